This design comes from an exercise in tuning for small area, a short achievable clock period and few clock cycles per item on the open sky130 flow, not from production work. RTL that was checked went through simulation tests only; none was proved equivalent to the original. Order is by start time. A run may have started before the one above it ended, and the first run may already hold edits. Not every run is shown, and edits may drop behaviour that the tests do not exercise. The RTL of runs 16, 17 and 21 was laid out without a check of its function.

### config.mk
export PLATFORM = sky130hd
export DESIGN_NAME = sprite_pixel_alpha_blend
export DESIGN_NICKNAME = sprite_pixel_alpha_blend
export VERILOG_FILES = /design/flow/design.v
export SDC_FILE = /design/flow/constraint.sdc
export NUM_CORES = 4
export LEC_CHECK = 0
export CAP_MARGIN = 20
export CORE_MARGIN = 2
export CORE_UTILIZATION = 40
export SLEW_MARGIN = 20
### design.v
package spab_pkg;
  localparam logic [1:0] MODE_8BIT  = 2'd0;
  localparam logic [1:0] MODE_16BIT = 2'd1;
  localparam logic [1:0] MODE_ARGB  = 2'd2;
  localparam logic REG_DEPTH_MODE = 1'b0;
  localparam logic REG_KEY_COLOR  = 1'b1;
  localparam logic [1:0]  DEPTH_MODE_RESET = MODE_ARGB;
  localparam logic [15:0] KEY_COLOR_RESET  = 16'h0000;
  localparam logic [7:0]  MAX8 = 8'd255;
  localparam logic [15:0] RECIP_255 = 16'h8081;
  localparam int NUM_CHAN = 3;
  localparam int DIV_W      = 24;
  localparam int DIV_STEPS  = 6;
  localparam int DIV_STAGES = DIV_W / DIV_STEPS;
  localparam int DIV_FIRST  = 2;
  localparam int DIV_LAST   = DIV_FIRST + DIV_STAGES - 1;
  localparam int Q_STAGE    = DIV_LAST + 1;
  localparam int OUT_STAGE  = Q_STAGE + 1;
  localparam int NUM_STAGES = OUT_STAGE + 1;
endpackage
import spab_pkg::*;
module sprite_pixel_alpha_blend (
  input  logic              clk,
  input  logic              rst,
  input  logic              item_valid,
  output logic              item_ready,
  input  logic [31:0]       src_pixel,
  input  logic [31:0]       dst_pixel,
  output logic              result_valid,
  input  logic              result_ready,
  output logic [31:0]       out_pixel,
  output logic              write_enable,
  input  logic              psel,
  input  logic              penable,
  input  logic              pwrite,
  input  logic [2:0]        paddr,
  input  logic [31:0]       pwdata,
  output logic [31:0]       prdata,
  output logic              pready
);
  logic [1:0]  depth_mode;
  logic [15:0] key_color;
  logic [NUM_STAGES-1:0] vld;
  logic [NUM_STAGES-1:0] adv;
  logic                         in_blend;
  logic                         in_we;
  logic [31:0]                  in_pix;
  logic [OUT_STAGE-1:0]         ctl_blend;
  logic [OUT_STAGE-1:0]         ctl_we;
  logic [OUT_STAGE-1:0][31:0]   ctl_pix;
  logic [7:0]  inv_sa_s;
  logic [15:0] p_s;
  logic [NUM_CHAN-1:0][15:0] m1_s;
  logic [NUM_CHAN-1:0][15:0] m2_s;
  logic [Q_STAGE:1][7:0] oa_s;
  logic [DIV_LAST:1][NUM_CHAN-1:0][31:0] div_s;
  logic [DIV_LAST:1][NUM_CHAN-1:0][31:0] div_d;
  logic [NUM_CHAN-1:0][7:0] q1_s;
  logic [NUM_CHAN-1:0][7:0] qd_s;
  logic        out_we;
  function automatic logic [31:0] div_steps(input logic [31:0] d, input logic [7:0] divisor);
    logic [7:0]       rem;
    logic [DIV_W-1:0] dq;
    logic [9:0]       diff;
    rem = d[31:24];
    dq  = d[23:0];
    for (int i = 0; i < DIV_STEPS; i++) begin
      diff = {1'b0, rem, dq[DIV_W-1]} - {2'b00, divisor};
      if (!diff[9]) begin
        rem = diff[7:0];
        dq  = {dq[DIV_W-2:0], 1'b1};
      end else begin
        rem = {rem[6:0], dq[DIV_W-1]};
        dq  = {dq[DIV_W-2:0], 1'b0};
      end
    end
    div_steps = {rem, dq};
  endfunction
  assign pready = 1'b1;
  always_ff @(posedge clk) begin
    if (rst) begin
      depth_mode <= DEPTH_MODE_RESET;
      key_color  <= KEY_COLOR_RESET;
    end else if (psel && penable && pwrite) begin
      case (paddr[2])
        REG_DEPTH_MODE: depth_mode <= pwdata[1:0];
        REG_KEY_COLOR:  key_color  <= pwdata[15:0];
        default: ;
      endcase
    end
  end
  always_comb begin
    case (paddr[2])
      REG_DEPTH_MODE: prdata = {30'b0, depth_mode};
      REG_KEY_COLOR:  prdata = {16'b0, key_color};
      default:        prdata = 32'b0;
    endcase
  end
  always_comb begin
    adv[OUT_STAGE] = !vld[OUT_STAGE] || result_ready;
    for (int k = OUT_STAGE - 1; k >= 0; k--) begin
      adv[k] = !vld[k] || adv[k+1];
    end
  end
  assign item_ready = adv[0] && !rst;
  always_ff @(posedge clk) begin
    if (rst) begin
      vld <= '0;
    end else begin
      if (adv[0]) vld[0] <= item_valid;
      for (int k = 1; k < NUM_STAGES; k++) begin
        if (adv[k]) vld[k] <= vld[k-1];
      end
    end
  end
  always_comb begin
    in_blend = 1'b0;
    in_we    = 1'b0;
    in_pix   = dst_pixel;
    case (depth_mode)
      MODE_8BIT: begin
        if ({8'b0, src_pixel[7:0]} != key_color) begin
          in_we  = 1'b1;
          in_pix = {24'b0, src_pixel[7:0]};
        end
      end
      MODE_16BIT: begin
        if (src_pixel[15:0] != key_color) begin
          in_we  = 1'b1;
          in_pix = {16'b0, src_pixel[15:0]};
        end
      end
      MODE_ARGB: begin
        if (src_pixel[31:24] != 8'd0) begin
          in_blend = 1'b1;
          in_we    = 1'b1;
        end
      end
      default: ;
    endcase
  end
  always_ff @(posedge clk) begin
    if (adv[0]) begin
      ctl_blend[0] <= in_blend;
      ctl_we[0]    <= in_we;
      ctl_pix[0]   <= in_pix;
    end
    for (int k = 1; k < OUT_STAGE; k++) begin
      if (adv[k]) begin
        ctl_blend[k] <= ctl_blend[k-1];
        ctl_we[k]    <= ctl_we[k-1];
        ctl_pix[k]   <= ctl_pix[k-1];
      end
    end
  end
  always_ff @(posedge clk) begin
    if (adv[0]) begin
      inv_sa_s <= MAX8 - src_pixel[31:24];
      p_s      <= {8'b0, MAX8 - src_pixel[31:24]} *
                  {8'b0, MAX8 - dst_pixel[31:24]};
      for (int c = 0; c < NUM_CHAN; c++) begin
        m1_s[c] <= {8'b0, src_pixel[31:24]} * {8'b0, src_pixel[c*8 +: 8]};
        m2_s[c] <= {8'b0, dst_pixel[31:24]} * {8'b0, dst_pixel[c*8 +: 8]};
      end
    end
  end
  logic [31:0] p_scaled;
  assign p_scaled = {16'b0, p_s} * {16'b0, RECIP_255};
  logic [NUM_CHAN-1:0][31:0] qd_prod;
  logic [NUM_CHAN-1:0][31:0] div_d_last;
  always_comb begin
    for (int c = 0; c < NUM_CHAN; c++) begin
      div_d_last[c] = div_d[DIV_LAST][c];
      qd_prod[c] = {16'b0, div_d_last[c][15:0]} * {16'b0, RECIP_255};
    end
  end
  always_ff @(posedge clk) begin
    if (adv[1]) begin
      oa_s[1] <= MAX8 - p_scaled[30:23];
      for (int c = 0; c < NUM_CHAN; c++) begin
        div_s[1][c] <= {8'd0, 8'b0, m1_s[c]};
        div_d[1][c] <= {8'd0, 24'({8'b0, m2_s[c]} * {16'b0, inv_sa_s})};
      end
    end
    for (int k = DIV_FIRST; k <= DIV_LAST; k++) begin
      if (adv[k]) begin
        oa_s[k] <= oa_s[k-1];
        for (int c = 0; c < NUM_CHAN; c++) begin
          div_s[k][c] <= div_steps(div_s[k-1][c], oa_s[k-1]);
          div_d[k][c] <= div_steps(div_d[k-1][c], oa_s[k-1]);
        end
      end
    end
    if (adv[Q_STAGE]) begin
      oa_s[Q_STAGE] <= oa_s[DIV_LAST];
      for (int c = 0; c < NUM_CHAN; c++) begin
        q1_s[c] <= div_s[DIV_LAST][c][7:0];
        qd_s[c] <= qd_prod[c][30:23];
      end
    end
  end
  logic [NUM_CHAN-1:0][8:0] chan_sum;
  logic [23:0] rgb;
  always_comb begin
    for (int c = 0; c < NUM_CHAN; c++) begin
      chan_sum[c]    = {1'b0, q1_s[c]} + {1'b0, qd_s[c]};
      rgb[c*8 +: 8]  = chan_sum[c][8] ? MAX8 : chan_sum[c][7:0];
    end
  end
  always_ff @(posedge clk) begin
    if (adv[OUT_STAGE]) begin
      out_pixel <= ctl_blend[Q_STAGE] ? {oa_s[Q_STAGE], rgb} : ctl_pix[Q_STAGE];
      out_we    <= ctl_we[Q_STAGE];
    end
  end
  assign result_valid = vld[OUT_STAGE];
  assign write_enable = out_we;
endmodule
### constraint.sdc
create_clock -name core_clock -period 17.0 [get_ports {clk}]
set_input_delay 3.4000 -clock core_clock [delete_from_list [all_inputs] [get_ports {clk}]]
set_output_delay 3.4000 -clock core_clock [all_outputs]
set_load 0.01 [all_outputs]
### run.sh
#!/bin/bash
# synth_recipe.tcl (not shown) runs the flow's synth.tcl, then flattens the netlist and writes it again
# the make line also repeats each setting of config.mk as NAME=value (left out here)
make -C /OpenROAD-flow-scripts/flow DESIGN_CONFIG=/design/flow/config.mk WORK_HOME=/design/flow/orfs CLKGATE_MAP_FILE= SYNTH_SCRIPT=/design/flow/synth_recipe.tcl finish
==> metrics.yaml, run 1 <==
synth-edff-count: 1065
grt_max_degree: 131
drc: 0
min_period_ns: 15.56
via_per_inst: 5.339
required_ns: 17.52
die_height_um: 530.1
overflow: 0
dp.final_hpwl_um: 210300
slew_headroom_pct: 27.40
dieWidth_um: 530.1
drt-total-wl_um: 275800
syn2layout_area_growth_pct: 9.379
slowest_delay_ns: 0.52
final.fill_count: 25670
worstHoldPathType: "reg -> reg"
clk_latency_ns: 0.80
synthesis.area_um2: 110700
yosysSeqAreaShare_pct: 29.35
cpMaxStageDelayCell: "inv_1"
ctsResizeCount: 0
end_kind: "register"
setup_tns_ns: 0
final_common_cell: "ha_1"
grt_pass1_vias: 80290
synth_compound_area_share_pct: 13.32
syn_inst: 11020
wl_per_cell_um: 18.37
nets: 13570
yosys_warnings: 1
cts_buffer_depth: 3
fp.dieArea_um2: 281000
grt_usage_pct: 19.56
synth_adder_area_share_pct: 29.68
num_rows: 193
arrival_ns: 16.09
drt_iter0_drc: 4863
tritoncts: "built"
clkSinkCount: 1091
antenna_found_initial: 29
setup_viol: 0
worst_path_most_repeated_cell: "o21ai_0"
synth_comb_area_leader: "adder cells"
muxShareOfSynthArea_pct: 5.206
cap_violations: 0
clock_skew_ns: 0.02925
yosysUniqueCellTypes: 124
period_share_pct: 91.56
synthSimpleGateAreaFrac_pct: 12.02
start_kind: "register"
port_buffers: 138
grt_pass1_wl_um: 439200
hold_viol_final: 0
vias: 80170
drive_above_1_share_pct: 7.393
worstPathMaxFanout: 19
core_area_um2: 276000
fmax_mhz: 64.25
ys.flop_type: "edfxtp_1"
final_cell_mix: "1636 x ha_1, 1204 x inv_1, 1065 x edfxtp_1"
grt_setup_unrepaired: "no"
synth_xor_area_share_pct: 5.339
avgSynthCellArea_um2: 10.05
clk_pin_slew_ns: 0.06
cts-root-buf: "clkbuf_16"
first_pass_iters: 6
worst_pin_slew_ns: 1.089
cts.htree.levels: 4
initial_utilization_pct: 40.11
globalplace.congestion: 0.8740
outcome: "no timing/DRC/antenna violations"
ant_nets: 0
numCtsBuffers: 132
slew_violations: 0
io_pins: 174
async_flop_share_pct: 0
worst-setup-path-type: "reg -> reg"
ys_ff_latch: 1091
## registers in the layout, summed over array words and instances (netlist names), 32 cells and up
signal and count:
ctl_pix 224, div_d 294, div_d_last 48, div_s 236
m1_s 48, m2_s 48, oa_s 48, out_pixel 32
## metrics by stage
step	instance area, um2	utilization [%]	instances	worst slack, ns	hold slack, ns
after global placement	116700	42.29	14770	1.803	0.4012
after global routing	121100	43.88	15010	0.08107	0.4104
final	121100	43.88	15020	1.435	0.3977
after CTS	121100	43.86	15010	1.357	0.3939
after detailed placement	116700	42.29	14770	1.449	0.4045
after floorplan	110800	-	11050	1.697	0.4003
## cell usage after synthesis (40+ instances only)
| library cell | number | area (um2) |
|---|---|---|
| ha_1 | 1636 | 20470 |
| nor2b_1 | 194 | 1214 |
| mux2_2 | 331 | 3727 |
| xor2_1 | 233 | 2041 |
| nor2_1 | 706 | 2650 |
| mux2i_1 | 133 | 1331 |
| fa_1 | 619 | 12390 |
| nand3_1 | 66 | 330.3 |
| inv_1 | 1217 | 4568 |
| a211oi_1 | 40 | 300.3 |
| xnor2_1 | 442 | 3871 |
| a21o_1 | 257 | 1929 |
| clkbuf_1 | 162 | 608.1 |
| nand2_1 | 789 | 2962 |
| o21ai_0 | 561 | 2808 |
| nand2b_1 | 144 | 900.9 |
| and2_1 | 474 | 2965 |
| edfxtp_1 | 1065 | 31980 |
| or2_2 | 53 | 331.6 |
| o21bai_1 | 62 | 465.5 |
| or3_1 | 42 | 262.8 |
| o31a_1 | 63 | 551.8 |
| a21oi_1 | 716 | 3583 |
| nor3_1 | 108 | 540.5 |
| a21boi_0 | 87 | 653.1 |
| o21a_1 | 164 | 1231 |
## layer usage
| layer | up-vias | global-route usage, % | wire length, um |
|---|---|---|---|
| li1 | 38930 | - | - |
| met2 | 1701 | 31.59 | 125200 |
| met4 | 2 | 5.069 | 6474 |
| met5 | - | 0 | 11 |
| met3 | 328 | 1.950 | 12660 |
| met1 | 39210 | 27.89 | 131400 |
## what timing repair did
item,4_1_cts,5_1_grt
setup buffers,0,4
hold buffers,0,0
endpoints found under the hold margin,0,0
setup endpoints to repair,0,6
## worst paths after layout
kind	cells after the start	from	endpoint	slack, ns
setup / recovery	62	oa_s[11]	div_d[220]	1.44
hold / removal	0	div_d[209]	div_d[311]	0.40
setup reg to reg	62	oa_s[11]	div_d[220]	1.44
hold reg to reg	0	div_d[209]	div_d[311]	0.40
## cell families after synthesis
group / count (synthesis)
flops: 1091
simple gates: 2725
compound gates: 2305
xor+xnor: 675
fa+ha+maj: 2255
other cells: 2
buf+inv: 1455
mux: 512
## critical path, delay by kind of cell, from the launching register on
family / cells / cell delay [ns]
compound gates: 35 / 8.40
simple gates: 14 / 3.22
fa+ha+maj: 6 / 1.89
buf+inv: 6 / 1.06
flops: 1 / 0.39
mux: 1 / 0.31
## final cells by class
cell class | instances | area [um2] | area share, %
inverter | 1231 | 4633 | 3.826
tap | 3705 | 4636 | 3.828
clock inverter | 81 | 922.1 | 0.7614
clock buffer | 156 | 3436 | 2.837
antenna | 2 | 5.005 | 0.004133
multi-input combinational | 8501 | 72750 | 60.07
timing repair buffer | 248 | 2227 | 1.839
sequential | 1091 | 32500 | 26.84
Testbench counts, summed over its fixed seeds: cycles 11,584, items 11,200.
Power of run 1 is not shown: default switching activity piles up to over one toggle a cycle in this logic, so the estimate is an artifact.
==> run 2: changes to the inputs <==
==> design.v (replaced) <==
package spab_pkg;
  localparam logic [1:0] MODE_8BIT  = 2'd0;
  localparam logic [1:0] MODE_16BIT = 2'd1;
  localparam logic [1:0] MODE_ARGB  = 2'd2;
  localparam logic REG_DEPTH_MODE = 1'b0;
  localparam logic REG_KEY_COLOR  = 1'b1;
  localparam logic [1:0]  DEPTH_MODE_RESET = MODE_ARGB;
  localparam logic [15:0] KEY_COLOR_RESET  = 16'h0000;
  localparam logic [7:0]  MAX8 = 8'd255;
  localparam logic [15:0] RECIP_255 = 16'h8081;
  localparam int NUM_CHAN = 3;
  localparam int DIV_W      = 24;
  localparam int DIV_STEPS  = 6;
  localparam int DIV_STAGES = DIV_W / DIV_STEPS;
  localparam int DIV_FIRST  = 2;
  localparam int DIV_LAST   = DIV_FIRST + DIV_STAGES - 1;
  localparam int Q_STAGE    = DIV_LAST + 1;
  localparam int OUT_STAGE  = Q_STAGE + 1;
  localparam int NUM_STAGES = OUT_STAGE + 1;
endpackage
import spab_pkg::*;
module sprite_pixel_alpha_blend (
  input  logic              clk,
  input  logic              rst,
  input  logic              item_valid,
  output logic              item_ready,
  input  logic [31:0]       src_pixel,
  input  logic [31:0]       dst_pixel,
  output logic              result_valid,
  input  logic              result_ready,
  output logic [31:0]       out_pixel,
  output logic              write_enable,
  input  logic              psel,
  input  logic              penable,
  input  logic              pwrite,
  input  logic [2:0]        paddr,
  input  logic [31:0]       pwdata,
  output logic [31:0]       prdata,
  output logic              pready
);
  localparam int S2_STEPS = 4;
  logic [1:0]  depth_mode;
  logic [15:0] key_color;
  assign pready = 1'b1;
  always_ff @(posedge clk) begin
    if (rst) begin
      depth_mode <= DEPTH_MODE_RESET;
      key_color  <= KEY_COLOR_RESET;
    end else if (psel && penable && pwrite) begin
      case (paddr[2])
        REG_DEPTH_MODE: depth_mode <= pwdata[1:0];
        REG_KEY_COLOR:  key_color  <= pwdata[15:0];
        default: ;
      endcase
    end
  end
  always_comb begin
    case (paddr[2])
      REG_DEPTH_MODE: prdata = {30'b0, depth_mode};
      REG_KEY_COLOR:  prdata = {16'b0, key_color};
      default:        prdata = 32'b0;
    endcase
  end
  function automatic logic [15:0] div_steps(input logic [15:0] s, input logic [7:0] oa,
                                            input int n);
    logic [15:0] r;
    logic [8:0]  t;
    logic [9:0]  diff;
    r = s;
    for (int i = 0; i < 8; i++) begin
      if (i < n) begin
        t    = {r[15:8], r[7]};
        diff = {1'b0, t} - {2'b00, oa};
        r    = diff[9] ? {t[7:0], r[6:0], 1'b0} : {diff[7:0], r[6:0], 1'b1};
      end
    end
    div_steps = r;
  endfunction
  function automatic logic [7:0] div255(input logic [15:0] x);
    logic [16:0] y;
    y = 17'(x) + 17'(x[15:8]) + 17'd1;
    div255 = y[15:8];
  endfunction
  function automatic logic [15:0] div255w(input logic [23:0] x);
    logic [24:0] y;
    logic [40:0] z;
    y = 25'(x) + 25'd1;
    z = {y, 16'b0} + {8'b0, y, 8'b0} + {16'b0, y};
    div255w = z[39:24];
  endfunction
  logic en;
  logic v1, v2, v3;
  assign en         = !result_valid || result_ready;
  assign item_ready = en;
  always_ff @(posedge clk) begin
    if (rst) begin
      v1           <= 1'b0;
      v2           <= 1'b0;
      v3           <= 1'b0;
      result_valid <= 1'b0;
    end else if (en) begin
      v1           <= item_valid;
      v2           <= v1;
      v3           <= v2;
      result_valid <= v3;
    end
  end
  logic [7:0]  sa0;
  logic [23:0] sc0, dc0;
  logic [15:0] w0;
  logic        we0, az0;
  logic [31:0] word0;
  always_comb begin
    we0   = 1'b0;
    word0 = dst_pixel;
    sa0   = 8'd0;
    case (depth_mode)
      MODE_8BIT: begin
        if ({8'b0, src_pixel[7:0]} != key_color) begin
          we0   = 1'b1;
          word0 = {24'b0, src_pixel[7:0]};
        end
      end
      MODE_16BIT: begin
        if (src_pixel[15:0] != key_color) begin
          we0   = 1'b1;
          word0 = {16'b0, src_pixel[15:0]};
        end
      end
      MODE_ARGB: begin
        sa0 = src_pixel[31:24];
        we0 = src_pixel[31:24] != 8'd0;
      end
      default: ;
    endcase
    az0 = (sa0 == 8'd0) && (word0[31:24] == 8'd0);
    w0  = az0 ? 16'd65025 : 16'(dst_pixel[31:24] * 8'(~sa0));
    dc0 = word0[23:0];
    sc0 = src_pixel[23:0];
  end
  logic [7:0]  sa1;
  logic [23:0] sc1, dc1;
  logic [15:0] w1;
  logic        we1, az1;
  always_ff @(posedge clk) begin
    if (en) begin
      sa1 <= sa0;
      sc1 <= sc0;
      dc1 <= dc0;
      w1  <= w0;
      we1 <= we0;
      az1 <= az0;
    end
  end
  logic [7:0]  k1, r1, oa1;
  logic [NUM_CHAN-1:0][15:0] a1, b1;
  always_comb begin
    k1  = div255(w1);
    r1  = w1[7:0] + k1;
    oa1 = sa1 + k1 + {7'd0, r1 != 8'd0};
    for (int c = 0; c < NUM_CHAN; c++) begin
      a1[c] = sa1 * sc1[c*8 +: 8];
      b1[c] = div255w(24'(dc1[c*8 +: 8] * w1));
    end
  end
  logic [7:0]  oa2;
  logic        we2, az2;
  logic [NUM_CHAN-1:0][15:0] a2, b2;
  always_ff @(posedge clk) begin
    if (en) begin
      oa2 <= oa1;
      we2 <= we1;
      az2 <= az1;
      a2  <= a1;
      b2  <= b1;
    end
  end
  logic [NUM_CHAN-1:0][15:0] a2n, b2n;
  always_comb begin
    for (int c = 0; c < NUM_CHAN; c++) begin
      a2n[c] = div_steps(a2[c], oa2, S2_STEPS);
      b2n[c] = div_steps(b2[c], oa2, S2_STEPS);
    end
  end
  logic [7:0]  oa3;
  logic        we3, az3;
  logic [NUM_CHAN-1:0][15:0] a3, b3;
  always_ff @(posedge clk) begin
    if (en) begin
      oa3 <= oa2;
      we3 <= we2;
      az3 <= az2;
      a3  <= a2n;
      b3  <= b2n;
    end
  end
  logic [NUM_CHAN-1:0][15:0] a3n, b3n;
  logic [23:0] rgb3;
  always_comb begin
    for (int c = 0; c < NUM_CHAN; c++) begin
      a3n[c] = div_steps(a3[c], oa3, 8 - S2_STEPS);
      b3n[c] = div_steps(b3[c], oa3, 8 - S2_STEPS);
      rgb3[c*8 +: 8] = a3n[c][7:0] + b3n[c][7:0];
    end
  end
  always_ff @(posedge clk) begin
    if (en) begin
      out_pixel    <= {az3 ? 8'd0 : oa3, rgb3};
      write_enable <= we3;
    end
  end
endmodule
==> run 2 against run 1 <==
- clock skew decreased by 0.0093 ns
- count of clock-buffer cells in the layout down 110
- still clean on timing, DRC and antenna
- register-to-register slack improved by 4.3 ns
- wire length fell by 52%
- cell count decreased by 48%
- non-clock buffer count decreased by 53
- critical path type unchanged
- critical path depth shrank 18
- fmax is 38% higher
- area after synthesis fell by 51%
==> metrics.yaml, run 2 <==
grt_setup_unrepaired: "no"
grt_usage_pct: 18.97
worst-setup-path-type: "reg -> reg"
drt-total-wl_um: 131300
final_common_cell: "inv_1"
busiest_layer: "met2"
worst_pin_slew_ns: 1.019
yosys.area.top_type_share_pct: 19.17
post_cts_buffers: 0
clk_pin_slew_ns: 0.06
num_rows: 135
rrSetupSlack_ns: 5.72
overflow: 0
clkSinkCount: 341
antenna_found_initial: 2
ant_nets: 0
hp-start: "a2[0]"
yosys_warnings: 1
hold_viol_final: 0
utilization_pct: 43.96
worstPathMaxFanout: 31
ys_ff_latch: 341
synth-edff-count: 319
start_kind: "register"
numCtsBuffers: 44
synthesis.area_um2: 54370
yosys.area.top_type: "ha_1"
synthTopCellsByCount: "847 x inv_1, 833 x ha_1, 553 x nand2_1"
ys.flop_type: "edfxtp_1"
slowest_delay_ns: 0.58
grtUsageMet1_pct: 26.01
diodes: 0
setup_viol: 0
grt_max_degree: 71
hold_depth: 0
io_pins: 174
slew_headroom_pct: 32.10
syn2layout_area_growth_pct: 9.256
globalplace.congestion: 0.8493
required_ns: 17.35
async_flop_share_pct: 0
port_buffers: 138
setup_tns_ns: 0
drc: 0
period_share_pct: 66.36
end_kind: "register"
clk_latency_ns: 0.61
syn_inst: 5924
worstHoldPathType: "reg -> reg"
critical-path-top-delay-family: "compound AO/OA/AOI/OAI gates"
grt_use_met3_pct: 2.276
cap_violations: 0
grt_pass1_wl_um: 216400
vias: 40780
dp.final_hpwl_um: 104300
die_height_um: 372.7
cts_buffer_depth: 3
drive_above_1_share_pct: 5.874
grt_use_met2_pct: 31.57
tritoncts: "built"
first_pass_iters: 6
cts.htree.levels: 2
initial_utilization_pct: 40.23
final.hold.worst_slack_ns: 0.4073
yosys-top-cells-area: "ha_1 19%, edfxtp_1 18%, fa_1 17%"
cts-root-buf: "clkbuf_16"
core_area_um2: 135100
finalInstanceArea_um2: 59400
via_per_inst: 5.189
reg2reg_depth: 44
grt_pass1_vias: 41720
drt_iter0_drc: 1967
slew_violations: 0
rr_startpoint: "oa3[1]"
clock_skew_ns: 0.01996
dieWidth_um: 372.7
final.fill_count: 13140
postCtsHoldBufs: 0
yosysUniqueCellTypes: 90
crit_buf_inv: 2
min_period_ns: 11.28
nets: 7453
wl_per_cell_um: 16.71
yosysSeqAreaShare_pct: 18.43
avgSynthCellArea_um2: 9.177
fmax_mhz: 88.64
cpMaxStageDelayCell: "a2111o_1"
outcome: "no timing/DRC/antenna violations"
ctsResizeCount: 0
fp.dieArea_um2: 138900
r2r_end: "out_pixel[14]"
post_dp_cell_area_um2: 57880
final_cell_mix: "845 x inv_1, 833 x ha_1, 553 x nand2_1"
arrival_ns: 11.63
post-synth-top-count-cell: "inv_1"
min_to: "a3[4]"
run 2: changes by cell type in the layout (fill, tap and decap cells not counted), moves of 204 or more:
cell | previous run | this run
o21ai_0 | 561 | 254
a21oi_1 | 716 | 273
edfxtp_1 | 1065 | 319
nor2_1 | 706 | 314
xnor2_1 | 442 | 238
ha_1 | 1636 | 833
nand2_1 | 786 | 553
inv_1 | 1204 | 845
run 2: worst max-delay path by stage:
stage	start	to	slack (ns)	depth (start not counted)
after CTS	oa3[1]	out_pixel[14]	5.60	44
final	oa3[1]	out_pixel[14]	5.72	44
after floorplan	result_ready	item_ready	1.26	2
after detailed placement	oa3[1]	out_pixel[14]	5.64	44
after global routing	oa3[1]	out_pixel[15]	4.50	45
after global placement	oa3[1]	out_pixel[14]	5.79	44
run 2: cell families after synthesis:
family	after synthesis	synth area share [%]
and+or+nand+nor	1592	14.23
muxes	224	4.522
xor gates and xnor gates	332	5.374
other	2	0.01381
AOI/OAI and AO/OA	1138	13.94
buffers and inverters	991	6.973
DFF	341	18.43
adders and majority gates	1304	36.51
run 2: per-layer routing:
| metal | vias up | wire [um] |
|---|---|---|
| met4 | 0 | 3594 |
| met5 | - | 0 |
| li1 | 20370 | - |
| met2 | 660 | 59830 |
| met1 | 19570 | 62620 |
| met3 | 184 | 5287 |
run 2: final cells by class:
type | instances | area [um2] | area share, %
Sequential cell | 341 | 10020 | 16.87
Clock inverter | 35 | 359.1 | 0.6046
Multi-Input combinational cell | 4607 | 40630 | 68.39
Tap cell | 1781 | 2228 | 3.752
Inverter | 854 | 3206 | 5.397
Clock buffer | 46 | 1151 | 1.938
Timing Repair Buffer | 195 | 1809 | 3.046
run 2: metrics by stage:
step | cells | worst slack [ns]
2_1_floorplan | 5939 | 1.258
4_1_cts | 7859 | 5.600
3_5_place_dp | 7778 | 5.641
3_3_place_gp | 7778 | 5.794
5_1_grt | 7859 | 4.503
6_report | 7859 | 5.719
Testbench counts for the RTL of run 2, summed over its fixed seeds: cycles 11,392, items 11,200.
Power of run 2 is left out for the same reason.
==> run 3: changes to the inputs <==
--- a/design.v
+++ b/design.v
@@ -40,3 +40,4 @@
 );
-  localparam int S2_STEPS = 4;
+  localparam int S2_STEPS = 3;
+  localparam int S3_STEPS = 3;
   logic [1:0]  depth_mode;
@@ -91,3 +92,3 @@
   logic en;
-  logic v1, v2, v3;
+  logic v1, v2, v3, v4;
   assign en         = !result_valid || result_ready;
@@ -99,2 +100,3 @@
       v3           <= 1'b0;
+      v4           <= 1'b0;
       result_valid <= 1'b0;
@@ -104,3 +106,4 @@
       v3           <= v2;
-      result_valid <= v3;
+      v4           <= v3;
+      result_valid <= v4;
     end
@@ -197,14 +200,33 @@
   logic [NUM_CHAN-1:0][15:0] a3n, b3n;
-  logic [23:0] rgb3;
-  always_comb begin
-    for (int c = 0; c < NUM_CHAN; c++) begin
-      a3n[c] = div_steps(a3[c], oa3, 8 - S2_STEPS);
-      b3n[c] = div_steps(b3[c], oa3, 8 - S2_STEPS);
-      rgb3[c*8 +: 8] = a3n[c][7:0] + b3n[c][7:0];
-    end
-  end
-  always_ff @(posedge clk) begin
-    if (en) begin
-      out_pixel    <= {az3 ? 8'd0 : oa3, rgb3};
-      write_enable <= we3;
+  always_comb begin
+    for (int c = 0; c < NUM_CHAN; c++) begin
+      a3n[c] = div_steps(a3[c], oa3, S3_STEPS);
+      b3n[c] = div_steps(b3[c], oa3, S3_STEPS);
+    end
+  end
+  logic [7:0]  oa4;
+  logic        we4, az4;
+  logic [NUM_CHAN-1:0][15:0] a4, b4;
+  always_ff @(posedge clk) begin
+    if (en) begin
+      oa4 <= oa3;
+      we4 <= we3;
+      az4 <= az3;
+      a4  <= a3n;
+      b4  <= b3n;
+    end
+  end
+  logic [NUM_CHAN-1:0][15:0] a4n, b4n;
+  logic [23:0] rgb4;
+  always_comb begin
+    for (int c = 0; c < NUM_CHAN; c++) begin
+      a4n[c] = div_steps(a4[c], oa4, 8 - S2_STEPS - S3_STEPS);
+      b4n[c] = div_steps(b4[c], oa4, 8 - S2_STEPS - S3_STEPS);
+      rgb4[c*8 +: 8] = a4n[c][7:0] + b4n[c][7:0];
+    end
+  end
+  always_ff @(posedge clk) begin
+    if (en) begin
+      out_pixel    <= {az4 ? 8'd0 : oa4, rgb4};
+      write_enable <= we4;
     end
==> run 3 against run 2 <==
- largest cell class unchanged
- sequential share of layout area rose by 4.2 points
- count of clock-buffer cells in the layout is 18 higher
- cell area increased by 5.8%
- clock skew up 0.033 ns
==> metrics.yaml, run 3 <==
outcome: "no timing/DRC/antenna violations"
cts-root-buf: "clkbuf_16"
fmax_mhz: 113.4
final_common_cell: "ha_1"
drive_above_1_share_pct: 7.119
grt_pass1_vias: 40940
synth_adder_area_share_pct: 34.84
synthTopCellsByCount: "833 x ha_1, 787 x inv_1, 485 x and2_1"
yosys.area.top_type: "edfxtp_1"
setup_tns_ns: 0
drt_iter0_drc: 1812
end_kind: "register"
post-synth-top-count-cell: "ha_1"
required_ns: 17.40
worstHoldPathType: "reg -> reg"
setup_viol: 0
via_per_inst: 5.063
yosys_warnings: 1
diodes: 0
post_cts_buffers: 0
dp.final_hpwl_um: 100400
clk_pin_slew_ns: 0.06
port_buffers: 138
core_area_um2: 141400
ys.flop_type: "edfxtp_1"
syn_inst: 5828
final.fill_count: 13320
ys_ff_latch: 448
yosys.area.top_type_share_pct: 22.40
drc: 0
globalplace.congestion: 0.8775
syn2layout_area_growth_pct: 10.32
initial_utilization_pct: 40.29
clkSinkCount: 448
grt_usage_pct: 18.09
slew_headroom_pct: 34.16
hold_viol_final: 0
clk_latency_ns: 0.71
seqCellArea_um2: 13220
synth_compound_area_share_pct: 11.27
wl_per_cell_um: 16.44
cts_buffer_depth: 3
vias: 40010
antenna_found_initial: 3
num_rows: 138
ctsResizeCount: 0
nets: 7373
final_cell_mix: "833 x ha_1, 787 x inv_1, 485 x and2_1"
postCtsHoldBufs: 0
muxShareOfSynthArea_pct: 5.106
numCtsBuffers: 57
synthSimpleGateAreaFrac_pct: 13.62
synthesis.area_um2: 56980
worst_pin_slew_ns: 0.9876
clock_skew_ns: 0.05326
ant_nets: 0
overflow: 0
min_period_ns: 8.818
cap_violations: 0
dieWidth_um: 381.4
die_height_um: 381.4
synth-edff-count: 425
avgSynthCellArea_um2: 9.776
period_share_pct: 51.87
synth_xor_area_share_pct: 5.688
yosys-top-cells-area: "edfxtp_1 22%, ha_1 18%, fa_1 17%"
first_pass_iters: 7
yosysSeqAreaShare_pct: 23.21
slew_violations: 0
grt_max_degree: 183
grt_pass1_wl_um: 214400
worstPathMaxFanout: 16
grt_setup_unrepaired: "no"
multiInputGateArea_um2: 40260
tritoncts: "built"
cts.htree.levels: 2
synth_comb_area_leader: "adder cells"
yosysUniqueCellTypes: 82
arrival_ns: 9.22
fp.dieArea_um2: 145500
io_pins: 174
drt-total-wl_um: 129900
async_flop_share_pct: 0
start_kind: "register"
worst-setup-path-type: "reg -> reg"
[run 3: critical path, cell delays in order (launching register included)]
cell and delay (ns):
edfxtp_1 0.85, nand2_1 0.18, fa_1 0.54, fa_1 0.54, inv_1 0.05, fa_1 0.48
inv_1 0.05, fa_1 0.47, inv_1 0.04, ha_1 0.33, o21a_1 0.12, o21ai_0 0.23
o31ai_1 0.22, a2111oi_0 0.84, o21ai_1 0.24, a21o_1 0.22, a21oi_1 0.17, xnor2_1 0.27
fa_1 0.48, ha_1 0.32, and4_1 0.22, o31a_1 0.10, a31o_2 0.22, or2_2 0.32
a41o_1 0.29, a21o_1 0.22, a2111oi_0 0.35, nor3_1 0.13
[run 3: cell families after synthesis]
| kind of cell | Yosys count |
|---|---|
| AND/OR/NAND/NOR | 1527 |
| adder cells (fa/ha/maj) | 1304 |
| AO/OA/AOI/OAI | 986 |
| buffers and inverters | 927 |
| flip-flops | 448 |
| XOR/XNOR | 370 |
| multiplexers | 264 |
| other | 2 |
[run 3: final timing paths]
kind,startpoint,endpoint,slack [ns],depth (start not counted)
min reg2reg,b2[17],b3[20],0.37,0
max reg2reg,dc1[10],b2[24],8.18,27
min,b2[17],b3[20],0.37,0
max,dc1[10],b2[24],8.18,27
[run 3: final cells by class]
| class | count | share of cell area, % |
|---|---|---|
| clock buffer | 64 | 2.343 |
| clock inverter | 44 | 1.105 |
| inverter | 787 | 4.700 |
| multi-input combinational | 4468 | 64.05 |
| sequential | 448 | 21.04 |
| tap | 1890 | 3.762 |
| timing repair buffer | 201 | 3.002 |
[run 3: through the flow]
stage	instances	setup WS (ns)	hold WS [ns]	util (%)	instance area, um2
2_1_floorplan	5843	4.716	0.4003	-	57030
3_3_place_gp	7793	8.191	0.4003	42.90	60670
3_5_place_dp	7793	8.170	0.4045	42.90	60670
4_1_cts	7901	8.137	0.3705	44.43	62830
5_1_grt	7902	7.530	0.3883	44.45	62860
6_report	7902	8.182	0.3732	44.45	62860
[run 3: routing by layer]
metal  track usage [%]  wire [um]  vias to the layer above
met4             5.336       3651                        0
met2             30.53      60240                      656
li1                  -          -                    19970
met3             2.274       5476                      189
met5                 0          0                        -
met1             24.20      60550                    19190
Testbench counts for the RTL of run 3, summed over its fixed seeds: cycles 11,440, items 11,200.
Power of run 3 is left out for the same reason.
==> run 4: changes to the inputs <==
==> flow/run.sh (new file) <==
#!/bin/bash
# The standard layout, with timing repair aiming below the clock period: repair_timing keeps
# working until every path has SETUP_SLACK_MARGIN ns of slack. The SDC is unchanged.
set -euo pipefail
bash standard.sh SETUP_SLACK_MARGIN=${MARGIN:-9.8} finish > standard_flow.log 2>&1
==> standard.sh (new file) <==
#!/bin/bash
# synth_recipe.tcl (not shown) runs the flow's synth.tcl, then flattens the netlist and writes it again
# the make line also repeats each setting of config.mk as NAME=value (left out here)
make -C /OpenROAD-flow-scripts/flow DESIGN_CONFIG=/design/flow/config.mk WORK_HOME=/design/flow/orfs CLKGATE_MAP_FILE= SYNTH_SCRIPT=/design/flow/synth_recipe.tcl "${@:-finish}"
removed: run.sh
==> run 4 against run 3 <==
- still clean
- worst setup slack improved by 1.3 ns
- clock skew decreased by 0.00067 ns
- first-iteration DRC count increased by 15%
- sequential cell count unchanged
- cell count increased by 3.0%
- register-to-register slack improved by 1.3 ns
- worst hold slack improved by 0.0048 ns
- synthesized cell count unchanged
- die area unchanged
- fmax increased by 18%
==> metrics.yaml, run 4 <==
min_period_ns: 7.502
async_flop_share_pct: 0
final_common_cell: "ha_1"
avgSynthCellArea_um2: 9.776
fmax_mhz: 133.3
worstHoldPathType: "reg -> reg"
worstPathMaxFanout: 5
arrival_ns: 7.88
globalplace.congestion: 0.8504
fp.dieArea_um2: 145500
syn2layout_area_growth_pct: 17.77
clock_skew_ns: 0.05259
worst-setup-path-type: "reg -> reg"
dieWidth_um: 381.4
via_per_inst: 5.127
drt_iter0_drc: 2082
port_buffers: 138
yosys-top-cells-area: "edfxtp_1 22%, ha_1 18%, fa_1 17%"
synthTopCellsByCount: "833 x ha_1, 787 x inv_1, 485 x and2_1"
core_area_um2: 141400
period_share_pct: 44.13
start_kind: "register"
numCtsBuffers: 54
fin_ws_ns: 9.498
drive_above_1_share_pct: 15.50
vias: 41740
ys.flop_type: "edfxtp_1"
yosys.area.top_type_share_pct: 22.40
drt-total-wl_um: 142300
worst_pin_slew_ns: 1.002
synthSimpleGateAreaFrac_pct: 13.62
synthesis.area_um2: 56980
clkSinkCount: 448
hp-start: "b3[18]"
slowest_delay_ns: 0.54
syn_inst: 5828
setup_viol: 0
cts_buffer_depth: 3
required_ns: 17.38
dp.final_hpwl_um: 103800
end_kind: "register"
synth_adder_area_share_pct: 34.84
post-synth-top-count-cell: "ha_1"
synth_comb_area_leader: "adder cells"
grt_pass1_wl_um: 226400
clk_pin_slew_ns: 0.06
yosys.area.top_type: "edfxtp_1"
first_pass_iters: 7
num_rows: 138
io_pins: 174
cpMaxStageDelayCell: "fa_1"
cap_violations: 0
muxShareOfSynthArea_pct: 5.106
die_height_um: 381.4
slew_violations: 0
grt_usage_pct: 19.32
cts-root-buf: "clkbuf_16"
hold_viol_final: 0
setup_tns_ns: 0
clk_latency_ns: 0.68
initial_utilization_pct: 40.29
synth_xor_area_share_pct: 5.688
nets: 7615
worst_path_most_repeated_cell: "fa_1"
grt_setup_unrepaired: "yes"
drc: 0
ys_ff_latch: 448
synth-edff-count: 425
overflow: 0
yosysUniqueCellTypes: 82
cts.htree.levels: 2
critPathLaunch: "w1[5]"
slew_headroom_pct: 33.19
ant_nets: 0
wl_per_cell_um: 17.48
yosys_warnings: 1
rr_startpoint: "w1[5]"
final_cell_mix: "788 x ha_1, 772 x inv_1, 465 x fa_1"
antenna_found_initial: 1
outcome: "no timing/DRC/antenna violations"
synth_compound_area_share_pct: 11.27
final.fill_count: 13130
post-place-ws_ns: 8.373
yosysSeqAreaShare_pct: 23.21
grt_max_degree: 80
tritoncts: "built"
grt_pass1_vias: 42340
==> run 4: cell counts after synthesis <==
No cell type changed its count.
==> run 4: worst paths after layout <==
check | endpoint | slack [ns] | cells after the start
setup / recovery | b2[24] | 9.50 | 31
hold / removal | b4[21] | 0.38 | 0
setup reg to reg | b2[24] | 9.50 | 31
hold reg to reg | b4[21] | 0.38 | 0
==> run 4: cell families after synthesis <==
group / count (synthesis)
XOR/XNOR: 370
flip-flops: 448
buffers and inverters: 927
AND/OR/NAND/NOR: 1527
multiplexers: 264
other: 2
adder cells (fa/ha/maj): 1304
AO/OA/AOI/OAI: 986
==> run 4: area by class of cell <==
cell class                      count  area [um2]  share of cell area, %
Sequential cell                   448       13220                  19.71
Clock inverter                     40       504.2                 0.7515
Antenna cell                        1       2.502               0.003729
Timing Repair Buffer              443        4210                  6.275
Timing Repair inverter              1       5.005               0.007459
Inverter                          787        2969                  4.425
Multi-Input combinational cell   4470       42440                  63.25
Clock buffer                       61        1378                  2.053
Tap cell                         1890        2365                  3.524
==> run 4: per-layer routing <==
| layer | share of wire, % | up-vias | routed length (um) | GRT usage, % |
|---|---|---|---|---|
| met3 | 4.2 | 186 | 5947 | 2.664 |
| met1 | 46 | 20380 | 65430 | 26.11 |
| li1 | - | 20430 | - | - |
| met4 | 2.8 | 0 | 3915 | 5.007 |
| met5 | 0 | - | 0 | 0 |
| met2 | 47 | 736 | 67030 | 32.44 |
==> run 4: through the flow <==
stage | util (%) | hold WS, ns | cell area, um2 | cells
2_1_floorplan | - | 0.4003 | 57630 | 5843
3_3_place_gp | 43.16 | 0.4022 | 61030 | 7785
3_5_place_dp | 43.16 | 0.4045 | 61030 | 7785
4_1_cts | 46.26 | 0.3632 | 65420 | 8037
5_1_grt | 47.45 | 0.3801 | 67100 | 8140
6_report | 47.45 | 0.3780 | 67100 | 8141
==> run 4: repair_timing <==
action | 4_1_cts | 5_1_grt
setup buffers | 145 | 100
cloned | 6 | 2
hold endpoints to repair | 0 | 0
setup endpoints to repair | 177 | 168
hold buffers | 0 | 0
gates resized for setup | 317 | 199
pin swaps | 92 | 142
==> run 4: worst max-delay path, delay by kind of cell (launching register included) <==
family / cells / cell delay, ns
xor gates and xnor gates: 1 / 0.23
DFF: 1 / 0.41
AOI/OAI and AO/OA: 13 / 2.45
adders and majority gates: 7 / 2.96
and+or+nand+nor: 4 / 0.62
buffers and inverters: 6 / 0.54
Power of run 4 is left out for the same reason.
==> run 5: changes to the inputs <==
--- a/config.mk
+++ b/config.mk
@@ -7,2 +7,3 @@
 export LEC_CHECK = 0
+export ABC_AREA = 1
 export CAP_MARGIN = 20
==> run 5 against run 4 <==
- still clean on timing, DRC and antenna
- wire length rose by 15%
- sequential share of layout area down 0.79 points
- clock skew is 0.010 ns higher
- fmax is 3.6% higher
- worst hold slack improved by 0.0059 ns
- via count up 25%
- die area up 11%
- count of clock-buffer cells in the layout increased by 2
- cell count is 31% higher
==> metrics.yaml, run 5 <==
end_kind: "primary output"
required_ns: 13.60
drt_iter0_drc: 3265
fmax_mhz: 138.1
final_common_cell: "nand2_1"
yosys-top-cells-area: "edfxtp_1 20%, ha_1 16%, fa_1 15%"
drive_above_1_share_pct: 5.549
synthSimpleGateAreaFrac_pct: 23.15
r2r_end: "b2[28]"
rr_startpoint: "dc1[11]"
setup_tns_ns: 0
grt_use_met2_pct: 33.73
start_kind: "input pin"
yosys_warnings: 1
ys.flop_type: "edfxtp_1"
seqCellArea_um2: 13220
yosysSeqAreaShare_pct: 20.87
initial_utilization_pct: 40.15
avgSynthCellArea_um2: 7.523
fp.dieArea_um2: 161600
yosys.area.top_type: "edfxtp_1"
numCtsBuffers: 55
first_pass_iters: 6
cap_violations: 0
drc: 0
multiInputGateArea_um2: 43110
cts.htree.levels: 2
syn_inst: 8423
clkSinkCount: 448
wl_per_cell_um: 15.27
via_per_inst: 4.893
synthesis.area_um2: 63370
slew_violations: 0
drt-total-wl_um: 163200
io_pins: 174
busiest_layer: "met2"
synthTopCellsByCount: "2435 x nand2_1, 1744 x inv_1, 833 x ha_1"
reg2reg_depth: 29
min_period_ns: 7.241
grt_use_met3_pct: 1.610
muxShareOfSynthArea_pct: 0
grtUsageMet1_pct: 28.06
async_flop_share_pct: 0
synth-edff-count: 425
yosysUniqueCellTypes: 61
min_to: "a4[3]"
port_buffers: 138
grt_usage_pct: 20.10
grt_max_degree: 165
diodes: 0
globalplace.congestion: 0.9132
outcome: "no timing/DRC/antenna violations"
rrSetupSlack_ns: 10.12
setup_viol: 0
period_share_pct: 42.59
worstPathMaxFanout: 2
postCtsHoldBufs: 0
ys_ff_latch: 448
nets: 9979
antenna_found_initial: 1
worst_pin_slew_ns: 0.9727
overflow: 0
clk_pin_slew_ns: 0.06
dieWidth_um: 402.0
clk_latency_ns: 0.70
core_area_um2: 157800
synth_compound_area_share_pct: 8.021
vias: 52280
grt_pass1_wl_um: 265800
hold_viol_final: 0
cts_buffer_depth: 3
grt_pass1_vias: 51340
worstHoldPathType: "reg -> reg"
tritoncts: "built"
post-synth-top-count-cell: "nand2_1"
synth_adder_area_share_pct: 31.33
num_rows: 146
worst-setup-path-type: "in -> out"
yosys.area.top_type_share_pct: 20.14
syn2layout_area_growth_pct: 10.30
dp.final_hpwl_um: 130000
clock_skew_ns: 0.06300
synth_xor_area_share_pct: 4.810
grt_setup_unrepaired: "yes"
slew_headroom_pct: 35.15
synth_comb_area_leader: "adder cells"
final.fill_count: 15850
ant_nets: 0
cts-root-buf: "clkbuf_16"
arrival_ns: 3.84
hold_depth: 0
hp-start: "a3[0]"
final_cell_mix: "2418 x nand2_1, 1726 x inv_1, 821 x ha_1"
die_height_um: 402.0
run 5: changes by cell type in the layout (fill, tap and decap cells not counted), moves of 74 or more:
cell / before / now
nor2b_1: 89 / 0
inv_1: 772 / 1726
and2_1: 463 / 4
nand2_1: 389 / 2418
nand4_1: 19 / 94
xnor2_1: 232 / 158
a21oi_1: 218 / 384
xor2_1: 107 / 183
buf_4: 252 / 97
a21o_1: 134 / 49
mux2_2: 184 / 0
nand3_1: 37 / 362
nor2_1: 274 / 382
run 5: final cells by class:
type | count | share of cell area, %
clock inverters | 39 | 0.5191
clock buffers | 63 | 2.012
well taps | 2072 | 3.709
repair inverters | 1 | 0.007161
inverters | 1757 | 9.463
flip-flops and latches | 448 | 18.92
multi-input cells | 6041 | 61.68
repair buffers | 265 | 3.695
run 5: how the worst max path moves through the flow:
stage                       from         end  slack (ns)  cells after the start
floorplan           result_ready  item_ready        5.39                      2
global placement        paddr[2]   prdata[0]        8.39                      4
detailed placement      paddr[2]   prdata[0]        8.42                      4
CTS                 result_ready  item_ready        9.73                      4
global route              w1[11]      b2[46]        9.72                     35
finish              result_ready  item_ready        9.76                      4
run 5: worst max-delay path, cell delays in order:
cell	delay, ns
buf_6	0.10
nor2_4	0.10
clkinvlp_4	0.11
buf_6	0.13
run 5: per-stage QoR:
| stage | util [%] | cells | hold WS, ns | instance area (um2) | setup slack [ns] |
|---|---|---|---|---|---|
| after floorplan | - | 8438 | 0.4003 | 63480 | 5.388 |
| after global placement | 42.42 | 10510 | 0.4017 | 66950 | 8.385 |
| after detailed placement | 42.42 | 10510 | 0.4045 | 66950 | 8.418 |
| after CTS | 43.82 | 10650 | 0.3978 | 69160 | 9.727 |
| after global routing | 44.28 | 10690 | 0.3920 | 69890 | 9.720 |
| final | 44.28 | 10690 | 0.3840 | 69890 | 9.759 |
run 5: cells by family (layout without fill, tap and decap cells):
group	Yosys count	after routing
xor gates and xnor gates	348	348
DFF	448	448
other	2	17
and+or+nand+nor	3488	3488
buffers and inverters	1949	2125
AOI/OAI and AO/OA	884	884
adders and majority gates	1304	1304
run 5: layer usage:
metal  vias to the layer above  wire (um)
li1                      26710          -
met1                     24300      77950
met2                      1085      75170
met3                       196       6396
met4                         0       3663
met5                         -          0
run 5: what timing repair did:
action | 4_1_cts | 5_1_grt
endpoints found under the setup margin | 46 | 47
pin swaps | 3 | 24
gates cloned | 1 | 2
resized for setup | 115 | 101
setup buffers | 42 | 31
Power of run 5 is left out for the same reason.
==> run 6: changes to the inputs <==
--- a/config.mk
+++ b/config.mk
@@ -7,6 +7,5 @@
 export LEC_CHECK = 0
-export ABC_AREA = 1
 export CAP_MARGIN = 20
 export CORE_MARGIN = 2
-export CORE_UTILIZATION = 40
+export CORE_UTILIZATION = 60
 export SLEW_MARGIN = 20
==> run 6 against run 5 <==
- non-clock buffer count is 165 higher
- synthesized cell count is 31% lower
- die area is 40% lower
- cell count is 30% lower
- worst hold slack better by 0.025 ns
- global-route usage is 7.9 points higher
- utilization is 26 points higher
- clock skew is 0.029 ns lower
- critical path depth is 26 higher
- critical path type is now reg -> reg
- critical endpoint is now b2[24]
- largest cell class unchanged
==> metrics.yaml, run 6 <==
fin_cells: 7499
min_to: "a3[19]"
yosysUniqueCellTypes: 82
required_ns: 17.40
tritoncts: "built"
synthTopCellsByCount: "833 x ha_1, 787 x inv_1, 485 x and2_1"
grt_max_degree: 76
worst_pin_slew_ns: 0.9864
finalInstanceArea_um2: 66140
critical-path-top-delay-family: "adder cells"
drt-total-wl_um: 136000
min_period_ns: 7.391
die_height_um: 312.2
end_kind: "register"
reg2reg_depth: 30
post-synth-top-count-cell: "ha_1"
setup_viol: 0
numCtsBuffers: 55
cts_buffer_depth: 3
synth-edff-count: 425
vias: 41830
cpMaxStageDelayCell: "fa_1"
ys.flop_type: "edfxtp_1"
setup_tns_ns: 0
cts-root-buf: "clkbuf_16"
fmax_mhz: 135.3
grt_pass1_wl_um: 219200
yosys.area.top_type_share_pct: 22.40
fp.dieArea_um2: 97440
arrival_ns: 7.79
rr_startpoint: "dc1[11]"
final_common_cell: "ha_1"
diodes: 0
rrSetupSlack_ns: 9.61
dieWidth_um: 312.2
ys_ff_latch: 448
yosysSeqAreaShare_pct: 23.21
grt_setup_unrepaired: "yes"
slew_headroom_pct: 34.24
num_rows: 113
slew_violations: 0
ant_nets: 0
final.hold.worst_slack_ns: 0.4092
via_per_inst: 5.578
yosys_warnings: 1
syn_inst: 5828
period_share_pct: 43.48
synthesis.area_um2: 56980
cts.htree.levels: 2
yosys-top-cells-area: "edfxtp_1 22%, ha_1 18%, fa_1 17%"
slowest_delay_ns: 0.53
numPlacedInstances: 7157
drive_above_1_share_pct: 15.30
drt_iter0_drc: 2186
dp.final_hpwl_um: 98360
grt_pass1_vias: 41740
final.fill_count: 7306
nets: 7602
core_area_um2: 94590
io_pins: 174
worstPathMaxFanout: 5
clock_skew_ns: 0.03449
cap_violations: 0
worst-setup-path-type: "reg -> reg"
first_pass_iters: 6
outcome: "no timing/DRC/antenna violations"
clkSinkCount: 448
yosys.area.top_type: "edfxtp_1"
async_flop_share_pct: 0
worstHoldPathType: "reg -> reg"
crit_buf_inv: 5
final_cell_mix: "786 x ha_1, 772 x inv_1, 457 x fa_1"
post_dp_cell_area_um2: 60230
hp-start: "a2[16]"
hold_depth: 0
wl_per_cell_um: 18.13
antenna_found_initial: 1
start_kind: "register"
globalplace.congestion: 0.9048
avgSynthCellArea_um2: 9.776
drc: 0
clk_pin_slew_ns: 0.07
grt_usage_pct: 28.04
overflow: 0
hold_viol_final: 0
r2r_end: "b2[24]"
worst_path_most_repeated_cell: "fa_1"
syn2layout_area_growth_pct: 16.09
port_buffers: 138
postCtsHoldBufs: 0
clk_latency_ns: 0.67
initial_utilization_pct: 60.24
## run 6: changes by cell type in the layout (fill, tap and decap cells not counted), sizes merged, moves of 163 or more
cell   delta
and2    +481
buf     +163
inv     -970
mux2    +213
nand2  -2036
nand3   -349
## run 6: metrics by stage
stage | setup WS, ns | utilization [%]
after floorplan | 8.978 | -
after global placement | 8.457 | 63.68
final | 9.609 | 69.93
after detailed placement | 8.447 | 63.68
after CTS | 9.630 | 68.42
after global routing | 9.385 | 69.93
## run 6: logic make-up after synthesis
group	count (synthesis)	share of synthesized area (%)
AOI/OAI and AO/OA	986	11.27
xor gates and xnor gates	370	5.688
adders and majority gates	1304	34.84
buffers and inverters	927	6.254
DFF	448	23.21
muxes	264	5.106
other	2	0.01318
and+or+nand+nor	1527	13.62
## run 6: layout make-up
| type | count | area (um2) | share of cell area, % |
|---|---|---|---|
| clock inverters | 37 | 466.7 | 0.7056 |
| flip-flops and latches | 448 | 13220 | 19.99 |
| inverters | 787 | 2969 | 4.489 |
| repair buffers | 430 | 4193 | 6.339 |
| repair inverters | 1 | 5.005 | 0.007566 |
| multi-input cells | 4469 | 42280 | 63.92 |
| clock buffers | 62 | 1424 | 2.153 |
| well taps | 1265 | 1583 | 2.393 |
## run 6: worst max path at each step
stage / from / to / slack [ns] / cells after the start
3_5_place_dp: paddr[2] / prdata[0] / 8.45 / 3
2_1_floorplan: result_ready / item_ready / 8.98 / 2
5_1_grt: w1[2] / b2[24] / 9.39 / 31
6_report: dc1[11] / b2[24] / 9.61 / 30
3_3_place_gp: paddr[2] / prdata[0] / 8.46 / 3
4_1_cts: w1[4] / b2[47] / 9.63 / 30
## run 6: what timing repair did
item / in CTS / in global routing
cloned: 9 / 2
resized for setup: 314 / 203
pin swaps: 114 / 115
setup endpoints to repair: 177 / 177
hold endpoints to repair: 0 / 0
setup buffers: 156 / 76
## run 6: layer usage
layer	routed length [um]	vias up	track usage, %
li1	-	20400	-
met1	61450	20290	38.21
met2	63190	905	46.51
met3	6161	233	3.464
met4	5147	2	9.451
met5	13	-	0
Power of run 6 is left out for the same reason.
==> run 7: changes to the inputs <==
--- a/flow/run.sh
+++ b/flow/run.sh
@@ -4,2 +4,2 @@
 set -euo pipefail
-bash standard.sh SETUP_SLACK_MARGIN=${MARGIN:-9.8} finish > standard_flow.log 2>&1
+bash standard.sh SETUP_SLACK_MARGIN=${MARGIN:-9.6} finish > standard_flow.log 2>&1
==> run 7 against run 6 <==
- sequential share of layout area increased by 0.11 points
- worst hold slack improved by 0.0042 ns
- sequential cell count unchanged
- cell area decreased by 0.57%
- cell count increased by 0.28%
- count of clock-buffer cells in the layout increased by 3
- first-iteration DRC count increased by 0.18%
- fmax increased by 0.13%
==> metrics.yaml, run 7 <==
clk_latency_ns: 0.65
postCtsHoldBufs: 0
setup_viol: 0
grt_max_degree: 78
final_common_cell: "ha_1"
period_share_pct: 43.42
initial_utilization_pct: 60.24
grt_setup_unrepaired: "yes"
worst-setup-path-type: "in -> out"
wl_met3_um: 5225
drive_above_1_share_pct: 14.82
start_kind: "input pin"
port_buffers: 138
drc: 0
worstHoldPathType: "reg -> reg"
yosys-top-cells-area: "edfxtp_1 22%, ha_1 18%, fa_1 17%"
cts.htree.levels: 2
dp.final_hpwl_um: 100100
first_pass_iters: 6
avgSynthCellArea_um2: 9.776
highest_layer: "met4"
synth-edff-count: 425
ant_nets: 0
yosysSeqAreaShare_pct: 23.21
dr_wl_met2_um: 64930
drt_iter0_drc: 2190
drt-total-wl_um: 136200
vias: 41560
globalplace.congestion: 0.8994
clk_pin_slew_ns: 0.06
numCtsBuffers: 54
slew_violations: 0
nets: 7623
ys.flop_type: "edfxtp_1"
grt_usage_pct: 27.65
wl_met1_um: 60950
syn_inst: 5828
fp.dieArea_um2: 97440
min_period_ns: 7.382
grt_pass1_vias: 41730
worst_pin_slew_ns: 1.338
final_cell_mix: "789 x ha_1, 772 x inv_1, 467 x and2_1"
antenna_found_initial: 7
dieWidth_um: 312.2
slew_headroom_pct: 10.60
via_per_inst: 5.526
async_flop_share_pct: 0
core_area_um2: 94590
outcome: "no timing/DRC/antenna violations"
tritoncts: "built"
cts-root-buf: "clkbuf_16"
cap_violations: 0
end_kind: "primary output"
worstPathMaxFanout: 9
setup_tns_ns: 0
clkSinkCount: 448
post-synth-top-count-cell: "ha_1"
die_height_um: 312.2
yosys.area.top_type: "edfxtp_1"
num_rows: 113
arrival_ns: 3.98
io_pins: 174
required_ns: 13.60
synthTopCellsByCount: "833 x ha_1, 787 x inv_1, 485 x and2_1"
cts_buffer_depth: 3
yosys_warnings: 1
wl_per_cell_um: 18.12
final.fill_count: 7446
fmax_mhz: 135.5
overflow: 0
clock_skew_ns: 0.02922
yosys.area.top_type_share_pct: 22.40
grt_pass1_wl_um: 217000
syn2layout_area_growth_pct: 15.43
yosysUniqueCellTypes: 82
synthesis.area_um2: 56980
hold_viol_final: 0
ys_ff_latch: 448
==> run 7: final timing paths <==
path,startpoint,to,slack [ns],cells after the start
setup reg to reg,w1[4],b2[24],9.62,30
setup / recovery,paddr[2],prdata[4],9.62,3
hold / removal,b2[33],b3[36],0.41,0
hold reg to reg,b2[33],b3[36],0.41,0
==> run 7: what timing repair did <==
action / in CTS / in global routing
cloned: 1 / 9
endpoints found under the setup margin: 253 / 234
gates resized for setup: 166 / 294
pin swaps: 48 / 171
setup buffers: 115 / 133
==> run 7: layout make-up <==
class / count / area [um2] / share of cell area [%]
clock inverters: 31 / 305.3 / 0.4642
inverters: 787 / 2969 / 4.514
well taps: 1265 / 1583 / 2.407
diodes: 2 / 5.005 / 0.007610
multi-input cells: 4469 / 41940 / 63.77
clock buffers: 65 / 1456 / 2.214
flip-flops and latches: 448 / 13220 / 20.10
repair buffers: 453 / 4289 / 6.521
==> run 7: routing by layer <==
layer  up-vias  global-route usage [%]
met5         -                       0
met1     20060                   36.96
met3       225                   3.092
met4         0                   8.545
li1      20470                       -
met2       801                   47.30
==> run 7: logic make-up after synthesis <==
family | after synthesis | synth area share [%]
multiplexers | 264 | 5.106
XOR/XNOR | 370 | 5.688
other | 2 | 0.01318
flip-flops | 448 | 23.21
adder cells (fa/ha/maj) | 1304 | 34.84
AO/OA/AOI/OAI | 986 | 11.27
AND/OR/NAND/NOR | 1527 | 13.62
buffers and inverters | 927 | 6.254
==> run 7: critical path, stage by stage <==
cell and delay [ns]:
clkbuf_16 0.14, and2_1 0.15, dlygate4sd2_1 0.29
==> run 7: through the flow <==
stage	hold slack [ns]	cells	util [%]	area [um2]	worst slack, ns
floorplan	0.4003	5843	-	57190	8.978
global placement	0.4006	7164	63.37	59940	8.425
detailed placement	0.4045	7164	63.37	59940	8.393
CTS	0.4174	7376	67.01	63380	9.565
global route	0.4198	7519	69.53	65770	9.260
finish	0.4134	7520	69.53	65770	9.618
Power of run 7 is left out for the same reason.
==> run 8: changes to the inputs <==
--- a/design.v
+++ b/design.v
@@ -91,22 +91,58 @@
   endfunction
-  logic en;
-  logic v1, v2, v3, v4;
-  assign en         = !result_valid || result_ready;
-  assign item_ready = en;
+  logic v1, v2, v3, v4, vx;
+  logic h1, h2, h3, h4, hx;
+  logic blk;
+  logic go, ofree, take, ring_next;
+  logic [32:0] fin4;    
+  logic [32:0] xres;
+  assign item_ready = !vx && !blk;
+  assign take       = item_valid && item_ready;
+  assign ofree      = !result_valid || result_ready;
+  assign go         = v4 && h4 && ofree;
+  assign ring_next  = vx || take || v1 || v2 || v3 || (v4 && !go);
   always_ff @(posedge clk) begin
     if (rst) begin
-      v1           <= 1'b0;
-      v2           <= 1'b0;
-      v3           <= 1'b0;
-      v4           <= 1'b0;
+      v1  <= 1'b0;
+      v2  <= 1'b0;
+      v3  <= 1'b0;
+      v4  <= 1'b0;
+      vx  <= 1'b0;
+      h1  <= 1'b0;
+      h2  <= 1'b0;
+      h3  <= 1'b0;
+      h4  <= 1'b0;
+      hx  <= 1'b0;
+      blk <= 1'b0;
+    end else begin
+      v1  <= vx || take;
+      v2  <= v1;
+      v3  <= v2;
+      v4  <= v3;
+      vx  <= v4 && !go;
+      h1  <= vx ? (hx || (go && !v3 && !v2 && !v1))
+                : (take && !(v1 || v2 || v3 || (v4 && !go)));
+      h2  <= h1 || (go && !v3 && !v2 && v1);
+      h3  <= h2 || (go && !v3 && v2);
+      h4  <= h3 || (go && v3);
+      hx  <= h4 && !go;
+      blk <= (blk || (v4 && !go)) && ring_next;
+    end
+  end
+  always_ff @(posedge clk) begin
+    if (rst) begin
       result_valid <= 1'b0;
-    end else if (en) begin
-      v1           <= item_valid;
-      v2           <= v1;
-      v3           <= v2;
-      v4           <= v3;
-      result_valid <= v4;
-    end
-  end
-  logic [7:0]  sa0;
+    end else if (ofree) begin
+      result_valid <= go;
+    end
+  end
+  always_ff @(posedge clk) begin
+    if (go) begin
+      out_pixel    <= fin4[31:0];
+      write_enable <= fin4[32];
+    end
+  end
+  always_ff @(posedge clk) begin
+    xres <= fin4;
+  end
+  logic [7:0]  sa0, da0;
   logic [23:0] sc0, dc0;
@@ -119,23 +155,29 @@
     sa0   = 8'd0;
-    case (depth_mode)
-      MODE_8BIT: begin
-        if ({8'b0, src_pixel[7:0]} != key_color) begin
-          we0   = 1'b1;
-          word0 = {24'b0, src_pixel[7:0]};
+    if (vx) begin
+      we0   = xres[32];
+      word0 = xres[31:0];
+    end else begin
+      case (depth_mode)
+        MODE_8BIT: begin
+          if ({8'b0, src_pixel[7:0]} != key_color) begin
+            we0   = 1'b1;
+            word0 = {24'b0, src_pixel[7:0]};
+          end
         end
-      end
-      MODE_16BIT: begin
-        if (src_pixel[15:0] != key_color) begin
-          we0   = 1'b1;
-          word0 = {16'b0, src_pixel[15:0]};
+        MODE_16BIT: begin
+          if (src_pixel[15:0] != key_color) begin
+            we0   = 1'b1;
+            word0 = {16'b0, src_pixel[15:0]};
+          end
         end
-      end
-      MODE_ARGB: begin
-        sa0 = src_pixel[31:24];
-        we0 = src_pixel[31:24] != 8'd0;
-      end
-      default: ;
-    endcase
+        MODE_ARGB: begin
+          sa0 = src_pixel[31:24];
+          we0 = src_pixel[31:24] != 8'd0;
+        end
+        default: ;
+      endcase
+    end
+    da0 = vx ? xres[31:24] : dst_pixel[31:24];
     az0 = (sa0 == 8'd0) && (word0[31:24] == 8'd0);
-    w0  = az0 ? 16'd65025 : 16'(dst_pixel[31:24] * 8'(~sa0));
+    w0  = az0 ? 16'd65025 : 16'(da0 * 8'(~sa0));
     dc0 = word0[23:0];
@@ -148,10 +190,8 @@
   always_ff @(posedge clk) begin
-    if (en) begin
-      sa1 <= sa0;
-      sc1 <= sc0;
-      dc1 <= dc0;
-      w1  <= w0;
-      we1 <= we0;
-      az1 <= az0;
-    end
+    sa1 <= sa0;
+    sc1 <= sc0;
+    dc1 <= dc0;
+    w1  <= w0;
+    we1 <= we0;
+    az1 <= az0;
   end
@@ -172,9 +212,7 @@
   always_ff @(posedge clk) begin
-    if (en) begin
-      oa2 <= oa1;
-      we2 <= we1;
-      az2 <= az1;
-      a2  <= a1;
-      b2  <= b1;
-    end
+    oa2 <= oa1;
+    we2 <= we1;
+    az2 <= az1;
+    a2  <= a1;
+    b2  <= b1;
   end
@@ -191,9 +229,7 @@
   always_ff @(posedge clk) begin
-    if (en) begin
-      oa3 <= oa2;
-      we3 <= we2;
-      az3 <= az2;
-      a3  <= a2n;
-      b3  <= b2n;
-    end
+    oa3 <= oa2;
+    we3 <= we2;
+    az3 <= az2;
+    a3  <= a2n;
+    b3  <= b2n;
   end
@@ -210,9 +246,7 @@
   always_ff @(posedge clk) begin
-    if (en) begin
-      oa4 <= oa3;
-      we4 <= we3;
-      az4 <= az3;
-      a4  <= a3n;
-      b4  <= b3n;
-    end
+    oa4 <= oa3;
+    we4 <= we3;
+    az4 <= az3;
+    a4  <= a3n;
+    b4  <= b3n;
   end
@@ -226,8 +260,3 @@
     end
-  end
-  always_ff @(posedge clk) begin
-    if (en) begin
-      out_pixel    <= {az4 ? 8'd0 : oa4, rgb4};
-      write_enable <= we4;
-    end
+    fin4 = {we4, az4 ? 8'd0 : oa4, rgb4};
   end
==> run 8 against run 7 <==
- still clean on timing, DRC and antenna
- utilization decreased by 0.92 points
- wire length rose by 2.0%
- non-clock buffer count down 151
- cell count decreased by 0.28%
- first-iteration DRC count grew 14%
- sequential share of layout area decreased by 3.6 points
- global-route usage increased by 1.6 points
- worst hold slack lost 0.10 ns
- critical path depth is 26 higher
- sequential cell count rose by 40
- critical path type is now reg -> reg
==> metrics.yaml, run 8 <==
cpMaxStageDelayCell: "fa_1"
yosys_warnings: 1
outcome: "no timing/DRC/antenna violations"
hold_depth: 0
period_share_pct: 43.59
post-place-ws_ns: 8.137
cts_buffer_depth: 3
io_pins: 174
worst-setup-path-type: "reg -> reg"
overflow: 0
grt_max_degree: 69
avgSynthCellArea_um2: 9.048
synthesis.area_um2: 54690
yosysSeqAreaShare_pct: 18.47
wl_per_cell_um: 18.52
ant_nets: 0
dp.final_hpwl_um: 105600
slew_violations: 0
die_height_um: 305.9
final_cell_mix: "804 x ha_1, 802 x inv_1, 463 x fa_1"
cts-root-buf: "clkbuf_16"
numPlacedInstances: 7285
drt_iter0_drc: 2491
final_common_cell: "ha_1"
initial_utilization_pct: 60.66
port_buffers: 138
syn_inst: 6044
post-synth-top-count-cell: "ha_1"
yosys-top-cells-area: "ha_1 19%, fa_1 17%, dfxtp_1 17%"
cap_violations: 0
start_kind: "register"
worst_pin_slew_ns: 1.051
setup_viol: 0
ys_ff_latch: 488
worstHoldPathType: "reg -> reg"
postCtsHoldBufs: 0
clk_latency_ns: 0.65
grt_setup_unrepaired: "yes"
rr_startpoint: "w1[11]"
clock_skew_ns: 0.03083
worst_path_most_repeated_cell: "fa_1"
reg2reg_depth: 29
grt_usage_pct: 29.20
final.fill_count: 7268
syn2layout_area_growth_pct: 13.10
clkSinkCount: 488
clk_pin_slew_ns: 0.07
fmax_mhz: 134.9
final.hold.worst_slack_ns: 0.3133
end_kind: "register"
num_rows: 110
nets: 7685
min_period_ns: 7.411
core_area_um2: 90150
synthTopCellsByCount: "833 x ha_1, 816 x inv_1, 471 x fa_1"
worstPathMaxFanout: 6
vias: 41890
r2r_end: "b2[47]"
slew_headroom_pct: 29.90
synth-edff-count: 33
min_to: "az2"
tritoncts: "built"
hp-start: "az1"
hold_viol_final: 0
grt_pass1_wl_um: 217600
drive_above_1_share_pct: 12.39
via_per_inst: 5.586
arrival_ns: 7.98
required_ns: 17.57
multiInputGateArea_um2: 42170
yosys.area.top_type_share_pct: 19.06
numCtsBuffers: 55
antenna_found_initial: 13
seqCellArea_um2: 10220
rrSetupSlack_ns: 9.59
ys.flop_type: "dfxtp_1"
async_flop_share_pct: 0
fin_cells: 7499
drc: 0
yosysUniqueCellTypes: 83
slowest_delay_ns: 0.52
first_pass_iters: 5
fp.dieArea_um2: 93570
setup_tns_ns: 0
drt-total-wl_um: 138900
grt_pass1_vias: 41220
globalplace.congestion: 0.9080
cts.htree.levels: 2
dieWidth_um: 305.9
yosys.area.top_type: "ha_1"
fin_ws_ns: 9.589
-- run 8: per-stage QoR --
stage	instance area, um2	util [%]
finish	61850	68.61
global route	61850	68.61
CTS	60040	66.60
detailed placement	57400	63.68
global placement	57400	63.68
floorplan	54760	-
-- run 8: final cells by class --
type / instances / share of cell area, %
inverters: 818 / 4.990
repair buffers: 302 / 4.952
clock inverters: 33 / 0.5118
well taps: 1176 / 2.379
multi-input cells: 4610 / 68.18
clock buffers: 71 / 2.468
flip-flops and latches: 488 / 16.52
diodes: 1 / 0.004046
-- run 8: worst max-delay path, delay by kind of cell, from the launching register on --
kind / cells / cell delay [ns]
xor gates and xnor gates: 2 / 0.32
and+or+nand+nor: 6 / 1.49
adders and majority gates: 7 / 3.18
AOI/OAI and AO/OA: 8 / 1.29
DFF: 1 / 0.36
buffers and inverters: 6 / 0.70
-- run 8: routing by layer --
layer  track usage (%)  part of all wire [%]  vias up
met1             40.55                    46    20120
met3             5.081                   6.6      220
li1                  -                     -    20520
met2             46.65                    44     1027
met4             8.604                   3.2        6
met5                 0                 0.030        -
-- run 8: kinds of logic after synthesis --
| family | after synthesis | synth area share, % |
|---|---|---|
| AOI/OAI and AO/OA | 1035 | 12.49 |
| xor gates and xnor gates | 330 | 5.324 |
| adders and majority gates | 1304 | 36.30 |
| buffers and inverters | 961 | 6.743 |
| DFF | 488 | 18.47 |
| muxes | 297 | 6.061 |
| other | 2 | 0.01373 |
| and+or+nand+nor | 1627 | 14.60 |
-- run 8: what timing repair did --
action	CTS	global route
pin swaps	19	108
cloned	1	8
gates resized for setup	173	260
endpoints found under the setup margin	147	150
setup buffers	29	71
-- run 8: how the worst max path moves through the flow --
stage	startpoint	to	slack, ns	cells past startpoint
2_1_floorplan	w1[5]	b2[31]	9.58	29
3_3_place_gp	w1[4]	b2[31]	8.18	29
3_5_place_dp	w1[4]	b2[31]	8.14	29
4_1_cts	w1[5]	b2[30]	9.57	29
5_1_grt	w1[7]	b2[31]	9.37	28
6_report	w1[11]	b2[47]	9.59	29
Testbench counts for the RTL of run 8, summed over its fixed seeds: cycles 11,440, items 11,200.
Power of run 8 is left out for the same reason.
==> run 9: changes to the inputs <==
==> flow/run.sh (replaced) <==
#!/bin/bash
# The standard layout, with two changes to how it is made (the SDC is unchanged):
# - timing repair aims below the clock period: repair_timing keeps working until every path
#   has SETUP_SLACK_MARGIN ns of slack;
# - the port buffers that the standard flow puts on every input and output are plain buffers
#   rather than the delay cells buffer_ports picks on its own.
set -euo pipefail
bash standard.sh SETUP_SLACK_MARGIN=${MARGIN:-9.6} \
  "BUFFER_PORTS_ARGS=-buffer_cell sky130_fd_sc_hd__buf_1" finish > standard_flow.log 2>&1
==> run 9 against run 8 <==
- fmax is 0.35% higher
- cell count is 0.41% higher
- non-clock buffer count is 22 higher
- register-to-register slack better by 0.03 ns
- clock skew is 0.015 ns higher
- still clean
- sequential cell count stayed put
- count of clock-buffer cells in the layout is 2 higher
==> metrics.yaml, run 9 <==
clkSinkCount: 488
fmax_mhz: 135.4
postCtsHoldBufs: 0
async_flop_share_pct: 0
die_height_um: 305.9
hold_viol_final: 0
num_rows: 110
reg2reg_depth: 32
worstPathMaxFanout: 6
post-synth-top-count-cell: "ha_1"
worst_pin_slew_ns: 1.070
dieWidth_um: 305.9
clk_pin_slew_ns: 0.06
yosys_warnings: 1
final.hold.worst_slack_ns: 0.3229
nets: 7710
drc: 0
cpMaxStageDelayCell: "fa_1"
io_pins: 174
arrival_ns: 7.94
globalplace.congestion: 0.9179
synthTopCellsByCount: "833 x ha_1, 816 x inv_1, 471 x fa_1"
busiest_layer: "met2"
setup_tns_ns: 0
overflow: 0
fp.dieArea_um2: 93570
via_per_inst: 5.619
numCtsBuffers: 58
grt_pass1_wl_um: 219100
rrSetupSlack_ns: 9.61
synth-edff-count: 33
grt_pass1_vias: 41540
yosys.area.top_type_share_pct: 19.06
final_common_cell: "inv_1"
syn_inst: 6044
cts-root-buf: "clkbuf_16"
vias: 42310
slew_violations: 0
min_period_ns: 7.385
yosys-top-cells-area: "ha_1 19%, fa_1 17%, dfxtp_1 17%"
avgSynthCellArea_um2: 9.048
ys.flop_type: "dfxtp_1"
min_to: "oa4[4]"
required_ns: 17.56
start_kind: "register"
cts.htree.levels: 2
hp-start: "oa3[4]"
drt-total-wl_um: 140500
initial_utilization_pct: 60.66
tritoncts: "built"
ys_ff_latch: 488
yosysSeqAreaShare_pct: 18.47
yosysUniqueCellTypes: 83
grt_use_met3_pct: 4.839
worst-setup-path-type: "reg -> reg"
period_share_pct: 43.44
dp.final_hpwl_um: 104900
worstHoldPathType: "reg -> reg"
cts_buffer_depth: 3
grt_use_met2_pct: 47.50
end_kind: "register"
wl_per_cell_um: 18.65
antenna_found_initial: 11
rr_startpoint: "w1[4]"
grt_max_degree: 69
drt_iter0_drc: 2100
first_pass_iters: 5
setup_viol: 0
hold_depth: 0
synthesis.area_um2: 54690
syn2layout_area_growth_pct: 12.57
grt_setup_unrepaired: "yes"
final.fill_count: 7318
ant_nets: 0
slew_headroom_pct: 28.66
final_cell_mix: "805 x inv_1, 802 x ha_1, 466 x fa_1"
outcome: "no timing/DRC/antenna violations"
r2r_end: "b2[31]"
port_buffers: 138
grt_usage_pct: 29.29
grtUsageMet1_pct: 40.83
drive_above_1_share_pct: 12.84
clk_latency_ns: 0.67
slowest_delay_ns: 0.54
core_area_um2: 90150
yosys.area.top_type: "ha_1"
worst_path_most_repeated_cell: "fa_1"
cap_violations: 0
clock_skew_ns: 0.04571
[run 9: worst max-delay path: cells and delay by family, from the launching register on]
kind	cells	cell delay [ns]
fa+ha+maj	7	2.95
compound gates	10	2.15
simple gates	7	1.06
buf+inv	6	0.45
flops	1	0.37
xor+xnor	2	0.31
[run 9: cell type report]
cell class | instances | area [um2] | share of cell area [%]
clock inverters | 36 | 475.5 | 0.7723
flip-flops and latches | 488 | 10200 | 16.58
repair buffers | 324 | 2476 | 4.022
multi-input cells | 4610 | 42190 | 68.53
clock buffers | 73 | 1642 | 2.666
diodes | 5 | 12.51 | 0.02032
inverters | 818 | 3089 | 5.018
well taps | 1176 | 1471 | 2.390
[run 9: per-stage QoR]
| step | utilization, % | cell area, um2 | std cells | worst slack (ns) |
|---|---|---|---|---|
| 6_report | 68.29 | 61560 | 7530 | 9.615 |
| 5_1_grt | 68.28 | 61550 | 7526 | 9.294 |
| 4_1_cts | 66.07 | 59560 | 7428 | 9.554 |
| 3_5_place_dp | 62.76 | 56580 | 7290 | 8.437 |
| 3_3_place_gp | 62.76 | 56580 | 7290 | 8.484 |
| 2_1_floorplan | - | 54760 | 6059 | 9.578 |
[run 9: timing repair]
action                     4_1_cts  5_1_grt
gates cloned                     2        8
setup buffers                   27       89
resized for setup              151      247
pin swaps                       22      115
setup endpoints to repair      167      150
[run 9: metal layers]
metal	share of wire [%]	wire (um)
met5	0.030	42
met4	2.8	3915
met3	6.1	8585
met2	45	63090
met1	46	64830
[run 9: worst max-delay path by stage]
stage,start,to,slack (ns),cells after the start
floorplan,w1[5],b2[31],9.58,29
global placement,dc1[10],b2[31],8.48,28
detailed placement,dc1[10],b2[31],8.44,28
CTS,w1[4],b2[31],9.55,30
global route,w1[4],b2[31],9.29,30
finish,w1[4],b2[31],9.61,32
[run 9: kinds of logic (layout without fill, tap and decap cells)]
| logic type | after synthesis | after routing | synth area share [%] |
|---|---|---|---|
| xor gates and xnor gates | 330 | 330 | 5.324 |
| adders and majority gates | 1304 | 1304 | 36.30 |
| DFF | 488 | 488 | 18.47 |
| muxes | 297 | 297 | 6.061 |
| and+or+nand+nor | 1627 | 1627 | 14.60 |
| other | 2 | 22 | 0.01373 |
| buffers and inverters | 961 | 1251 | 6.743 |
| AOI/OAI and AO/OA | 1035 | 1035 | 12.49 |
Power of run 9 is left out for the same reason.
==> run 10: changes to the inputs <==
--- a/config.mk
+++ b/config.mk
@@ -9,3 +9,3 @@
 export CORE_MARGIN = 2
-export CORE_UTILIZATION = 60
+export CORE_UTILIZATION = 75
 export SLEW_MARGIN = 20
==> run 10 against run 9 <==
- global-route usage grew 7.2 points
- critical path depth shrank 5
- clock skew decreased by 0.017 ns
- critical endpoint is now b2[29]
- sequential cell count did not move
- cell area is 1.3% lower
- first-iteration DRC count rose by 30%
- via count grew 3.7%
- die area shrank 20%
==> metrics.yaml, run 10 <==
cpMaxStageDelayCell: "fa_1"
crit_buf_inv: 3
post-synth-top-count-cell: "ha_1"
yosys.area.top_type_share_pct: 19.06
grt_pass1_wl_um: 218100
yosysSeqAreaShare_pct: 18.47
post-place-ws_ns: 8.326
grt_usage_pct: 36.46
clkSinkCount: 488
cp_num_cells: 27
vias: 43890
drive_above_1_share_pct: 12.16
start_kind: "register"
first_pass_iters: 5
core_area_um2: 72590
outcome: "no timing/DRC/antenna violations"
syn_inst: 6044
endpoint: "b2[29]"
overflow: 0
min_period_ns: 7.500
io_pins: 174
avgSynthCellArea_um2: 9.048
cap_violations: 0
grt_max_degree: 69
slowest_delay_ns: 0.62
rr_startpoint: "w1[4]"
clk_pin_slew_ns: 0.07
fp.dieArea_um2: 75090
fin_ws_ns: 9.500
yosys_warnings: 1
cts-root-buf: "clkbuf_16"
critical-path-top-delay-family: "adder cells"
tritoncts: "built"
slew_violations: 0
critPathLaunch: "w1[4]"
cts.htree.levels: 2
synth-edff-count: 33
worstHoldPathType: "reg -> reg"
ys_ff_latch: 488
reg2reg_depth: 27
clk_latency_ns: 0.62
seqCellArea_um2: 10200
yosys.area.top_type: "ha_1"
rrSetupSlack_ns: 9.50
multiInputGateArea_um2: 42270
required_ns: 17.49
period_share_pct: 44.12
setup_tns_ns: 0
worstPathMaxFanout: 10
antenna_found_initial: 4
worst-setup-path-type: "reg -> reg"
hold_viol_final: 0
yosysUniqueCellTypes: 83
num_rows: 99
die_height_um: 274.0
clock_skew_ns: 0.02902
final_common_cell: "inv_1"
numCtsBuffers: 52
drc: 0
grt_setup_unrepaired: "yes"
setup_viol: 0
r2r_end: "b2[29]"
port_buffers: 138
syn2layout_area_growth_pct: 11.11
cts_buffer_depth: 3
synthTopCellsByCount: "833 x ha_1, 816 x inv_1, 471 x fa_1"
globalplace.congestion: 0.9483
worst_path_most_repeated_cell: "fa_1"
ys.flop_type: "dfxtp_1"
final_cell_mix: "802 x inv_1, 801 x ha_1, 470 x fa_1"
dieWidth_um: 274.0
grt_pass1_vias: 42370
wl_per_cell_um: 20.04
end_kind: "register"
drt-total-wl_um: 145700
async_flop_share_pct: 0
nets: 7674
yosys-top-cells-area: "ha_1 19%, fa_1 17%, dfxtp_1 17%"
via_per_inst: 6.038
final.fill_count: 4461
synthesis.area_um2: 54690
dp.final_hpwl_um: 104400
drt_iter0_drc: 2738
fmax_mhz: 133.3
slew_headroom_pct: 32.23
ant_nets: 0
initial_utilization_pct: 75.34
worst_pin_slew_ns: 1.015
arrival_ns: 7.99
[run 10: cell counts after synthesis]
Identical to the previous run, type by type.
[run 10: worst min path at each step]
stage | cells past startpoint | from | end | slack, ns
after CTS | 0 | b3[20] | b4[23] | 0.31
after global placement | 0 | a3[3] | a4[6] | 0.31
after global routing | 0 | b3[20] | b4[23] | 0.32
after floorplan | 0 | a2[16] | a3[19] | 0.31
final | 0 | b3[2] | b4[5] | 0.32
after detailed placement | 0 | a2[16] | a3[19] | 0.31
[run 10: timing repair]
| item | 4_1_cts | 5_1_grt |
|---|---|---|
| setup buffers | 13 | 79 |
| hold buffers | 0 | 0 |
| gates cloned | 2 | 10 |
| resized for setup | 150 | 245 |
| setup endpoints to repair | 145 | 152 |
| pin swaps | 15 | 100 |
| endpoints found under the hold margin | 0 | 0 |
[run 10: layout make-up]
cell class | count | share of cell area (%)
diodes | 3 | 0.01236
clock inverters | 40 | 0.7166
flip-flops and latches | 488 | 16.79
multi-input cells | 4612 | 69.58
well taps | 959 | 1.975
repair buffers | 292 | 3.589
inverters | 818 | 5.103
clock buffers | 56 | 2.236
[run 10: cell families (layout without fill, tap and decap cells)]
family          count (synthesis)  count (layout)  share of synthesized area, %
mux                           297             297                         6.061
flops                         488             488                         18.47
fa+ha+maj                    1304            1304                         36.30
other cells                     2              20                       0.01373
buf+inv                       961            1206                         6.743
simple gates                 1627            1627                         14.60
xor+xnor                      330             330                         5.324
compound gates               1035            1037                         12.49
[run 10: metrics by stage]
step / area, um2 / instances / util, % / hold WS, ns
after floorplan: 54760 / 6059 / - / 0.3096
after global placement: 56250 / 7065 / 77.49 / 0.3101
after detailed placement: 56250 / 7065 / 77.49 / 0.3121
after CTS: 58800 / 7176 / 81.00 / 0.3139
after global routing: 60750 / 7266 / 83.70 / 0.3230
final: 60760 / 7268 / 83.71 / 0.3202
[run 10: metal layers]
metal | wire length [um] | GRT usage [%] | up-vias
met5 | 17 | 0 | -
met4 | 6866 | 15.10 | 2
met3 | 12430 | 6.822 | 429
met2 | 66080 | 57.96 | 1669
met1 | 60290 | 49.04 | 21260
li1 | - | - | 20530
Power of run 10 is left out for the same reason.
==> run 11: changes to the inputs <==
--- a/config.mk
+++ b/config.mk
@@ -9,3 +9,4 @@
 export CORE_MARGIN = 2
-export CORE_UTILIZATION = 75
+export CORE_UTILIZATION = 60
+export CTS_BUF_LIST = sky130_fd_sc_hd__clkbuf_8
 export SLEW_MARGIN = 20
==> run 11 against run 10 <==
- critical path depth grew 2
- highest routed layer unchanged
- largest cell class unchanged
- register-to-register slack gained 0.15 ns
- utilization shrank 16 points
==> metrics.yaml, run 11 <==
core_area_um2: 90150
antenna_found_initial: 13
cts-root-buf: "clkbuf_8"
r2r_end: "b2[31]"
final_cell_mix: "822 x inv_1, 807 x ha_1, 468 x fa_1"
grt_max_degree: 69
outcome: "no timing/DRC/antenna violations"
overflow: 0
grt_setup_unrepaired: "yes"
postCtsHoldBufs: 0
worst_pin_slew_ns: 1.021
muxShareOfSynthArea_pct: 6.061
arrival_ns: 8.00
drc: 0
cpMaxStageDelayCell: "fa_1"
fp.dieArea_um2: 93570
ys_ff_latch: 488
setup_tns_ns: 0
yosys-top-cells-area: "ha_1 19%, fa_1 17%, dfxtp_1 17%"
grt_pass1_wl_um: 219800
synth_compound_area_share_pct: 12.49
setup_viol: 0
via_per_inst: 5.582
required_ns: 17.65
post_dp_cell_area_um2: 56580
syn2layout_area_growth_pct: 11.31
rr_startpoint: "w1[11]"
rrSetupSlack_ns: 9.65
globalplace.congestion: 0.9179
initial_utilization_pct: 60.66
drt_iter0_drc: 2163
drt-total-wl_um: 138500
cts.htree.levels: 3
numCtsBuffers: 87
cap_violations: 0
wl_per_cell_um: 18.36
nets: 7700
hold_viol_final: 0
ant_nets: 0
end_kind: "register"
endpoint: "b2[31]"
syn_inst: 6044
worst_path_most_repeated_cell: "fa_1"
period_share_pct: 43.25
clk_pin_slew_ns: 0.07
port_buffers: 138
yosys_warnings: 1
dp.final_hpwl_um: 104900
post-synth-top-count-cell: "ha_1"
min_period_ns: 7.353
fin_cells: 7545
numPlacedInstances: 7290
yosys.area.top_type: "ha_1"
final.hold.worst_slack_ns: 0.2947
start_kind: "register"
avgSynthCellArea_um2: 9.048
yosysUniqueCellTypes: 83
synth_adder_area_share_pct: 36.30
yosysSeqAreaShare_pct: 18.47
reg2reg_depth: 29
synth-edff-count: 33
clock_skew_ns: 0.05817
fmax_mhz: 136.0
cts_buffer_depth: 3
worstPathMaxFanout: 20
num_rows: 110
worstHoldPathType: "reg -> reg"
slew_violations: 0
clkSinkCount: 488
tritoncts: "built"
first_pass_iters: 6
synthesis.area_um2: 54690
worst-setup-path-type: "reg -> reg"
finalInstanceArea_um2: 60870
io_pins: 174
slew_headroom_pct: 31.83
synthTopCellsByCount: "833 x ha_1, 816 x inv_1, 471 x fa_1"
synthSimpleGateAreaFrac_pct: 14.60
dieWidth_um: 305.9
slowest_delay_ns: 0.55
vias: 42120
clk_latency_ns: 0.75
grt_usage_pct: 29.43
grt_pass1_vias: 41850
final_common_cell: "inv_1"
ys.flop_type: "dfxtp_1"
async_flop_share_pct: 0
yosys.area.top_type_share_pct: 19.06
drive_above_1_share_pct: 12.42
synth_comb_area_leader: "adder cells"
critPathLaunch: "w1[11]"
die_height_um: 305.9
synth_xor_area_share_pct: 5.324
[run 11: cell counts after synthesis]
No cell type changed its count.
[run 11: cell type report]
class / instances / area (um2)
multi-input combinational: 4610 / 42040
inverter: 818 / 3085
sequential: 488 / 10200
fill: 7436 / 29280
clock buffer: 103 / 1418
clock inverter: 59 / 618.1
timing repair buffer: 285 / 2017
antenna: 6 / 15.01
tap: 1176 / 1471
[run 11: kinds of logic (layout without fill, tap and decap cells)]
family	count (synthesis)	in the layout
multiplexers	297	297
adder cells (fa/ha/maj)	1304	1304
other	2	23
buffers and inverters	961	1265
AO/OA/AOI/OAI	1035	1035
AND/OR/NAND/NOR	1627	1627
XOR/XNOR	330	330
flip-flops	488	488
[run 11: per-layer routing]
| layer | wire length (um) | up-vias | track usage, % |
|---|---|---|---|
| met2 | 62510 | 1040 | 47.59 |
| met4 | 3506 | 2 | 7.790 |
| met3 | 8895 | 208 | 5.060 |
| li1 | - | 20580 | - |
| met1 | 63600 | 20290 | 40.75 |
| met5 | 13 | - | 0 |
[run 11: metrics by stage]
step                      utilization (%)  setup WS [ns]
after global placement              62.76          8.484
final                               67.52          9.647
after global routing                67.51          9.306
after CTS                           65.93          9.558
after floorplan                         -          9.578
after detailed placement            62.76          8.437
[run 11: timing repair]
| action | CTS | global route |
|---|---|---|
| resized for setup | 151 | 210 |
| setup buffers | 25 | 56 |
| cloned | 1 | 5 |
| pin swaps | 21 | 82 |
| endpoints found under the setup margin | 164 | 150 |
[run 11: worst min path at each step]
stage / end / start / cells after the start / slack (ns)
after CTS: az3 / az2 / 0 / 0.28
after floorplan: a3[19] / a2[16] / 0 / 0.31
after detailed placement: a3[7] / a2[4] / 0 / 0.31
final: az3 / az2 / 0 / 0.29
after global placement: a4[21] / a3[18] / 0 / 0.31
after global routing: az3 / az2 / 0 / 0.30
[run 11: worst max-delay path, delay by kind of cell, from the launching register on]
kind,cells,cell delay (ns)
simple gates,6,1.28
buf+inv,3,0.26
xor+xnor,1,0.17
compound gates,12,2.14
flops,1,0.40
fa+ha+maj,7,3.01
Power of run 11 is left out for the same reason.
==> run 12: changes to the inputs <==
--- a/config.mk
+++ b/config.mk
@@ -10,3 +10,4 @@
 export CORE_UTILIZATION = 60
-export CTS_BUF_LIST = sky130_fd_sc_hd__clkbuf_8
+export CTS_BUF_LIST = sky130_fd_sc_hd__clkbuf_4 sky130_fd_sc_hd__clkbuf_8
+export CTS_CLUSTER_SIZE = 20
 export SLEW_MARGIN = 20
==> run 12 against run 11 <==
- highest routed layer unchanged
- critical endpoint is now b2[15]
- still clean on timing, DRC and antenna
- die area did not move
- global-route usage is essentially flat
- utilization rose by 0.40 points
==> metrics.yaml, run 12 <==
synthTopCellsByCount: "833 x ha_1, 816 x inv_1, 471 x fa_1"
end_kind: "register"
drc: 0
min_period_ns: 7.373
synth-edff-count: 33
crit_buf_inv: 9
cpMaxStageDelayCell: "fa_1"
ys.flop_type: "dfxtp_1"
first_pass_iters: 8
ant_nets: 0
endpoint: "b2[15]"
setup_tns_ns: 0
critical-path-top-delay-family: "adder cells"
rrSetupSlack_ns: 9.63
cp_num_cells: 30
post-place-ws_ns: 8.437
syn2layout_area_growth_pct: 11.97
arrival_ns: 7.98
outcome: "no timing/DRC/antenna violations"
ys_ff_latch: 488
io_pins: 174
synthesis.area_um2: 54690
grt_pass1_wl_um: 219600
yosys-top-cells-area: "ha_1 19%, fa_1 17%, dfxtp_1 17%"
clkSinkCount: 488
setup_viol: 0
slew_headroom_pct: 29.57
cap_violations: 0
post_dp_cell_area_um2: 56580
port_buffers: 138
drt_iter0_drc: 2269
vias: 42240
final.hold.worst_slack_ns: 0.3025
avgSynthCellArea_um2: 9.048
clk_latency_ns: 0.73
dieWidth_um: 305.9
nets: 7728
slowest_delay_ns: 0.54
initial_utilization_pct: 60.66
fmax_mhz: 135.6
via_per_inst: 5.581
worstPathMaxFanout: 6
final_common_cell: "inv_1"
cts_buffer_depth: 3
worst_path_most_repeated_cell: "fa_1"
r2r_end: "b2[15]"
grt_max_degree: 69
wl_per_cell_um: 18.43
final.fill_count: 7400
die_height_um: 305.9
yosys_warnings: 1
syn_inst: 6044
worst_pin_slew_ns: 1.057
fin_ws_ns: 9.627
worstHoldPathType: "reg -> reg"
worst-setup-path-type: "reg -> reg"
grt_pass1_vias: 41830
rr_startpoint: "w1[4]"
dp.final_hpwl_um: 104900
numCtsBuffers: 86
critPathLaunch: "w1[4]"
cts.htree.levels: 3
clock_skew_ns: 0.04184
cts-root-buf: "clkbuf_8"
start_kind: "register"
final_cell_mix: "805 x inv_1, 801 x ha_1, 465 x fa_1"
yosysUniqueCellTypes: 83
hold_viol_final: 0
drive_above_1_share_pct: 13.37
post-synth-top-count-cell: "ha_1"
antenna_found_initial: 13
yosys.area.top_type_share_pct: 19.06
globalplace.congestion: 0.9179
grt_usage_pct: 29.40
clk_pin_slew_ns: 0.06
core_area_um2: 90150
required_ns: 17.61
overflow: 0
reg2reg_depth: 30
fp.dieArea_um2: 93570
drt-total-wl_um: 139500
finalInstanceArea_um2: 61230
num_rows: 110
period_share_pct: 43.37
async_flop_share_pct: 0
yosys.area.top_type: "ha_1"
tritoncts: "built"
yosysSeqAreaShare_pct: 18.47
slew_violations: 0
grt_setup_unrepaired: "yes"
==> run 12: layout make-up <==
cell class / count / area [um2] / area share, %
well taps: 1176 / 1471 / 2.403
diodes: 4 / 10.01 / 0.01635
flip-flops and latches: 488 / 10200 / 16.66
clock buffers: 118 / 1543 / 2.520
multi-input cells: 4610 / 42190 / 68.90
inverters: 818 / 3085 / 5.039
repair buffers: 314 / 2292 / 3.744
clock inverters: 40 / 437.9 / 0.7152
==> run 12: cell families after synthesis <==
kind of cell	share of synthesized area [%]
adders and majority gates	36.30
and+or+nand+nor	14.60
AOI/OAI and AO/OA	12.49
buffers and inverters	6.743
other	0.01373
muxes	6.061
xor gates and xnor gates	5.324
DFF	18.47
==> run 12: metal layers <==
layer | track usage (%) | wire length (um)
met1 | 40.88 | 64200
met5 | 0 | 27
met3 | 4.949 | 8777
met4 | 7.996 | 4085
met2 | 47.32 | 62390
==> run 12: through the flow <==
stage                     instances  utilization, %
after global placement         7290           62.76
final                          7568           67.92
after detailed placement       7290           62.76
after CTS                      7474           65.85
after floorplan                6059               -
after global routing           7566           67.92
==> run 12: how the worst min path moves through the flow <==
stage / start / to / slack, ns / cells after the start
after floorplan: a2[16] / a3[19] / 0.31 / 0
after global placement: a3[18] / a4[21] / 0.31 / 0
after detailed placement: a2[4] / a3[7] / 0.31 / 0
after CTS: a2[20] / a3[23] / 0.31 / 0
after global routing: a2[20] / a3[23] / 0.30 / 0
final: a2[20] / a3[23] / 0.30 / 0
==> run 12: repair_timing <==
action	in CTS	in global routing
pin swaps	21	96
setup buffers	25	83
resized for setup	150	242
setup endpoints to repair	166	149
cloned	1	7
hold buffers	0	0
Power of run 12 is left out for the same reason.
==> run 13: changes to the inputs <==
--- a/design.v
+++ b/design.v
@@ -57,9 +57,3 @@
   end
-  always_comb begin
-    case (paddr[2])
-      REG_DEPTH_MODE: prdata = {30'b0, depth_mode};
-      REG_KEY_COLOR:  prdata = {16'b0, key_color};
-      default:        prdata = 32'b0;
-    endcase
-  end
+  assign prdata = ({32{paddr[2]}} & {16'b0, key_color}) | ({32{!paddr[2]}} & {30'b0, depth_mode});
   function automatic logic [15:0] div_steps(input logic [15:0] s, input logic [7:0] oa,
@@ -146,3 +140,6 @@
   end
-  logic [7:0]  sa0, da0;
+  logic [7:0]  sa0m;
+  logic [15:0] wm0;
+  spab_mul8x8 u_w (.a(vx ? xres[31:24] : dst_pixel[31:24]), .b(~sa0m), .y(wm0));
+  logic [7:0]  sa0;
   logic [23:0] sc0, dc0;
@@ -151,2 +148,3 @@
   logic [31:0] word0;
+  assign sa0m = (!vx && depth_mode == MODE_ARGB) ? src_pixel[31:24] : 8'd0;
   always_comb begin
@@ -179,5 +177,4 @@
     end
-    da0 = vx ? xres[31:24] : dst_pixel[31:24];
     az0 = (sa0 == 8'd0) && (word0[31:24] == 8'd0);
-    w0  = az0 ? 16'd65025 : 16'(da0 * 8'(~sa0));
+    w0  = az0 ? 16'd65025 : wm0;
     dc0 = word0[23:0];
@@ -199,2 +196,7 @@
   logic [NUM_CHAN-1:0][15:0] a1, b1;
+  logic [NUM_CHAN-1:0][23:0] bp1;
+  for (genvar c = 0; c < NUM_CHAN; c++) begin : g_mul
+    spab_mul8x8  u_a (.a(sa1), .b(sc1[c*8 +: 8]), .y(a1[c]));
+    spab_mul8x16 u_b (.a(dc1[c*8 +: 8]), .b(w1), .y(bp1[c]));
+  end
   always_comb begin
@@ -204,4 +206,3 @@
     for (int c = 0; c < NUM_CHAN; c++) begin
-      a1[c] = sa1 * sc1[c*8 +: 8];
-      b1[c] = div255w(24'(dc1[c*8 +: 8] * w1));
+      b1[c] = div255w(bp1[c]);
     end
@@ -263 +264,475 @@
 endmodule
+module spab_mul8x8 (
+  input  logic [7:0] a,
+  input  logic [7:0] b,
+  output logic [15:0] y
+);
+  wire n1 = a[0] & b[0];
+  wire n2 = a[0] & b[1];
+  wire n3 = a[0] & b[2];
+  wire n4 = a[0] & b[3];
+  wire n5 = a[0] & b[4];
+  wire n6 = a[0] & b[5];
+  wire n7 = a[0] & b[6];
+  wire n8 = a[0] & b[7];
+  wire n9 = a[1] & b[0];
+  wire n10 = a[1] & b[1];
+  wire n11 = a[1] & b[2];
+  wire n12 = a[1] & b[3];
+  wire n13 = a[1] & b[4];
+  wire n14 = a[1] & b[5];
+  wire n15 = a[1] & b[6];
+  wire n16 = a[1] & b[7];
+  wire n17 = a[2] & b[0];
+  wire n18 = a[2] & b[1];
+  wire n19 = a[2] & b[2];
+  wire n20 = a[2] & b[3];
+  wire n21 = a[2] & b[4];
+  wire n22 = a[2] & b[5];
+  wire n23 = a[2] & b[6];
+  wire n24 = a[2] & b[7];
+  wire n25 = a[3] & b[0];
+  wire n26 = a[3] & b[1];
+  wire n27 = a[3] & b[2];
+  wire n28 = a[3] & b[3];
+  wire n29 = a[3] & b[4];
+  wire n30 = a[3] & b[5];
+  wire n31 = a[3] & b[6];
+  wire n32 = a[3] & b[7];
+  wire n33 = a[4] & b[0];
+  wire n34 = a[4] & b[1];
+  wire n35 = a[4] & b[2];
+  wire n36 = a[4] & b[3];
+  wire n37 = a[4] & b[4];
+  wire n38 = a[4] & b[5];
+  wire n39 = a[4] & b[6];
+  wire n40 = a[4] & b[7];
+  wire n41 = a[5] & b[0];
+  wire n42 = a[5] & b[1];
+  wire n43 = a[5] & b[2];
+  wire n44 = a[5] & b[3];
+  wire n45 = a[5] & b[4];
+  wire n46 = a[5] & b[5];
+  wire n47 = a[5] & b[6];
+  wire n48 = a[5] & b[7];
+  wire n49 = a[6] & b[0];
+  wire n50 = a[6] & b[1];
+  wire n51 = a[6] & b[2];
+  wire n52 = a[6] & b[3];
+  wire n53 = a[6] & b[4];
+  wire n54 = a[6] & b[5];
+  wire n55 = a[6] & b[6];
+  wire n56 = a[6] & b[7];
+  wire n57 = a[7] & b[0];
+  wire n58 = a[7] & b[1];
+  wire n59 = a[7] & b[2];
+  wire n60 = a[7] & b[3];
+  wire n61 = a[7] & b[4];
+  wire n62 = a[7] & b[5];
+  wire n63 = a[7] & b[6];
+  wire n64 = a[7] & b[7];
+  wire n65 = n7 ^ n14;
+  wire n66 = n7 & n14;
+  wire n67 = n8 ^ n15 ^ n22;
+  wire n68 = (n8 & n15) | (n8 & n22) | (n15 & n22);
+  wire n69 = n29 ^ n36;
+  wire n70 = n29 & n36;
+  wire n71 = n16 ^ n23 ^ n30;
+  wire n72 = (n16 & n23) | (n16 & n30) | (n23 & n30);
+  wire n73 = n37 ^ n44;
+  wire n74 = n37 & n44;
+  wire n75 = n24 ^ n31 ^ n38;
+  wire n76 = (n24 & n31) | (n24 & n38) | (n31 & n38);
+  wire n77 = n5 ^ n12;
+  wire n78 = n5 & n12;
+  wire n79 = n6 ^ n13 ^ n20;
+  wire n80 = (n6 & n13) | (n6 & n20) | (n13 & n20);
+  wire n81 = n27 ^ n34;
+  wire n82 = n27 & n34;
+  wire n83 = n21 ^ n28 ^ n35;
+  wire n84 = (n21 & n28) | (n21 & n35) | (n28 & n35);
+  wire n85 = n42 ^ n49 ^ n65;
+  wire n86 = (n42 & n49) | (n42 & n65) | (n49 & n65);
+  wire n87 = n43 ^ n50 ^ n57;
+  wire n88 = (n43 & n50) | (n43 & n57) | (n50 & n57);
+  wire n89 = n66 ^ n67 ^ n69;
+  wire n90 = (n66 & n67) | (n66 & n69) | (n67 & n69);
+  wire n91 = n51 ^ n58 ^ n68;
+  wire n92 = (n51 & n58) | (n51 & n68) | (n58 & n68);
+  wire n93 = n70 ^ n71 ^ n73;
+  wire n94 = (n70 & n71) | (n70 & n73) | (n71 & n73);
+  wire n95 = n45 ^ n52 ^ n59;
+  wire n96 = (n45 & n52) | (n45 & n59) | (n52 & n59);
+  wire n97 = n72 ^ n74 ^ n75;
+  wire n98 = (n72 & n74) | (n72 & n75) | (n74 & n75);
+  wire n99 = n32 ^ n39 ^ n46;
+  wire n100 = (n32 & n39) | (n32 & n46) | (n39 & n46);
+  wire n101 = n53 ^ n60 ^ n76;
+  wire n102 = (n53 & n60) | (n53 & n76) | (n60 & n76);
+  wire n103 = n40 ^ n47 ^ n54;
+  wire n104 = (n40 & n47) | (n40 & n54) | (n47 & n54);
+  wire n105 = n4 ^ n11;
+  wire n106 = n4 & n11;
+  wire n107 = n19 ^ n26 ^ n33;
+  wire n108 = (n19 & n26) | (n19 & n33) | (n26 & n33);
+  wire n109 = n41 ^ n78 ^ n79;
+  wire n110 = (n41 & n78) | (n41 & n79) | (n78 & n79);
+  wire n111 = n80 ^ n82 ^ n83;
+  wire n112 = (n80 & n82) | (n80 & n83) | (n82 & n83);
+  wire n113 = n84 ^ n86 ^ n87;
+  wire n114 = (n84 & n86) | (n84 & n87) | (n86 & n87);
+  wire n115 = n88 ^ n90 ^ n91;
+  wire n116 = (n88 & n90) | (n88 & n91) | (n90 & n91);
+  wire n117 = n92 ^ n94 ^ n95;
+  wire n118 = (n92 & n94) | (n92 & n95) | (n94 & n95);
+  wire n119 = n96 ^ n98 ^ n99;
+  wire n120 = (n96 & n98) | (n96 & n99) | (n98 & n99);
+  wire n121 = n61 ^ n100 ^ n102;
+  wire n122 = (n61 & n100) | (n61 & n102) | (n100 & n102);
+  wire n123 = n48 ^ n55 ^ n62;
+  wire n124 = (n48 & n55) | (n48 & n62) | (n55 & n62);
+  wire n125 = n3 ^ n10;
+  wire n126 = n3 & n10;
+  wire n127 = n18 ^ n25 ^ n105;
+  wire n128 = (n18 & n25) | (n18 & n105) | (n25 & n105);
+  wire n129 = n77 ^ n106 ^ n107;
+  wire n130 = (n77 & n106) | (n77 & n107) | (n106 & n107);
+  wire n131 = n81 ^ n108 ^ n109;
+  wire n132 = (n81 & n108) | (n81 & n109) | (n108 & n109);
+  wire n133 = n85 ^ n110 ^ n111;
+  wire n134 = (n85 & n110) | (n85 & n111) | (n110 & n111);
+  wire n135 = n89 ^ n112 ^ n113;
+  wire n136 = (n89 & n112) | (n89 & n113) | (n112 & n113);
+  wire n137 = n93 ^ n114 ^ n115;
+  wire n138 = (n93 & n114) | (n93 & n115) | (n114 & n115);
+  wire n139 = n97 ^ n116 ^ n117;
+  wire n140 = (n97 & n116) | (n97 & n117) | (n116 & n117);
+  wire n141 = n101 ^ n118 ^ n119;
+  wire n142 = (n101 & n118) | (n101 & n119) | (n118 & n119);
+  wire n143 = n103 ^ n120 ^ n121;
+  wire n144 = (n103 & n120) | (n103 & n121) | (n120 & n121);
+  wire n145 = n104 ^ n122 ^ n123;
+  wire n146 = (n104 & n122) | (n104 & n123) | (n122 & n123);
+  wire n147 = n56 ^ n63 ^ n124;
+  wire n148 = (n56 & n63) | (n56 & n124) | (n63 & n124);
+  wire [15:0] ra = {1'b0, n64, n146, n144, n142, n140, n138, n136, n134, n132, n130, n128, n126, n17, n2, n1};
+  wire [15:0] rb = {1'b0, n148, n147, n145, n143, n141, n139, n137, n135, n133, n131, n129, n127, n125, n9, 1'b0};
+  assign y = ra + rb;
+endmodule
+module spab_mul8x16 (
+  input  logic [7:0] a,
+  input  logic [15:0] b,
+  output logic [23:0] y
+);
+  wire n1 = a[0] & b[0];
+  wire n2 = a[0] & b[1];
+  wire n3 = a[0] & b[2];
+  wire n4 = a[0] & b[3];
+  wire n5 = a[0] & b[4];
+  wire n6 = a[0] & b[5];
+  wire n7 = a[0] & b[6];
+  wire n8 = a[0] & b[7];
+  wire n9 = a[0] & b[8];
+  wire n10 = a[0] & b[9];
+  wire n11 = a[0] & b[10];
+  wire n12 = a[0] & b[11];
+  wire n13 = a[0] & b[12];
+  wire n14 = a[0] & b[13];
+  wire n15 = a[0] & b[14];
+  wire n16 = a[0] & b[15];
+  wire n17 = a[1] & b[0];
+  wire n18 = a[1] & b[1];
+  wire n19 = a[1] & b[2];
+  wire n20 = a[1] & b[3];
+  wire n21 = a[1] & b[4];
+  wire n22 = a[1] & b[5];
+  wire n23 = a[1] & b[6];
+  wire n24 = a[1] & b[7];
+  wire n25 = a[1] & b[8];
+  wire n26 = a[1] & b[9];
+  wire n27 = a[1] & b[10];
+  wire n28 = a[1] & b[11];
+  wire n29 = a[1] & b[12];
+  wire n30 = a[1] & b[13];
+  wire n31 = a[1] & b[14];
+  wire n32 = a[1] & b[15];
+  wire n33 = a[2] & b[0];
+  wire n34 = a[2] & b[1];
+  wire n35 = a[2] & b[2];
+  wire n36 = a[2] & b[3];
+  wire n37 = a[2] & b[4];
+  wire n38 = a[2] & b[5];
+  wire n39 = a[2] & b[6];
+  wire n40 = a[2] & b[7];
+  wire n41 = a[2] & b[8];
+  wire n42 = a[2] & b[9];
+  wire n43 = a[2] & b[10];
+  wire n44 = a[2] & b[11];
+  wire n45 = a[2] & b[12];
+  wire n46 = a[2] & b[13];
+  wire n47 = a[2] & b[14];
+  wire n48 = a[2] & b[15];
+  wire n49 = a[3] & b[0];
+  wire n50 = a[3] & b[1];
+  wire n51 = a[3] & b[2];
+  wire n52 = a[3] & b[3];
+  wire n53 = a[3] & b[4];
+  wire n54 = a[3] & b[5];
+  wire n55 = a[3] & b[6];
+  wire n56 = a[3] & b[7];
+  wire n57 = a[3] & b[8];
+  wire n58 = a[3] & b[9];
+  wire n59 = a[3] & b[10];
+  wire n60 = a[3] & b[11];
+  wire n61 = a[3] & b[12];
+  wire n62 = a[3] & b[13];
+  wire n63 = a[3] & b[14];
+  wire n64 = a[3] & b[15];
+  wire n65 = a[4] & b[0];
+  wire n66 = a[4] & b[1];
+  wire n67 = a[4] & b[2];
+  wire n68 = a[4] & b[3];
+  wire n69 = a[4] & b[4];
+  wire n70 = a[4] & b[5];
+  wire n71 = a[4] & b[6];
+  wire n72 = a[4] & b[7];
+  wire n73 = a[4] & b[8];
+  wire n74 = a[4] & b[9];
+  wire n75 = a[4] & b[10];
+  wire n76 = a[4] & b[11];
+  wire n77 = a[4] & b[12];
+  wire n78 = a[4] & b[13];
+  wire n79 = a[4] & b[14];
+  wire n80 = a[4] & b[15];
+  wire n81 = a[5] & b[0];
+  wire n82 = a[5] & b[1];
+  wire n83 = a[5] & b[2];
+  wire n84 = a[5] & b[3];
+  wire n85 = a[5] & b[4];
+  wire n86 = a[5] & b[5];
+  wire n87 = a[5] & b[6];
+  wire n88 = a[5] & b[7];
+  wire n89 = a[5] & b[8];
+  wire n90 = a[5] & b[9];
+  wire n91 = a[5] & b[10];
+  wire n92 = a[5] & b[11];
+  wire n93 = a[5] & b[12];
+  wire n94 = a[5] & b[13];
+  wire n95 = a[5] & b[14];
+  wire n96 = a[5] & b[15];
+  wire n97 = a[6] & b[0];
+  wire n98 = a[6] & b[1];
+  wire n99 = a[6] & b[2];
+  wire n100 = a[6] & b[3];
+  wire n101 = a[6] & b[4];
+  wire n102 = a[6] & b[5];
+  wire n103 = a[6] & b[6];
+  wire n104 = a[6] & b[7];
+  wire n105 = a[6] & b[8];
+  wire n106 = a[6] & b[9];
+  wire n107 = a[6] & b[10];
+  wire n108 = a[6] & b[11];
+  wire n109 = a[6] & b[12];
+  wire n110 = a[6] & b[13];
+  wire n111 = a[6] & b[14];
+  wire n112 = a[6] & b[15];
+  wire n113 = a[7] & b[0];
+  wire n114 = a[7] & b[1];
+  wire n115 = a[7] & b[2];
+  wire n116 = a[7] & b[3];
+  wire n117 = a[7] & b[4];
+  wire n118 = a[7] & b[5];
+  wire n119 = a[7] & b[6];
+  wire n120 = a[7] & b[7];
+  wire n121 = a[7] & b[8];
+  wire n122 = a[7] & b[9];
+  wire n123 = a[7] & b[10];
+  wire n124 = a[7] & b[11];
+  wire n125 = a[7] & b[12];
+  wire n126 = a[7] & b[13];
+  wire n127 = a[7] & b[14];
+  wire n128 = a[7] & b[15];
+  wire n129 = n7 ^ n22;
+  wire n130 = n7 & n22;
+  wire n131 = n8 ^ n23 ^ n38;
+  wire n132 = (n8 & n23) | (n8 & n38) | (n23 & n38);
+  wire n133 = n53 ^ n68;
+  wire n134 = n53 & n68;
+  wire n135 = n9 ^ n24 ^ n39;
+  wire n136 = (n9 & n24) | (n9 & n39) | (n24 & n39);
+  wire n137 = n54 ^ n69 ^ n84;
+  wire n138 = (n54 & n69) | (n54 & n84) | (n69 & n84);
+  wire n139 = n10 ^ n25 ^ n40;
+  wire n140 = (n10 & n25) | (n10 & n40) | (n25 & n40);
+  wire n141 = n55 ^ n70 ^ n85;
+  wire n142 = (n55 & n70) | (n55 & n85) | (n70 & n85);
+  wire n143 = n11 ^ n26 ^ n41;
+  wire n144 = (n11 & n26) | (n11 & n41) | (n26 & n41);
+  wire n145 = n56 ^ n71 ^ n86;
+  wire n146 = (n56 & n71) | (n56 & n86) | (n71 & n86);
+  wire n147 = n12 ^ n27 ^ n42;
+  wire n148 = (n12 & n27) | (n12 & n42) | (n27 & n42);
+  wire n149 = n57 ^ n72 ^ n87;
+  wire n150 = (n57 & n72) | (n57 & n87) | (n72 & n87);
+  wire n151 = n13 ^ n28 ^ n43;
+  wire n152 = (n13 & n28) | (n13 & n43) | (n28 & n43);
+  wire n153 = n58 ^ n73 ^ n88;
+  wire n154 = (n58 & n73) | (n58 & n88) | (n73 & n88);
+  wire n155 = n14 ^ n29 ^ n44;
+  wire n156 = (n14 & n29) | (n14 & n44) | (n29 & n44);
+  wire n157 = n59 ^ n74 ^ n89;
+  wire n158 = (n59 & n74) | (n59 & n89) | (n74 & n89);
+  wire n159 = n15 ^ n30 ^ n45;
+  wire n160 = (n15 & n30) | (n15 & n45) | (n30 & n45);
+  wire n161 = n60 ^ n75 ^ n90;
+  wire n162 = (n60 & n75) | (n60 & n90) | (n75 & n90);
+  wire n163 = n16 ^ n31 ^ n46;
+  wire n164 = (n16 & n31) | (n16 & n46) | (n31 & n46);
+  wire n165 = n61 ^ n76 ^ n91;
+  wire n166 = (n61 & n76) | (n61 & n91) | (n76 & n91);
+  wire n167 = n32 ^ n47 ^ n62;
+  wire n168 = (n32 & n47) | (n32 & n62) | (n47 & n62);
+  wire n169 = n77 ^ n92;
+  wire n170 = n77 & n92;
+  wire n171 = n48 ^ n63 ^ n78;
+  wire n172 = (n48 & n63) | (n48 & n78) | (n63 & n78);
+  wire n173 = n5 ^ n20;
+  wire n174 = n5 & n20;
+  wire n175 = n6 ^ n21 ^ n36;
+  wire n176 = (n6 & n21) | (n6 & n36) | (n21 & n36);
+  wire n177 = n51 ^ n66;
+  wire n178 = n51 & n66;
+  wire n179 = n37 ^ n52 ^ n67;
+  wire n180 = (n37 & n52) | (n37 & n67) | (n52 & n67);
+  wire n181 = n82 ^ n97 ^ n129;
+  wire n182 = (n82 & n97) | (n82 & n129) | (n97 & n129);
+  wire n183 = n83 ^ n98 ^ n113;
+  wire n184 = (n83 & n98) | (n83 & n113) | (n98 & n113);
+  wire n185 = n130 ^ n131 ^ n133;
+  wire n186 = (n130 & n131) | (n130 & n133) | (n131 & n133);
+  wire n187 = n99 ^ n114 ^ n132;
+  wire n188 = (n99 & n114) | (n99 & n132) | (n114 & n132);
+  wire n189 = n134 ^ n135 ^ n137;
+  wire n190 = (n134 & n135) | (n134 & n137) | (n135 & n137);
+  wire n191 = n100 ^ n115 ^ n136;
+  wire n192 = (n100 & n115) | (n100 & n136) | (n115 & n136);
+  wire n193 = n138 ^ n139 ^ n141;
+  wire n194 = (n138 & n139) | (n138 & n141) | (n139 & n141);
+  wire n195 = n101 ^ n116 ^ n140;
+  wire n196 = (n101 & n116) | (n101 & n140) | (n116 & n140);
+  wire n197 = n142 ^ n143 ^ n145;
+  wire n198 = (n142 & n143) | (n142 & n145) | (n143 & n145);
+  wire n199 = n102 ^ n117 ^ n144;
+  wire n200 = (n102 & n117) | (n102 & n144) | (n117 & n144);
+  wire n201 = n146 ^ n147 ^ n149;
+  wire n202 = (n146 & n147) | (n146 & n149) | (n147 & n149);
+  wire n203 = n103 ^ n118 ^ n148;
+  wire n204 = (n103 & n118) | (n103 & n148) | (n118 & n148);
+  wire n205 = n150 ^ n151 ^ n153;
+  wire n206 = (n150 & n151) | (n150 & n153) | (n151 & n153);
+  wire n207 = n104 ^ n119 ^ n152;
+  wire n208 = (n104 & n119) | (n104 & n152) | (n119 & n152);
+  wire n209 = n154 ^ n155 ^ n157;
+  wire n210 = (n154 & n155) | (n154 & n157) | (n155 & n157);
+  wire n211 = n105 ^ n120 ^ n156;
+  wire n212 = (n105 & n120) | (n105 & n156) | (n120 & n156);
+  wire n213 = n158 ^ n159 ^ n161;
+  wire n214 = (n158 & n159) | (n158 & n161) | (n159 & n161);
+  wire n215 = n106 ^ n121 ^ n160;
+  wire n216 = (n106 & n121) | (n106 & n160) | (n121 & n160);
+  wire n217 = n162 ^ n163 ^ n165;
+  wire n218 = (n162 & n163) | (n162 & n165) | (n163 & n165);
+  wire n219 = n107 ^ n122 ^ n164;
+  wire n220 = (n107 & n122) | (n107 & n164) | (n122 & n164);
+  wire n221 = n166 ^ n167 ^ n169;
+  wire n222 = (n166 & n167) | (n166 & n169) | (n167 & n169);
+  wire n223 = n93 ^ n108 ^ n123;
+  wire n224 = (n93 & n108) | (n93 & n123) | (n108 & n123);
+  wire n225 = n168 ^ n170 ^ n171;
+  wire n226 = (n168 & n170) | (n168 & n171) | (n170 & n171);
+  wire n227 = n64 ^ n79 ^ n94;
+  wire n228 = (n64 & n79) | (n64 & n94) | (n79 & n94);
+  wire n229 = n109 ^ n124 ^ n172;
+  wire n230 = (n109 & n124) | (n109 & n172) | (n124 & n172);
+  wire n231 = n80 ^ n95 ^ n110;
+  wire n232 = (n80 & n95) | (n80 & n110) | (n95 & n110);
+  wire n233 = n4 ^ n19;
+  wire n234 = n4 & n19;
+  wire n235 = n35 ^ n50 ^ n65;
+  wire n236 = (n35 & n50) | (n35 & n65) | (n50 & n65);
+  wire n237 = n81 ^ n174 ^ n175;
+  wire n238 = (n81 & n174) | (n81 & n175) | (n174 & n175);
+  wire n239 = n176 ^ n178 ^ n179;
+  wire n240 = (n176 & n178) | (n176 & n179) | (n178 & n179);
+  wire n241 = n180 ^ n182 ^ n183;
+  wire n242 = (n180 & n182) | (n180 & n183) | (n182 & n183);
+  wire n243 = n184 ^ n186 ^ n187;
+  wire n244 = (n184 & n186) | (n184 & n187) | (n186 & n187);
+  wire n245 = n188 ^ n190 ^ n191;
+  wire n246 = (n188 & n190) | (n188 & n191) | (n190 & n191);
+  wire n247 = n192 ^ n194 ^ n195;
+  wire n248 = (n192 & n194) | (n192 & n195) | (n194 & n195);
+  wire n249 = n196 ^ n198 ^ n199;
+  wire n250 = (n196 & n198) | (n196 & n199) | (n198 & n199);
+  wire n251 = n200 ^ n202 ^ n203;
+  wire n252 = (n200 & n202) | (n200 & n203) | (n202 & n203);
+  wire n253 = n204 ^ n206 ^ n207;
+  wire n254 = (n204 & n206) | (n204 & n207) | (n206 & n207);
+  wire n255 = n208 ^ n210 ^ n211;
+  wire n256 = (n208 & n210) | (n208 & n211) | (n210 & n211);
+  wire n257 = n212 ^ n214 ^ n215;
+  wire n258 = (n212 & n214) | (n212 & n215) | (n214 & n215);
+  wire n259 = n216 ^ n218 ^ n219;
+  wire n260 = (n216 & n218) | (n216 & n219) | (n218 & n219);
+  wire n261 = n220 ^ n222 ^ n223;
+  wire n262 = (n220 & n222) | (n220 & n223) | (n222 & n223);
+  wire n263 = n224 ^ n226 ^ n227;
+  wire n264 = (n224 & n226) | (n224 & n227) | (n226 & n227);
+  wire n265 = n125 ^ n228 ^ n230;
+  wire n266 = (n125 & n228) | (n125 & n230) | (n228 & n230);
+  wire n267 = n96 ^ n111 ^ n126;
+  wire n268 = (n96 & n111) | (n96 & n126) | (n111 & n126);
+  wire n269 = n3 ^ n18;
+  wire n270 = n3 & n18;
+  wire n271 = n34 ^ n49 ^ n233;
+  wire n272 = (n34 & n49) | (n34 & n233) | (n49 & n233);
+  wire n273 = n173 ^ n234 ^ n235;
+  wire n274 = (n173 & n234) | (n173 & n235) | (n234 & n235);
+  wire n275 = n177 ^ n236 ^ n237;
+  wire n276 = (n177 & n236) | (n177 & n237) | (n236 & n237);
+  wire n277 = n181 ^ n238 ^ n239;
+  wire n278 = (n181 & n238) | (n181 & n239) | (n238 & n239);
+  wire n279 = n185 ^ n240 ^ n241;
+  wire n280 = (n185 & n240) | (n185 & n241) | (n240 & n241);
+  wire n281 = n189 ^ n242 ^ n243;
+  wire n282 = (n189 & n242) | (n189 & n243) | (n242 & n243);
+  wire n283 = n193 ^ n244 ^ n245;
+  wire n284 = (n193 & n244) | (n193 & n245) | (n244 & n245);
+  wire n285 = n197 ^ n246 ^ n247;
+  wire n286 = (n197 & n246) | (n197 & n247) | (n246 & n247);
+  wire n287 = n201 ^ n248 ^ n249;
+  wire n288 = (n201 & n248) | (n201 & n249) | (n248 & n249);
+  wire n289 = n205 ^ n250 ^ n251;
+  wire n290 = (n205 & n250) | (n205 & n251) | (n250 & n251);
+  wire n291 = n209 ^ n252 ^ n253;
+  wire n292 = (n209 & n252) | (n209 & n253) | (n252 & n253);
+  wire n293 = n213 ^ n254 ^ n255;
+  wire n294 = (n213 & n254) | (n213 & n255) | (n254 & n255);
+  wire n295 = n217 ^ n256 ^ n257;
+  wire n296 = (n217 & n256) | (n217 & n257) | (n256 & n257);
+  wire n297 = n221 ^ n258 ^ n259;
+  wire n298 = (n221 & n258) | (n221 & n259) | (n258 & n259);
+  wire n299 = n225 ^ n260 ^ n261;
+  wire n300 = (n225 & n260) | (n225 & n261) | (n260 & n261);
+  wire n301 = n229 ^ n262 ^ n263;
+  wire n302 = (n229 & n262) | (n229 & n263) | (n262 & n263);
+  wire n303 = n231 ^ n264 ^ n265;
+  wire n304 = (n231 & n264) | (n231 & n265) | (n264 & n265);
+  wire n305 = n232 ^ n266 ^ n267;
+  wire n306 = (n232 & n266) | (n232 & n267) | (n266 & n267);
+  wire n307 = n112 ^ n127 ^ n268;
+  wire n308 = (n112 & n127) | (n112 & n268) | (n127 & n268);
+  wire [23:0] ra = {1'b0, n128, n306, n304, n302, n300, n298, n296, n294, n292, n290, n288, n286, n284, n282, n280, n278, n276, n274, n272, n270, n33, n2, n1};
+  wire [23:0] rb = {1'b0, n308, n307, n305, n303, n301, n299, n297, n295, n293, n291, n289, n287, n285, n283, n281, n279, n277, n275, n273, n271, n269, n17, 1'b0};
+  assign y = ra + rb;
+endmodule
--- a/config.mk
+++ b/config.mk
@@ -10,4 +10,3 @@
 export CORE_UTILIZATION = 60
-export CTS_BUF_LIST = sky130_fd_sc_hd__clkbuf_4 sky130_fd_sc_hd__clkbuf_8
-export CTS_CLUSTER_SIZE = 20
+export CTS_BUF_LIST = sky130_fd_sc_hd__clkbuf_8
 export SLEW_MARGIN = 20
==> run 13 against run 12 <==
- utilization shrank 0.34 points
- sequential share of layout area increased by 0.70 points
- wire length fell by 3.1%
- synthesized cell count shrank 2.4%
- first-iteration DRC count rose by 1.9%
- die area fell by 4.1%
- via count fell by 4.3%
- non-clock buffer count is 4 lower
- global-route usage increased by 0.92 points
- sequential cell count is the same
- fmax barely moved
- critical endpoint is now prdata[0]
- largest cell class unchanged
==> metrics.yaml, run 13 <==
hold_viol_final: 0
synthSimpleGateAreaFrac_pct: 15.14
wl_per_cell_um: 18.25
syn2layout_area_growth_pct: 11.67
seqCellArea_um2: 10160
synth_adder_area_share_pct: 34.75
nets: 7452
ys.flop_type: "dfxtp_1"
clk_pin_slew_ns: 0.06
synth-edff-count: 33
arrival_ns: 3.97
final.fill_count: 7336
core_area_um2: 86620
slew_violations: 0
drt_iter0_drc: 2311
globalplace.congestion: 0.8877
synthTopCellsByCount: "870 x inv_1, 707 x ha_1, 520 x nand2_1"
grt_pass1_vias: 40410
fp.dieArea_um2: 89750
die_height_um: 299.6
worstPathMaxFanout: 19
synth_xor_area_share_pct: 6.132
critical-path-top-delay-family: "multiplexers"
postCtsHoldBufs: 0
fmax_mhz: 135.7
io_pins: 174
min_period_ns: 7.370
clk_latency_ns: 0.74
initial_utilization_pct: 60.52
slew_headroom_pct: 30.98
overflow: 0
yosysUniqueCellTypes: 79
cts.htree.levels: 3
async_flop_share_pct: 0
numCtsBuffers: 89
avgSynthCellArea_um2: 8.886
ant_nets: 0
cp_num_cells: 3
drc: 0
clock_skew_ns: 0.03981
ys_ff_latch: 488
worstHoldPathType: "reg -> reg"
path_cells: "buf_12 -> mux2_4 -> buf_6"
grt_usage_pct: 30.32
hold_depth: 0
via_per_inst: 5.460
reg2reg_depth: 30
tritoncts: "built"
yosys-top-cells-area: "fa_1 18%, dfxtp_1 17%, ha_1 17%"
antenna_found_initial: 11
worst-setup-path-type: "in -> out"
crit_buf_inv: 2
period_share_pct: 43.36
syn_inst: 5899
drt-total-wl_um: 135100
post-synth-top-count-cell: "inv_1"
setup_viol: 0
synth_comb_area_leader: "adder cells"
worst_pin_slew_ns: 1.034
yosys.area.top_type: "fa_1"
first_pass_iters: 5
cpMaxStageDelayCell: "mux2_4"
cts-root-buf: "clkbuf_8"
num_rows: 108
dp.final_hpwl_um: 102300
end_kind: "primary output"
final_cell_mix: "878 x inv_1, 690 x ha_1, 512 x nand2_1"
synth_compound_area_share_pct: 12.24
slowest_delay_ns: 0.30
grt_max_degree: 68
setup_tns_ns: 0
muxShareOfSynthArea_pct: 4.969
dieWidth_um: 299.6
clkSinkCount: 488
yosysSeqAreaShare_pct: 19.27
yosys_warnings: 1
start_kind: "input pin"
grt_pass1_wl_um: 215200
outcome: "no timing/DRC/antenna violations"
vias: 40410
grt_setup_unrepaired: "yes"
synthesis.area_um2: 52420
drive_above_1_share_pct: 12.01
required_ns: 13.60
cap_violations: 0
cts_buffer_depth: 3
multiInputGateArea_um2: 39470
yosys.area.top_type_share_pct: 17.87
final_common_cell: "inv_1"
port_buffers: 138
## run 13: cell count changes in the layout (fill, tap and decap cells not counted), sizes merged, moves of 36 or more
cell,before,now
a21boi,94,58
ha,833,707
nand2,457,520
mux2,240,174
inv,820,889
nor2,398,301
## run 13: layout make-up
cell class	count	share of cell area, %
timing repair buffer	310	3.582
multi-input combinational	4406	67.42
clock inverter	62	1.096
sequential	488	17.36
antenna	3	0.01282
inverter	876	5.655
tap	1155	2.469
clock buffer	102	2.398
## run 13: worst paths after layout
kind	start	end	slack (ns)
hold / removal	we2	we3	0.31
setup / recovery	paddr[2]	prdata[0]	9.63
hold reg to reg	we2	we3	0.31
setup reg to reg	w1[5]	b2[47]	9.82
## run 13: cell families (layout without fill, tap and decap cells)
| family | Yosys count | count (layout) |
|---|---|---|
| flops | 488 | 488 |
| compound gates | 1001 | 1003 |
| other cells | 2 | 20 |
| mux | 237 | 237 |
| xor+xnor | 367 | 367 |
| simple gates | 1607 | 1607 |
| fa+ha+maj | 1175 | 1175 |
| buf+inv | 1022 | 1350 |
## run 13: repair_timing
action / in CTS / in global routing
gates cloned: 1 / 4
setup endpoints to repair: 167 / 153
setup buffers: 37 / 72
resized for setup: 116 / 195
pin swaps: 23 / 78
## run 13: layer usage
metal  wire [um]  global-route usage (%)  up-vias  part of all wire [%]
li1            -                       -    19860                     -
met1       62300                   41.78    19460                    46
met2       61510                   49.67      905                    46
met3        7524                   4.356      189                   5.6
met4        3777                   8.762        0                   2.8
met5           0                       0        -                     0
## run 13: worst register-to-register path, delay by kind of cell (launching register included)
kind | cells | cell delay (ns)
AOI/OAI and AO/OA | 7 | 1.38
xor gates and xnor gates | 2 | 0.26
buffers and inverters | 6 | 0.55
DFF | 1 | 0.38
adders and majority gates | 7 | 3.09
and+or+nand+nor | 8 | 1.45
## run 13: metrics by stage
stage	utilization, %	hold slack (ns)	instance area, um2	std cells	worst slack (ns)
after floorplan	-	0.3096	52500	5914	9.613
after global placement	62.68	0.3106	54290	7121	8.460
after detailed placement	62.68	0.3128	54290	7121	8.387
after CTS	65.97	0.3198	57140	7323	9.608
after global routing	67.58	0.3166	58530	7400	9.506
final	67.58	0.3139	58540	7402	9.630
Testbench counts for the RTL of run 13, summed over its fixed seeds: cycles 11,440, items 11,200.
Power of run 13 is left out for the same reason.
==> run 14: changes to the inputs <==
--- a/flow/run.sh
+++ b/flow/run.sh
@@ -7,3 +7,3 @@
 set -euo pipefail
-bash standard.sh SETUP_SLACK_MARGIN=${MARGIN:-9.6} \
+bash standard.sh SETUP_SLACK_MARGIN=${MARGIN:-9.4} \
   "BUFFER_PORTS_ARGS=-buffer_cell sky130_fd_sc_hd__buf_1" finish > standard_flow.log 2>&1
--- a/config.mk
+++ b/config.mk
@@ -10,3 +10,3 @@
 export CORE_UTILIZATION = 60
-export CTS_BUF_LIST = sky130_fd_sc_hd__clkbuf_8
+export CTS_BUF_LIST = sky130_fd_sc_hd__clkbuf_4
 export SLEW_MARGIN = 20
==> run 14 against run 13 <==
- count of clock-buffer cells in the layout rose by 84
- cell count rose by 0.69%
- cell area fell by 1.5%
- via count rose by 1.2%
- fmax fell by 2.4%
- utilization fell by 1.0 points
- still clean on timing, DRC and antenna
- register-to-register slack got worse by 0.21 ns
- critical path type unchanged
==> metrics.yaml, run 14 <==
syn_inst: 5899
muxShareOfSynthArea_pct: 4.969
worstHoldPathType: "reg -> reg"
grt_use_met2_pct: 50.28
drt_iter0_drc: 1996
path_cells: "buf_2 -> mux2_2 -> buf_1"
nets: 7467
hp-start: "b3[36]"
cts.htree.levels: 4
grt_setup_unrepaired: "yes"
start_kind: "input pin"
worst_pin_slew_ns: 1.107
core_area_um2: 86620
numCtsBuffers: 138
synth_xor_area_share_pct: 6.132
synth_adder_area_share_pct: 34.75
critical-path-top-delay-family: "buffers and inverters"
worstPathMaxFanout: 19
cpMaxStageDelayCell: "mux2_2"
drc: 0
cap_violations: 0
clkSinkCount: 488
antenna_found_initial: 14
vias: 40890
setup_viol: 0
first_pass_iters: 6
yosys-top-cells-area: "fa_1 18%, dfxtp_1 17%, ha_1 17%"
drt-total-wl_um: 136400
seqCellArea_um2: 10170
hold_depth: 0
yosys.area.top_type: "fa_1"
num_rows: 108
busiest_layer: "met2"
port_buffers: 138
worst-setup-path-type: "in -> out"
final.fill_count: 7392
numPlacedInstances: 7118
rr_startpoint: "w1[7]"
clk_latency_ns: 1.05
overflow: 0
syn2layout_area_growth_pct: 10.03
via_per_inst: 5.487
clk_pin_slew_ns: 0.07
reg2reg_depth: 30
clock_skew_ns: 0.08000
min_to: "b4[39]"
multiInputGateArea_um2: 39190
grt_max_degree: 67
io_pins: 174
fp.dieArea_um2: 89750
die_height_um: 299.6
initial_utilization_pct: 60.52
async_flop_share_pct: 0
post-synth-top-count-cell: "inv_1"
fmax_mhz: 132.4
grt_pass1_vias: 41000
synthSimpleGateAreaFrac_pct: 15.14
yosys.area.top_type_share_pct: 17.87
grt_use_met3_pct: 6.190
arrival_ns: 4.16
r2r_end: "b2[15]"
dp.final_hpwl_um: 104000
drive_above_1_share_pct: 11.62
outcome: "no timing/DRC/antenna violations"
synthesis.area_um2: 52420
crit_buf_inv: 2
avgSynthCellArea_um2: 8.886
ys.flop_type: "dfxtp_1"
grt_pass1_wl_um: 217200
slowest_delay_ns: 0.37
cts-root-buf: "clkbuf_4"
synthTopCellsByCount: "870 x inv_1, 707 x ha_1, 520 x nand2_1"
slew_headroom_pct: 26.09
min_period_ns: 7.555
grt_usage_pct: 30.87
synth_compound_area_share_pct: 12.24
yosysSeqAreaShare_pct: 19.27
final_common_cell: "inv_1"
synth_comb_area_leader: "adder cells"
globalplace.congestion: 0.9041
hold_viol_final: 0
rrSetupSlack_ns: 9.61
setup_tns_ns: 0
wl_per_cell_um: 18.31
final_cell_mix: "866 x inv_1, 695 x ha_1, 514 x nand2_1"
period_share_pct: 44.44
yosysUniqueCellTypes: 79
grtUsageMet1_pct: 41.33
slew_violations: 0
end_kind: "primary output"
ys_ff_latch: 488
ant_nets: 0
synth-edff-count: 33
required_ns: 13.60
fin_cells: 7453
tritoncts: "built"
dieWidth_um: 299.6
cts_buffer_depth: 3
yosys_warnings: 1
==> run 14: area by class of cell <==
| type | instances | area share, % |
|---|---|---|
| Clock inverter | 60 | 0.6182 |
| Antenna cell | 6 | 0.02603 |
| Timing Repair Buffer | 278 | 3.122 |
| Inverter | 876 | 5.727 |
| Multi-Input combinational cell | 4404 | 67.95 |
| Clock buffer | 186 | 2.421 |
| Tap cell | 1155 | 2.506 |
| Sequential cell | 488 | 17.63 |
==> run 14: what timing repair did <==
| item | in CTS | in global routing |
|---|---|---|
| setup endpoints to repair | 164 | 152 |
| cloned | 1 | 4 |
| hold buffers | 0 | 0 |
| gates resized for setup | 114 | 125 |
| setup buffers | 14 | 64 |
| pin swaps | 16 | 58 |
==> run 14: layer usage <==
metal	vias up	share of wire, %	wire [um]
met1	19660	45	61370
met3	231	6.5	8807
met5	-	0.018	25
li1	19970	-	-
met4	4	3.0	4156
met2	1025	46	62090
==> run 14: how the worst max path moves through the flow <==
stage | from | end | depth (start not counted)
4_1_cts | w1[5] | b2[15] | 30
3_3_place_gp | oa2[1] | b3[27] | 32
2_1_floorplan | w1[5] | b2[31] | 28
6_report | paddr[2] | prdata[1] | 3
5_1_grt | w1[7] | b2[47] | 30
3_5_place_dp | oa2[1] | b3[27] | 32
==> run 14: metrics by stage <==
stage	hold WS [ns]	cell area (um2)	utilization (%)	setup slack [ns]
after CTS	0.2532	56600	65.35	9.381
after detailed placement	0.3121	54250	62.63	8.128
final	0.2624	57680	66.59	9.445
after global placement	0.3116	54250	62.63	8.331
after global routing	0.2593	57680	66.59	9.296
after floorplan	0.3096	52480	-	9.557
==> run 14: cells by family after synthesis <==
logic type / Yosys count
simple gates: 1607
fa+ha+maj: 1175
buf+inv: 1022
compound gates: 1001
flops: 488
xor+xnor: 367
mux: 237
other cells: 2
Power of run 14 is left out for the same reason.
==> run 15: changes to the inputs <==
--- a/flow/run.sh
+++ b/flow/run.sh
@@ -7,3 +7,3 @@
 set -euo pipefail
-bash standard.sh SETUP_SLACK_MARGIN=${MARGIN:-9.4} \
+bash standard.sh SETUP_SLACK_MARGIN=${MARGIN:-9.8} \
   "BUFFER_PORTS_ARGS=-buffer_cell sky130_fd_sc_hd__buf_1" finish > standard_flow.log 2>&1
==> run 15 against run 14 <==
- die area unchanged
- critical path depth unchanged
- synthesized cell count unchanged
- fmax increased by 3.0%
- cell area increased by 3.7%
- global-route usage about the same
- utilization increased by 2.4 points
- count of clock-buffer cells in the layout increased by 3
- clock skew increased by 0.010 ns
- wire length increased by 2.5%
- sequential share of layout area decreased by 0.57 points
- sequential cell count unchanged
- critical endpoint is now prdata[0]
- largest cell class unchanged
- highest routed layer is now met4
==> metrics.yaml, run 15 <==
outcome: "no timing/DRC/antenna violations"
synth-edff-count: 33
clock_skew_ns: 0.09032
globalplace.congestion: 0.8836
cap_violations: 0
cts.htree.levels: 4
fp.dieArea_um2: 89750
clkSinkCount: 488
clk_latency_ns: 1.07
core_area_um2: 86620
period_share_pct: 43.15
slew_headroom_pct: 25.26
io_pins: 174
overflow: 0
first_pass_iters: 7
worstPathMaxFanout: 6
min_to: "b4[5]"
final_cell_mix: "853 x inv_1, 677 x ha_1, 507 x nand2_1"
async_flop_share_pct: 0
fmax_mhz: 136.3
yosys.area.top_type_share_pct: 17.87
yosys-top-cells-area: "fa_1 18%, dfxtp_1 17%, ha_1 17%"
numCtsBuffers: 138
worst_pin_slew_ns: 1.120
required_ns: 13.60
yosysUniqueCellTypes: 79
worst-setup-path-type: "in -> out"
grt_pass1_wl_um: 218600
arrival_ns: 3.94
reg2reg_depth: 29
dieWidth_um: 299.6
syn_inst: 5899
antenna_found_initial: 6
grt_pass1_vias: 41450
die_height_um: 299.6
yosys.area.top_type: "fa_1"
cts_buffer_depth: 3
dp.final_hpwl_um: 103000
num_rows: 108
drc: 0
vias: 41440
syn2layout_area_growth_pct: 14.07
post-synth-top-count-cell: "inv_1"
grt_usage_pct: 30.91
synthesis.area_um2: 52420
r2r_end: "b2[31]"
initial_utilization_pct: 60.52
setup_viol: 0
ys_ff_latch: 488
min_period_ns: 7.336
yosysSeqAreaShare_pct: 19.27
synthTopCellsByCount: "870 x inv_1, 707 x ha_1, 520 x nand2_1"
start_kind: "input pin"
nets: 7563
ys.flop_type: "dfxtp_1"
rr_startpoint: "w1[7]"
drt-total-wl_um: 139900
slew_violations: 0
ant_nets: 0
drive_above_1_share_pct: 15.80
rrSetupSlack_ns: 9.83
grt_max_degree: 67
tritoncts: "built"
wl_per_cell_um: 18.52
hp-start: "b3[2]"
clk_pin_slew_ns: 0.07
final_common_cell: "inv_1"
hold_viol_final: 0
cts-root-buf: "clkbuf_4"
hold_depth: 0
critPathLaunch: "paddr[2]"
postCtsHoldBufs: 0
setup_tns_ns: 0
port_buffers: 138
worstHoldPathType: "reg -> reg"
via_per_inst: 5.485
grt_setup_unrepaired: "yes"
yosys_warnings: 1
avgSynthCellArea_um2: 8.886
end_kind: "primary output"
drt_iter0_drc: 2235
## run 15: area by class of cell
class | count | area (um2)
clock buffers | 189 | 1419
fillers | 7237 | 26820
repair buffers | 373 | 2814
diodes | 15 | 37.54
inverters | 876 | 3318
flip-flops and latches | 488 | 10200
multi-input cells | 4405 | 40170
well taps | 1155 | 1445
clock inverters | 54 | 387.9
## run 15: timing repair
action                                 CTS  global route
setup buffers                           78            90
setup endpoints to repair              172           184
cloned                                   1             9
endpoints found under the hold margin    0             0
pin swaps                               55           157
resized for setup                      215           295
## run 15: stage by stage
stage          instances  instance area, um2  hold WS [ns]  util, %  setup slack (ns)
2_1_floorplan       5914               52610        0.3096        -             9.761
3_3_place_gp        7119               54350        0.3117    62.75             8.370
3_5_place_dp        7119               54350        0.3121    62.75             8.141
4_1_cts             7441               57650        0.2972    66.55             9.666
5_1_grt             7548               59780        0.3052    69.02             9.557
6_report            7555               59800        0.2969    69.04             9.664
## run 15: per-layer routing
layer / global-route usage, % / part of all wire, % / up-vias
met1: 41.48 / 45 / 19910
met5: 0 / 0 / -
met3: 6.074 / 6.5 / 268
met4: 11.42 / 3.8 / 0
met2: 49.59 / 45 / 1059
li1: - / - / 20200
## run 15: worst max-delay path, cell delays in order
cell and delay, ns:
buf_12 0.11, mux2_4 0.30, buf_6 0.12
## run 15: worst max path at each step
stage	endpoint	slack [ns]	cells after the start
CTS	prdata[0]	9.67	3
detailed placement	b3[31]	8.14	33
finish	prdata[0]	9.66	3
global placement	b3[31]	8.37	33
floorplan	prdata[10]	9.76	3
global route	b2[31]	9.56	26
## run 15: cells by family after synthesis
logic type                 synth area share [%]
and+or+nand+nor                           15.14
adders and majority gates                 34.75
buffers and inverters                     7.488
AOI/OAI and AO/OA                         12.24
DFF                                       19.27
xor gates and xnor gates                  6.132
muxes                                     4.969
other                                   0.01433
Power of run 15 is left out for the same reason.
==> run 16: changes to the inputs <==
--- a/design.v
+++ b/design.v
@@ -85,13 +85,14 @@
   endfunction
-  logic v1, v2, v3, v4, vx;
-  logic h1, h2, h3, h4, hx;
+  logic v1, v2, v3, v4;
+  logic h1, h2, h3, h4;
   logic blk;
-  logic go, ofree, take, ring_next;
-  logic [32:0] fin4;    
-  logic [32:0] xres;
-  assign item_ready = !vx && !blk;
-  assign take       = item_valid && item_ready;
+  logic go, rj, ofree, take;
+  logic [23:0] rgb4;
+  logic [7:0]  oa4;
+  logic        we4, az4;
   assign ofree      = !result_valid || result_ready;
   assign go         = v4 && h4 && ofree;
-  assign ring_next  = vx || take || v1 || v2 || v3 || (v4 && !go);
+  assign rj         = v4 && !go;
+  assign item_ready = !rj && !blk;
+  assign take       = item_valid && item_ready;
   always_ff @(posedge clk) begin
@@ -102,3 +103,2 @@
       v4  <= 1'b0;
-      vx  <= 1'b0;
       h1  <= 1'b0;
@@ -107,6 +107,5 @@
       h4  <= 1'b0;
-      hx  <= 1'b0;
       blk <= 1'b0;
     end else begin
-      v1  <= vx || take;
+      v1  <= rj || take;
       v2  <= v1;
@@ -114,5 +113,3 @@
       v4  <= v3;
-      vx  <= v4 && !go;
-      h1  <= vx ? (hx || (go && !v3 && !v2 && !v1))
-                : (take && !(v1 || v2 || v3 || (v4 && !go)));
+      h1  <= rj ? h4 : (take && !v1 && !v2 && !v3);
       h2  <= h1 || (go && !v3 && !v2 && v1);
@@ -120,4 +117,3 @@
       h4  <= h3 || (go && v3);
-      hx  <= h4 && !go;
-      blk <= (blk || (v4 && !go)) && ring_next;
+      blk <= (blk || rj) && (rj || take || v1 || v2 || v3);
     end
@@ -133,18 +129,13 @@
     if (go) begin
-      out_pixel    <= fin4[31:0];
-      write_enable <= fin4[32];
+      out_pixel    <= {az4 ? 8'd0 : oa4, rgb4};
+      write_enable <= we4;
     end
   end
-  always_ff @(posedge clk) begin
-    xres <= fin4;
-  end
-  logic [7:0]  sa0m;
-  logic [15:0] wm0;
-  spab_mul8x8 u_w (.a(vx ? xres[31:24] : dst_pixel[31:24]), .b(~sa0m), .y(wm0));
-  logic [7:0]  sa0;
+  logic [7:0]  sa0, sa0m;
   logic [23:0] sc0, dc0;
-  logic [15:0] w0;
+  logic [15:0] wm0;
   logic        we0, az0;
   logic [31:0] word0;
-  assign sa0m = (!vx && depth_mode == MODE_ARGB) ? src_pixel[31:24] : 8'd0;
+  assign sa0m = (depth_mode == MODE_ARGB) ? src_pixel[31:24] : 8'd0;
+  spab_mul8x8 u_w (.a(dst_pixel[31:24]), .b(~sa0m), .y(wm0));
   always_comb begin
@@ -153,28 +144,22 @@
     sa0   = 8'd0;
-    if (vx) begin
-      we0   = xres[32];
-      word0 = xres[31:0];
-    end else begin
-      case (depth_mode)
-        MODE_8BIT: begin
-          if ({8'b0, src_pixel[7:0]} != key_color) begin
-            we0   = 1'b1;
-            word0 = {24'b0, src_pixel[7:0]};
-          end
+    case (depth_mode)
+      MODE_8BIT: begin
+        if ({8'b0, src_pixel[7:0]} != key_color) begin
+          we0   = 1'b1;
+          word0 = {24'b0, src_pixel[7:0]};
         end
-        MODE_16BIT: begin
-          if (src_pixel[15:0] != key_color) begin
-            we0   = 1'b1;
-            word0 = {16'b0, src_pixel[15:0]};
-          end
+      end
+      MODE_16BIT: begin
+        if (src_pixel[15:0] != key_color) begin
+          we0   = 1'b1;
+          word0 = {16'b0, src_pixel[15:0]};
         end
-        MODE_ARGB: begin
-          sa0 = src_pixel[31:24];
-          we0 = src_pixel[31:24] != 8'd0;
-        end
-        default: ;
-      endcase
-    end
+      end
+      MODE_ARGB: begin
+        sa0 = src_pixel[31:24];
+        we0 = src_pixel[31:24] != 8'd0;
+      end
+      default: ;
+    endcase
     az0 = (sa0 == 8'd0) && (word0[31:24] == 8'd0);
-    w0  = az0 ? 16'd65025 : wm0;
     dc0 = word0[23:0];
@@ -182,3 +167,3 @@
   end
-  logic [7:0]  sa1;
+  logic [7:0]  sa1, oa4m;
   logic [23:0] sc1, dc1;
@@ -186,9 +171,10 @@
   logic        we1, az1;
+  assign oa4m = oa4 - 8'd1;
   always_ff @(posedge clk) begin
-    sa1 <= sa0;
+    sa1 <= rj ? 8'd0 : sa0;
     sc1 <= sc0;
-    dc1 <= dc0;
-    w1  <= w0;
-    we1 <= we0;
-    az1 <= az0;
+    dc1 <= rj ? rgb4 : dc0;
+    w1  <= (!rj && !az0) ? wm0 : (rj ? {oa4m, ~oa4m} : 16'd65025);
+    we1 <= rj ? we4 : we0;
+    az1 <= rj ? az4 : az0;
   end
@@ -243,4 +229,2 @@
   end
-  logic [7:0]  oa4;
-  logic        we4, az4;
   logic [NUM_CHAN-1:0][15:0] a4, b4;
@@ -254,3 +238,2 @@
   logic [NUM_CHAN-1:0][15:0] a4n, b4n;
-  logic [23:0] rgb4;
   always_comb begin
@@ -261,3 +244,2 @@
     end
-    fin4 = {we4, az4 ? 8'd0 : oa4, rgb4};
   end
--- a/flow/run.sh
+++ b/flow/run.sh
@@ -7,3 +7,3 @@
 set -euo pipefail
-bash standard.sh SETUP_SLACK_MARGIN=${MARGIN:-9.8} \
+bash standard.sh SETUP_SLACK_MARGIN=${MARGIN:-9.6} \
   "BUFFER_PORTS_ARGS=-buffer_cell sky130_fd_sc_hd__buf_1" finish > standard_flow.log 2>&1
==> run 16 against run 15 <==
- largest cell class unchanged
- non-clock buffer count fell by 50
- sequential cell count fell by 35
- still clean
- global-route usage fell by 0.98 points
==> metrics.yaml, run 16 <==
wl_per_cell_um: 18.09
dieWidth_um: 297.6
seqCellArea_um2: 9477
drt-total-wl_um: 133700
cts.htree.levels: 3
grt_usage_pct: 29.93
drc: 0
avgSynthCellArea_um2: 8.850
yosys.area.top_type_share_pct: 18.11
grt_pass1_vias: 40560
worstPathMaxFanout: 2
final_cell_mix: "855 x inv_1, 678 x ha_1, 502 x nand2_1"
slew_violations: 0
arrival_ns: 4.08
fmax_mhz: 133.7
setup_tns_ns: 0
drt_iter0_drc: 2081
cts-root-buf: "clkbuf_4"
worst_pin_slew_ns: 1.151
min_period_ns: 7.479
slew_headroom_pct: 22.97
clk_latency_ns: 0.95
yosysUniqueCellTypes: 83
ant_nets: 0
multiInputGateArea_um2: 39840
yosysSeqAreaShare_pct: 18.17
postCtsHoldBufs: 0
post-synth-top-count-cell: "inv_1"
io_pins: 174
fp.dieArea_um2: 88570
yosys_warnings: 1
ys_ff_latch: 453
synth-edff-count: 33
overflow: 0
outcome: "no timing/DRC/antenna violations"
start_kind: "input pin"
required_ns: 13.60
cap_violations: 0
syn2layout_area_growth_pct: 11.77
hold_viol_final: 0
worst-setup-path-type: "in -> out"
num_rows: 107
dp.final_hpwl_um: 99930
first_pass_iters: 5
antenna_found_initial: 8
initial_utilization_pct: 60.65
core_area_um2: 85280
yosys-top-cells-area: "fa_1 18%, ha_1 17%, dfxtp_1 16%"
grt_pass1_wl_um: 212500
end_kind: "primary output"
numCtsBuffers: 113
syn_inst: 5845
clkSinkCount: 453
nets: 7435
path_cells: "buf_6 -> nor2b_4 -> nor2_4 -> nor2b_4 -> buf_12 -> nor2_4 -> buf_6"
port_buffers: 138
yosys.area.top_type: "fa_1"
slowest_delay_ns: 0.14
clk_pin_slew_ns: 0.06
cpMaxStageDelayCell: "nor2b_4"
clock_skew_ns: 0.05332
grt_setup_unrepaired: "yes"
hp-start: "a2[20]"
final_common_cell: "inv_1"
period_share_pct: 44.00
grt_max_degree: 37
via_per_inst: 5.509
worstHoldPathType: "reg -> reg"
synthesis.area_um2: 51730
async_flop_share_pct: 0
ys.flop_type: "dfxtp_1"
tritoncts: "built"
cts_buffer_depth: 3
synthTopCellsByCount: "863 x inv_1, 708 x ha_1, 513 x nand2_1"
die_height_um: 297.6
setup_viol: 0
vias: 40700
rr_startpoint: "w1[7]"
final.fill_count: 7189
critPathLaunch: "result_ready"
globalplace.congestion: 0.8709
drive_above_1_share_pct: 13.16
==> run 16: layer usage <==
layer,vias up,GRT usage [%],share of wire (%)
li1,19850,-,-
met1,19690,41.28,46
met2,954,49.41,46
met3,197,4.097,5.5
met4,4,7.876,2.6
met5,-,0,0.019
==> run 16: cell type report <==
cell class / instances / area share [%]
Inverter: 865 / 5.648
Sequential cell: 453 / 16.39
Timing Repair Buffer: 323 / 4.069
Clock inverter: 45 / 0.4610
Tap cell: 1144 / 2.476
Multi-Input combinational cell: 4397 / 68.91
Clock buffer: 156 / 2.026
Antenna cell: 4 / 0.01731
==> run 16: cell families (layout without fill, tap and decap cells) <==
group	count (synthesis)	after routing	share of synthesized area (%)
AND/OR/NAND/NOR	1623	1623	15.62
other	2	21	0.01452
XOR/XNOR	365	365	6.180
AO/OA/AOI/OAI	979	979	12.24
multiplexers	237	237	5.056
buffers and inverters	1010	1389	7.482
flip-flops	453	453	18.17
adder cells (fa/ha/maj)	1176	1176	35.24
==> run 16: stage by stage <==
step / setup WS [ns] / hold WS (ns) / instances / instance area (um2) / utilization (%)
CTS: 9.526 / 0.2894 / 7313 / 56230 / 65.93
global route: 9.491 / 0.3086 / 7386 / 57810 / 67.79
detailed placement: 8.208 / 0.3121 / 7057 / 53640 / 62.90
finish: 9.521 / 0.3046 / 7387 / 57810 / 67.79
global placement: 8.236 / 0.3105 / 7056 / 53630 / 62.89
floorplan: 8.929 / 0.3096 / 5860 / 51840 / -
==> run 16: critical path, delay by kind of cell <==
kind | cells | cell delay (ns)
AND/OR/NAND/NOR | 4 | 0.35
buffers and inverters | 3 | 0.32
==> run 16: path summary, 6_finish.rpt <==
kind,to,slack (ns),depth (start not counted)
min,a3[23],0.30,0
min reg2reg,a3[23],0.30,0
max reg2reg,b2[15],9.82,29
max,item_ready,9.52,7
==> run 16: timing repair <==
item                       CTS  global route
resized for setup          171           210
setup endpoints to repair  168           155
setup buffers               52            66
hold endpoints to repair     0             0
pin swaps                   37           101
cloned                       3             4
Power of run 16 is left out for the same reason.
==> run 17: changes to the inputs <==
--- a/design.v
+++ b/design.v
@@ -95,3 +95,3 @@
   assign rj         = v4 && !go;
-  assign item_ready = !rj && !blk;
+  assign item_ready = (!blk && (!v4 || (h4 && !result_valid))) || (!blk && v4 && h4 && result_ready);
   assign take       = item_valid && item_ready;
==> run 17 against run 16 <==
- sequential share of layout area decreased by 0.23 points
- count of clock-buffer cells in the layout is 23 higher
- register-to-register slack got worse by 0.13 ns
- cell count up 1.2%
- area after synthesis down 0.11%
- critical endpoint unchanged
- non-clock buffer count is 43 higher
- wire length is 5.4% higher
- utilization rose by 0.98 points
- first-iteration DRC count grew 8.8%
- still clean on timing, DRC and antenna
- synthesized cell count fell by 0.31%
- die area fell by 0.11%
- fmax fell by 0.17%
==> metrics.yaml, run 17 <==
overflow: 0
clkSinkCount: 453
dieWidth_um: 297.5
period_share_pct: 44.07
avgSynthCellArea_um2: 8.867
drt_iter0_drc: 2265
vias: 41210
drive_above_1_share_pct: 14.22
port_buffers: 138
drc: 0
cap_violations: 0
final_common_cell: "inv_1"
cts-root-buf: "clkbuf_4"
yosysUniqueCellTypes: 75
grt_pass1_vias: 40440
required_ns: 13.60
tritoncts: "built"
async_flop_share_pct: 0
fin_cells: 7473
worst_pin_slew_ns: 1.300
fp.dieArea_um2: 88480
grt_max_degree: 30
cts_buffer_depth: 3
multiInputGateArea_um2: 39780
ant_nets: 0
yosys_warnings: 1
cts.htree.levels: 4
drt-total-wl_um: 140800
ys_ff_latch: 453
grt_setup_unrepaired: "yes"
grt_pass1_wl_um: 216100
end_kind: "primary output"
worst-setup-path-type: "in -> out"
setup_viol: 0
fmax_mhz: 133.5
start_kind: "input pin"
ys.flop_type: "dfxtp_1"
dp.final_hpwl_um: 101000
numCtsBuffers: 134
seqCellArea_um2: 9479
syn2layout_area_growth_pct: 13.50
min_period_ns: 7.492
setup_tns_ns: 0
io_pins: 174
final.hold.worst_slack_ns: 0.2720
globalplace.congestion: 0.9059
yosys.area.top_type: "fa_1"
nets: 7496
antenna_found_initial: 5
yosys.area.top_type_share_pct: 18.13
rrSetupSlack_ns: 9.69
worstPathMaxFanout: 2
synth-edff-count: 33
final.fill_count: 7132
clk_pin_slew_ns: 0.07
post-synth-top-count-cell: "inv_1"
outcome: "no timing/DRC/antenna violations"
numPlacedInstances: 7057
arrival_ns: 4.09
yosys-top-cells-area: "fa_1 18%, ha_1 17%, dfxtp_1 16%"
initial_utilization_pct: 60.59
clock_skew_ns: 0.07538
die_height_um: 297.5
slew_violations: 0
slew_headroom_pct: 13.33
fin_ws_ns: 9.508
first_pass_iters: 7
synthTopCellsByCount: "870 x inv_1, 708 x ha_1, 525 x nand2_1"
wl_per_cell_um: 18.84
core_area_um2: 85280
yosysSeqAreaShare_pct: 18.19
hold_viol_final: 0
num_rows: 107
clk_latency_ns: 1.04
grt_usage_pct: 30.96
final_cell_mix: "859 x inv_1, 687 x ha_1, 511 x nand2_1"
syn_inst: 5827
worstHoldPathType: "reg -> reg"
post-place-ws_ns: 8.119
via_per_inst: 5.515
synthesis.area_um2: 51670
[run 17: metal layers]
| metal | up-vias | share of wire, % | routed length (um) | global-route usage [%] |
|---|---|---|---|---|
| met4 | 0 | 2.6 | 3670 | 9.620 |
| met3 | 192 | 6.1 | 8543 | 4.923 |
| met5 | - | 0 | 0 | 0 |
| met2 | 1065 | 45 | 63640 | 49.39 |
| met1 | 19940 | 46 | 64960 | 43.14 |
| li1 | 20010 | - | - | - |
[run 17: path summary, 6_finish.rpt]
path	start	end	depth (start not counted)
setup / recovery	result_ready	item_ready	8
hold / removal	b2[0]	b3[3]	0
setup reg to reg	w1[5]	b2[13]	30
hold reg to reg	b2[0]	b3[3]	0
[run 17: kinds of logic after synthesis]
group / count (synthesis) / synth area share, %
AO/OA/AOI/OAI: 989 / 12.31
XOR/XNOR: 358 / 6.068
adder cells (fa/ha/maj): 1176 / 35.28
buffers and inverters: 1001 / 7.395
flip-flops: 453 / 18.19
multiplexers: 249 / 5.298
other: 2 / 0.01453
AND/OR/NAND/NOR: 1599 / 15.45
[run 17: layout make-up]
class / count / share of cell area [%]
tap: 1144 / 2.441
multi-input combinational: 4388 / 67.82
timing repair buffer: 366 / 4.843
clock buffer: 179 / 2.291
sequential: 453 / 16.16
inverter: 870 / 5.615
timing repair inverter: 1 / 0.008534
clock inverter: 64 / 0.7809
antenna: 8 / 0.03414
[run 17: worst max-delay path, cell delays in order]
cell and delay (ns):
buf_12 0.10, inv_12 0.03, nand2_4 0.05, nand2_2 0.05, and2_4 0.15, buf_12 0.12, nor2_4 0.08, buf_6 0.10
[run 17: repair_timing]
action	4_1_cts	5_1_grt
endpoints found under the setup margin	167	160
gates resized for setup	163	227
setup buffers	55	97
hold buffers	0	0
pin swaps	37	97
gates cloned	4	9
[run 17: metrics by stage]
stage                     instance area (um2)  util (%)
final                                   58650     68.77
after global routing                    58640     68.76
after CTS                               56780     66.59
after detailed placement                53730     63.00
after global placement                  53730     63.00
after floorplan                         51830         -
Power of run 17 is left out for the same reason.
==> run 18: changes to the inputs <==
==> design.v: back to that of run 13 <==
==> run 18 against run 17 <==
- highest routed layer is now met5
- still clean
- sequential cell count increased by 35
- register-to-register slack improved by 0.17 ns
- global-route usage decreased by 0.44 points
- non-clock buffer count decreased by 55
==> metrics.yaml, run 18 <==
yosys.area.top_type: "fa_1"
final.hold.worst_slack_ns: 0.3185
clk_pin_slew_ns: 0.08
cpMaxStageDelayCell: "mux2_4"
worst_pin_slew_ns: 1.049
die_height_um: 299.6
antenna_found_initial: 13
cap_violations: 0
fmax_mhz: 135.7
dp.final_hpwl_um: 102300
synth-edff-count: 33
nets: 7501
globalplace.congestion: 0.8877
final_common_cell: "inv_1"
yosys-top-cells-area: "fa_1 18%, dfxtp_1 17%, ha_1 17%"
end_kind: "primary output"
io_pins: 174
ys_ff_latch: 488
tritoncts: "built"
yosys.area.top_type_share_pct: 17.87
critical-path-top-delay-family: "multiplexers"
syn2layout_area_growth_pct: 11.20
first_pass_iters: 8
syn_inst: 5899
yosysSeqAreaShare_pct: 19.27
wl_per_cell_um: 18.22
setup_viol: 0
clock_skew_ns: 0.07174
cts-root-buf: "clkbuf_4"
drt-total-wl_um: 136100
slew_violations: 0
outcome: "no timing/DRC/antenna violations"
worstHoldPathType: "reg -> reg"
initial_utilization_pct: 60.52
port_buffers: 138
post-synth-top-count-cell: "inv_1"
avgSynthCellArea_um2: 8.886
yosys_warnings: 1
clkSinkCount: 488
synthTopCellsByCount: "870 x inv_1, 707 x ha_1, 520 x nand2_1"
dieWidth_um: 299.6
start_kind: "input pin"
drive_above_1_share_pct: 12.94
required_ns: 13.60
synthesis.area_um2: 52420
period_share_pct: 43.35
grt_usage_pct: 30.52
ant_nets: 0
async_flop_share_pct: 0
min_period_ns: 7.370
vias: 40540
grt_pass1_wl_um: 215600
overflow: 0
grt_max_degree: 68
clk_latency_ns: 1.11
grt_setup_unrepaired: "yes"
via_per_inst: 5.428
finalInstanceArea_um2: 58290
numCtsBuffers: 137
cts.htree.levels: 4
cts_buffer_depth: 3
fp.dieArea_um2: 89750
drc: 0
yosysUniqueCellTypes: 79
hold_viol_final: 0
arrival_ns: 3.97
slew_headroom_pct: 29.95
core_area_um2: 86620
setup_tns_ns: 0
slowest_delay_ns: 0.30
worstPathMaxFanout: 19
grt_pass1_vias: 40730
num_rows: 108
drt_iter0_drc: 2355
worst-setup-path-type: "in -> out"
ys.flop_type: "dfxtp_1"
utilization_pct: 67.30
path_cells: "buf_12 -> mux2_4 -> buf_6"
post_dp_cell_area_um2: 54290
final_cell_mix: "862 x inv_1, 688 x ha_1, 510 x nand2_1"
crit_buf_inv: 2
run 18: cell count changes after synthesis, sizes merged, moves of 14 or more:
cell / before / now
buf: 19 / 35
nand3: 57 / 29
dfxtp: 420 / 455
nor2: 241 / 301
and2: 454 / 422
mux2: 196 / 174
o21bai: 48 / 62
run 18: worst paths after layout:
kind                  from   endpoint  slack [ns]  cells past startpoint
setup reg to reg     w1[7]     b2[47]        9.86                     30
hold reg to reg     b3[36]     b4[39]        0.32                      0
hold / removal      b3[36]     b4[39]        0.32                      0
setup / recovery  paddr[2]  prdata[0]        9.63                      3
run 18: cell families after synthesis:
logic type / count (synthesis) / synth area share, %
fa+ha+maj: 1175 / 34.75
flops: 488 / 19.27
simple gates: 1607 / 15.14
buf+inv: 1022 / 7.488
compound gates: 1001 / 12.24
mux: 237 / 4.969
xor+xnor: 367 / 6.132
other cells: 2 / 0.01433
run 18: layout make-up:
| class | instances | area, um2 |
|---|---|---|
| inverters | 876 | 3311 |
| repair buffers | 311 | 2192 |
| fillers | 7417 | 28320 |
| flip-flops and latches | 488 | 10180 |
| well taps | 1155 | 1445 |
| multi-input cells | 4406 | 39490 |
| clock inverters | 44 | 306.5 |
| diodes | 10 | 25.02 |
| clock buffers | 179 | 1344 |
run 18: routing by layer:
layer / up-vias / track usage, % / wire length, um
li1: 20020 / - / -
met1: 19410 / 41.95 / 62270
met2: 900 / 49.58 / 61280
met3: 216 / 4.428 / 8120
met4: 2 / 9.988 / 4438
met5: - / 0 / 7
run 18: worst register-to-register path: cells and delay by family, from the launching register on:
kind	cells	cell delay [ns]
buffers and inverters	6	0.57
AO/OA/AOI/OAI	8	1.75
AND/OR/NAND/NOR	7	1.02
XOR/XNOR	2	0.26
flip-flops	1	0.39
adder cells (fa/ha/maj)	7	3.08
run 18: metrics by stage:
| stage | instances | worst slack, ns |
|---|---|---|
| after floorplan | 5914 | 9.613 |
| after global placement | 7121 | 8.460 |
| after detailed placement | 7121 | 8.387 |
| after CTS | 7384 | 9.587 |
| after global routing | 7463 | 9.477 |
| final | 7469 | 9.630 |
run 18: what timing repair did:
item	4_1_cts	5_1_grt
pin swaps	27	82
setup endpoints to repair	166	155
cloned	1	8
hold buffers	0	0
resized for setup	112	215
setup buffers	39	67
Testbench counts for the RTL of run 18, summed over its fixed seeds: cycles 11,440, items 11,200.
Power of run 18 is left out for the same reason.
==> run 19: changes to the inputs <==
--- a/config.mk
+++ b/config.mk
@@ -11,2 +11,3 @@
 export CTS_BUF_LIST = sky130_fd_sc_hd__clkbuf_4
+export PLACE_DENSITY = 0.72
 export SLEW_MARGIN = 20
==> run 19 against run 18 <==
- critical endpoint is now prdata[1]
- utilization hardly changed
- area after synthesis is the same
- largest cell class unchanged
- sequential cell count unchanged
- critical path type unchanged
- wire length fell by 1.3%
- global-route usage decreased by 0.74 points
- first-iteration DRC count about the same
- synthesized cell count is the same
==> metrics.yaml, run 19 <==
outcome: "no timing/DRC/antenna violations"
worstPathMaxFanout: 19
drt-total-wl_um: 134400
grt_max_degree: 67
final_common_cell: "inv_1"
overflow: 0
cts_buffer_depth: 3
final_cell_mix: "863 x inv_1, 687 x ha_1, 512 x nand2_1"
worst_pin_slew_ns: 1.277
die_height_um: 299.6
yosysSeqAreaShare_pct: 19.27
end_kind: "primary output"
worst-setup-path-type: "in -> out"
yosys.area.top_type: "fa_1"
fin_ws_ns: 9.623
post-place-ws_ns: 8.389
io_pins: 174
hold_viol_final: 0
dieWidth_um: 299.6
yosys-top-cells-area: "fa_1 18%, dfxtp_1 17%, ha_1 17%"
vias: 41400
avgSynthCellArea_um2: 8.886
synthTopCellsByCount: "870 x inv_1, 707 x ha_1, 520 x nand2_1"
num_rows: 108
numCtsBuffers: 136
initial_utilization_pct: 60.52
drive_above_1_share_pct: 12.71
required_ns: 13.60
clk_pin_slew_ns: 0.06
ys_ff_latch: 488
start_kind: "input pin"
synthesis.area_um2: 52420
clkSinkCount: 488
setup_viol: 0
cts-root-buf: "clkbuf_4"
nets: 7496
postCtsHoldBufs: 0
grt_pass1_vias: 41340
ys.flop_type: "dfxtp_1"
fp.dieArea_um2: 89750
ant_nets: 0
min_period_ns: 7.377
antenna_found_initial: 6
worstHoldPathType: "reg -> reg"
post-synth-top-count-cell: "inv_1"
drc: 0
yosys.area.top_type_share_pct: 17.87
syn2layout_area_growth_pct: 11.13
dp.final_hpwl_um: 99030
async_flop_share_pct: 0
first_pass_iters: 6
cap_violations: 0
wl_per_cell_um: 17.98
syn_inst: 5899
yosysUniqueCellTypes: 79
synth-edff-count: 33
grt_pass1_wl_um: 212600
tritoncts: "built"
utilization_pct: 67.26
cts.htree.levels: 4
slew_headroom_pct: 14.23
setup_tns_ns: 0
numPlacedInstances: 7116
grt_setup_unrepaired: "yes"
via_per_inst: 5.537
clock_skew_ns: 0.09722
arrival_ns: 3.98
fin_cells: 7476
yosys_warnings: 1
period_share_pct: 43.39
grt_usage_pct: 29.78
core_area_um2: 86620
slew_violations: 0
clk_latency_ns: 1.06
port_buffers: 138
drt_iter0_drc: 2353
fmax_mhz: 135.6
globalplace.congestion: 0.9116
[run 19: cell type report]
cell class / count / area (um2)
diodes: 3 / 7.507
multi-input cells: 4405 / 39360
clock inverters: 68 / 500.5
well taps: 1155 / 1445
clock buffers: 173 / 1299
inverters: 876 / 3303
fillers: 7084 / 28360
flip-flops and latches: 488 / 10180
repair buffers: 308 / 2163
[run 19: worst max-delay path, cell delays in order]
cell and delay, ns:
buf_12 0.11, mux2_2 0.33, buf_1 0.13
[run 19: repair_timing]
item	in CTS	in global routing
cloned	2	5
setup buffers	31	78
hold endpoints to repair	0	0
pin swaps	24	94
gates resized for setup	115	192
endpoints found under the setup margin	158	163
[run 19: cell families after synthesis]
family	share of synthesized area, %
flops	19.27
xor+xnor	6.132
simple gates	15.14
other cells	0.01433
fa+ha+maj	34.75
compound gates	12.24
mux	4.969
buf+inv	7.488
[run 19: path summary, 6_finish.rpt]
path,start,endpoint,slack (ns),cells after the start
max reg2reg,w1[6],b2[12],9.75,30
max,paddr[2],prdata[1],9.62,3
min,a2[4],a3[7],0.30,0
min reg2reg,a2[4],a3[7],0.30,0
[run 19: through the flow]
stage | instance area (um2) | hold WS, ns
global route | 58260 | 0.3117
detailed placement | 54250 | 0.3121
global placement | 54250 | 0.3104
CTS | 56860 | 0.2933
finish | 58260 | 0.2994
floorplan | 52500 | 0.3096
[run 19: layer usage]
layer / track usage (%) / up-vias / part of all wire, % / wire length (um)
met5: 0 / - / 0.016 / 21
met4: 13.31 / 4 / 4.7 / 6300
met3: 5.306 / 318 / 7.1 / 9595
met2: 48.09 / 1251 / 45 / 60720
met1: 39.14 / 19810 / 43 / 57770
li1: - / 20020 / - / -
Power of run 19 is left out for the same reason.
==> run 20: changes to the inputs <==
--- a/config.mk
+++ b/config.mk
@@ -9,5 +9,4 @@
 export CORE_MARGIN = 2
-export CORE_UTILIZATION = 60
+export CORE_UTILIZATION = 50
 export CTS_BUF_LIST = sky130_fd_sc_hd__clkbuf_4
-export PLACE_DENSITY = 0.72
 export SLEW_MARGIN = 20
==> run 20 against run 19 <==
- still clean on timing, DRC and antenna
- synthesized cell count is the same
- wire length grew 0.96%
- non-clock buffer count rose by 12
- global-route usage shrank 4.2 points
- critical path depth did not move
- via count decreased by 2.2%
- cell area up 1.2%
- sequential cell count stayed put
- critical path type unchanged
- critical endpoint is now prdata[0]
==> metrics.yaml, run 20 <==
outcome: "no timing/DRC/antenna violations"
port_buffers: 138
cts_buffer_depth: 3
wl_per_cell_um: 17.58
io_pins: 174
finalInstanceArea_um2: 58960
fp.dieArea_um2: 107400
hold_viol_final: 0
worst-setup-path-type: "in -> out"
yosys.area.top_type_share_pct: 17.87
worstPathMaxFanout: 19
path_cells: "buf_12 -> mux2_2 -> clkbuf_2"
drt_iter0_drc: 1896
grt_setup_unrepaired: "yes"
period_share_pct: 43.38
rr_startpoint: "dc1[0]"
syn_inst: 5899
grt_usage_pct: 25.57
setup_tns_ns: 0
final_common_cell: "inv_1"
grt_pass1_wl_um: 217100
setup_viol: 0
min_period_ns: 7.375
yosys.area.top_type: "fa_1"
required_ns: 13.60
clk_pin_slew_ns: 0.06
dieWidth_um: 327.8
overflow: 0
grt_pass1_vias: 40460
synthTopCellsByCount: "870 x inv_1, 707 x ha_1, 520 x nand2_1"
start_kind: "input pin"
yosys-top-cells-area: "fa_1 18%, dfxtp_1 17%, ha_1 17%"
async_flop_share_pct: 0
postCtsHoldBufs: 0
tritoncts: "built"
worst_pin_slew_ns: 1.187
fmax_mhz: 135.6
die_height_um: 327.8
grt_max_degree: 67
drc: 0
nets: 7508
first_pass_iters: 5
clkSinkCount: 488
ys_ff_latch: 488
slew_violations: 0
clock_skew_ns: 0.07988
avgSynthCellArea_um2: 8.886
core_area_um2: 103800
slowest_delay_ns: 0.33
yosysSeqAreaShare_pct: 19.27
globalplace.congestion: 0.8940
yosysUniqueCellTypes: 79
yosys_warnings: 1
drive_above_1_share_pct: 13.75
syn2layout_area_growth_pct: 12.48
vias: 40470
cts.htree.levels: 4
dp.final_hpwl_um: 102200
antenna_found_initial: 9
critPathLaunch: "paddr[2]"
numCtsBuffers: 137
hp-start: "b2[4]"
final_cell_mix: "856 x inv_1, 676 x ha_1, 511 x nand2_1"
via_per_inst: 5.243
slew_headroom_pct: 20.33
clk_latency_ns: 1.07
post_dp_cell_area_um2: 54610
ant_nets: 0
post-place-ws_ns: 8.129
synthesis.area_um2: 52420
ys.flop_type: "dfxtp_1"
num_rows: 118
drt-total-wl_um: 135700
cts-root-buf: "clkbuf_4"
synth-edff-count: 33
end_kind: "primary output"
fin_ws_ns: 9.625
worstHoldPathType: "reg -> reg"
cpMaxStageDelayCell: "mux2_2"
post-synth-top-count-cell: "inv_1"
arrival_ns: 3.97
initial_utilization_pct: 50.51
cap_violations: 0
[run 20: cell counts after synthesis]
No cell type changed its count.
[run 20: final timing paths]
path,to,slack [ns],depth (start not counted)
max,prdata[0],9.63,3
min,b3[7],0.29,0
max reg2reg,b2[15],9.70,30
min reg2reg,b3[7],0.29,0
[run 20: what timing repair did]
| action | CTS | global route |
|---|---|---|
| pin swaps | 48 | 106 |
| gates cloned | 4 | 2 |
| endpoints found under the setup margin | 170 | 166 |
| gates resized for setup | 147 | 218 |
| setup buffers | 38 | 74 |
[run 20: cell families after synthesis]
| kind of cell | Yosys count | synth area share, % |
|---|---|---|
| multiplexers | 237 | 4.969 |
| AND/OR/NAND/NOR | 1607 | 15.14 |
| XOR/XNOR | 367 | 6.132 |
| AO/OA/AOI/OAI | 1001 | 12.24 |
| other | 2 | 0.01433 |
| flip-flops | 488 | 19.27 |
| buffers and inverters | 1022 | 7.488 |
| adder cells (fa/ha/maj) | 1175 | 34.75 |
[run 20: layer usage]
layer  wire [um]  share of wire, %  up-vias  track usage, %
met5          27             0.020        -               0
met4        3491               2.6        4           7.728
met3        7238               5.3      212           4.227
met2       61910                46      805           41.62
met1       63040                46    19390           34.85
li1            -                 -    20060               -
[run 20: per-stage QoR]
step | std cells | hold WS (ns) | utilization, %
final | 7718 | 0.2908 | 56.81
after global routing | 7717 | 0.3101 | 56.80
after CTS | 7629 | 0.2968 | 55.31
after floorplan | 5914 | 0.3096 | -
after detailed placement | 7350 | 0.3121 | 52.62
after global placement | 7350 | 0.3101 | 52.62
[run 20: layout make-up]
class	instances	area, um2
fill	9567	44830
multi-input combinational	4404	39770
sequential	488	10160
inverter	876	3308
timing repair buffer	320	2240
tap	1380	1727
clock buffer	192	1441
clock inverter	45	285.3
antenna	13	32.53
[run 20: critical path, delay by kind of cell]
| kind | cells | cell delay, ns |
|---|---|---|
| buffers and inverters | 2 | 0.24 |
| muxes | 1 | 0.33 |
Power of run 20 is left out for the same reason.
==> run 21: changes to the inputs <==
--- a/design.v
+++ b/design.v
@@ -73,6 +73,7 @@
   endfunction
-  function automatic logic [7:0] div255(input logic [15:0] x);
-    logic [16:0] y;
-    y = 17'(x) + 17'(x[15:8]) + 17'd1;
-    div255 = y[15:8];
+  function automatic logic [7:0] ceil255(input logic [15:0] x);
+    logic [16:0] y, z;
+    y = 17'(x) + 17'd254;
+    z = y + 17'(y[16:8]) + 17'd1;
+    ceil255 = z[15:8];
   endfunction
@@ -194,3 +195,3 @@
   end
-  logic [7:0]  k1, r1, oa1;
+  logic [7:0]  oa1;
   logic [NUM_CHAN-1:0][15:0] a1, b1;
@@ -202,5 +203,3 @@
   always_comb begin
-    k1  = div255(w1);
-    r1  = w1[7:0] + k1;
-    oa1 = sa1 + k1 + {7'd0, r1 != 8'd0};
+    oa1 = sa1 + ceil255(w1);
     for (int c = 0; c < NUM_CHAN; c++) begin
--- a/config.mk
+++ b/config.mk
@@ -9,3 +9,3 @@
 export CORE_MARGIN = 2
-export CORE_UTILIZATION = 50
+export CORE_UTILIZATION = 60
 export CTS_BUF_LIST = sky130_fd_sc_hd__clkbuf_4
==> run 21 against run 20 <==
- area after synthesis rose by 1.6%
- utilization rose by 10 points
- count of clock-buffer cells in the layout fell by 2
- first-iteration DRC count rose by 20%
- clock skew fell by 0.022 ns
- fmax barely moved
- critical path depth did not move
- wire length rose by 2.7%
- sequential cell count did not move
- worst setup slack improved by 0.0073 ns
- critical path type unchanged
==> metrics.yaml, run 21 <==
nets: 7573
fmax_mhz: 135.7
clock_skew_ns: 0.05781
worstHoldPathType: "reg -> reg"
synth_comb_area_leader: "adder cells"
fin_ws_ns: 9.632
drc: 0
synth-edff-count: 33
ys_ff_latch: 488
setup_tns_ns: 0
clk_latency_ns: 1.06
hold_viol_final: 0
final_common_cell: "inv_1"
yosysUniqueCellTypes: 76
muxShareOfSynthArea_pct: 5.843
port_buffers: 138
dp.final_hpwl_um: 104900
outcome: "no timing/DRC/antenna violations"
cap_violations: 0
core_area_um2: 88100
initial_utilization_pct: 60.43
post-synth-top-count-cell: "inv_1"
grt_pass1_vias: 41720
drive_above_1_share_pct: 13.00
io_pins: 174
antenna_found_initial: 9
globalplace.congestion: 0.9051
clkSinkCount: 488
wl_per_cell_um: 18.38
synthesis.area_um2: 53240
slew_headroom_pct: 23.54
yosys-top-cells-area: "fa_1 18%, dfxtp_1 17%, ha_1 17%"
syn_inst: 6009
highest_layer: "met4"
setup_viol: 0
dr_wl_met2_um: 64070
async_flop_share_pct: 0
wl_met3_um: 8560
final_cell_mix: "871 x inv_1, 680 x ha_1, 468 x nand2_1"
yosys.area.top_type_share_pct: 17.52
vias: 41840
start_kind: "input pin"
num_rows: 109
min_period_ns: 7.368
synth_compound_area_share_pct: 12.58
cts-root-buf: "clkbuf_4"
ys.flop_type: "dfxtp_1"
ant_nets: 0
avgSynthCellArea_um2: 8.859
worst-setup-path-type: "in -> out"
yosys_warnings: 1
end_kind: "primary output"
grt_max_degree: 68
clk_pin_slew_ns: 0.06
first_pass_iters: 6
drt-total-wl_um: 139400
required_ns: 13.60
syn2layout_area_growth_pct: 11.05
grt_usage_pct: 30.70
grt_pass1_wl_um: 220000
arrival_ns: 3.97
postCtsHoldBufs: 0
grt_setup_unrepaired: "yes"
via_per_inst: 5.519
yosysSeqAreaShare_pct: 18.97
final.fill_count: 7485
numCtsBuffers: 142
wl_met1_um: 62860
synthTopCellsByCount: "879 x inv_1, 703 x ha_1, 478 x nand2_1"
drt_iter0_drc: 2283
tritoncts: "built"
synth_xor_area_share_pct: 5.791
synth_adder_area_share_pct: 34.05
slew_violations: 0
period_share_pct: 43.34
worst_pin_slew_ns: 1.145
die_height_um: 301.9
yosys.area.top_type: "fa_1"
cts.htree.levels: 4
dieWidth_um: 301.9
overflow: 0
worstPathMaxFanout: 20
post-place-ws_ns: 8.568
synthSimpleGateAreaFrac_pct: 15.31
cts_buffer_depth: 3
fp.dieArea_um2: 91130
-- run 21: critical path: stages --
cell	delay [ns]
buf_12	0.13
mux2_4	0.30
buf_2	0.14
-- run 21: timing repair --
item / CTS / global route
gates resized for setup: 127 / 201
pin swaps: 23 / 58
setup endpoints to repair: 157 / 149
setup buffers: 31 / 47
gates cloned: 0 / 6
-- run 21: per-stage QoR --
step / cell area, um2 / hold WS [ns] / std cells / utilization [%]
after global placement: 55080 / 0.3097 / 7235 / 62.52
final: 59120 / 0.3173 / 7582 / 67.10
after detailed placement: 55080 / 0.3121 / 7235 / 62.52
after global routing: 59110 / 0.3122 / 7577 / 67.09
after floorplan: 53300 / 0.3096 / 6024 / -
after CTS: 57740 / 0.3109 / 7518 / 65.54
-- run 21: cell type report --
type                    instances  area (um2)  area share, %
flip-flops and latches        488       10180          17.21
clock buffers                 190        1426          2.413
diodes                         11       27.53        0.04656
inverters                     882        3323          5.621
repair buffers                283        1979          3.348
clock inverters                62       475.5         0.8042
multi-input cells            4501       40250          68.09
well taps                    1165        1458          2.466
-- run 21: metal layers --
layer,track usage (%),vias to the layer above
li1,-,20530
met3,5.473,230
met4,9.830,0
met1,41.01,20070
met5,0,-
met2,50.63,1017
-- run 21: worst paths after layout --
check / from / to / slack (ns) / cells after the start
setup / recovery: paddr[2] / prdata[1] / 9.63 / 3
hold / removal: b2[1] / b3[4] / 0.32 / 0
setup reg to reg: w1[6] / b2[14] / 9.77 / 27
hold reg to reg: b2[1] / b3[4] / 0.32 / 0
-- run 21: cells by family after synthesis --
logic type / after synthesis
multiplexers: 283
other: 2
XOR/XNOR: 352
adder cells (fa/ha/maj): 1169
flip-flops: 488
AO/OA/AOI/OAI: 1031
buffers and inverters: 1035
AND/OR/NAND/NOR: 1649
Power of run 21 is left out for the same reason.

## port drivers added, routing unchanged
Ports are ideal in the flow. The routed layouts listed here were re-timed in OpenROAD. Step 1 (the two cells are an assumption about what drives the block):
set clk [get_ports {clk}]
set_driving_cell -lib_cell sky130_fd_sc_hd__clkbuf_16 $clk
set_driving_cell -lib_cell sky130_fd_sc_hd__buf_2 [delete_from_list [all_inputs] $clk]
Step 2 adds t to the input delays and takes it off the output delays; t is the mean of the earliest and latest rising clock arrival at the registers after step 1. Input paths then give back, and output paths get back, about the clock's delay inside the block. Slacks: no drivers / after step 1 / after step 2; pairs: no drivers / after step 1.
run	t, ns	slack for setup (ns)	clock arrival spread, ns	cell pins on the clock port's net
run 1	0.882	1.435 / 1.435 / 1.435	0.040 / 0.040	1
run 2	0.671	5.719 / 5.719 / 5.719	0.020 / 0.021	1
run 3	0.756	8.182 / 8.182 / 8.182	0.058 / 0.058	1
run 4	0.720	9.498 / 9.469 / 9.305	0.054 / 0.054	1
run 5	0.753	9.759 / 9.631 / 9.203	0.063 / 0.064	1
run 6	0.728	9.609 / 9.490 / 9.297	0.035 / 0.035	1
run 7	0.708	9.618 / 9.485 / 9.093	0.031 / 0.031	1
run 8	0.710	9.589 / 9.490 / 9.037	0.032 / 0.032	1
run 9	0.720	9.615 / 9.579 / 9.150	0.050 / 0.049	1
run 10	0.683	9.500 / 9.500 / 9.020	0.030 / 0.029	1
run 11	0.786	9.647 / 9.595 / 9.117	0.058 / 0.058	1
run 12	0.783	9.627 / 9.581 / 9.071	0.045 / 0.044	1
run 13	0.784	9.630 / 9.562 / 9.055	0.039 / 0.040	1
run 14	1.077	9.445 / 9.423 / 9.056	0.084 / 0.085	1
run 15	1.088	9.664 / 9.604 / 9.099	0.090 / 0.091	1
run 16	0.992	9.521 / 9.489 / 9.436	0.061 / 0.061	1
run 17	1.077	9.508 / 9.433 / 9.164	0.075 / 0.075	1
run 18	1.136	9.630 / 9.558 / 9.027	0.071 / 0.071	1
run 19	1.087	9.623 / 9.556 / 8.990	0.118 / 0.118	1
run 20	1.111	9.625 / 9.562 / 9.142	0.088 / 0.087	1
run 21	1.099	9.632 / 9.576 / 9.057	0.058 / 0.058	1
After both steps every run listed still meets setup and hold. The setup slack of run 19, which loses most, moves by -0.067 ns with the drivers and by -0.633 ns with both steps.
